This is an optimization exercise on Yosys and OpenROAD, whose aim is small area and a short achievable clock period, not a production implementation.
In this exercise RTL edits were held to simulation tests only and were not proved equivalent to the original.
Runs are listed by start time; runs that overlapped did not see each other's results, and the first one shown may already differ from the original design.
The series may have gaps, and a smaller design here may also do less where the tests do not look.

## design/flow/run.sh

```bash
#!/bin/bash
# synth_recipe.tcl (not shown) runs the flow's synth.tcl, then flattens the netlist and writes it again
# the make line also repeats each setting of config.mk as NAME=value (left out here)
make -C /OpenROAD-flow-scripts/flow DESIGN_CONFIG=/design/flow/config.mk WORK_HOME=/design/flow/orfs CLKGATE_MAP_FILE= SYNTH_SCRIPT=/design/flow/synth_recipe.tcl finish
```

## design/flow/config.mk

```make
export PLATFORM = sky130hd
export DESIGN_NAME = data_mem_responder
export DESIGN_NICKNAME = data_mem_responder
export VERILOG_FILES = /design/flow/design.v
export SDC_FILE = /design/flow/constraint.sdc
export NUM_CORES = 4
export LEC_CHECK = 0
export CAP_MARGIN = 20
export CORE_MARGIN = 2
export CORE_UTILIZATION = 40
export SLEW_MARGIN = 20
```

## design/flow/constraint.sdc

```tcl
create_clock -name core_clock -period 5.5 [get_ports {clk}]
set_input_delay 1.1000 -clock core_clock [delete_from_list [all_inputs] [get_ports {clk}]]
set_output_delay 1.1000 -clock core_clock [all_outputs]
set_load 0.01 [all_outputs]
```

## design/flow/design.v

```verilog
package data_mem_responder_pkg;
    typedef enum logic [1:0] {
        SzByte    = 2'b00,
        SzHalf    = 2'b01,
        SzWord    = 2'b10,
        SzIllegal = 2'b11
    } size_e;
    typedef enum logic [1:0] {
        StIdle = 2'b00,
        StWait = 2'b01,
        StResp = 2'b10
    } state_e;
    localparam int unsigned CntW = 4;
    function automatic logic is_misaligned(input logic [1:0] size, input logic [1:0] addr);
        logic bad;
        unique case (size)
            data_mem_responder_pkg::SzByte:  bad = 1'b0;
            data_mem_responder_pkg::SzHalf:  bad = addr[0];
            data_mem_responder_pkg::SzWord:  bad = (addr != 2'b00);
            default: bad = 1'b1;
        endcase
        is_misaligned = bad;
    endfunction
endpackage
module data_mem_responder_lane_align
(
    input  logic [31:0] word,
    input  logic [1:0]  addr,
    input  logic [1:0]  size,
    input  logic        sign_ext,
    input  logic [31:0] wdata,
    output logic [31:0] load_ext,
    output logic [31:0] merged_word,
    output logic        misaligned
);
    logic [4:0]  shamt;
    logic [31:0] shifted;
    logic [31:0] lane_mask;
    logic [31:0] wdata_sh;
    always_comb begin
        shamt      = {addr, 3'b000};
        shifted    = word >> shamt;
        wdata_sh   = wdata << shamt;
        misaligned = data_mem_responder_pkg::is_misaligned(size, addr);
        load_ext  = 32'h0;
        lane_mask = 32'h0;
        unique case (size)
            data_mem_responder_pkg::SzByte: begin
                load_ext  = {{24{sign_ext & shifted[7]}}, shifted[7:0]};
                lane_mask = 32'h0000_00ff << shamt;
            end
            data_mem_responder_pkg::SzHalf: begin
                load_ext  = {{16{sign_ext & shifted[15]}}, shifted[15:0]};
                lane_mask = 32'h0000_ffff << shamt;
            end
            data_mem_responder_pkg::SzWord: begin
                load_ext  = shifted;
                lane_mask = 32'hffff_ffff;
            end
            default: begin
                load_ext  = 32'h0;
                lane_mask = 32'h0;
            end
        endcase
        merged_word = (word & ~lane_mask) | (wdata_sh & lane_mask);
    end
endmodule
module data_mem_responder
#(
    parameter int unsigned ADDR_W  = 8,
    parameter int unsigned LATENCY = 2
) (
    input  logic              clk,
    input  logic              reset,
    input  logic              req_valid,
    output logic              req_ready,
    input  logic              req_write,
    input  logic [1:0]        req_size,
    input  logic              req_signed,
    input  logic [ADDR_W-1:0] req_addr,
    input  logic [31:0]       req_wdata,
    output logic              rsp_valid,
    input  logic              rsp_ready,
    output logic [31:0]       rsp_rdata,
    output logic              rsp_err
);
    localparam int unsigned    Words  = 2 ** (ADDR_W - 2);
    localparam logic [data_mem_responder_pkg::CntW-1:0] LatCnt = data_mem_responder_pkg::CntW'(LATENCY);
    data_mem_responder_pkg::state_e            state;
    logic [data_mem_responder_pkg::CntW-1:0]   cnt;
    logic              lat_write;
    logic [1:0]        lat_size;
    logic              lat_signed;
    logic [ADDR_W-1:0] lat_addr;
    logic [31:0]       lat_wdata;
    logic [31:0]       mem [Words];
    logic [31:0]       cur_word;
    logic [31:0]       load_ext;
    logic [31:0]       merged_word;
    logic              misaligned;
    logic              access;
    logic              mem_we;
    assign cur_word = mem[lat_addr[ADDR_W-1:2]];
    data_mem_responder_lane_align u_lane_align (
        .word        (cur_word),
        .addr        (lat_addr[1:0]),
        .size        (lat_size),
        .sign_ext    (lat_signed),
        .wdata       (lat_wdata),
        .load_ext    (load_ext),
        .merged_word (merged_word),
        .misaligned  (misaligned)
    );
    assign access = (state == data_mem_responder_pkg::StWait) && (cnt == '0);
    assign mem_we = access && !reset && lat_write && !misaligned;
    always_ff @(posedge clk) begin
        if (reset) begin
            state     <= data_mem_responder_pkg::StIdle;
            cnt       <= '0;
            req_ready <= 1'b1;
            rsp_valid <= 1'b0;
            rsp_rdata <= 32'h0;
            rsp_err   <= 1'b0;
        end else begin
            unique case (state)
                data_mem_responder_pkg::StIdle: begin
                    if (req_valid) begin
                        lat_write  <= req_write;
                        lat_size   <= req_size;
                        lat_signed <= req_signed;
                        lat_addr   <= req_addr;
                        lat_wdata  <= req_wdata;
                        cnt        <= LatCnt;
                        req_ready  <= 1'b0;
                        state      <= data_mem_responder_pkg::StWait;
                    end
                end
                data_mem_responder_pkg::StWait: begin
                    if (cnt == '0) begin
                        rsp_rdata <= (lat_write || misaligned) ? 32'h0 : load_ext;
                        rsp_err   <= misaligned;
                        rsp_valid <= 1'b1;
                        state     <= data_mem_responder_pkg::StResp;
                    end else begin
                        cnt <= cnt - 1'b1;
                    end
                end
                data_mem_responder_pkg::StResp: begin
                    if (rsp_ready) begin
                        rsp_valid <= 1'b0;
                        req_ready <= 1'b1;
                        state     <= data_mem_responder_pkg::StIdle;
                    end
                end
                default: begin
                    req_ready <= 1'b1;
                    rsp_valid <= 1'b0;
                    state     <= data_mem_responder_pkg::StIdle;
                end
            endcase
        end
    end
    always_ff @(posedge clk) begin
        if (mem_we) begin
            mem[lat_addr[ADDR_W-1:2]] <= merged_word;
        end
    end
endmodule
```

==> run summary, run 1 <==
worst hold-check path type = flip-flop to flip-flop
outcome = finished clean
CTS H-tree depth = 4
capture instance of the worst register-to-register path = mem[19][26]$_DFFE_PP_
wire length of the first global-routing pass = 329000 µm
pin count of the biggest net entering global routing = 66
WP depth = 9
Post-CTS Hold Buffers = 0
final-stage net count = 4085
cell count after placement = 6610
dominant synthesized flop cell = sky130_fd_sc_hd__edfxtp_1
vias = 41800
core box area = 207000 µm²
top cell type's share of synthesized area = 75.5%
critical path data required time = 5980 ps
type of destination of the critical path = flip-flop
TNS Setup = 0 ps
number of synthesis warnings = 2
overall routed net length = 237000 µm
max-slew violation total from the final report = 0
starting density of the core = 40.2%
vias per cell = 5.98
R2R cell count = 9
clk root buf = sky130_fd_sc_hd__clkbuf_16
Seq cells post-synth = 2139
number of design rule violations left after detail routing = 0
Fin Clk Skew = 39.1 ps
number of standard cells in the layout, taps in and fillers out = 7000
CP Buf/Inv Count = 4
fraction of final layout cells sized beyond drive strength 1 = 28.9%
slowest stage delay, CP = 700 ps
Die H = 460 µm
Total Routing Usage GR = 22.4%
max-cap violations = 0
slowest stage cell on the critical path = sky130_fd_sc_hd__o22ai_1
leading cell types by total area after synthesis = sky130_fd_sc_hd__edfxtp_1 (75%), sky130_fd_sc_hd__mux4_2 (16%), sky130_fd_sc_hd__mux2i_1 (1.4%), sky130_fd_sc_hd__dfxtp_1 (1.1%), sky130_fd_sc_hd__nand2_1 (0.62%)
count of cells resized by post-cts repair = 0
HPWL after detailed placement = 135000 µm
worst path cell trace = buf_12 > buf_12 > buf_4 > buf_4 > mux4_2 > mux4_2 > o22ai_1 > a21oi_1 > mux2_4
weighted congestion reported at the end of routability-driven placement = 0.955
Routed wire per std cell = 33.9 µm
count of flip-flops with a built-in enable after synthesis = 2092
Least-Margin Pin Slew = 1190 ps
fin worst setup slack = 686 ps
num ports = 83
Setup crit start kind = flip-flop
endpoints failing setup = 0
Data arrival, critical path = 5290 ps
growth of design area from synthesis to finish = 15.1%
count of routing violations after the opening detailed-route iteration = 5960
first drt pass iteration count = 7
number of different library cells in the post-synthesis netlist = 68
Final ANT Viol Nets = 0
clock latency at the later pin of the worst-skew pair = 850 ps
number of buffers between clock root and the deepest sink = 3
number of global-route vias before repair = 41200
Post-Syn Area = 83200 µm²
Die ar. = 212000 µm²
post-route fraction of the period consumed by the critical path = 87.5%
worst setup slack after placement = 604 ps
# clock sinks = 2139
number of antenna violations at the first check in global routing = 9
clock input transition at the sequential cells of the worst setup and hold paths = 60 ps
worst setup path class = flip-flop to flip-flop
max frequency = 208 MHz
die extent in x = 460 µm
cell row count = 167
setup slack of the worst register-to-register path = 690 ps
end of the critical path = mem[19][26]$_DFFE_PP_
CP top delay family = multiplexers
min cycle time layout = 4810 ps
unrepaired setup endpoints after global routing = false
number of buffer cells added on primary ports = 82
fraction of registers with async set/reset = 0%
area leader, netlist = sky130_fd_sc_hd__edfxtp_1
final global-route overflow total = 0
tightest slew margin relative to the limit = 20.5%
proportion of synthesized chip area in sequential cells = 76.6%
CTS tree = built
crit-path max FO = 64
syn_area_per_cell = 22.3 µm²
final core occ = 46.3%
Inserted Clock Buffers = 210
number of hold violations in the final report = 0
Cells after Synth = 3738
post-CTS setup buffer count = 0
## cell usage in the layout (no fill, tap or decap), drive strengths merged, types with 4 or more instances in the layout
cell type	Yosys	layout
bufinv	0	18
o221ai	4	4
a221o	8	8
buf	142	213
diode	0	4
inv	8	17
mux4	576	576
clkdlybuf4s50	0	82
or2	4	4
a22o	5	5
o31ai	16	16
edfxtp	2092	2092
or3	4	4
clkinvlp	0	6
nand3	18	18
nor3	17	17
a311oi	12	12
a211oi	28	28
o21ai	27	27
nor2b	18	18
mux2	30	30
o2111ai	4	4
a22oi	24	24
a31oi	11	11
clkinv	2	99
mux2i	114	114
clkbuf	68	255
and2	20	20
a21boi	7	7
o211ai	11	11
nand2	138	138
a221oi	19	19
dfxtp	47	47
a21oi	66	66
nor2	125	125
nand2b	11	11
o22ai	8	8
nor4	5	5
a211o	7	7
## layer usage
layer  track usage [%]  vias to the layer above  share of wire [%]
met5                 0                        -              0.023
met3              4.30                      430                8.2
met2              35.2                     2101                 47
met1              30.8                    22800                 40
li1                  -                    16500                  -
met4              9.10                        8                4.6
## state kept, by name, indices dropped and copies added, names as in the netlist, named ones only
register,count
state,2
cnt,4
rsp_rdata,32
rsp_valid,1
lat_size,2
lat_wdata,32
lat_signed,1
lat_write,1
mem,2048
req_ready,1
rsp_err,1
lat_addr,8
## synth_stat cells (24+ instances only)
cell type	count
sky130_fd_sc_hd__a211oi_1	28
sky130_fd_sc_hd__a21oi_1	66
sky130_fd_sc_hd__a22oi_1	24
sky130_fd_sc_hd__buf_2	46
sky130_fd_sc_hd__buf_4	48
sky130_fd_sc_hd__buf_6	26
sky130_fd_sc_hd__clkbuf_1	68
sky130_fd_sc_hd__dfxtp_1	47
sky130_fd_sc_hd__edfxtp_1	2092
sky130_fd_sc_hd__mux2_2	30
sky130_fd_sc_hd__mux2i_1	114
sky130_fd_sc_hd__mux4_2	575
sky130_fd_sc_hd__nand2_1	138
sky130_fd_sc_hd__nor2_1	125
## tightest hold or removal path, stage by stage (launching register included)
cell and delay (ps):
sky130_fd_sc_hd__dfxtp_1 330, sky130_fd_sc_hd__nand2_1 60, sky130_fd_sc_hd__o31ai_1 50
## cell type report
cell class              instances  area (µm²)
diodes                          4        10.0
clock buffers                 255        5500
clock inverters               130        1220
fillers                     17000      111000
inverters                      10        42.5
multi-input cells            1379       18900
flip-flops and latches       2139       63800
well taps                    2788        3490
repair buffers                295        2900
## through the flow
step	cell area, µm²	hold slack (ps)
CTS	95800	497
global placement	89000	485
floorplan	83200	463
detailed placement	89100	490
global route	95800	519
finish	95800	496
## cell families (layout without fill, tap and decap cells)
| family | Yosys count | count (layout) | share of synthesized area [%] |
|---|---|---|---|
| flops | 2139 | 2139 | 76.6 |
| buf+inv | 220 | 690 | 1.61 |
| compound gates | 277 | 277 | 2.34 |
| simple gates | 378 | 378 | 2.03 |
| mux | 720 | 720 | 17.4 |
| other cells | 0 | 4 | 0 |
| fa+ha+maj | 2 | 2 | 0.0301 |
| xor+xnor | 2 | 2 | 0.0210 |
## worst min-delay path by stage
stage | start | slack [ps] | endpoint | depth (start not counted)
after CTS | rsp_rdata[15]$_SDFFE_PP0P_ | 500 | rsp_rdata[15]$_SDFFE_PP0P_ | 2
final | rsp_rdata[15]$_SDFFE_PP0P_ | 500 | rsp_rdata[15]$_SDFFE_PP0P_ | 2
after detailed placement | rsp_rdata[15]$_SDFFE_PP0P_ | 490 | rsp_rdata[15]$_SDFFE_PP0P_ | 2
after global routing | rsp_rdata[15]$_SDFFE_PP0P_ | 520 | rsp_rdata[15]$_SDFFE_PP0P_ | 2
after floorplan | cnt[0]$_SDFFE_PP0P_ | 460 | cnt[0]$_SDFFE_PP0P_ | 2
after global placement | rsp_rdata[15]$_SDFFE_PP0P_ | 480 | rsp_rdata[15]$_SDFFE_PP0P_ | 2
Power of run 1 is not shown: the default activity estimate is doubtful for this run.
==> run 2: changes to the inputs <==
==> design/flow/design.v (replaced) <==
package data_mem_responder_pkg;
    localparam logic [1:0] SZ_BYTE = 2'b00;
    localparam logic [1:0] SZ_HALF = 2'b01;
    localparam logic [1:0] SZ_WORD = 2'b10;
endpackage
module data_mem_responder_lane_align
(
    input  logic [31:0] word,
    input  logic [1:0]  addr,
    input  logic [1:0]  size,
    input  logic        sign_ext,
    input  logic        zero,
    output logic [31:0] load_ext
);
    logic [7:0] b0;
    logic [7:0] b1;
    logic       sgn;
    logic       is_byte;
    logic       is_word;
    always_comb begin
        is_byte = (size == 2'b00);
        is_word = (size == 2'b10);
        unique case (addr)
            2'b00: b0 = word[7:0];
            2'b01: b0 = word[15:8];
            2'b10: b0 = word[23:16];
            default: b0 = word[31:24];
        endcase
        b1  = addr[1] ? word[31:24] : word[15:8];
        sgn = sign_ext & (is_byte ? b0[7] : b1[7]);
        if (zero) begin
            load_ext = 32'h0;
        end else if (is_word) begin
            load_ext = word;
        end else if (is_byte) begin
            load_ext = {{24{sgn}}, b0};
        end else begin
            load_ext = {{16{sgn}}, b1, b0};
        end
    end
endmodule
module data_mem_responder (
    input  logic        clk,
    input  logic        reset,
    input  logic        req_valid,
    output logic        req_ready,
    input  logic        req_write,
    input  logic [1:0]  req_size,
    input  logic        req_signed,
    input  logic [7:0]  req_addr,
    input  logic [31:0] req_wdata,
    output logic        rsp_valid,
    input  logic        rsp_ready,
    output logic [31:0] rsp_rdata,
    output logic        rsp_err
);
    logic        lat_write;
    logic [1:0]  lat_size;
    logic        lat_signed;
    logic [7:0]  lat_addr;
    logic [31:0] lat_wdata;
    logic        ph1, ph2, ph3;
    logic        pend;
    logic        rot;
    logic [31:0] p0 [32];
    logic [31:0] p1 [32];
    logic        misaligned;
    logic        cap;
    logic        wr_now;
    logic [31:0] tap;
    logic [31:0] lane_data;
    logic [3:0]  lane_mask;
    logic [31:0] load_ext;
    always_comb begin
        unique case (lat_size)
            data_mem_responder_pkg::SZ_BYTE: misaligned = 1'b0;
            data_mem_responder_pkg::SZ_HALF: misaligned = lat_addr[0];
            data_mem_responder_pkg::SZ_WORD: misaligned = (lat_addr[1:0] != 2'b00);
            default: misaligned = 1'b1;
        endcase
    end
    assign tap    = p0[lat_addr[7:3]];
    assign cap    = (ph1 | ph2) & ~lat_write & (rot == lat_addr[2]);
    assign wr_now = pend & (rot != lat_addr[2]);
    always_comb begin
        lane_data[7:0]   = lat_wdata[7:0];
        lane_data[15:8]  = (lat_size == data_mem_responder_pkg::SZ_BYTE) ? lat_wdata[7:0] : lat_wdata[15:8];
        lane_data[23:16] = (lat_size == data_mem_responder_pkg::SZ_WORD) ? lat_wdata[23:16] : lat_wdata[7:0];
        lane_data[31:24] = (lat_size == data_mem_responder_pkg::SZ_WORD) ? lat_wdata[31:24] :
                           (lat_size == data_mem_responder_pkg::SZ_HALF) ? lat_wdata[15:8] : lat_wdata[7:0];
        unique case (lat_size)
            data_mem_responder_pkg::SZ_BYTE: lane_mask = 4'b0001 << lat_addr[1:0];
            data_mem_responder_pkg::SZ_HALF: lane_mask = lat_addr[1] ? 4'b1100 : 4'b0011;
            default:                         lane_mask = 4'b1111;
        endcase
    end
    data_mem_responder_lane_align u_lane_align (
        .word     (lat_wdata),
        .addr     (lat_addr[1:0]),
        .size     (lat_size),
        .sign_ext (lat_signed),
        .zero     (lat_write | misaligned),
        .load_ext (load_ext)
    );
    always_ff @(posedge clk) begin
        if (reset) begin
            req_ready <= 1'b1;
            rsp_valid <= 1'b0;
            ph1       <= 1'b0;
            ph2       <= 1'b0;
            ph3       <= 1'b0;
        end else begin
            ph1 <= req_ready & req_valid;
            ph2 <= ph1;
            ph3 <= ph2;
            if (req_ready & req_valid) begin
                req_ready <= 1'b0;
            end
            if (ph3) begin
                rsp_valid <= 1'b1;
            end else if (rsp_valid & rsp_ready) begin
                rsp_valid <= 1'b0;
                req_ready <= 1'b1;
            end
        end
    end
    always_ff @(posedge clk) begin
        pend <= (pend & ~wr_now) | (ph3 & ~reset & lat_write & ~misaligned);
        rot  <= ~rot;
    end
    always_ff @(posedge clk) begin
        rsp_rdata <= load_ext;
        rsp_err   <= misaligned;
    end
    always_ff @(posedge clk) begin
        if (req_ready) begin
            lat_write  <= req_write;
            lat_size   <= req_size;
            lat_signed <= req_signed;
            lat_addr   <= req_addr;
            lat_wdata  <= req_wdata;
        end else if (cap) begin
            lat_wdata  <= tap;
        end
    end
    always_ff @(posedge clk) begin
        for (int i = 0; i < 32; i++) begin
            p1[i] <= p0[i];
            for (int b = 0; b < 4; b++) begin
                if (wr_now && lat_addr[7:3] == 5'(i) && lane_mask[b]) begin
                    p0[i][8*b +: 8] <= lane_data[8*b +: 8];
                end else begin
                    p0[i][8*b +: 8] <= p1[i][8*b +: 8];
                end
            end
        end
    end
endmodule
==> run summary, run 2 <==
fraction of final layout cells sized beyond drive strength 1 = 21.8% (was 28.9%)
worst setup path class = flip-flop to flip-flop (unchanged)
Post-Syn Area = 64000 µm² (was 83200 µm²)
number of buffers between clock root and the deepest sink = 3 (unchanged)
count of routing violations after the opening detailed-route iteration = 4334 (was 5960)
commonest cells after routing, fill and taps aside = sky130_fd_sc_hd__dfxtp_1 (2087), sky130_fd_sc_hd__a21oi_1 (603), sky130_fd_sc_hd__nor2_1 (583) (was sky130_fd_sc_hd__edfxtp_1 (2092), sky130_fd_sc_hd__mux4_2 (575), sky130_fd_sc_hd__clkbuf_16 (212))
leading cell types by total area after synthesis = sky130_fd_sc_hd__dfxtp_1 (65%), sky130_fd_sc_hd__mux2_2 (9.3%), sky130_fd_sc_hd__a21oi_1 (4.8%), sky130_fd_sc_hd__a22oi_1 (4.0%), sky130_fd_sc_hd__nor2_1 (3.5%) (was sky130_fd_sc_hd__edfxtp_1 (75%), sky130_fd_sc_hd__mux4_2 (16%), sky130_fd_sc_hd__mux2i_1 (1.4%), sky130_fd_sc_hd__dfxtp_1 (1.1%), sky130_fd_sc_hd__nand2_1 (0.62%))
area of the multi-input gates = 19900 µm² (was 18900 µm²)
Die ar. = 163000 µm² (was 212000 µm²)
CTS tree = built (unchanged)
weighted congestion reported at the end of routability-driven placement = 0.892 (was 0.955)
Worst R2R Start = lat_addr[7]$_DFFE_PP_
register cell area after layout = 43100 µm² (was 63800 µm²)
tightest slew margin relative to the limit = 15.0% (was 20.5%)
Fin Clk Skew = 29.6 ps (was 39.1 ps)
number of buffer cells added on primary ports = 82 (unchanged)
hold path start = p0[30][25]$_DFF_P_ (was rsp_rdata[15]$_SDFFE_PP0P_)
# clock sinks = 2132 (was 2139)
max-slew violation total from the final report = 0 (unchanged)
min cycle time layout = 3940 ps (was 4810 ps)
post-route fraction of the period consumed by the critical path = 71.7% (was 87.5%)
capture instance of the worst register-to-register path = lat_wdata[10]$_DFFE_PP_ (was mem[19][26]$_DFFE_PP_)
core box area = 159000 µm² (was 207000 µm²)
final-stage net count = 5449 (was 4085)
Die H = 404 µm (was 460 µm)
number of different library cells in the post-synthesis netlist = 55 (was 68)
max-cap violations = 0 (unchanged)
crit-path max FO = 21 (was 64)
Setup crit start kind = flip-flop (unchanged)
HPWL after detailed placement = 134000 µm (was 135000 µm)
count of cells resized by post-cts repair = 0 (unchanged)
Routed wire per std cell = 26.9 µm (was 33.9 µm)
first drt pass iteration count = 6 (was 7)
final core occ = 46.7% (was 46.3%)
number of global-route vias before repair = 40200 (was 41200)
Post-CTS Hold Buffers = 0 (unchanged)
outcome = finished clean (unchanged)
endpoint with the worst hold slack = p1[30][25]$_DFF_P_ (was rsp_rdata[15]$_SDFFE_PP0P_)
wire length of the first global-routing pass = 293000 µm (was 329000 µm)
R2R cell count = 8 (was 9)
launch point of the worst path = lat_addr[7]$_DFFE_PP_
Seq cells post-synth = 2132 (was 2139)
most used standard cells in the synthesized netlist = sky130_fd_sc_hd__dfxtp_1 (2088), sky130_fd_sc_hd__a21oi_1 (611), sky130_fd_sc_hd__nor2_1 (602) (was sky130_fd_sc_hd__edfxtp_1 (2092), sky130_fd_sc_hd__mux4_2 (575), sky130_fd_sc_hd__nand2_1 (138))
Least-Margin Pin Slew = 1270 ps (was 1190 ps)
type of destination of the critical path = flip-flop (unchanged)
clock latency at the later pin of the worst-skew pair = 840 ps (was 850 ps)
most common library cell in the layout ignoring fill and taps = sky130_fd_sc_hd__dfxtp_1 (was sky130_fd_sc_hd__edfxtp_1)
syn_area_per_cell = 12.0 µm² (was 22.3 µm²)
worst hold-check path type = flip-flop to flip-flop (unchanged)
endpoints failing setup = 0 (unchanged)
cell count after placement = 7273 (was 6610)
number of standard cells in the layout, taps in and fillers out = 7642 (was 7000)
critical path data required time = 6150 ps (was 5980 ps)
max frequency = 254 MHz (was 208 MHz)
die extent in x = 404 µm (was 460 µm)
most used standard cell by instance count after synthesis = sky130_fd_sc_hd__dfxtp_1 (was sky130_fd_sc_hd__edfxtp_1)
num ports = 83 (unchanged)
pin count of the biggest net entering global routing = 42 (was 66)
Final ANT Viol Nets = 0 (unchanged)
vias per cell = 5.51 (was 5.98)
growth of design area from synthesis to finish = 15.8% (was 15.1%)
clk root buf = sky130_fd_sc_hd__clkbuf_16 (unchanged)
overall routed net length = 205000 µm (was 237000 µm)
final global-route overflow total = 0 (unchanged)
Total Routing Usage GR = 24.6% (was 22.4%)
number of design rule violations left after detail routing = 0 (unchanged)
number of antenna violations at the first check in global routing = 3 (was 9)
setup slack of the worst register-to-register path = 1560 ps (was 690 ps)
vias = 42100 (was 41800)
starting density of the core = 40.3% (was 40.2%)
CTS H-tree depth = 4 (unchanged)
Cells after Synth = 5323 (was 3738)
top cell type's share of synthesized area = 65.3% (was 75.5%)
post-CTS setup buffer count = 0 (unchanged)
layout filler cell count = 14200 (was 17000)
clock input transition at the sequential cells of the worst setup and hold paths = 60 ps (about the same)
fraction of registers with async set/reset = 0% (unchanged)
TNS Setup = 0 ps (unchanged)
instance count along the most critical hold path = 0 (was 2)
unrepaired setup endpoints after global routing = false (unchanged)
proportion of synthesized chip area in sequential cells = 67.3% (was 76.6%)
number of hold violations in the final report = 0 (unchanged)
number of synthesis warnings = 4 (was 2)
cell row count = 146 (was 167)
count of flip-flops with a built-in enable after synthesis = 44 (was 2092)
dominant synthesized flop cell = sky130_fd_sc_hd__dfxtp_1 (was sky130_fd_sc_hd__edfxtp_1)
area leader, netlist = sky130_fd_sc_hd__dfxtp_1 (was sky130_fd_sc_hd__edfxtp_1)
Inserted Clock Buffers = 194 (was 210)
Data arrival, critical path = 4600 ps (was 5290 ps)
Hold Worst Slack = 344 ps (was 496 ps)
-- run 2: changes by cell type after synthesis, moves of 83 or more --
cell / previous run / this run
sky130_fd_sc_hd__dfxtp_1: 47 / 2088
sky130_fd_sc_hd__nor2_1: 125 / 602
sky130_fd_sc_hd__a22oi_1: 24 / 337
sky130_fd_sc_hd__mux2i_1: 114 / 31
sky130_fd_sc_hd__clkbuf_1: 68 / 173
sky130_fd_sc_hd__mux2_2: 30 / 531
sky130_fd_sc_hd__mux4_2: 575 / 2
sky130_fd_sc_hd__edfxtp_1: 2092 / 44
sky130_fd_sc_hd__a21oi_1: 66 / 611
sky130_fd_sc_hd__buf_2: 46 / 140
-- run 2: critical path: stages (launching register included) --
cell                       delay [ps]
sky130_fd_sc_hd__edfxtp_1         650
sky130_fd_sc_hd__buf_4            320
sky130_fd_sc_hd__nand2b_1         550
sky130_fd_sc_hd__nor2_4          1090
sky130_fd_sc_hd__buf_4            360
sky130_fd_sc_hd__a22oi_1          130
sky130_fd_sc_hd__nand4_1          310
sky130_fd_sc_hd__nor4_1           120
sky130_fd_sc_hd__o31ai_1          230
-- run 2: layer usage --
layer	vias up	track usage, %	part of all wire, %
met4	0	8.63	3.4
met2	1859	38.1	44
met5	-	0.0892	0
li1	18900	-	-
met1	21000	34.2	44
met3	385	4.98	8.5
-- run 2: cell type report --
cell class,instances,area share (%)
diodes,2,0.00675
clock buffers,288,7.81
clock inverters,75,0.911
inverters,9,0.0456
multi-input cells,2836,26.8
flip-flops and latches,2132,58.2
well taps,2072,3.50
repair buffers,228,2.78
-- run 2: worst max path at each step --
| stage | to | slack, ps | depth (start not counted) |
|---|---|---|---|
| floorplan | lat_wdata[0]$_DFFE_PP_ | 2750 | 4 |
| global placement | lat_wdata[31]$_DFFE_PP_ | 1730 | 8 |
| detailed placement | lat_wdata[10]$_DFFE_PP_ | 1690 | 8 |
| CTS | lat_wdata[31]$_DFFE_PP_ | 1660 | 8 |
| global route | lat_wdata[31]$_DFFE_PP_ | 1470 | 8 |
| finish | lat_wdata[10]$_DFFE_PP_ | 1560 | 8 |
-- run 2: metrics by stage --
| step | area, µm² | setup WS [ps] |
|---|---|---|
| final | 74100 | 1560 |
| after global routing | 74100 | 1470 |
| after CTS | 74000 | 1660 |
| after detailed placement | 67500 | 1690 |
| after global placement | 67400 | 1730 |
| after floorplan | 64000 | 2750 |
-- run 2: cell families after synthesis --
logic type | share of synthesized area, %
flops | 67.3
xor+xnor | 0.0137
mux | 9.89
compound gates | 10.8
simple gates | 9.37
buf+inv | 2.54
Power of run 2 is not shown: the default activity estimate is doubtful for this run.
==> run 3: changes to the inputs <==
--- a/design/flow/design.v
+++ b/design/flow/design.v
@@ -39,6 +39,45 @@
         end
     end
 endmodule
+module dmr_wport (
+    input  logic [7:0] d,
+    input  logic [7:0] p,
+    input  logic       s,
+    input  logic       sn,
+    output logic [7:0] y
+);
+    assign y = ~((d | {8{sn}}) & (p | {8{s}}));
+endmodule
+module dmr_aoi222 (
+    input  logic a0, b0, a1, b1, a2, b2,
+    output logic y
+);
+    assign y = ~((a0 & b0) | (a1 & b1) | (a2 & b2));
+endmodule
+module dmr_aoi22 (
+    input  logic a0, b0, a1, b1,
+    output logic y
+);
+    assign y = ~((a0 & b0) | (a1 & b1));
+endmodule
+module dmr_nand4 (
+    input  logic a, b, c, d,
+    output logic y
+);
+    assign y = ~(a & b & c & d);
+endmodule
+module dmr_nand3 (
+    input  logic a, b, c,
+    output logic y
+);
+    assign y = ~(a & b & c);
+endmodule
+module dmr_nor3 (
+    input  logic a, b, c,
+    output logic y
+);
+    assign y = ~(a | b | c);
+endmodule
 module data_mem_responder (
     input  logic        clk,
     input  logic        reset,
@@ -61,7 +100,9 @@
     logic [31:0] lat_wdata;
     logic        ph1, ph2, ph3;
     logic        pend;
+    logic [1:0]  ph;
     logic        rot;
+    logic        cap_inv;
     logic [31:0] p0 [32];
     logic [31:0] p1 [32];
     logic        misaligned;
@@ -79,7 +120,30 @@
             default: misaligned = 1'b1;
         endcase
     end
-    assign tap    = p0[lat_addr[7:3]];
+    assign rot    = ph[0];
+    logic [31:0] oh;
+    logic [31:0] tap_n;
+    always_comb begin
+        for (int i = 0; i < 32; i++) oh[i] = (lat_addr[7:3] == 5'(i));
+    end
+    for (genvar j = 0; j < 32; j++) begin : g_rd
+        logic [10:0] g;
+        logic [2:0]  h;
+        for (genvar k = 0; k < 10; k++) begin : g_a
+            dmr_aoi222 u_a (
+                .a0(p0[3*k][j]),   .b0(oh[3*k]),
+                .a1(p0[3*k+1][j]), .b1(oh[3*k+1]),
+                .a2(p0[3*k+2][j]), .b2(oh[3*k+2]),
+                .y (g[k])
+            );
+        end
+        dmr_aoi22 u_b (.a0(p0[30][j]), .b0(oh[30]), .a1(p0[31][j]), .b1(oh[31]), .y(g[10]));
+        dmr_nand4 u_h0 (.a(g[0]), .b(g[1]), .c(g[2]),  .d(g[3]), .y(h[0]));
+        dmr_nand4 u_h1 (.a(g[4]), .b(g[5]), .c(g[6]),  .d(g[7]), .y(h[1]));
+        dmr_nand3 u_h2 (.a(g[8]), .b(g[9]), .c(g[10]),           .y(h[2]));
+        dmr_nor3  u_o  (.a(h[0]), .b(h[1]), .c(h[2]), .y(tap_n[j]));
+    end
+    assign tap = ~tap_n;
     assign cap    = (ph1 | ph2) & ~lat_write & (rot == lat_addr[2]);
     assign wr_now = pend & (rot != lat_addr[2]);
     always_comb begin
@@ -95,7 +159,7 @@
         endcase
     end
     data_mem_responder_lane_align u_lane_align (
-        .word     (lat_wdata),
+        .word     (lat_wdata ^ {32{cap_inv}}),
         .addr     (lat_addr[1:0]),
         .size     (lat_size),
         .sign_ext (lat_signed),
@@ -126,7 +190,7 @@
     end
     always_ff @(posedge clk) begin
         pend <= (pend & ~wr_now) | (ph3 & ~reset & lat_write & ~misaligned);
-        rot  <= ~rot;
+        ph   <= ph + 2'd1;
     end
     always_ff @(posedge clk) begin
         rsp_rdata <= load_ext;
@@ -134,6 +198,7 @@
     end
     always_ff @(posedge clk) begin
         if (req_ready) begin
+            cap_inv    <= 1'b0;
             lat_write  <= req_write;
             lat_size   <= req_size;
             lat_signed <= req_signed;
@@ -141,18 +206,29 @@
             lat_wdata  <= req_wdata;
         end else if (cap) begin
             lat_wdata  <= tap;
-        end
-    end
-    always_ff @(posedge clk) begin
-        for (int i = 0; i < 32; i++) begin
+            cap_inv    <= ph[1] ^ ph[0];
+        end
+    end
+    logic [31:0] wdat;
+    assign wdat = lane_data ^ {32{ph[1]}};
+    for (genvar i = 0; i < 32; i++) begin : g_ring
+        for (genvar b = 0; b < 4; b++) begin : g_lane
+            logic       s;
+            logic [7:0] nxt;
+            assign s = wr_now & oh[i] & lane_mask[b];
+            dmr_wport u_w (
+                .d (wdat[8*b +: 8]),
+                .p (p1[i][8*b +: 8]),
+                .s (s),
+                .sn(~s),
+                .y (nxt)
+            );
+            always_ff @(posedge clk) begin
+                p0[i][8*b +: 8] <= nxt;
+            end
+        end
+        always_ff @(posedge clk) begin
             p1[i] <= p0[i];
-            for (int b = 0; b < 4; b++) begin
-                if (wr_now && lat_addr[7:3] == 5'(i) && lane_mask[b]) begin
-                    p0[i][8*b +: 8] <= lane_data[8*b +: 8];
-                end else begin
-                    p0[i][8*b +: 8] <= p1[i][8*b +: 8];
-                end
-            end
-        end
-    end
-endmodule
+        end
+    end
+endmodule
--- a/design/flow/config.mk
+++ b/design/flow/config.mk
@@ -7,5 +7,7 @@
 export LEC_CHECK = 0
 export CAP_MARGIN = 20
 export CORE_MARGIN = 2
-export CORE_UTILIZATION = 40
+export CORE_UTILIZATION = 55
+export SETUP_SLACK_MARGIN = 2.5
 export SLEW_MARGIN = 20
+export SYNTH_HIERARCHICAL = 1
==> run summary, run 3 <==
outcome = finished clean (unchanged)
slowest stage cell on the critical path = sky130_fd_sc_hd__nor3_2 (was sky130_fd_sc_hd__nor2_4)
core box area = 122000 µm² (was 159000 µm²)
syn_area_per_cell = 14.4 µm² (was 12.0 µm²)
top cell type's share of synthesized area = 62.2% (was 65.3%)
count of routing violations after the opening detailed-route iteration = 6870 (was 4334)
min cycle time layout = 3080 ps (was 3940 ps)
endpoints failing setup = 0 (unchanged)
count of flip-flops with a built-in enable after synthesis = 44 (unchanged)
commonest cells after routing, fill and taps aside = sky130_fd_sc_hd__dfxtp_1 (2087), sky130_fd_sc_hd__o22ai_2 (1024), sky130_fd_sc_hd__a222oi_1 (320) (was sky130_fd_sc_hd__dfxtp_1 (2087), sky130_fd_sc_hd__a21oi_1 (603), sky130_fd_sc_hd__nor2_1 (583))
layout filler cell count = 8917 (was 14200)
number of global-route vias before repair = 41500 (was 40200)
pin count of the biggest net entering global routing = 47 (was 42)
TNS Setup = 0 ps (unchanged)
number of different library cells in the post-synthesis netlist = 53 (was 55)
area leader, netlist = sky130_fd_sc_hd__dfxtp_1 (unchanged)
Total Routing Usage GR = 34.7% (was 24.6%)
Post-Syn Area = 67200 µm² (was 64000 µm²)
Routed wire per std cell = 33.8 µm (was 26.9 µm)
vias per cell = 6.49 (was 5.51)
Setup crit start kind = flip-flop (unchanged)
instance count along the most critical hold path = 0 (unchanged)
number of hold violations in the final report = 0 (unchanged)
setup slack of the worst register-to-register path = 2420 ps (was 1560 ps)
area of the multi-input gates = 22500 µm² (was 19900 µm²)
num ports = 83 (unchanged)
growth of design area from synthesis to finish = 15.6% (was 15.8%)
fraction of registers with async set/reset = 0% (unchanged)
R2R cell count = 6 (was 8)
worst hold-check path type = flip-flop to flip-flop (unchanged)
HPWL after detailed placement = 141000 µm (was 134000 µm)
die extent in x = 354 µm (was 404 µm)
overall routed net length = 226000 µm (was 205000 µm)
type of destination of the critical path = flip-flop (unchanged)
number of buffer cells added on primary ports = 82 (unchanged)
leading cell types by total area after synthesis = sky130_fd_sc_hd__dfxtp_1 (62%), sky130_fd_sc_hd__o22ai_2 (19%), sky130_fd_sc_hd__a222oi_1 (4.8%), sky130_fd_sc_hd__buf_6 (2.2%), sky130_fd_sc_hd__edfxtp_1 (2.0%) (was sky130_fd_sc_hd__dfxtp_1 (65%), sky130_fd_sc_hd__mux2_2 (9.3%), sky130_fd_sc_hd__a21oi_1 (4.8%), sky130_fd_sc_hd__a22oi_1 (4.0%), sky130_fd_sc_hd__nor2_1 (3.5%))
critical path data required time = 6160 ps (was 6150 ps)
CTS H-tree depth = 4 (unchanged)
endpoint with the worst hold slack = p1[9][9]$_DFF_P_ (was p1[30][25]$_DFF_P_)
# clock sinks = 2134 (was 2132)
Die ar. = 125000 µm² (was 163000 µm²)
max-slew violation total from the final report = 0 (unchanged)
cell repeated most along the worst path = sky130_fd_sc_hd__buf_4 (unchanged)
Worst R2R Start = lat_addr[3]$_DFFE_PP_ (was lat_addr[7]$_DFFE_PP_)
cell row count = 128 (was 146)
max-cap violations = 0 (unchanged)
most used standard cells in the synthesized netlist = sky130_fd_sc_hd__dfxtp_1 (2090), sky130_fd_sc_hd__o22ai_2 (1024), sky130_fd_sc_hd__a222oi_1 (320) (was sky130_fd_sc_hd__dfxtp_1 (2088), sky130_fd_sc_hd__a21oi_1 (611), sky130_fd_sc_hd__nor2_1 (602))
capture instance of the worst register-to-register path = p0[0][14]$_DFF_P_ (was lat_wdata[10]$_DFFE_PP_)
slowest stage delay, CP = 870 ps (was 1090 ps)
first drt pass iteration count = 12 (was 6)
Least-Margin Pin Slew = 1290 ps (was 1270 ps)
register cell area after layout = 43200 µm² (was 43100 µm²)
worst setup path class = flip-flop to flip-flop (unchanged)
final global-route overflow total = 0 (unchanged)
final-stage net count = 4940 (was 5449)
hold path start = p0[9][9]$_DFF_P_ (was p0[30][25]$_DFF_P_)
Seq cells post-synth = 2134 (was 2132)
Inserted Clock Buffers = 199 (was 194)
wire length of the first global-routing pass = 316000 µm (was 293000 µm)
worst path cell trace = buf_4 > nor2_4 > nand2_1 > buf_4 > nor3_2 > o22ai_2 (was buf_4 > nand2b_1 > nor2_4 > buf_4 > a22oi_1 > nand4_1 > nor4_1 > o31ai_1)
CP top delay family = simple AND/OR/NAND/NOR gates (unchanged)
Cells after Synth = 4654 (was 5323)
tightest slew margin relative to the limit = 14.1% (was 15.0%)
clock input transition at the sequential cells of the worst setup and hold paths = 60 ps (about the same)
Fin Clk Skew = 29.1 ps (was 29.6 ps)
clock latency at the later pin of the worst-skew pair = 830 ps (was 840 ps)
number of synthesis warnings = 12 (was 4)
Data arrival, critical path = 3730 ps (was 4600 ps)
most used standard cell by instance count after synthesis = sky130_fd_sc_hd__dfxtp_1 (unchanged)
number of buffers between clock root and the deepest sink = 3 (unchanged)
most common library cell in the layout ignoring fill and taps = sky130_fd_sc_hd__dfxtp_1 (unchanged)
Final ANT Viol Nets = 0 (unchanged)
CP Buf/Inv Count = 2 (unchanged)
unrepaired setup endpoints after global routing = true (was false)
dominant synthesized flop cell = sky130_fd_sc_hd__dfxtp_1 (unchanged)
clk root buf = sky130_fd_sc_hd__clkbuf_16 (unchanged)
fraction of final layout cells sized beyond drive strength 1 = 37.0% (was 21.8%)
proportion of synthesized chip area in sequential cells = 64.2% (was 67.3%)
number of design rule violations left after detail routing = 0 (unchanged)
vias = 43400 (was 42100)
weighted congestion reported at the end of routability-driven placement = 0.906 (was 0.892)
number of antenna violations at the first check in global routing = 13 (was 3)
crit-path max FO = 11 (was 21)
post-route fraction of the period consumed by the critical path = 55.9% (was 71.7%)
Die H = 354 µm (was 404 µm)
CTS tree = built (unchanged)
max frequency = 325 MHz (was 254 MHz)
starting density of the core = 55.3% (was 40.3%)
[run 3: final cells by class]
type	count	share of cell area, %
Tap cell	1625	2.62
Sequential cell	2134	55.6
Antenna cell	5	0.0161
Inverter	7	0.0338
Multi-Input combinational cell	2165	29.0
Clock buffer	314	7.87
Clock inverter	46	0.591
Timing Repair Buffer	385	4.29
[run 3: cell families after synthesis]
logic type             Yosys count  share of synthesized area (%)
AO/OA/AOI/OAI                 1458                           25.2
XOR/XNOR                        67                          0.873
buffers and inverters          365                           4.28
flip-flops                    2134                           64.2
multiplexers                    51                          0.780
AND/OR/NAND/NOR                579                           4.67
[run 3: worst max-delay path by stage]
stage	from	end	slack, ps	depth (start not counted)
final	lat_addr[3]$_DFFE_PP_	p0[0][14]$_DFF_P_	2420	6
after global placement	lat_addr[3]$_DFFE_PP_	lat_wdata[14]$_DFFE_PP_	1650	7
after global routing	lat_addr[7]$_DFFE_PP_	lat_wdata[28]$_DFFE_PP_	2390	9
after detailed placement	lat_addr[3]$_DFFE_PP_	lat_wdata[9]$_DFFE_PP_	1530	7
after floorplan	ph[1]$_DFF_P_	p0[0][5]$_DFF_P_	1780	4
after CTS	lat_addr[4]$_DFFE_PP_	lat_wdata[9]$_DFFE_PP_	2440	9
[run 3: through the flow]
step                util, %  cell area (µm²)  hold WS (ps)  instances  setup WS [ps]
floorplan                 -            67400           330       4654           1780
global placement       57.5            69900           333       6216           1650
detailed placement     57.6            70000           335       6220           1530
CTS                    63.5            77200           333       6630           2440
global route           63.9            77700           342       6677           2390
finish                 63.9            77700           339       6681           2420
[run 3: repair_timing]
action	in CTS	in global routing
resized for setup	42	15
setup buffers	43	43
gates cloned	7	3
hold buffers	0	0
pin swaps	18	15
setup endpoints to repair	869	294
[run 3: per-layer routing]
layer / routed length [µm] / part of all wire (%) / GRT usage [%] / up-vias
met3: 20700 / 9.2 / 7.60 / 490
met4: 9760 / 4.3 / 13.0 / 6
met2: 96000 / 43 / 51.1 / 2341
met1: 99100 / 44 / 50.0 / 22000
li1: - / - / - / 18500
met5: 44 / 0.020 / 0 / -
[run 3: per-module statistics from Yosys (local to each module, per instance), excerpt]
module / cells inside / copies in the design
dmr_nand4: 1 / 64
dmr_nor3: 1 / 32
dmr_aoi222: 1 / 320
data_mem_responder: 2770 / 1
dmr_aoi22: 1 / 32
data_mem_responder_lane_align: 124 / 1
dmr_nand3: 1 / 32
Power of run 3 is not shown: the default activity estimate is doubtful for this run.
==> run 4: changes to the inputs <==
--- a/design/flow/config.mk
+++ b/design/flow/config.mk
@@ -8,6 +8,7 @@
 export CAP_MARGIN = 20
 export CORE_MARGIN = 2
 export CORE_UTILIZATION = 55
-export SETUP_SLACK_MARGIN = 2.5
+export CTS_BUF_LIST = sky130_fd_sc_hd__clkbuf_4 sky130_fd_sc_hd__clkbuf_8
+export SETUP_SLACK_MARGIN = 3.0
 export SLEW_MARGIN = 20
 export SYNTH_HIERARCHICAL = 1
==> run summary, run 4 <==
Die H = 354 µm (unchanged)
HPWL after detailed placement = 138000 µm (was 141000 µm)
number of synthesis warnings = 12 (unchanged)
max frequency = 317 MHz (was 325 MHz)
TNS Setup = 0 ps (unchanged)
adder-cell area share of the yosys netlist = 0% (unchanged)
Fin Clk Skew = 56.5 ps (was 29.1 ps)
most used standard cells in the synthesized netlist = sky130_fd_sc_hd__dfxtp_1 (2090), sky130_fd_sc_hd__o22ai_2 (1024), sky130_fd_sc_hd__a222oi_1 (320) (unchanged)
num ports = 83 (unchanged)
top routing layer in use = met5 (unchanged)
area leader, netlist = sky130_fd_sc_hd__dfxtp_1 (unchanged)
# clock sinks = 2134 (unchanged)
max-slew violation total from the final report = 0 (unchanged)
CTS tree = built (unchanged)
Cells after Synth = 4654 (unchanged)
commonest cells after routing, fill and taps aside = sky130_fd_sc_hd__dfxtp_1 (2062), sky130_fd_sc_hd__o22ai_2 (1024), sky130_fd_sc_hd__clkbuf_8 (440) (was sky130_fd_sc_hd__dfxtp_1 (2087), sky130_fd_sc_hd__o22ai_2 (1024), sky130_fd_sc_hd__a222oi_1 (320))
dominant synthesized flop cell = sky130_fd_sc_hd__dfxtp_1 (unchanged)
clock latency at the later pin of the worst-skew pair = 1040 ps (was 830 ps)
wire length of the first global-routing pass = 326000 µm (was 316000 µm)
vias per cell = 6.41 (was 6.49)
count of flip-flops with a built-in enable after synthesis = 44 (unchanged)
register cell area after layout = 43200 µm² (about the same)
Inserted Clock Buffers = 340 (was 199)
most used standard cell by instance count after synthesis = sky130_fd_sc_hd__dfxtp_1 (unchanged)
met2 WL post-DR = 101000 µm (was 96000 µm)
min cycle time layout = 3150 ps (was 3080 ps)
clk root buf = sky130_fd_sc_hd__clkbuf_8 (was sky130_fd_sc_hd__clkbuf_16)
proportion of synthesized chip area in sequential cells = 64.2% (unchanged)
synthesized-area fraction occupied by ao, oa, aoi and oai cells = 25.2% (unchanged)
met3 layer wire length in the routed design = 24800 µm (was 20700 µm)
CTS H-tree depth = 5 (was 4)
Post-CTS Hold Buffers = 0 (unchanged)
hold path start = p0[9][27]$_DFF_P_ (was p0[9][9]$_DFF_P_)
XOR/XNOR share of the synthesized area = 0.873% (unchanged)
number of buffers between clock root and the deepest sink = 4 (was 3)
Data arrival, critical path = 4000 ps (was 3730 ps)
Seq cells post-synth = 2134 (unchanged)
worst setup path class = flip-flop to flip-flop (unchanged)
area of the multi-input gates = 23800 µm² (was 22500 µm²)
met1 routed wirelength after detailed routing = 100000 µm (was 99100 µm)
launch point of the worst path = lat_addr[5]$_DFFE_PP_ (was lat_addr[3]$_DFFE_PP_)
post-synthesis mux area share = 0.780% (unchanged)
Setup crit start kind = flip-flop (unchanged)
starting density of the core = 55.3% (unchanged)
die extent in x = 354 µm (unchanged)
end of the critical path = p0[2][30]$_DFF_P_ (was p0[0][14]$_DFF_P_)
cell row count = 128 (unchanged)
final core occ = 66.9% (was 63.9%)
crit-path max FO = 12 (was 11)
number of global-route vias before repair = 44200 (was 41500)
worst setup slack after placement = 1910 ps (was 1530 ps)
endpoints failing setup = 0 (unchanged)
fin worst setup slack = 2350 ps (was 2420 ps)
leading cell types by total area after synthesis = sky130_fd_sc_hd__dfxtp_1 (62%), sky130_fd_sc_hd__o22ai_2 (19%), sky130_fd_sc_hd__a222oi_1 (4.8%), sky130_fd_sc_hd__buf_6 (2.2%), sky130_fd_sc_hd__edfxtp_1 (2.0%) (unchanged)
Post-Syn Area = 67200 µm² (unchanged)
overall routed net length = 238000 µm (was 226000 µm)
Die ar. = 125000 µm² (unchanged)
fraction of registers with async set/reset = 0% (unchanged)
number of hold violations in the final report = 0 (unchanged)
layout filler cell count = 8747 (was 8917)
setup slack of the worst register-to-register path = 2350 ps (was 2420 ps)
area share of and/or/nand/nor cells after synthesis = 4.67% (unchanged)
Final ANT Viol Nets = 0 (unchanged)
capture instance of the worst register-to-register path = p0[2][30]$_DFF_P_ (was p0[0][14]$_DFF_P_)
critical path data required time = 6350 ps (was 6160 ps)
max-cap violations = 0 (unchanged)
Routed wire per std cell = 33.8 µm (about the same)
count of routing violations after the opening detailed-route iteration = 6315 (was 6870)
first drt pass iteration count = 10 (was 12)
clock input transition at the sequential cells of the worst setup and hold paths = 60 ps (about the same)
post-route fraction of the period consumed by the critical path = 57.3% (was 55.9%)
number of design rule violations left after detail routing = 0 (unchanged)
vias = 45100 (was 43400)
number of antenna violations at the first check in global routing = 6 (was 13)
Total Routing Usage GR = 36.0% (was 34.7%)
fraction of final layout cells sized beyond drive strength 1 = 46.2% (was 37.0%)
worst hold-check path type = flip-flop to flip-flop (unchanged)
main combinational cell family by area after synthesis = compound AO/OA/AOI/OAI gates (unchanged)
Worst R2R Start = lat_addr[5]$_DFFE_PP_ (was lat_addr[3]$_DFFE_PP_)
R2R cell count = 6 (unchanged)
outcome = finished clean (unchanged)
core box area = 122000 µm² (unchanged)
syn_area_per_cell = 14.4 µm² (unchanged)
tightest slew margin relative to the limit = 25.2% (was 14.1%)
number of different library cells in the post-synthesis netlist = 53 (unchanged)
number of buffer cells added on primary ports = 82 (unchanged)
growth of design area from synthesis to finish = 21.0% (was 15.6%)
type of destination of the critical path = flip-flop (unchanged)
final-stage net count = 5222 (was 4940)
weighted congestion reported at the end of routability-driven placement = 0.882 (was 0.906)
Least-Margin Pin Slew = 1120 ps (was 1290 ps)
most common library cell in the layout ignoring fill and taps = sky130_fd_sc_hd__dfxtp_1 (unchanged)
unrepaired setup endpoints after global routing = true (unchanged)
top cell type's share of synthesized area = 62.2% (unchanged)
pin count of the biggest net entering global routing = 60 (was 47)
final global-route overflow total = 0 (unchanged)
==> run 4: changes by cell type in the layout (fill, tap and decap cells not counted), sizes merged, moves of 2 or more <==
cell           delta
clkbuf          +228
bufinv            -3
bufbuf            +2
buf             +160
nor2              +4
clkinv            -7
inv               -2
and3              +7
a21o              +3
clkdlybuf4s50    -35
==> run 4: final cells by class <==
cell class / instances / share of cell area, %
multi-input cells: 2178 / 29.2
diodes: 5 / 0.0154
clock inverters: 33 / 0.300
clock buffers: 541 / 8.38
inverters: 7 / 0.0369
well taps: 1625 / 2.50
flip-flops and latches: 2134 / 53.1
repair buffers: 513 / 6.45
==> run 4: timing repair <==
action	4_1_cts	5_1_grt
pin swaps	149	83
gates resized for setup	440	125
setup buffers	156	63
setup endpoints to repair	1123	883
gates cloned	17	8
==> run 4: per-module statistics from Yosys (local to each module, per instance) <==
module | cells | cell area (µm²)
dmr_aoi22 | 1 | 12.5
dmr_nand3 | 1 | 5.00
dmr_wport | 10 | 119
dmr_aoi222 | 1 | 10.0
data_mem_responder_lane_align | 124 | 785
data_mem_responder | 2770 | 46700
dmr_nor3 | 1 | 10.0
dmr_nand4 | 1 | 6.26
==> run 4: logic make-up (layout without fill, tap and decap cells) <==
kind of cell    Yosys count  in the layout
simple gates            579            598
other cells               0              5
mux                      51             51
flops                  2134           2134
xor+xnor                 67             68
buf+inv                 365           1094
compound gates         1458           1461
==> run 4: how the worst min path moves through the flow <==
stage / end / cells after the start
after floorplan: p1[0][0]$_DFF_P_ / 0
after global placement: p1[3][7]$_DFF_P_ / 0
after detailed placement: p1[6][19]$_DFF_P_ / 0
after CTS: p1[9][27]$_DFF_P_ / 0
after global routing: p1[9][27]$_DFF_P_ / 0
final: p1[9][27]$_DFF_P_ / 0
==> run 4: routing by layer <==
metal	vias up	global-route usage, %
met2	2535	52.6
met5	-	0.264
met3	600	10.6
li1	19200	-
met1	22800	49.2
met4	4	16.6
==> run 4: worst max-delay path, stage by stage (launching register included) <==
cell,delay (ps)
sky130_fd_sc_hd__edfxtp_1,420
sky130_fd_sc_hd__buf_12,170
sky130_fd_sc_hd__nor2_2,770
sky130_fd_sc_hd__nand2_2,550
sky130_fd_sc_hd__buf_4,410
sky130_fd_sc_hd__nor3_4,480
sky130_fd_sc_hd__o22ai_2,150
==> run 4: metrics by stage <==
step / hold WS, ps / std cells / area (µm²)
after floorplan: 330 / 4654 / 67700
after global placement: 332 / 6209 / 69800
after detailed placement: 336 / 6213 / 70000
after CTS: 297 / 6960 / 80100
after global routing: 329 / 7033 / 81400
final: 307 / 7036 / 81400
Power of run 4 is not shown: the default activity estimate is doubtful for this run.
==> run 5: changes to the inputs <==
--- a/design/flow/design.v
+++ b/design/flow/design.v
@@ -96,7 +96,7 @@
     logic        lat_write;
     logic [1:0]  lat_size;
     logic        lat_signed;
-    logic [7:0]  lat_addr;
+    logic [2:0]  lat_addr;
     logic [31:0] lat_wdata;
     logic        ph1, ph2, ph3;
     logic        pend;
@@ -122,9 +122,10 @@
     end
     assign rot    = ph[0];
     logic [31:0] oh;
+    logic [31:0] oh_d;
     logic [31:0] tap_n;
     always_comb begin
-        for (int i = 0; i < 32; i++) oh[i] = (lat_addr[7:3] == 5'(i));
+        for (int i = 0; i < 32; i++) oh_d[i] = (req_addr[7:3] == 5'(i));
     end
     for (genvar j = 0; j < 32; j++) begin : g_rd
         logic [10:0] g;
@@ -166,26 +167,25 @@
         .zero     (lat_write | misaligned),
         .load_ext (load_ext)
     );
+    logic idle;
+    logic rvld;
     always_ff @(posedge clk) begin
         if (reset) begin
+            idle      <= 1'b1;
+            rvld      <= 1'b0;
             req_ready <= 1'b1;
             rsp_valid <= 1'b0;
             ph1       <= 1'b0;
             ph2       <= 1'b0;
             ph3       <= 1'b0;
         end else begin
-            ph1 <= req_ready & req_valid;
-            ph2 <= ph1;
-            ph3 <= ph2;
-            if (req_ready & req_valid) begin
-                req_ready <= 1'b0;
-            end
-            if (ph3) begin
-                rsp_valid <= 1'b1;
-            end else if (rsp_valid & rsp_ready) begin
-                rsp_valid <= 1'b0;
-                req_ready <= 1'b1;
-            end
+            idle      <= (idle & ~req_valid) | (rvld & rsp_ready);
+            rvld      <= ph3 | (rvld & ~rsp_ready);
+            req_ready <= (req_ready & ~req_valid) | (rsp_valid & rsp_ready);
+            rsp_valid <= ph3 | (rsp_valid & ~rsp_ready);
+            ph1       <= idle & req_valid;
+            ph2       <= ph1;
+            ph3       <= ph2;
         end
     end
     always_ff @(posedge clk) begin
@@ -197,12 +197,13 @@
         rsp_err   <= misaligned;
     end
     always_ff @(posedge clk) begin
-        if (req_ready) begin
+        if (idle) begin
             cap_inv    <= 1'b0;
             lat_write  <= req_write;
             lat_size   <= req_size;
             lat_signed <= req_signed;
-            lat_addr   <= req_addr;
+            lat_addr   <= req_addr[2:0];
+            oh         <= oh_d;
             lat_wdata  <= req_wdata;
         end else if (cap) begin
             lat_wdata  <= tap;
==> design/flow/flow/run.sh (new file) <==
#!/bin/bash
# Own layout flow: the standard flow (standard.sh, which runs the standard
# synthesis unchanged) with two changes:
#  - pre_floorplan.tcl, run right after the synthesized netlist is loaded, sets
#    the single-gate modules' cells (memory write ports, load taps) back to drive
#    strength 1; Yosys/ABC upsizes each such module as if it were critical.
#    Timing repair later upsizes any that need it.
#  - port buffers are plain buffers (buf_2) instead of the delay cell that
#    buffer_ports otherwise picks.
# The make output goes to orfs_make.log here; each ORFS step logs under orfs/logs.
set -euo pipefail
here=$(pwd)
bash standard.sh finish \
  PRE_FLOORPLAN_TCL="$here/flow/pre_floorplan.tcl" \
  "BUFFER_PORTS_ARGS=-buffer_cell sky130_fd_sc_hd__buf_2" \
  > "$here/orfs_make.log" 2>&1
==> design/flow/flow/pre_floorplan.tcl (new file) <==
# Runs inside ORFS floorplan.tcl right after the synthesized netlist is loaded.
# Yosys/ABC maps each single-gate module on its own and upsizes it as if it were
# critical; put those gates (the memory write ports and load taps) back to drive
# strength 1. Timing repair later upsizes any that need it.
set db [ord::get_db]
set block [ord::get_db_block]
set n 0
foreach inst [$block getInsts] {
  set m [[$inst getMaster] getName]
  if { [regexp {^(sky130_fd_sc_hd__(o22ai|a22oi))_[248]$} $m -> base] } {
    set small [$db findMaster ${base}_1]
    if { $small != "NULL" } {
      $inst swapMaster $small
      incr n
    }
  }
}
puts "pre_floorplan: set $n cells to drive strength 1"
==> design/flow/standard.sh (new file) <==
#!/bin/bash
# synth_recipe.tcl (not shown) runs the flow's synth.tcl, then flattens the netlist and writes it again
# the make line also repeats each setting of config.mk as NAME=value (left out here)
make -C /OpenROAD-flow-scripts/flow DESIGN_CONFIG=/design/flow/config.mk WORK_HOME=/design/flow/orfs CLKGATE_MAP_FILE= SYNTH_SCRIPT=/design/flow/synth_recipe.tcl "${@:-finish}"
--- a/design/flow/config.mk
+++ b/design/flow/config.mk
@@ -8,7 +8,8 @@
 export CAP_MARGIN = 20
 export CORE_MARGIN = 2
 export CORE_UTILIZATION = 55
-export CTS_BUF_LIST = sky130_fd_sc_hd__clkbuf_4 sky130_fd_sc_hd__clkbuf_8
-export SETUP_SLACK_MARGIN = 3.0
+export CTS_CLUSTER_DIAMETER = 100
+export CTS_CLUSTER_SIZE = 30
+export SETUP_SLACK_MARGIN = 2.8
 export SLEW_MARGIN = 20
 export SYNTH_HIERARCHICAL = 1
removed: design/flow/run.sh
==> run summary, run 5 <==
outcome = finished clean (unchanged)
vias per cell = 6.50 (was 6.41)
overall routed net length = 187000 µm (was 238000 µm)
commonest cells after routing, fill and taps aside = sky130_fd_sc_hd__dfxtp_1 (2088), sky130_fd_sc_hd__o22ai_1 (1024), sky130_fd_sc_hd__a222oi_1 (320) (was sky130_fd_sc_hd__dfxtp_1 (2062), sky130_fd_sc_hd__o22ai_2 (1024), sky130_fd_sc_hd__clkbuf_8 (440))
CTS tree = built (unchanged)
Die ar. = 114000 µm² (was 125000 µm²)
# clock sinks = 2163 (was 2134)
Die H = 338 µm (was 354 µm)
cell count after placement = 5981 (was 6213)
clk root buf = sky130_fd_sc_hd__clkbuf_16 (was sky130_fd_sc_hd__clkbuf_8)
number of synthesis warnings = 12 (unchanged)
HPWL after detailed placement = 113000 µm (was 138000 µm)
Post-CTS Hold Buffers = 0 (unchanged)
Hold Worst Slack = 345 ps (was 307 ps)
Least-Margin Pin Slew = 1110 ps (was 1120 ps)
starting density of the core = 55.4% (was 55.3%)
min cycle time layout = 2820 ps (was 3150 ps)
clock latency at the later pin of the worst-skew pair = 720 ps (was 1040 ps)
first drt pass iteration count = 10 (unchanged)
max frequency = 355 MHz (was 317 MHz)
max-slew violation total from the final report = 0 (unchanged)
number of buffer cells added on primary ports = 82 (unchanged)
number of antenna violations at the first check in global routing = 5 (was 6)
fraction of final layout cells sized beyond drive strength 1 = 12.0% (was 46.2%)
core box area = 111000 µm² (was 122000 µm²)
critical path data required time = 6080 ps (was 6350 ps)
number of design rule violations left after detail routing = 0 (unchanged)
layout filler cell count = 9012 (was 8747)
number of standard cells in the layout, taps in and fillers out = 6151 (was 7036)
Data arrival, critical path = 3400 ps (was 4000 ps)
worst setup slack after placement = 2140 ps (was 1910 ps)
number of global-route vias before repair = 37700 (was 44200)
num ports = 83 (unchanged)
Final ANT Viol Nets = 0 (unchanged)
worst hold-check path type = flip-flop to flip-flop (unchanged)
Total Routing Usage GR = 31.8% (was 36.0%)
worst setup path class = flip-flop to flip-flop (unchanged)
TNS Setup = 0 ps (unchanged)
endpoints failing setup = 0 (unchanged)
pin count of the biggest net entering global routing = 68 (was 60)
number of buffers between clock root and the deepest sink = 3 (was 4)
type of destination of the critical path = flip-flop (unchanged)
wire length of the first global-routing pass = 264000 µm (was 326000 µm)
Cells after Synth = 4658 (was 4654)
Setup crit start kind = flip-flop (unchanged)
vias = 40000 (was 45100)
count of routing violations after the opening detailed-route iteration = 5508 (was 6315)
final global-route overflow total = 0 (unchanged)
CTS H-tree depth = 3 (was 5)
Fin Clk Skew = 35.9 ps (was 56.5 ps)
number of hold violations in the final report = 0 (unchanged)
most common library cell in the layout ignoring fill and taps = sky130_fd_sc_hd__dfxtp_1 (unchanged)
post-route fraction of the period consumed by the critical path = 51.2% (was 57.3%)
weighted congestion reported at the end of routability-driven placement = 0.870 (was 0.882)
Routed wire per std cell = 30.4 µm (was 33.8 µm)
final-stage net count = 4686 (was 5222)
fin worst setup slack = 2680 ps (was 2350 ps)
unrepaired setup endpoints after global routing = true (unchanged)
tightest slew margin relative to the limit = 25.8% (was 25.2%)
max-cap violations = 0 (unchanged)
Inserted Clock Buffers = 82 (was 340)
cell row count = 122 (was 128)
die extent in x = 338 µm (was 354 µm)
clock input transition at the sequential cells of the worst setup and hold paths = 110 ps (was 60 ps)
crit-path max FO = 37 (was 12)
-- run 5: final timing paths --
path,start,endpoint,slack [ps],cells past startpoint
worst max-delay path,oh[24]$_DFFE_PP_,p0[24][30]$_DFF_P_,2680,4
worst max register to register,oh[24]$_DFFE_PP_,p0[24][30]$_DFF_P_,2680,4
worst min-delay path,p0[11][7]$_DFF_P_,p1[11][7]$_DFF_P_,350,0
worst min register to register,p0[11][7]$_DFF_P_,p1[11][7]$_DFF_P_,350,0
-- run 5: critical path, cell delays in order, from the launching register on --
cell                       delay (ps)
sky130_fd_sc_hd__edfxtp_1         350
sky130_fd_sc_hd__buf_4            520
sky130_fd_sc_hd__nand3_1          850
sky130_fd_sc_hd__nor2_1           770
sky130_fd_sc_hd__o22ai_1          160
-- run 5: metal layers --
| layer | track usage [%] | vias up | wire length [µm] |
|---|---|---|---|
| li1 | - | 17800 | - |
| met3 | 7.59 | 270 | 18000 |
| met1 | 45.6 | 20000 | 80600 |
| met5 | 0.638 | - | 112 |
| met2 | 47.3 | 1914 | 81800 |
| met4 | 10.6 | 8 | 6240 |
-- run 5: what timing repair did --
| item | 4_1_cts | 5_1_grt |
|---|---|---|
| gates cloned | 6 | 0 |
| gates resized for setup | 78 | 82 |
| endpoints found under the hold margin | 0 | 0 |
| pin swaps | 6 | 5 |
| setup buffers | 22 | 31 |
| setup endpoints to repair | 1048 | 895 |
-- run 5: metrics by stage --
stage	cell area, µm²	util [%]
floorplan	61300	-
global placement	62000	56.1
detailed placement	62200	56.3
CTS	65100	58.9
global route	65700	59.4
finish	65700	59.4
-- run 5: final cells by class --
| class | count | area (µm²) | share of cell area, % |
|---|---|---|---|
| Antenna cell | 1 | 2.50 | 0.00381 |
| Clock buffer | 103 | 2240 | 3.41 |
| Clock inverter | 5 | 67.6 | 0.103 |
| Inverter | 9 | 37.5 | 0.0571 |
| Multi-Input combinational cell | 2158 | 15600 | 23.8 |
| Sequential cell | 2163 | 44000 | 67.0 |
| Tap cell | 1488 | 1860 | 2.83 |
| Timing Repair Buffer | 224 | 1830 | 2.79 |
Power of run 5 is not shown: the default activity estimate is doubtful for this run.
==> run 6: changes to the inputs <==
==> design/flow/run.sh (new file) <==
#!/bin/bash
# synth_recipe.tcl (not shown) runs the flow's synth.tcl, then flattens the netlist and writes it again
# the make line also repeats each setting of config.mk as NAME=value (left out here)
make -C /OpenROAD-flow-scripts/flow DESIGN_CONFIG=/design/flow/config.mk WORK_HOME=/design/flow/orfs CLKGATE_MAP_FILE= SYNTH_SCRIPT=/design/flow/synth_recipe.tcl finish
removed: design/flow/flow/run.sh
removed: design/flow/flow/pre_floorplan.tcl
removed: design/flow/standard.sh
==> run summary, run 6 <==
growth of design area from synthesis to finish = 8.35%
worst setup path class = flip-flop to flip-flop (unchanged)
vias = 40100 (was 40000)
post-route fraction of the period consumed by the critical path = 50.7% (was 51.2%)
# clock sinks = 2163 (unchanged)
Least-Margin Pin Slew = 1060 ps (was 1110 ps)
worst hold-check path type = flip-flop to flip-flop (unchanged)
number of antenna violations at the first check in global routing = 3 (was 5)
core box area = 122000 µm² (was 111000 µm²)
min cycle time layout = 2790 ps (was 2820 ps)
clock input transition at the sequential cells of the worst setup and hold paths = 110 ps (about the same)
TNS Setup = 0 ps (unchanged)
CTS tree = built (unchanged)
pin count of the biggest net entering global routing = 69 (was 68)
number of hold violations in the final report = 0 (unchanged)
Data arrival, critical path = 3240 ps (was 3400 ps)
syn_area_per_cell = 14.6 µm²
Cells after Synth = 4658 (unchanged)
final global-route overflow total = 0 (unchanged)
unrepaired setup endpoints after global routing = true (unchanged)
Post-Syn Area = 67800 µm²
max frequency = 358 MHz (was 355 MHz)
wire length of the first global-routing pass = 284000 µm (was 264000 µm)
Final ANT Viol Nets = 0 (unchanged)
Hold Worst Slack = 346 ps (was 345 ps)
commonest cells after routing, fill and taps aside = sky130_fd_sc_hd__dfxtp_1 (2086), sky130_fd_sc_hd__o22ai_2 (1024), sky130_fd_sc_hd__a222oi_1 (320) (was sky130_fd_sc_hd__dfxtp_1 (2088), sky130_fd_sc_hd__o22ai_1 (1024), sky130_fd_sc_hd__a222oi_1 (320))
Total Routing Usage GR = 30.7% (was 31.8%)
vias per cell = 6.38 (was 6.50)
weighted congestion reported at the end of routability-driven placement = 0.829 (was 0.870)
CTS H-tree depth = 3 (unchanged)
outcome = finished clean (unchanged)
number of different library cells in the post-synthesis netlist = 46
Setup crit start kind = flip-flop (unchanged)
number of global-route vias before repair = 38900 (was 37700)
number of buffers between clock root and the deepest sink = 3 (unchanged)
clock latency at the later pin of the worst-skew pair = 710 ps (was 720 ps)
Routed wire per std cell = 31.8 µm (was 30.4 µm)
most used standard cell by instance count after synthesis = sky130_fd_sc_hd__dfxtp_1
Die H = 355 µm (was 338 µm)
number of buffer cells added on primary ports = 82 (unchanged)
worst path cell trace = buf_6 > nor3_1 > nor2_1 > or2_4 > nor2b_1 > nand3_1 > o21ai_0 (was buf_4 > nand3_1 > nor2_1 > o22ai_1)
max-slew violation total from the final report = 0 (unchanged)
num ports = 83 (unchanged)
most common library cell in the layout ignoring fill and taps = sky130_fd_sc_hd__dfxtp_1 (unchanged)
slowest stage cell on the critical path = sky130_fd_sc_hd__edfxtp_1 (was sky130_fd_sc_hd__nand3_1)
top cell type's share of synthesized area = 61.8%
proportion of synthesized chip area in sequential cells = 64.9%
Inserted Clock Buffers = 82 (unchanged)
starting density of the core = 55.5% (was 55.4%)
Post-CTS Hold Buffers = 0 (unchanged)
number of synthesis warnings = 12 (unchanged)
clk root buf = sky130_fd_sc_hd__clkbuf_16 (unchanged)
Die ar. = 126000 µm² (was 114000 µm²)
final-stage net count = 4674 (was 4686)
Fin Clk Skew = 23.7 ps (was 35.9 ps)
count of flip-flops with a built-in enable after synthesis = 71
CP top delay family = simple AND/OR/NAND/NOR gates (unchanged)
leading cell types by total area after synthesis = sky130_fd_sc_hd__dfxtp_1 (62%), sky130_fd_sc_hd__o22ai_2 (19%), sky130_fd_sc_hd__a222oi_1 (4.7%), sky130_fd_sc_hd__edfxtp_1 (3.1%), sky130_fd_sc_hd__buf_6 (2.2%)
endpoints failing setup = 0 (unchanged)
die extent in x = 355 µm (was 338 µm)
tightest slew margin relative to the limit = 29.3% (was 25.8%)
most used standard cells in the synthesized netlist = sky130_fd_sc_hd__dfxtp_1 (2092), sky130_fd_sc_hd__o22ai_2 (1024), sky130_fd_sc_hd__a222oi_1 (320)
cell row count = 128 (was 122)
Seq cells post-synth = 2163
type of destination of the critical path = flip-flop (unchanged)
CP Buf/Inv Count = 1 (unchanged)
first drt pass iteration count = 10 (unchanged)
HPWL after detailed placement = 121000 µm (was 113000 µm)
count of routing violations after the opening detailed-route iteration = 5537 (was 5508)
fraction of registers with async set/reset = 0%
crit-path max FO = 26 (was 37)
critical path data required time = 5950 ps (was 6080 ps)
overall routed net length = 199000 µm (was 187000 µm)
area leader, netlist = sky130_fd_sc_hd__dfxtp_1
dominant synthesized flop cell = sky130_fd_sc_hd__dfxtp_1
max-cap violations = 0 (unchanged)
number of design rule violations left after detail routing = 0 (unchanged)
fraction of final layout cells sized beyond drive strength 1 = 35.7% (was 12.0%)
slowest stage delay, CP = 580 ps (was 850 ps)
## run 6: changes by cell type in the layout (fill, tap and decap cells not counted), moves of 30 or more
cell | before | now
sky130_fd_sc_hd__a22oi_1 | 32 | 0
sky130_fd_sc_hd__o22ai_2 | 0 | 1024
sky130_fd_sc_hd__o22ai_1 | 1024 | 0
sky130_fd_sc_hd__nand3_1 | 145 | 47
sky130_fd_sc_hd__nand3_2 | 49 | 138
sky130_fd_sc_hd__clkdlybuf4s50_1 | 0 | 48
sky130_fd_sc_hd__nor2_4 | 3 | 33
sky130_fd_sc_hd__nor2_1 | 98 | 58
sky130_fd_sc_hd__buf_2 | 82 | 0
sky130_fd_sc_hd__a22oi_2 | 0 | 32
## run 6: per-stage QoR
step | util, % | std cells | cell area, µm² | worst slack (ps)
6_report | 60.2 | 6277 | 73400 | 2710
5_1_grt | 60.2 | 6273 | 73400 | 2720
4_1_cts | 59.8 | 6258 | 73000 | 2580
3_5_place_dp | 56.8 | 6127 | 69300 | 1970
3_3_place_gp | 56.7 | 6122 | 69200 | 1620
2_1_floorplan | - | 4658 | 68100 | 2280
## run 6: cells by family after synthesis
kind of cell | after synthesis | synth area share [%]
flops | 2163 | 64.9
compound gates | 1456 | 25.0
simple gates | 578 | 4.28
buf+inv | 343 | 4.16
xor+xnor | 66 | 0.864
mux | 52 | 0.788
## run 6: final cells by class
class                   count  area, µm²
multi-input cells        2156      23000
clock buffers             103       2240
fillers                  9560      48600
flip-flops and latches   2163      44000
inverters                   9       33.8
clock inverters             3       37.5
well taps                1625       2030
diodes                      4       10.0
repair buffers            214       2090
## run 6: worst paths after layout
check / startpoint / end / slack [ps] / cells past startpoint
hold / removal: p0[17][5]$_DFF_P_ / p1[17][5]$_DFF_P_ / 350 / 0
setup / recovery: lat_size[0]$_DFFE_PP_ / rsp_rdata[10]$_DFF_P_ / 2710 / 7
setup reg to reg: lat_size[0]$_DFFE_PP_ / rsp_rdata[10]$_DFF_P_ / 2710 / 7
hold reg to reg: p0[17][5]$_DFF_P_ / p1[17][5]$_DFF_P_ / 350 / 0
## run 6: routing by layer
| metal | track usage [%] | up-vias | wire length, µm |
|---|---|---|---|
| li1 | - | 17700 | - |
| met1 | 46.4 | 20500 | 91600 |
| met2 | 44.6 | 1573 | 84600 |
| met3 | 5.47 | 271 | 16000 |
| met4 | 9.71 | 0 | 7170 |
| met5 | 0 | - | 0 |
## run 6: timing repair
item,CTS,global route
cloned,3,2
endpoints found under the setup margin,1062,871
pin swaps,8,9
setup buffers,22,13
gates resized for setup,323,72
## run 6: per-module statistics from Yosys, one instance, submodules excluded
module,cells inside,flip-flops and latches,area (µm²),copies in the design
data_mem_responder_lane_align,124,0,785,1
dmr_aoi222,1,0,10.0,320
dmr_nand3,1,0,5.00,32
dmr_nand4,1,0,6.26,64
dmr_wport,10,0,119,128
data_mem_responder,2774,2163,47300,1
dmr_aoi22,1,0,12.5,32
dmr_nor3,1,0,10.0,32
Power of run 6 is not shown: the default activity estimate is doubtful for this run.
==> run 7: changes to the inputs <==
--- a/design/flow/design.v
+++ b/design/flow/design.v
@@ -78,6 +78,18 @@
 );
     assign y = ~(a | b | c);
 endmodule
+module dmr_hold #(
+    parameter int W = 1
+) (
+    input  logic [W-1:0] a,
+    input  logic         sa,
+    input  logic [W-1:0] b,
+    input  logic         sb,
+    input  logic [W-1:0] q,
+    output logic [W-1:0] y
+);
+    assign y = sa ? a : (sb ? b : q);
+endmodule
 module data_mem_responder (
     input  logic        clk,
     input  logic        reset,
@@ -108,7 +120,8 @@
     logic        misaligned;
     logic        cap;
     logic        wr_now;
-    logic [31:0] tap;
+    logic        commit;
+    logic [3:0]  wmask;
     logic [31:0] lane_data;
     logic [3:0]  lane_mask;
     logic [31:0] load_ext;
@@ -144,9 +157,9 @@
         dmr_nand3 u_h2 (.a(g[8]), .b(g[9]), .c(g[10]),           .y(h[2]));
         dmr_nor3  u_o  (.a(h[0]), .b(h[1]), .c(h[2]), .y(tap_n[j]));
     end
-    assign tap = ~tap_n;
     assign cap    = (ph1 | ph2) & ~lat_write & (rot == lat_addr[2]);
-    assign wr_now = pend & (rot != lat_addr[2]);
+    assign commit = ph3 & ~reset & lat_write & ~misaligned;
+    assign wr_now = |wmask;
     always_comb begin
         lane_data[7:0]   = lat_wdata[7:0];
         lane_data[15:8]  = (lat_size == data_mem_responder_pkg::SZ_BYTE) ? lat_wdata[7:0] : lat_wdata[15:8];
@@ -189,7 +202,8 @@
         end
     end
     always_ff @(posedge clk) begin
-        pend <= (pend & ~wr_now) | (ph3 & ~reset & lat_write & ~misaligned);
+        pend  <= (pend & ~wr_now) | commit;
+        wmask <= {4{(commit & (rot == lat_addr[2])) | (pend & ~wr_now)}} & lane_mask;
         ph   <= ph + 2'd1;
     end
     always_ff @(posedge clk) begin
@@ -203,12 +217,21 @@
             lat_size   <= req_size;
             lat_signed <= req_signed;
             lat_addr   <= req_addr[2:0];
-            oh         <= oh_d;
-            lat_wdata  <= req_wdata;
         end else if (cap) begin
-            lat_wdata  <= tap;
-            cap_inv    <= ph[1] ^ ph[0];
-        end
+            cap_inv    <= ~(ph[1] ^ ph[0]);    
+        end
+    end
+    logic [31:0] oh_nxt;
+    logic [31:0] wdata_nxt;
+    dmr_hold #(.W(32)) u_oh_nxt (
+        .a(oh_d), .sa(idle), .b(oh_d), .sb(1'b0), .q(oh), .y(oh_nxt)
+    );
+    dmr_hold #(.W(32)) u_wdata_nxt (
+        .a(tap_n), .sa(cap), .b(req_wdata), .sb(idle), .q(lat_wdata), .y(wdata_nxt)
+    );
+    always_ff @(posedge clk) begin
+        oh        <= oh_nxt;
+        lat_wdata <= wdata_nxt;
     end
     logic [31:0] wdat;
     assign wdat = lane_data ^ {32{ph[1]}};
@@ -216,7 +239,7 @@
         for (genvar b = 0; b < 4; b++) begin : g_lane
             logic       s;
             logic [7:0] nxt;
-            assign s = wr_now & oh[i] & lane_mask[b];
+            assign s = oh[i] & wmask[b];
             dmr_wport u_w (
                 .d (wdat[8*b +: 8]),
                 .p (p1[i][8*b +: 8]),
==> design/flow/flow/run.sh (new file) <==
#!/bin/bash
# Own layout flow: the standard flow (standard.sh, which runs the standard
# synthesis unchanged) with these changes:
#  - pre_floorplan.tcl, run right after the synthesized netlist is loaded, sets
#    the single-gate modules' cells (memory write ports, load taps) back to drive
#    strength 1; Yosys/ABC upsizes each such module as if it were critical.
#    Timing repair later upsizes any that need it.
#  - the buffers ABC inserted are removed at floorplan (REMOVE_ABC_BUFFERS);
#    repair_design buffers high-fanout nets again as placement requires.
#  - port buffers are plain buffers (buf_2) instead of the delay cell that
#    buffer_ports otherwise picks.
# The make output goes to orfs_make.log here; each ORFS step logs under orfs/logs.
set -euo pipefail
here=$(pwd)
bash standard.sh finish \
  PRE_FLOORPLAN_TCL="$here/flow/pre_floorplan.tcl" \
  REMOVE_ABC_BUFFERS=1 \
  "BUFFER_PORTS_ARGS=-buffer_cell sky130_fd_sc_hd__buf_2" \
  > "$here/orfs_make.log" 2>&1
==> design/flow/flow/pre_floorplan.tcl (new file) <==
# Runs inside ORFS floorplan.tcl right after the synthesized netlist is loaded.
# Yosys/ABC maps each single-gate module on its own and upsizes it as if it were
# critical; put those gates (the memory write ports and load taps) back to drive
# strength 1. Timing repair later upsizes any that need it.
set db [ord::get_db]
set block [ord::get_db_block]
set n 0
foreach inst [$block getInsts] {
  set m [[$inst getMaster] getName]
  if { [regexp {^(sky130_fd_sc_hd__(o22ai|a22oi))_[248]$} $m -> base] } {
    set small [$db findMaster ${base}_1]
    if { $small != "NULL" } {
      $inst swapMaster $small
      incr n
    }
  }
}
puts "pre_floorplan: set $n cells to drive strength 1"
==> design/flow/standard.sh (new file) <==
#!/bin/bash
# synth_recipe.tcl (not shown) runs the flow's synth.tcl, then flattens the netlist and writes it again
# the make line also repeats each setting of config.mk as NAME=value (left out here)
make -C /OpenROAD-flow-scripts/flow DESIGN_CONFIG=/design/flow/config.mk WORK_HOME=/design/flow/orfs CLKGATE_MAP_FILE= SYNTH_SCRIPT=/design/flow/synth_recipe.tcl "${@:-finish}"
--- a/design/flow/config.mk
+++ b/design/flow/config.mk
@@ -8,8 +8,8 @@
 export CAP_MARGIN = 20
 export CORE_MARGIN = 2
 export CORE_UTILIZATION = 55
-export CTS_CLUSTER_DIAMETER = 100
-export CTS_CLUSTER_SIZE = 30
-export SETUP_SLACK_MARGIN = 2.8
+export CTS_CLUSTER_DIAMETER = 90
+export CTS_CLUSTER_SIZE = 25
+export SETUP_SLACK_MARGIN = 3.0
 export SLEW_MARGIN = 20
 export SYNTH_HIERARCHICAL = 1
removed: design/flow/run.sh
==> run summary, run 7 <==
Least-Margin Pin Slew = 1140 ps (was 1060 ps)
weighted congestion reported at the end of routability-driven placement = 0.820 (was 0.829)
outcome = finished clean (unchanged)
HPWL after detailed placement = 100000 µm (was 121000 µm)
fraction of final layout cells sized beyond drive strength 1 = 8.54% (was 35.7%)
max-slew violation total from the final report = 0 (unchanged)
clock latency at the later pin of the worst-skew pair = 720 ps (was 710 ps)
count of routing violations after the opening detailed-route iteration = 4459 (was 5537)
max-cap violations = 0 (unchanged)
post-route fraction of the period consumed by the critical path = 44.7% (was 50.7%)
commonest cells after routing, fill and taps aside = sky130_fd_sc_hd__dfxtp_1 (2119), sky130_fd_sc_hd__o22ai_1 (1024), sky130_fd_sc_hd__a222oi_1 (320) (was sky130_fd_sc_hd__dfxtp_1 (2086), sky130_fd_sc_hd__o22ai_2 (1024), sky130_fd_sc_hd__a222oi_1 (320))
final-stage net count = 4733 (was 4674)
num ports = 83 (unchanged)
Setup crit start kind = flip-flop (unchanged)
pin count of the biggest net entering global routing = 82 (was 69)
Cells after Synth = 4748 (was 4658)
min cycle time layout = 2460 ps (was 2790 ps)
starting density of the core = 55.4% (was 55.5%)
number of hold violations in the final report = 0 (unchanged)
worst path cell trace = buf_2 (was buf_6 > nor3_1 > nor2_1 > or2_4 > nor2b_1 > nand3_1 > o21ai_0)
Total Routing Usage GR = 28.2% (was 30.7%)
vias per cell = 6.22 (was 6.38)
slowest stage delay, CP = 470 ps (was 580 ps)
clk root buf = sky130_fd_sc_hd__clkbuf_16 (unchanged)
Inserted Clock Buffers = 96 (was 82)
crit-path max FO = 1 (was 26)
number of buffers between clock root and the deepest sink = 3 (unchanged)
tightest slew margin relative to the limit = 24.2% (was 29.3%)
final global-route overflow total = 0 (unchanged)
Hold Worst Slack = 345 ps (was 346 ps)
core box area = 111000 µm² (was 122000 µm²)
wire length of the first global-routing pass = 242000 µm (was 284000 µm)
worst setup path class = flip-flop to output port (was flip-flop to flip-flop)
max frequency = 407 MHz (was 358 MHz)
Die H = 338 µm (was 355 µm)
critical path data required time = 4400 ps (was 5950 ps)
number of design rule violations left after detail routing = 0 (unchanged)
Die ar. = 114000 µm² (was 126000 µm²)
Final ANT Viol Nets = 0 (unchanged)
number of antenna violations at the first check in global routing = 9 (was 3)
# clock sinks = 2167 (was 2163)
cell row count = 122 (was 128)
first drt pass iteration count = 9 (was 10)
Fin Clk Skew = 24.5 ps (was 23.7 ps)
number of global-route vias before repair = 37000 (was 38900)
CTS H-tree depth = 3 (unchanged)
CTS tree = built (unchanged)
unrepaired setup endpoints after global routing = true (unchanged)
CP top delay family = flip-flops (was simple AND/OR/NAND/NOR gates)
most common library cell in the layout ignoring fill and taps = sky130_fd_sc_hd__dfxtp_1 (unchanged)
type of destination of the critical path = output port (was flip-flop)
endpoints failing setup = 0 (unchanged)
TNS Setup = 0 ps (unchanged)
overall routed net length = 166000 µm (was 199000 µm)
Routed wire per std cell = 26.8 µm (was 31.8 µm)
worst hold-check path type = flip-flop to flip-flop (unchanged)
final core occ = 58.4% (was 60.2%)
Data arrival, critical path = 1360 ps (was 3240 ps)
number of synthesis warnings = 12 (unchanged)
clock input transition at the sequential cells of the worst setup and hold paths = 100 ps (was 110 ps)
slowest stage cell on the critical path = sky130_fd_sc_hd__dfxtp_1 (was sky130_fd_sc_hd__edfxtp_1)
number of buffer cells added on primary ports = 82 (unchanged)
die extent in x = 338 µm (was 355 µm)
vias = 38500 (was 40100)
CP Buf/Inv Count = 1 (unchanged)
run 7: layer usage:
metal / share of wire [%] / GRT usage [%] / up-vias
li1: - / - / 17700
met1: 47 / 42.0 / 19200
met2: 43 / 42.3 / 1289
met3: 6.8 / 4.32 / 214
met4: 2.9 / 8.76 / 4
met5: 0.014 / 0 / -
run 7: worst paths after layout:
check / startpoint / endpoint / slack (ps) / depth (start not counted)
max: rsp_rdata[11]$_DFF_P_ / rsp_rdata[11] / 3040 / 1
min: p0[8][3]$_DFF_P_ / p1[8][3]$_DFF_P_ / 340 / 0
max reg2reg: lat_wdata[6]$_DFF_P_ / p0[25][30]$_DFF_P_ / 3080 / 5
min reg2reg: p0[8][3]$_DFF_P_ / p1[8][3]$_DFF_P_ / 340 / 0
run 7: repair_timing:
action                     4_1_cts  5_1_grt
hold buffers                     0        0
pin swaps                        6        1
cloned                           3        0
resized for setup               17        6
setup buffers                    2        5
setup endpoints to repair      406       65
run 7: cell type report:
type	count	area (µm²)
Fill cell	9123	46000
Sequential cell	2167	43500
Multi-Input combinational cell	2128	15100
Clock buffer	105	2540
Tap cell	1488	1860
Timing Repair Buffer	157	1080
Inverter	135	507
Clock inverter	3	26.3
Antenna cell	4	10.0
run 7: through the flow:
stage	setup WS (ps)	cells	cell area, µm²
2_1_floorplan	1060	4427	58500
3_3_place_gp	2280	6061	61700
3_5_place_dp	2190	6065	61800
4_1_cts	3000	6178	64500
5_1_grt	3000	6183	64600
6_report	3040	6187	64600
Power of run 7 is not shown: the default activity estimate is doubtful for this run.
==> run 8: changes to the inputs <==
--- a/design/flow/config.mk
+++ b/design/flow/config.mk
@@ -7,7 +7,7 @@
 export LEC_CHECK = 0
 export CAP_MARGIN = 20
 export CORE_MARGIN = 2
-export CORE_UTILIZATION = 55
+export CORE_UTILIZATION = 65
 export CTS_CLUSTER_DIAMETER = 90
 export CTS_CLUSTER_SIZE = 25
 export SETUP_SLACK_MARGIN = 3.0
==> run summary, run 8 <==
Least-Margin Pin Slew = 1250 ps (was 1140 ps)
worst setup path class = flip-flop to output port (unchanged)
number of buffers between clock root and the deepest sink = 3 (unchanged)
number of standard cells in the layout, taps in and fillers out = 5955 (was 6187)
instance count along the most critical hold path = 0 (unchanged)
wire length of the first global-routing pass = 239000 µm (was 242000 µm)
type of destination of the critical path = output port (unchanged)
max frequency = 403 MHz (was 407 MHz)
R2R cell count = 5 (unchanged)
fraction of final layout cells sized beyond drive strength 1 = 8.52% (was 8.54%)
commonest cells after routing, fill and taps aside = sky130_fd_sc_hd__dfxtp_1 (2119), sky130_fd_sc_hd__o22ai_1 (1024), sky130_fd_sc_hd__a222oi_1 (320) (unchanged)
Cells after Synth = 4748 (unchanged)
number of antenna violations at the first check in global routing = 12 (was 9)
worst path cell trace = buf_2 (unchanged)
number of global-route vias before repair = 37900 (was 37000)
overall routed net length = 162000 µm (was 166000 µm)
cell row count = 112 (was 122)
Die ar. = 96800 µm² (was 114000 µm²)
max-slew violation total from the final report = 0 (unchanged)
final core occ = 68.8% (was 58.4%)
final-stage net count = 4732 (was 4733)
cell count after placement = 5825 (was 6065)
Final ANT Viol Nets = 0 (unchanged)
first drt pass iteration count = 14 (was 9)
max-cap violations = 0 (unchanged)
number of design rule violations left after detail routing = 0 (unchanged)
TNS Setup = 0 ps (unchanged)
number of hold violations in the final report = 0 (unchanged)
clock latency at the later pin of the worst-skew pair = 720 ps (about the same)
clock input transition at the sequential cells of the worst setup and hold paths = 100 ps (about the same)
vias per cell = 6.55 (was 6.22)
Inserted Clock Buffers = 96 (unchanged)
Fin Clk Skew = 34.6 ps (was 24.5 ps)
slowest stage cell on the critical path = sky130_fd_sc_hd__dfxtp_1 (unchanged)
die extent in x = 311 µm (was 338 µm)
final global-route overflow total = 0 (unchanged)
unrepaired setup endpoints after global routing = false (was true)
count of routing violations after the opening detailed-route iteration = 5563 (was 4459)
weighted congestion reported at the end of routability-driven placement = 0.830 (was 0.820)
clk root buf = sky130_fd_sc_hd__clkbuf_16 (unchanged)
Die H = 311 µm (was 338 µm)
post-route fraction of the period consumed by the critical path = 45.2% (was 44.7%)
met3 layer wire length in the routed design = 14600 µm (was 11300 µm)
starting density of the core = 65.6% (was 55.4%)
HPWL after detailed placement = 97100 µm (was 100000 µm)
Total Routing Usage GR = 32.4% (was 28.2%)
met1 routed wirelength after detailed routing = 73200 µm (was 77500 µm)
vias = 39000 (was 38500)
Setup crit start kind = flip-flop (unchanged)
crit-path max FO = 1 (unchanged)
CP top delay family = flip-flops (unchanged)
number of buffer cells added on primary ports = 82 (unchanged)
# clock sinks = 2167 (unchanged)
area of the multi-input gates = 15000 µm² (was 15100 µm²)
CP Buf/Inv Count = 1 (unchanged)
Routed wire per std cell = 27.2 µm (was 26.8 µm)
endpoints failing setup = 0 (unchanged)
number of synthesis warnings = 12 (unchanged)
num ports = 83 (unchanged)
outcome = finished clean (unchanged)
most common library cell in the layout ignoring fill and taps = sky130_fd_sc_hd__dfxtp_1 (unchanged)
met2 WL post-DR = 68300 µm (was 72000 µm)
CTS tree = built (unchanged)
WP depth = 1 (unchanged)
Post-CTS Hold Buffers = 0 (unchanged)
core box area = 93500 µm² (was 111000 µm²)
slowest stage delay, CP = 480 ps (was 470 ps)
critical path data required time = 4400 ps (about the same)
pin count of the biggest net entering global routing = 74 (was 82)
CTS H-tree depth = 3 (unchanged)
min cycle time layout = 2480 ps (was 2460 ps)
top routing layer in use = met5 (unchanged)
tightest slew margin relative to the limit = 16.9% (was 24.2%)
layout filler cell count = 6876 (was 9123)
Data arrival, critical path = 1380 ps (was 1360 ps)
worst hold-check path type = flip-flop to flip-flop (unchanged)
register cell area after layout = 43500 µm² (about the same)
==> run 8: per-stage QoR <==
stage,hold WS (ps),worst slack (ps),area (µm²)
after floorplan,330,1060,58500
after global placement,332,1910,61400
after detailed placement,335,1890,61500
after CTS,337,2990,64200
after global routing,347,2990,64300
final,336,3020,64300
==> run 8: area by class of cell <==
type / instances / share of cell area [%]
inverters: 135 / 0.788
repair buffers: 158 / 1.67
diodes: 5 / 0.0194
well taps: 1254 / 2.44
flip-flops and latches: 2167 / 67.6
clock buffers: 106 / 3.96
multi-input cells: 2126 / 23.4
clock inverters: 4 / 0.121
==> run 8: what timing repair did <==
item,CTS,global route
setup buffers,6,8
gates resized for setup,12,6
setup endpoints to repair,415,79
pin swaps,2,2
cloned,1,0
==> run 8: final timing paths <==
| kind | from | endpoint | slack [ps] |
|---|---|---|---|
| min reg2reg | p0[9][30]$_DFF_P_ | p1[9][30]$_DFF_P_ | 340 |
| max reg2reg | lat_wdata[2]$_DFF_P_ | p0[21][26]$_DFF_P_ | 3060 |
| max | rsp_rdata[14]$_DFF_P_ | rsp_rdata[14] | 3020 |
| min | p0[9][30]$_DFF_P_ | p1[9][30]$_DFF_P_ | 340 |
==> run 8: routing by layer <==
metal / global-route usage, % / up-vias
met2: 46.4 / 1620
li1: - / 17700
met4: 11.9 / 10
met5: 0 / -
met1: 48.0 / 19400
met3: 7.12 / 288
Power of run 8 is not shown: the default activity estimate is doubtful for this run.
==> run 9: changes to the inputs <==
--- a/design/flow/design.v
+++ b/design/flow/design.v
@@ -108,20 +108,30 @@
     logic        lat_write;
     logic [1:0]  lat_size;
     logic        lat_signed;
-    logic [2:0]  lat_addr;
+    logic [7:0]  lat_addr;
     logic [31:0] lat_wdata;
+    logic        cap_first;      
+    logic        cap_inv;        
     logic        ph1, ph2, ph3;
+    logic        idle;
+    logic        rvld;
+    logic [2:0]  t;
     logic        pend;
-    logic [1:0]  ph;
-    logic        rot;
-    logic        cap_inv;
-    logic [31:0] p0 [32];
-    logic [31:0] p1 [32];
+    logic [31:0] sdata;
+    logic [3:0]  smask;
+    logic [3:0]  sring;
+    logic [1:0]  sslot;
+    logic [3:0]  wmask;
+    logic        wpol;
+    logic        fwd;            
+    logic [31:0] q0 [16];
+    logic [31:0] q1 [16];
+    logic [31:0] q2 [16];
+    logic [31:0] q3 [16];
     logic        misaligned;
     logic        cap;
     logic        wr_now;
     logic        commit;
-    logic [3:0]  wmask;
     logic [31:0] lane_data;
     logic [3:0]  lane_mask;
     logic [31:0] load_ext;
@@ -133,31 +143,41 @@
             default: misaligned = 1'b1;
         endcase
     end
-    assign rot    = ph[0];
+    logic [2:0]  u0;
+    logic [2:0]  uc;
     logic [31:0] oh;
     logic [31:0] oh_d;
     logic [31:0] tap_n;
-    always_comb begin
-        for (int i = 0; i < 32; i++) oh_d[i] = (req_addr[7:3] == 5'(i));
+    assign u0 = 3'(req_addr[3:2]) + t + 3'd1;
+    assign uc = u0 + 3'(u0[0]);
+    always_comb begin
+        for (int i = 0; i < 32; i++) oh_d[i] = ({req_addr[7:4], uc[1]} == 5'(i));
+    end
+    logic [31:0] tp [32];
+    always_comb begin
+        for (int r = 0; r < 16; r++) begin
+            tp[2*r]   = q0[r];
+            tp[2*r+1] = q2[r];
+        end
     end
     for (genvar j = 0; j < 32; j++) begin : g_rd
         logic [10:0] g;
         logic [2:0]  h;
         for (genvar k = 0; k < 10; k++) begin : g_a
             dmr_aoi222 u_a (
-                .a0(p0[3*k][j]),   .b0(oh[3*k]),
-                .a1(p0[3*k+1][j]), .b1(oh[3*k+1]),
-                .a2(p0[3*k+2][j]), .b2(oh[3*k+2]),
+                .a0(tp[3*k][j]),   .b0(oh[3*k]),
+                .a1(tp[3*k+1][j]), .b1(oh[3*k+1]),
+                .a2(tp[3*k+2][j]), .b2(oh[3*k+2]),
                 .y (g[k])
             );
         end
-        dmr_aoi22 u_b (.a0(p0[30][j]), .b0(oh[30]), .a1(p0[31][j]), .b1(oh[31]), .y(g[10]));
+        dmr_aoi22 u_b (.a0(tp[30][j]), .b0(oh[30]), .a1(tp[31][j]), .b1(oh[31]), .y(g[10]));
         dmr_nand4 u_h0 (.a(g[0]), .b(g[1]), .c(g[2]),  .d(g[3]), .y(h[0]));
         dmr_nand4 u_h1 (.a(g[4]), .b(g[5]), .c(g[6]),  .d(g[7]), .y(h[1]));
         dmr_nand3 u_h2 (.a(g[8]), .b(g[9]), .c(g[10]),           .y(h[2]));
         dmr_nor3  u_o  (.a(h[0]), .b(h[1]), .c(h[2]), .y(tap_n[j]));
     end
-    assign cap    = (ph1 | ph2) & ~lat_write & (rot == lat_addr[2]);
+    assign cap    = ((ph1 & cap_first) | (ph2 & ~cap_first)) & ~lat_write;
     assign commit = ph3 & ~reset & lat_write & ~misaligned;
     assign wr_now = |wmask;
     always_comb begin
@@ -172,16 +192,21 @@
             default:                         lane_mask = 4'b1111;
         endcase
     end
+    logic [31:0] word;
+    always_comb begin
+        word = lat_wdata ^ {32{cap_inv}};
+        for (int b = 0; b < 4; b++) begin
+            if (fwd && smask[b]) word[8*b +: 8] = sdata[8*b +: 8];
+        end
+    end
     data_mem_responder_lane_align u_lane_align (
-        .word     (lat_wdata ^ {32{cap_inv}}),
+        .word     (word),
         .addr     (lat_addr[1:0]),
         .size     (lat_size),
         .sign_ext (lat_signed),
         .zero     (lat_write | misaligned),
         .load_ext (load_ext)
     );
-    logic idle;
-    logic rvld;
     always_ff @(posedge clk) begin
         if (reset) begin
             idle      <= 1'b1;
@@ -201,10 +226,25 @@
             ph3       <= ph2;
         end
     end
-    always_ff @(posedge clk) begin
-        pend  <= (pend & ~wr_now) | commit;
-        wmask <= {4{(commit & (rot == lat_addr[2])) | (pend & ~wr_now)}} & lane_mask;
-        ph   <= ph + 2'd1;
+    logic       pend_n;
+    logic [1:0] slot_n;
+    logic [3:0] mask_n;
+    logic [2:0] uw;
+    assign pend_n = (pend & ~wr_now) | commit;
+    assign slot_n = commit ? lat_addr[3:2] : sslot;
+    assign mask_n = commit ? lane_mask : smask;
+    assign uw     = 3'(slot_n) + t + 3'd1;
+    always_ff @(posedge clk) begin
+        pend  <= pend_n;
+        wmask <= {4{pend_n & (uw[1:0] == 2'd3)}} & mask_n;
+        wpol  <= ~(uw[2] ^ (uw[1:0] == 2'd3));
+        t     <= t + 3'd1;
+        if (commit) begin
+            sdata <= lane_data;
+            smask <= lane_mask;
+            sring <= lat_addr[7:4];
+            sslot <= lat_addr[3:2];
+        end
     end
     always_ff @(posedge clk) begin
         rsp_rdata <= load_ext;
@@ -212,13 +252,15 @@
     end
     always_ff @(posedge clk) begin
         if (idle) begin
-            cap_inv    <= 1'b0;
+            cap_first  <= ~u0[0];
+            cap_inv    <= ~uc[2];        
+            fwd        <= 1'b0;
             lat_write  <= req_write;
             lat_size   <= req_size;
             lat_signed <= req_signed;
-            lat_addr   <= req_addr[2:0];
+            lat_addr   <= req_addr;
         end else if (cap) begin
-            cap_inv    <= ~(ph[1] ^ ph[0]);    
+            fwd        <= pend & (sring == lat_addr[7:4]) & (sslot == lat_addr[3:2]);
         end
     end
     logic [31:0] oh_nxt;
@@ -234,25 +276,31 @@
         lat_wdata <= wdata_nxt;
     end
     logic [31:0] wdat;
-    assign wdat = lane_data ^ {32{ph[1]}};
-    for (genvar i = 0; i < 32; i++) begin : g_ring
+    logic [15:0] wring;
+    assign wdat = sdata ^ {32{wpol}};
+    always_comb begin
+        for (int r = 0; r < 16; r++) wring[r] = (sring == 4'(r));
+    end
+    for (genvar r = 0; r < 16; r++) begin : g_ring
         for (genvar b = 0; b < 4; b++) begin : g_lane
             logic       s;
             logic [7:0] nxt;
-            assign s = oh[i] & wmask[b];
+            assign s = wring[r] & wmask[b];
             dmr_wport u_w (
                 .d (wdat[8*b +: 8]),
-                .p (p1[i][8*b +: 8]),
+                .p (q3[r][8*b +: 8]),
                 .s (s),
                 .sn(~s),
                 .y (nxt)
             );
             always_ff @(posedge clk) begin
-                p0[i][8*b +: 8] <= nxt;
+                q0[r][8*b +: 8] <= nxt;
             end
         end
         always_ff @(posedge clk) begin
-            p1[i] <= p0[i];
-        end
-    end
-endmodule
+            q1[r] <= q0[r];
+            q2[r] <= q1[r];
+            q3[r] <= q2[r];
+        end
+    end
+endmodule
--- a/design/flow/config.mk
+++ b/design/flow/config.mk
@@ -7,9 +7,9 @@
 export LEC_CHECK = 0
 export CAP_MARGIN = 20
 export CORE_MARGIN = 2
-export CORE_UTILIZATION = 65
+export CORE_UTILIZATION = 55
 export CTS_CLUSTER_DIAMETER = 90
 export CTS_CLUSTER_SIZE = 25
-export SETUP_SLACK_MARGIN = 3.0
+export SETUP_SLACK_MARGIN = 3.2
 export SLEW_MARGIN = 20
 export SYNTH_HIERARCHICAL = 1
==> run summary, run 9 <==
R2R cell count = 6 (was 5)
WP depth = 1 (unchanged)
HPWL after detailed placement = 98900 µm (was 97100 µm)
Data arrival, critical path = 1280 ps (was 1380 ps)
CP top delay family = flip-flops (unchanged)
unrepaired setup endpoints after global routing = true (was false)
number of hold violations in the final report = 0 (unchanged)
CTS tree = built (unchanged)
# clock sinks = 2218 (was 2167)
outcome = finished clean (unchanged)
CP Buf/Inv Count = 1 (unchanged)
final global-route overflow total = 0 (unchanged)
core box area = 106000 µm² (was 93500 µm²)
Die H = 331 µm (was 311 µm)
wire length of the first global-routing pass = 229000 µm (was 239000 µm)
slowest stage delay, CP = 430 ps (was 480 ps)
endpoints failing setup = 0 (unchanged)
launch point of the worst path = rsp_rdata[5]$_DFF_P_ (was rsp_rdata[14]$_DFF_P_)
Total Routing Usage GR = 28.8% (was 32.4%)
CTS H-tree depth = 3 (unchanged)
number of buffer cells added on primary ports = 82 (unchanged)
worst hold-check path type = flip-flop to flip-flop (unchanged)
Inserted Clock Buffers = 98 (was 96)
most common library cell in the layout ignoring fill and taps = sky130_fd_sc_hd__dfxtp_1 (unchanged)
number of synthesis warnings = 18 (was 12)
setup slack of the worst register-to-register path = 3220 ps (was 3060 ps)
Die ar. = 109000 µm² (was 96800 µm²)
number of antenna violations at the first check in global routing = 12 (unchanged)
capture instance of the worst register-to-register path = lat_wdata[26]$_DFF_P_ (was p0[21][26]$_DFF_P_)
count of routing violations after the opening detailed-route iteration = 4463 (was 5563)
fraction of final layout cells sized beyond drive strength 1 = 13.3% (was 8.52%)
worst path cell trace = buf_6 (was buf_2)
final-stage net count = 4335 (was 4732)
Final ANT Viol Nets = 0 (unchanged)
clk root buf = sky130_fd_sc_hd__clkbuf_16 (unchanged)
clock input transition at the sequential cells of the worst setup and hold paths = 110 ps (was 100 ps)
Least-Margin Pin Slew = 1210 ps (was 1250 ps)
num ports = 83 (unchanged)
max-slew violation total from the final report = 0 (unchanged)
layout filler cell count = 8266 (was 6876)
worst setup path class = flip-flop to output port (unchanged)
Cells after Synth = 4174 (was 4748)
crit-path max FO = 1 (unchanged)
cell row count = 119 (was 112)
max frequency = 420 MHz (was 403 MHz)
critical path data required time = 4400 ps (about the same)
die extent in x = 331 µm (was 311 µm)
overall routed net length = 160000 µm (was 162000 µm)
tightest slew margin relative to the limit = 19.5% (was 16.9%)
slowest stage cell on the critical path = sky130_fd_sc_hd__dfxtp_4 (was sky130_fd_sc_hd__dfxtp_1)
vias = 34400 (was 39000)
weighted congestion reported at the end of routability-driven placement = 0.890 (was 0.830)
type of destination of the critical path = output port (unchanged)
number of design rule violations left after detail routing = 0 (unchanged)
number of buffers between clock root and the deepest sink = 3 (unchanged)
Setup crit start kind = flip-flop (unchanged)
TNS Setup = 0 ps (unchanged)
post-route fraction of the period consumed by the critical path = 43.3% (was 45.2%)
starting density of the core = 55.7% (was 65.6%)
instance count along the most critical hold path = 0 (unchanged)
Routed wire per std cell = 28.2 µm (was 27.2 µm)
end of the critical path = rsp_rdata[5] (was rsp_rdata[14])
pin count of the biggest net entering global routing = 73 (was 74)
number of global-route vias before repair = 33000 (was 37900)
clock latency at the later pin of the worst-skew pair = 730 ps (was 720 ps)
register cell area after layout = 45100 µm² (was 43500 µm²)
max-cap violations = 0 (unchanged)
Fin Clk Skew = 42.8 ps (was 34.6 ps)
min cycle time layout = 2380 ps (was 2480 ps)
vias per cell = 6.05 (was 6.55)
area of the multi-input gates = 12200 µm² (was 15000 µm²)
Worst R2R Start = oh[20]$_DFF_P_ (was lat_wdata[2]$_DFF_P_)
commonest cells after routing, fill and taps aside = sky130_fd_sc_hd__dfxtp_1 (2095), sky130_fd_sc_hd__o22ai_1 (512), sky130_fd_sc_hd__a222oi_1 (320) (was sky130_fd_sc_hd__dfxtp_1 (2119), sky130_fd_sc_hd__o22ai_1 (1024), sky130_fd_sc_hd__a222oi_1 (320))
first drt pass iteration count = 8 (was 14)
[run 9: changes by cell type in the layout (fill, tap and decap cells not counted), sizes merged, moves of 9 or more]
cell,before,now
nor2,58,71
o22ai,1024,512
clkinvlp,0,21
xor2,51,39
mux2i,114,84
inv,136,56
xnor2,17,36
edfxtp,7,50
mux2,1,18
o21ai,74,106
buf,158,200
nand2,231,205
clkbuf,106,115
[run 9: metal layers]
layer	share of wire (%)	track usage [%]	vias up	routed length (µm)
li1	-	-	15600	-
met1	47	44.0	17100	74800
met2	42	41.5	1436	67500
met3	8.7	5.71	210	13900
met4	2.5	7.63	6	3980
met5	0.029	0	-	46
[run 9: worst min path at each step]
stage | endpoint | from
floorplan | q2[0][0]$_DFF_P_ | q1[0][0]$_DFF_P_
global placement | q2[14][23]$_DFF_P_ | q1[14][23]$_DFF_P_
detailed placement | q2[13][27]$_DFF_P_ | q1[13][27]$_DFF_P_
CTS | q2[6][14]$_DFF_P_ | q1[6][14]$_DFF_P_
global route | q2[6][14]$_DFF_P_ | q1[6][14]$_DFF_P_
finish | q2[6][14]$_DFF_P_ | q1[6][14]$_DFF_P_
[run 9: layout make-up]
class / count / area share, %
Antenna cell: 2 / 0.00785
Clock buffer: 112 / 4.06
Clock inverter: 2 / 0.0393
Inverter: 78 / 0.607
Multi-Input combinational cell: 1681 / 19.1
Sequential cell: 2218 / 70.7
Tap cell: 1391 / 2.73
Timing Repair Buffer: 204 / 2.67
[run 9: stage by stage]
step                area [µm²]  util, %  instances  hold WS, ps  worst slack [ps]
floorplan                57100        -       3976          310              2140
global placement         59900     56.8       5529          310              2370
detailed placement       60000     56.8       5529          312              2330
CTS                      63300     60.0       5670          315              3100
global route             63700     60.4       5687          329              3070
finish                   63700     60.4       5688          316              3120
[run 9: timing repair]
| action | 4_1_cts | 5_1_grt |
|---|---|---|
| cloned | 2 | 2 |
| setup buffers | 25 | 14 |
| hold buffers | 0 | 0 |
| resized for setup | 165 | 74 |
| pin swaps | 7 | 9 |
| endpoints found under the setup margin | 458 | 397 |
Power of run 9 is not shown: the default activity estimate is doubtful for this run.
==> run 10: changes to the inputs <==
--- a/design/flow/config.mk
+++ b/design/flow/config.mk
@@ -10,6 +10,6 @@
 export CORE_UTILIZATION = 55
 export CTS_CLUSTER_DIAMETER = 90
 export CTS_CLUSTER_SIZE = 25
-export SETUP_SLACK_MARGIN = 3.2
+export SETUP_SLACK_MARGIN = 3.4
 export SLEW_MARGIN = 20
 export SYNTH_HIERARCHICAL = 1
==> run summary, run 10 <==
fraction of final layout cells sized beyond drive strength 1 = 15.2% (was 13.3%)
max-slew violation total from the final report = 0 (unchanged)
outcome = finished clean (unchanged)
CTS H-tree depth = 3 (unchanged)
core box area = 106000 µm² (unchanged)
Hold Worst Slack = 319 ps (was 316 ps)
fin worst setup slack = 3120 ps (about the same)
Cells after Synth = 4174 (unchanged)
starting density of the core = 55.7% (unchanged)
met1 routing resource usage after global routing = 44.2% (was 44.0%)
Die H = 331 µm (unchanged)
num ports = 83 (unchanged)
post-route fraction of the period consumed by the critical path = 43.2% (was 43.3%)
instance count along the most critical hold path = 0 (unchanged)
CP Buf/Inv Count = 1 (unchanged)
# clock sinks = 2218 (unchanged)
Data arrival, critical path = 1280 ps (about the same)
GR Util met3 = 5.73% (was 5.71%)
CP top delay family = flip-flops (unchanged)
type of destination of the critical path = output port (unchanged)
TNS Setup = 0 ps (unchanged)
WP depth = 1 (unchanged)
worst hold-check path type = flip-flop to flip-flop (unchanged)
endpoints failing setup = 0 (unchanged)
number of antenna violations at the first check in global routing = 10 (was 12)
crit-path max FO = 1 (unchanged)
wire length of the first global-routing pass = 231000 µm (was 229000 µm)
Fin Clk Skew = 37.6 ps (was 42.8 ps)
CTS tree = built (unchanged)
overall routed net length = 162000 µm (was 160000 µm)
max frequency = 421 MHz (was 420 MHz)
number of synthesis warnings = 18 (unchanged)
max-cap violations = 0 (unchanged)
Final ANT Viol Nets = 0 (unchanged)
global-route track usage on met2 = 42.4% (was 41.5%)
pin count of the biggest net entering global routing = 73 (unchanged)
Post-CTS Hold Buffers = 0 (unchanged)
R2R cell count = 9 (was 6)
final-stage net count = 4353 (was 4335)
Total Routing Usage GR = 29.1% (was 28.8%)
number of hold violations in the final report = 0 (unchanged)
Die ar. = 109000 µm² (unchanged)
tightest slew margin relative to the limit = 25.5% (was 19.5%)
setup slack of the worst register-to-register path = 3210 ps (was 3220 ps)
number of buffer cells added on primary ports = 82 (unchanged)
hold path start = q1[10][14]$_DFF_P_ (was q1[6][14]$_DFF_P_)
Worst R2R Start = lat_addr[1]$_DFFE_PP_ (was oh[20]$_DFF_P_)
Inserted Clock Buffers = 98 (unchanged)
worst setup path class = flip-flop to output port (unchanged)
clock input transition at the sequential cells of the worst setup and hold paths = 110 ps (about the same)
number of design rule violations left after detail routing = 0 (unchanged)
count of routing violations after the opening detailed-route iteration = 4541 (was 4463)
gr busiest metal = met1 (unchanged)
worst path cell trace = buf_6 (unchanged)
endpoint with the worst hold slack = q2[10][14]$_DFF_P_ (was q2[6][14]$_DFF_P_)
Least-Margin Pin Slew = 1120 ps (was 1210 ps)
worst setup slack after placement = 2330 ps (unchanged)
HPWL after detailed placement = 98900 µm (unchanged)
capture instance of the worst register-to-register path = wpol$_DFF_P_ (was lat_wdata[26]$_DFF_P_)
final global-route overflow total = 0 (unchanged)
commonest cells after routing, fill and taps aside = sky130_fd_sc_hd__dfxtp_1 (2093), sky130_fd_sc_hd__o22ai_1 (512), sky130_fd_sc_hd__a222oi_1 (320) (was sky130_fd_sc_hd__dfxtp_1 (2095), sky130_fd_sc_hd__o22ai_1 (512), sky130_fd_sc_hd__a222oi_1 (320))
critical path data required time = 4400 ps (about the same)
most common library cell in the layout ignoring fill and taps = sky130_fd_sc_hd__dfxtp_1 (unchanged)
vias per cell = 6.07 (was 6.05)
clock latency at the later pin of the worst-skew pair = 730 ps (about the same)
clk root buf = sky130_fd_sc_hd__clkbuf_16 (unchanged)
number of global-route vias before repair = 33300 (was 33000)
Routed wire per std cell = 28.4 µm (was 28.2 µm)
slowest stage cell on the critical path = sky130_fd_sc_hd__dfxtp_4 (unchanged)
die extent in x = 331 µm (unchanged)
vias = 34600 (was 34400)
unrepaired setup endpoints after global routing = true (unchanged)
slowest stage delay, CP = 420 ps (was 430 ps)
cell row count = 119 (unchanged)
number of buffers between clock root and the deepest sink = 3 (unchanged)
Setup crit start kind = flip-flop (unchanged)
min cycle time layout = 2380 ps (about the same)
first drt pass iteration count = 10 (was 8)
weighted congestion reported at the end of routability-driven placement = 0.890 (unchanged)
[run 10: worst max path at each step]
stage	endpoint	startpoint	slack [ps]
3_3_place_gp	wpol$_DFF_P_	reset	2370
5_1_grt	rsp_rdata[13]	rsp_rdata[13]$_DFF_P_	3070
6_report	rsp_rdata[4]	rsp_rdata[4]$_DFF_P_	3120
4_1_cts	rsp_rdata[1]	rsp_rdata[1]$_DFF_P_	3100
2_1_floorplan	fwd$_SDFFE_PP0P_	idle$_SDFF_PP1_	2140
3_5_place_dp	wpol$_DFF_P_	reset	2330
[run 10: layout make-up]
cell class | count | area [µm²]
inverter | 78 | 410
timing repair buffer | 222 | 1990
sequential | 2218 | 45100
fill | 8223 | 41300
tap | 1391 | 1740
antenna | 2 | 5.00
clock buffer | 112 | 2590
multi-input combinational | 1681 | 12400
clock inverter | 2 | 25.0
[run 10: stage by stage]
step	util (%)	std cells	cell area [µm²]
global placement	56.8	5529	59900
global route	60.9	5705	64200
finish	60.9	5706	64200
floorplan	-	3976	57100
CTS	60.6	5697	63900
detailed placement	56.8	5529	60000
[run 10: what timing repair did]
action                     CTS  global route
gates cloned                 5             0
setup endpoints to repair  666           391
setup buffers               49             7
pin swaps                   30            22
gates resized for setup    273            85
[run 10: layer usage]
metal,vias up,part of all wire (%)
met5,-,0
met4,0,2.7
met3,215,8.7
met2,1474,42
met1,17300,47
li1,15600,-
Power of run 10 is not shown: the default activity estimate is doubtful for this run.
==> run 11: changes to the inputs <==
==> design/flow/run.sh (new file) <==
#!/bin/bash
# synth_recipe.tcl (not shown) runs the flow's synth.tcl, then flattens the netlist and writes it again
# the make line also repeats each setting of config.mk as NAME=value (left out here)
make -C /OpenROAD-flow-scripts/flow DESIGN_CONFIG=/design/flow/config.mk WORK_HOME=/design/flow/orfs CLKGATE_MAP_FILE= SYNTH_SCRIPT=/design/flow/synth_recipe.tcl finish
--- a/design/flow/config.mk
+++ b/design/flow/config.mk
@@ -10,6 +10,6 @@
 export CORE_UTILIZATION = 55
 export CTS_CLUSTER_DIAMETER = 90
 export CTS_CLUSTER_SIZE = 25
-export SETUP_SLACK_MARGIN = 3.4
+export SETUP_SLACK_MARGIN = 3.2
 export SLEW_MARGIN = 20
 export SYNTH_HIERARCHICAL = 1
removed: design/flow/flow/run.sh
removed: design/flow/flow/pre_floorplan.tcl
removed: design/flow/standard.sh
==> run summary, run 11 <==
slowest stage delay, CP = 410 ps (was 420 ps)
unrepaired setup endpoints after global routing = true (unchanged)
count of routing violations after the opening detailed-route iteration = 4009 (was 4541)
worst hold-check path type = flip-flop to flip-flop (unchanged)
TNS Setup = 0 ps (unchanged)
count of flip-flops with a built-in enable after synthesis = 50
tightest slew margin relative to the limit = 23.0% (was 25.5%)
die extent in x = 340 µm (was 331 µm)
Routed wire per std cell = 28.3 µm (was 28.4 µm)
cell row count = 123 (was 119)
CTS tree = built (unchanged)
number of antenna violations at the first check in global routing = 2 (was 10)
type of destination of the critical path = output port (unchanged)
register cell area after layout = 45000 µm² (was 45100 µm²)
post-route fraction of the period consumed by the critical path = 42.9% (was 43.2%)
fraction of registers with async set/reset = 0%
number of global-route vias before repair = 33800 (was 33300)
area of the multi-input gates = 16100 µm² (was 12400 µm²)
worst setup path class = flip-flop to output port (unchanged)
critical path data required time = 4400 ps (about the same)
core box area = 112000 µm² (was 106000 µm²)
crit-path max FO = 1 (unchanged)
clock latency at the later pin of the worst-skew pair = 730 ps (about the same)
max-slew violation total from the final report = 0 (unchanged)
CTS H-tree depth = 3 (unchanged)
most common library cell in the layout ignoring fill and taps = sky130_fd_sc_hd__dfxtp_1 (unchanged)
Seq cells post-synth = 2218
dominant synthesized flop cell = sky130_fd_sc_hd__dfxtp_1
number of buffer cells added on primary ports = 82 (unchanged)
final-stage net count = 4398 (was 4353)
Fin Clk Skew = 35.9 ps (was 37.6 ps)
outcome = finished clean (unchanged)
most used standard cells in the synthesized netlist = sky130_fd_sc_hd__dfxtp_1 (2168), sky130_fd_sc_hd__o22ai_2 (512), sky130_fd_sc_hd__a222oi_1 (320)
number of inserted diodes = 0 (was 2)
endpoints failing setup = 0 (unchanged)
proportion of synthesized chip area in sequential cells = 72.3%
Inserted Clock Buffers = 98 (unchanged)
number of design rule violations left after detail routing = 0 (unchanged)
# clock sinks = 2218 (unchanged)
HPWL after detailed placement = 105000 µm (was 98900 µm)
min cycle time layout = 2360 ps (was 2380 ps)
clock input transition at the sequential cells of the worst setup and hold paths = 100 ps (was 110 ps)
Data arrival, critical path = 1260 ps (was 1280 ps)
Die ar. = 116000 µm² (was 109000 µm²)
overall routed net length = 166000 µm (was 162000 µm)
first drt pass iteration count = 8 (was 10)
Die H = 340 µm (was 331 µm)
CP Buf/Inv Count = 1 (unchanged)
num ports = 83 (unchanged)
Total Routing Usage GR = 28.0% (was 29.1%)
leading cell types by total area after synthesis = sky130_fd_sc_hd__dfxtp_1 (70%), sky130_fd_sc_hd__o22ai_2 (10%), sky130_fd_sc_hd__a222oi_1 (5.2%), sky130_fd_sc_hd__edfxtp_1 (2.4%), sky130_fd_sc_hd__buf_6 (1.3%)
max-cap violations = 0 (unchanged)
number of hold violations in the final report = 0 (unchanged)
layout filler cell count = 8654 (was 8223)
weighted congestion reported at the end of routability-driven placement = 0.907 (was 0.890)
max frequency = 424 MHz (was 421 MHz)
Final ANT Viol Nets = 0 (unchanged)
CP top delay family = flip-flops (unchanged)
number of synthesis warnings = 18 (unchanged)
Least-Margin Pin Slew = 1150 ps (was 1120 ps)
growth of design area from synthesis to finish = 10.9%
wire length of the first global-routing pass = 238000 µm (was 231000 µm)
number of buffers between clock root and the deepest sink = 3 (unchanged)
final global-route overflow total = 0 (unchanged)
Cells after Synth = 4174 (unchanged)
pin count of the biggest net entering global routing = 72 (was 73)
most used standard cell by instance count after synthesis = sky130_fd_sc_hd__dfxtp_1
area leader, netlist = sky130_fd_sc_hd__dfxtp_1
starting density of the core = 55.3% (was 55.7%)
top cell type's share of synthesized area = 69.9%
Setup crit start kind = flip-flop (unchanged)
vias = 34500 (was 34600)
fraction of final layout cells sized beyond drive strength 1 = 29.0% (was 15.2%)
vias per cell = 5.88 (was 6.07)
worst path cell trace = buf_6 (unchanged)
number of different library cells in the post-synthesis netlist = 64
syn_area_per_cell = 14.9 µm²
slowest stage cell on the critical path = sky130_fd_sc_hd__dfxtp_4 (unchanged)
commonest cells after routing, fill and taps aside = sky130_fd_sc_hd__dfxtp_1 (2097), sky130_fd_sc_hd__o22ai_2 (512), sky130_fd_sc_hd__a222oi_1 (320) (was sky130_fd_sc_hd__dfxtp_1 (2093), sky130_fd_sc_hd__o22ai_1 (512), sky130_fd_sc_hd__a222oi_1 (320))
clk root buf = sky130_fd_sc_hd__clkbuf_16 (unchanged)
Post-Syn Area = 62100 µm²
## run 11: modules after synthesis, one instance, submodules excluded, excerpt
module,times used,area (µm²),flip-flops and latches,cells inside
data_mem_responder,1,47800,2218,2716
data_mem_responder_lane_align,1,785,0,124
dmr_aoi22,32,12.5,0,1
dmr_nor3,32,10.0,0,1
dmr_nand4,64,6.26,0,1
dmr_nand3,32,5.00,0,1
## run 11: timing repair
action	CTS	global route
setup buffers	84	16
hold buffers	0	0
cloned	2	1
setup endpoints to repair	661	413
gates resized for setup	386	55
pin swaps	15	19
## run 11: area by class of cell
class	count	area share, %
Sequential cell	2218	65.4
Multi-Input combinational cell	1680	23.4
Timing Repair Buffer	267	3.83
Clock buffer	112	3.79
Tap cell	1500	2.72
Inverter	78	0.792
Clock inverter	2	0.0254
Timing Repair inverter	1	0.00727
## run 11: logic make-up (layout without fill, tap and decap cells)
group	after synthesis	after routing	share of synthesized area, %
fa+ha+maj	6	6	0.145
other cells	1	1	0.00604
flops	2218	2218	72.3
xor+xnor	75	75	1.06
compound gates	1026	1026	17.7
buf+inv	276	460	3.20
mux	102	102	1.71
simple gates	470	470	3.91
## run 11: worst reg2reg max path, delay by kind of cell (launching register included)
family | cells | cell delay (ps)
buffers and inverters | 3 | 680
AND/OR/NAND/NOR | 3 | 860
AO/OA/AOI/OAI | 1 | 80
flip-flops | 1 | 520
## run 11: path summary, 6_finish.rpt
kind / cells past startpoint / end / slack, ps / startpoint
worst max-delay path: 1 / rsp_rdata[8] / 3140 / rsp_rdata[8]$_DFF_P_
worst min-delay path: 0 / q2[14][14]$_DFF_P_ / 310 / q1[14][14]$_DFF_P_
worst max register to register: 7 / q0[11][29]$_DFF_P_ / 3220 / sring[1]$_DFFE_PN_
worst min register to register: 0 / q2[14][14]$_DFF_P_ / 310 / q1[14][14]$_DFF_P_
## run 11: through the flow
step / setup slack (ps) / utilization, % / hold slack [ps] / std cells / cell area [µm²]
after floorplan: 2680 / - / 310 / 4174 / 62500
after global routing: 3080 / 61.3 / 328 / 5858 / 68900
after detailed placement: 1670 / 57.3 / 312 / 5640 / 64300
after global placement: 1660 / 57.3 / 310 / 5640 / 64300
final: 3140 / 61.3 / 313 / 5858 / 68900
after CTS: 3110 / 61.0 / 315 / 5840 / 68500
## run 11: metal layers
metal | wire length [µm] | GRT usage [%] | part of all wire [%]
met5 | 0 | 0 | 0
met3 | 10300 | 3.79 | 6.2
met4 | 4250 | 6.77 | 2.6
met2 | 74100 | 43.5 | 45
met1 | 77100 | 41.6 | 47
Power of run 11 is not shown: the default activity estimate is doubtful for this run.
==> run 12: changes to the inputs <==
==> design/flow/flow/run.sh (new file) <==
#!/bin/bash
# Own layout flow: the standard flow (standard.sh, which runs the standard
# synthesis unchanged) with these changes:
#  - pre_floorplan.tcl, run right after the synthesized netlist is loaded, sets
#    the single-gate modules' cells (memory write ports, load taps) back to drive
#    strength 1; Yosys/ABC upsizes each such module as if it were critical.
#    Timing repair later upsizes any that need it.
#  - the buffers ABC inserted are removed at floorplan (REMOVE_ABC_BUFFERS);
#    repair_design buffers high-fanout nets again as placement requires.
#  - port buffers are plain buffers (buf_2) instead of the delay cell that
#    buffer_ports otherwise picks.
#  - io.tcl puts all pins on the top edge (IO_CONSTRAINTS).
# The make output goes to orfs_make.log here; each ORFS step logs under orfs/logs.
set -euo pipefail
here=$(pwd)
bash standard.sh finish \
  PRE_FLOORPLAN_TCL="$here/flow/pre_floorplan.tcl" \
  REMOVE_ABC_BUFFERS=1 \
  IO_CONSTRAINTS="$here/flow/io.tcl" \
  "BUFFER_PORTS_ARGS=-buffer_cell sky130_fd_sc_hd__buf_2" \
  > "$here/orfs_make.log" 2>&1
==> design/flow/flow/io.tcl (new file) <==
# Pin constraints (sourced by ORFS floorplan.tcl through IO_CONSTRAINTS): all
# ports on the top edge, so the request latch, the response registers and the
# control sit together near their pins instead of in the middle of the die.
set_io_pin_constraint -pin_names [concat [get_ports req_*] [get_ports rsp_*] [get_ports reset] [get_ports clk]] -region top:*
==> design/flow/flow/pre_floorplan.tcl (new file) <==
# Runs inside ORFS floorplan.tcl right after the synthesized netlist is loaded.
# Yosys/ABC maps each single-gate module on its own and upsizes it as if it were
# critical; put those gates (the memory write ports and load taps) back to drive
# strength 1. Timing repair later upsizes any that need it.
set db [ord::get_db]
set block [ord::get_db_block]
set n 0
foreach inst [$block getInsts] {
  set m [[$inst getMaster] getName]
  if { [regexp {^(sky130_fd_sc_hd__(o22ai|a22oi))_[248]$} $m -> base] } {
    set small [$db findMaster ${base}_1]
    if { $small != "NULL" } {
      $inst swapMaster $small
      incr n
    }
  }
}
puts "pre_floorplan: set $n cells to drive strength 1"
==> design/flow/standard.sh (new file) <==
#!/bin/bash
# synth_recipe.tcl (not shown) runs the flow's synth.tcl, then flattens the netlist and writes it again
# the make line also repeats each setting of config.mk as NAME=value (left out here)
make -C /OpenROAD-flow-scripts/flow DESIGN_CONFIG=/design/flow/config.mk WORK_HOME=/design/flow/orfs CLKGATE_MAP_FILE= SYNTH_SCRIPT=/design/flow/synth_recipe.tcl "${@:-finish}"
removed: design/flow/run.sh
==> run summary, run 12 <==
number of buffers between clock root and the deepest sink = 3 (unchanged)
type of destination of the critical path = flip-flop (was output port)
capture instance of the worst register-to-register path = q0[10][10]$_DFF_P_ (was q0[11][29]$_DFF_P_)
Routed wire per std cell = 27.5 µm (was 28.3 µm)
clk root buf = sky130_fd_sc_hd__clkbuf_16 (unchanged)
crit-path max FO = 9 (was 1)
CTS H-tree depth = 3 (unchanged)
CTS tree = built (unchanged)
clock latency at the later pin of the worst-skew pair = 730 ps (about the same)
Final ANT Viol Nets = 0 (unchanged)
overall routed net length = 156000 µm (was 166000 µm)
num ports = 83 (unchanged)
wire length of the first global-routing pass = 223000 µm (was 238000 µm)
Fin Clk Skew = 26.4 ps (was 35.9 ps)
Inserted Clock Buffers = 99 (was 98)
tightest slew margin relative to the limit = 18.2% (was 23.0%)
setup slack of the worst register-to-register path = 3200 ps (was 3220 ps)
Total Routing Usage GR = 27.9% (was 28.0%)
unrepaired setup endpoints after global routing = true (unchanged)
outcome = finished clean (unchanged)
critical path data required time = 6070 ps (was 4400 ps)
max-cap violations = 0 (unchanged)
most common library cell in the layout ignoring fill and taps = sky130_fd_sc_hd__dfxtp_1 (unchanged)
launch point of the worst path = sring[0]$_DFFE_PN_ (was rsp_rdata[8]$_DFF_P_)
weighted congestion reported at the end of routability-driven placement = 0.870 (was 0.907)
core box area = 106000 µm² (was 112000 µm²)
global-route track usage on met2 = 44.4% (was 43.5%)
TNS Setup = 0 ps (unchanged)
min cycle time layout = 2300 ps (was 2360 ps)
post-route fraction of the period consumed by the critical path = 41.7% (was 42.9%)
Post-CTS Hold Buffers = 0 (unchanged)
end of the critical path = q0[10][10]$_DFF_P_ (was rsp_rdata[8])
max frequency = 436 MHz (was 424 MHz)
number of hold violations in the final report = 0 (unchanged)
Least-Margin Pin Slew = 1230 ps (was 1150 ps)
met1 routing resource usage after global routing = 39.6% (was 41.6%)
Cells after Synth = 4174 (unchanged)
vias = 34000 (was 34500)
# clock sinks = 2218 (unchanged)
cell row count = 119 (was 123)
vias per cell = 5.99 (was 5.88)
Data arrival, critical path = 2870 ps (was 1260 ps)
Worst R2R Start = sring[0]$_DFFE_PN_ (was sring[1]$_DFFE_PN_)
number of antenna violations at the first check in global routing = 7 (was 2)
number of buffer cells added on primary ports = 82 (unchanged)
count of routing violations after the opening detailed-route iteration = 4387 (was 4009)
final-stage net count = 4319 (was 4398)
number of synthesis warnings = 18 (unchanged)
endpoints failing setup = 0 (unchanged)
GR Util met3 = 3.32% (was 3.79%)
clock input transition at the sequential cells of the worst setup and hold paths = 100 ps (about the same)
starting density of the core = 55.7% (was 55.3%)
number of global-route vias before repair = 32900 (was 33800)
Die H = 331 µm (was 340 µm)
worst setup path class = flip-flop to flip-flop (was flip-flop to output port)
commonest cells after routing, fill and taps aside = sky130_fd_sc_hd__dfxtp_1 (2111), sky130_fd_sc_hd__o22ai_1 (512), sky130_fd_sc_hd__a222oi_1 (320) (was sky130_fd_sc_hd__dfxtp_1 (2097), sky130_fd_sc_hd__o22ai_2 (512), sky130_fd_sc_hd__a222oi_1 (320))
HPWL after detailed placement = 99100 µm (was 105000 µm)
number of design rule violations left after detail routing = 0 (unchanged)
Setup crit start kind = flip-flop (unchanged)
worst hold-check path type = flip-flop to flip-flop (unchanged)
gr busiest metal = met2 (unchanged)
die extent in x = 331 µm (was 340 µm)
first drt pass iteration count = 10 (was 8)
final global-route overflow total = 0 (unchanged)
R2R cell count = 6 (was 7)
Die ar. = 109000 µm² (was 116000 µm²)
pin count of the biggest net entering global routing = 91 (was 72)
fraction of final layout cells sized beyond drive strength 1 = 13.1% (was 29.0%)
max-slew violation total from the final report = 0 (unchanged)
==> run 12: stage by stage <==
| stage | utilization (%) | setup slack (ps) | instances | hold slack, ps | instance area [µm²] |
|---|---|---|---|---|---|
| after CTS | 60.1 | 3080 | 5656 | 324 | 63400 |
| after global placement | 56.8 | 2330 | 5507 | 310 | 59900 |
| after detailed placement | 56.8 | 2320 | 5507 | 312 | 60000 |
| after floorplan | - | 2140 | 3976 | 310 | 57100 |
| after global routing | 60.5 | 3120 | 5673 | 332 | 63900 |
| final | 60.5 | 3200 | 5673 | 325 | 63900 |
==> run 12: how the worst min path moves through the flow <==
| stage | startpoint | to | slack, ps | cells past startpoint |
|---|---|---|---|---|
| 6_report | q1[14][16]$_DFF_P_ | q2[14][16]$_DFF_P_ | 320 | 0 |
| 5_1_grt | q1[11][9]$_DFF_P_ | q2[11][9]$_DFF_P_ | 330 | 0 |
| 4_1_cts | q1[15][28]$_DFF_P_ | q2[15][28]$_DFF_P_ | 320 | 0 |
| 3_5_place_dp | q1[11][31]$_DFF_P_ | q2[11][31]$_DFF_P_ | 310 | 0 |
| 3_3_place_gp | q1[8][25]$_DFF_P_ | q2[8][25]$_DFF_P_ | 310 | 0 |
| 2_1_floorplan | q1[0][0]$_DFF_P_ | q2[0][0]$_DFF_P_ | 310 | 0 |
==> run 12: critical path, stage by stage, from the launching register on <==
cell and delay [ps]:
sky130_fd_sc_hd__edfxtp_1 550, sky130_fd_sc_hd__nand2b_1 400, sky130_fd_sc_hd__nor2_4 310, sky130_fd_sc_hd__buf_4 220, sky130_fd_sc_hd__nand2_1 270, sky130_fd_sc_hd__inv_2 290
sky130_fd_sc_hd__o22ai_1 110
==> run 12: per-layer routing <==
metal  up-vias  routed length [µm]
met5         -                   0
met4         0                5350
met3       242                8880
met2      1178               71600
met1     17000               69900
li1      15600                   -
==> run 12: what timing repair did <==
| action | in CTS | in global routing |
|---|---|---|
| hold endpoints to repair | 0 | 0 |
| resized for setup | 121 | 80 |
| endpoints found under the setup margin | 620 | 483 |
| setup buffers | 31 | 12 |
| cloned | 1 | 2 |
| pin swaps | 27 | 17 |
==> run 12: final cells by class <==
cell class	instances	area [µm²]
Antenna cell	1	2.50
Clock buffer	112	2650
Clock inverter	5	77.6
Fill cell	8305	41700
Inverter	78	348
Multi-Input combinational cell	1681	12500
Sequential cell	2218	45000
Tap cell	1391	1740
Timing Repair Buffer	187	1490
Power of run 12 is not shown: the default activity estimate is doubtful for this run.
==> run 13: changes to the inputs <==
--- a/design/flow/config.mk
+++ b/design/flow/config.mk
@@ -10,6 +10,6 @@
 export CORE_UTILIZATION = 55
 export CTS_CLUSTER_DIAMETER = 90
 export CTS_CLUSTER_SIZE = 25
-export SETUP_SLACK_MARGIN = 3.2
+export SETUP_SLACK_MARGIN = 3.4
 export SLEW_MARGIN = 20
 export SYNTH_HIERARCHICAL = 1
==> run summary, run 13 <==
HPWL after detailed placement = 99100 µm (unchanged)
fraction of final layout cells sized beyond drive strength 1 = 15.4% (was 13.1%)
number of buffer cells added on primary ports = 82 (unchanged)
count of routing violations after the opening detailed-route iteration = 4355 (was 4387)
vias per cell = 6.02 (was 5.99)
CTS tree = built (unchanged)
CP Buf/Inv Count = 1 (was 2)
number of hold violations in the final report = 0 (unchanged)
worst path cell trace = buf_6 (was nand2b_1 > nor2_4 > buf_4 > nand2_1 > inv_2 > o22ai_1)
pin count of the biggest net entering global routing = 91 (unchanged)
final-stage net count = 4367 (was 4319)
Routed wire per std cell = 27.5 µm (about the same)
R2R cell count = 8 (was 6)
CTS H-tree depth = 3 (unchanged)
wire length of the first global-routing pass = 226000 µm (was 223000 µm)
first drt pass iteration count = 8 (was 10)
WP depth = 1 (was 6)
die extent in x = 331 µm (unchanged)
slowest stage cell on the critical path = sky130_fd_sc_hd__dfxtp_2 (was sky130_fd_sc_hd__edfxtp_1)
clock latency at the later pin of the worst-skew pair = 730 ps (about the same)
vias = 34400 (was 34000)
max frequency = 436 MHz (about the same)
number of buffers between clock root and the deepest sink = 3 (unchanged)
worst hold-check path type = flip-flop to flip-flop (unchanged)
Setup crit start kind = flip-flop (unchanged)
launch point of the worst path = rsp_valid$_SDFF_PP0_ (was sring[0]$_DFFE_PN_)
number of synthesis warnings = 18 (unchanged)
unrepaired setup endpoints after global routing = true (unchanged)
Worst R2R Start = lat_addr[0]$_DFFE_PP_ (was sring[0]$_DFFE_PN_)
end of the critical path = rsp_valid (was q0[10][10]$_DFF_P_)
setup slack of the worst register-to-register path = 3240 ps (was 3200 ps)
hold path start = q1[15][28]$_DFF_P_ (was q1[14][16]$_DFF_P_)
Least-Margin Pin Slew = 1170 ps (was 1230 ps)
overall routed net length = 157000 µm (was 156000 µm)
commonest cells after routing, fill and taps aside = sky130_fd_sc_hd__dfxtp_1 (2110), sky130_fd_sc_hd__o22ai_1 (512), sky130_fd_sc_hd__a222oi_1 (320) (was sky130_fd_sc_hd__dfxtp_1 (2111), sky130_fd_sc_hd__o22ai_1 (512), sky130_fd_sc_hd__a222oi_1 (320))
TNS Setup = 0 ps (unchanged)
Data arrival, critical path = 1190 ps (was 2870 ps)
endpoints failing setup = 0 (unchanged)
post-route fraction of the period consumed by the critical path = 41.7% (about the same)
max-cap violations = 0 (unchanged)
Die ar. = 109000 µm² (unchanged)
starting density of the core = 55.7% (unchanged)
clk root buf = sky130_fd_sc_hd__clkbuf_16 (unchanged)
slowest stage delay, CP = 360 ps (was 550 ps)
min cycle time layout = 2290 ps (was 2300 ps)
clock input transition at the sequential cells of the worst setup and hold paths = 100 ps (about the same)
cell row count = 119 (unchanged)
type of destination of the critical path = output port (was flip-flop)
number of design rule violations left after detail routing = 0 (unchanged)
worst setup path class = flip-flop to output port (was flip-flop to flip-flop)
num ports = 83 (unchanged)
number of antenna violations at the first check in global routing = 5 (was 7)
critical path data required time = 4400 ps (was 6070 ps)
CP top delay family = flip-flops (was simple AND/OR/NAND/NOR gates)
Inserted Clock Buffers = 99 (unchanged)
max-slew violation total from the final report = 0 (unchanged)
number of global-route vias before repair = 33300 (was 32900)
core box area = 106000 µm² (unchanged)
most common library cell in the layout ignoring fill and taps = sky130_fd_sc_hd__dfxtp_1 (unchanged)
final global-route overflow total = 0 (unchanged)
outcome = finished clean (unchanged)
weighted congestion reported at the end of routability-driven placement = 0.870 (unchanged)
Total Routing Usage GR = 28.1% (was 27.9%)
Post-CTS Hold Buffers = 0 (unchanged)
# clock sinks = 2218 (unchanged)
instance count along the most critical hold path = 0 (unchanged)
tightest slew margin relative to the limit = 22.1% (was 18.2%)
Final ANT Viol Nets = 0 (unchanged)
Die H = 331 µm (unchanged)
Cells after Synth = 4174 (unchanged)
Fin Clk Skew = 25.6 ps (was 26.4 ps)
crit-path max FO = 2 (was 9)
layout filler cell count = 8194 (was 8305)
capture instance of the worst register-to-register path = wpol$_DFF_P_ (was q0[10][10]$_DFF_P_)
-- run 13: changes by cell type in the layout (fill, tap and decap cells not counted), moves of 7 or more --
| cell | change |
|---|---|
| sky130_fd_sc_hd__buf_12 | +21 |
| sky130_fd_sc_hd__dfxtp_4 | +7 |
| sky130_fd_sc_hd__nor2_1 | -10 |
| sky130_fd_sc_hd__nor2_4 | +9 |
| sky130_fd_sc_hd__nand2_2 | +13 |
| sky130_fd_sc_hd__inv_1 | -21 |
| sky130_fd_sc_hd__inv_2 | +16 |
| sky130_fd_sc_hd__buf_4 | +19 |
| sky130_fd_sc_hd__nand2_1 | -13 |
-- run 13: final cells by class --
class | count | area [µm²] | area share, %
clock inverters | 5 | 77.6 | 0.120
repair buffers | 234 | 2170 | 3.36
well taps | 1391 | 1740 | 2.69
clock buffers | 112 | 2650 | 4.10
inverters | 78 | 360 | 0.557
multi-input cells | 1682 | 12700 | 19.6
diodes | 2 | 5.00 | 0.00773
flip-flops and latches | 2218 | 45000 | 69.5
-- run 13: stage by stage --
step	util, %	setup slack [ps]	instance area (µm²)	hold WS, ps	instances
finish	61.3	3210	64700	319	5722
global placement	56.8	2330	59900	310	5507
CTS	60.9	3180	64300	324	5703
detailed placement	56.8	2320	60000	312	5507
global route	61.3	3160	64700	332	5722
floorplan	-	2140	57100	310	3976
-- run 13: metal layers --
layer / GRT usage, % / vias to the layer above / wire length, µm
met2: 45.1 / 1224 / 73100
met5: 0 / - / 0
met4: 9.65 / 0 / 5260
li1: - / 15700 / -
met1: 39.3 / 17300 / 69300
met3: 3.98 / 226 / 9590
-- run 13: timing repair --
item | in CTS | in global routing
cloned | 5 | 0
pin swaps | 65 | 40
setup buffers | 74 | 16
setup endpoints to repair | 693 | 454
resized for setup | 210 | 99
-- run 13: worst min path at each step --
| stage | endpoint | slack (ps) |
|---|---|---|
| finish | q2[15][28]$_DFF_P_ | 320 |
| CTS | q2[15][28]$_DFF_P_ | 320 |
| global placement | q2[8][25]$_DFF_P_ | 310 |
| floorplan | q2[0][0]$_DFF_P_ | 310 |
| detailed placement | q2[11][31]$_DFF_P_ | 310 |
| global route | q2[11][9]$_DFF_P_ | 330 |
Power of run 13 is not shown: the default activity estimate is doubtful for this run.
==> run 14: changes to the inputs <==
--- a/design/flow/design.v
+++ b/design/flow/design.v
@@ -119,7 +119,8 @@
     logic        pend;
     logic [31:0] sdata;
     logic [3:0]  smask;
-    logic [3:0]  sring;
+    logic [3:0]  whi;            
+    logic [3:0]  wlo;            
     logic [1:0]  sslot;
     logic [3:0]  wmask;
     logic        wpol;
@@ -242,7 +243,6 @@
         if (commit) begin
             sdata <= lane_data;
             smask <= lane_mask;
-            sring <= lat_addr[7:4];
             sslot <= lat_addr[3:2];
         end
     end
@@ -260,7 +260,7 @@
             lat_signed <= req_signed;
             lat_addr   <= req_addr;
         end else if (cap) begin
-            fwd        <= pend & (sring == lat_addr[7:4]) & (sslot == lat_addr[3:2]);
+            fwd        <= pend & whi[lat_addr[7:6]] & wlo[lat_addr[5:4]] & (sslot == lat_addr[3:2]);
         end
     end
     logic [31:0] oh_nxt;
@@ -275,11 +275,31 @@
         oh        <= oh_nxt;
         lat_wdata <= wdata_nxt;
     end
+    logic [3:0] hi_d;
+    logic [3:0] lo_d;
+    logic [3:0] whi_nxt;
+    logic [3:0] wlo_nxt;
+    always_comb begin
+        for (int k = 0; k < 4; k++) begin
+            hi_d[k] = (lat_addr[7:6] == 2'(k));
+            lo_d[k] = (lat_addr[5:4] == 2'(k));
+        end
+    end
+    dmr_hold #(.W(4)) u_whi_nxt (
+        .a(hi_d), .sa(commit), .b(hi_d), .sb(1'b0), .q(whi), .y(whi_nxt)
+    );
+    dmr_hold #(.W(4)) u_wlo_nxt (
+        .a(lo_d), .sa(commit), .b(lo_d), .sb(1'b0), .q(wlo), .y(wlo_nxt)
+    );
+    always_ff @(posedge clk) begin
+        whi <= whi_nxt;
+        wlo <= wlo_nxt;
+    end
     logic [31:0] wdat;
     logic [15:0] wring;
     assign wdat = sdata ^ {32{wpol}};
     always_comb begin
-        for (int r = 0; r < 16; r++) wring[r] = (sring == 4'(r));
+        for (int r = 0; r < 16; r++) wring[r] = whi[r / 4] & wlo[r % 4];
     end
     for (genvar r = 0; r < 16; r++) begin : g_ring
         for (genvar b = 0; b < 4; b++) begin : g_lane
--- a/design/flow/config.mk
+++ b/design/flow/config.mk
@@ -10,6 +10,6 @@
 export CORE_UTILIZATION = 55
 export CTS_CLUSTER_DIAMETER = 90
 export CTS_CLUSTER_SIZE = 25
-export SETUP_SLACK_MARGIN = 3.4
+export SETUP_SLACK_MARGIN = 3.2
 export SLEW_MARGIN = 20
 export SYNTH_HIERARCHICAL = 1
==> run summary, run 14 <==
outcome = finished clean (unchanged)
count of routing violations after the opening detailed-route iteration = 4115 (was 4355)
weighted congestion reported at the end of routability-driven placement = 0.859 (was 0.870)
critical path data required time = 6110 ps (was 4400 ps)
number of synthesis warnings = 18 (unchanged)
Routed wire per std cell = 27.2 µm (was 27.5 µm)
vias per cell = 5.97 (was 6.02)
# clock sinks = 2222 (was 2218)
endpoints failing setup = 0 (unchanged)
cell row count = 120 (was 119)
number of hold violations in the final report = 0 (unchanged)
final-stage net count = 4301 (was 4367)
core box area = 107000 µm² (was 106000 µm²)
die extent in x = 331 µm (about the same)
TNS Setup = 0 ps (unchanged)
clock input transition at the sequential cells of the worst setup and hold paths = 100 ps (about the same)
min cycle time layout = 2300 ps (was 2290 ps)
starting density of the core = 55.3% (was 55.7%)
Inserted Clock Buffers = 99 (unchanged)
final core occ = 59.5% (was 61.3%)
post-route fraction of the period consumed by the critical path = 41.9% (was 41.7%)
Die ar. = 110000 µm² (was 109000 µm²)
Least-Margin Pin Slew = 1200 ps (was 1170 ps)
first drt pass iteration count = 12 (was 8)
number of buffer cells added on primary ports = 82 (unchanged)
number of design rule violations left after detail routing = 0 (unchanged)
Total Routing Usage GR = 27.3% (was 28.1%)
worst path cell trace = buf_12 > nor3_4 > o2111ai_4 > mux2i_2 > ha_1 > inv_1 > fa_1 > nand2b_4 > xnor2_1 (was buf_6)
max-slew violation total from the final report = 0 (unchanged)
slowest stage cell on the critical path = sky130_fd_sc_hd__fa_1 (was sky130_fd_sc_hd__dfxtp_2)
Die H = 331 µm (about the same)
CTS tree = built (unchanged)
vias = 33800 (was 34400)
num ports = 83 (unchanged)
number of antenna violations at the first check in global routing = 6 (was 5)
CTS H-tree depth = 3 (unchanged)
Setup crit start kind = flip-flop (unchanged)
max frequency = 434 MHz (was 436 MHz)
pin count of the biggest net entering global routing = 68 (was 91)
type of destination of the critical path = flip-flop (was output port)
final global-route overflow total = 0 (unchanged)
most common library cell in the layout ignoring fill and taps = sky130_fd_sc_hd__dfxtp_1 (unchanged)
clk root buf = sky130_fd_sc_hd__clkbuf_16 (unchanged)
commonest cells after routing, fill and taps aside = sky130_fd_sc_hd__dfxtp_1 (2110), sky130_fd_sc_hd__o22ai_1 (512), sky130_fd_sc_hd__a222oi_1 (320) (unchanged)
clock latency at the later pin of the worst-skew pair = 710 ps (was 730 ps)
Cells after Synth = 4200 (was 4174)
HPWL after detailed placement = 96700 µm (was 99100 µm)
unrepaired setup endpoints after global routing = true (unchanged)
fraction of final layout cells sized beyond drive strength 1 = 10.9% (was 15.4%)
slowest stage delay, CP = 530 ps (was 360 ps)
crit-path max FO = 8 (was 2)
number of global-route vias before repair = 32800 (was 33300)
Final ANT Viol Nets = 0 (unchanged)
wire length of the first global-routing pass = 223000 µm (was 226000 µm)
tightest slew margin relative to the limit = 19.9% (was 22.1%)
overall routed net length = 154000 µm (was 157000 µm)
worst hold-check path type = flip-flop to flip-flop (unchanged)
number of buffers between clock root and the deepest sink = 3 (unchanged)
max-cap violations = 0 (unchanged)
Data arrival, critical path = 2910 ps (was 1190 ps)
worst setup path class = flip-flop to flip-flop (was flip-flop to output port)
Fin Clk Skew = 15.7 ps (was 25.6 ps)
==> run 14: worst paths after layout <==
kind	endpoint	start	slack, ps	depth (start not counted)
worst max-delay path	wpol$_DFF_P_	lat_size[0]$_DFFE_PP_	3200	9
worst min-delay path	q2[14][11]$_DFF_P_	q1[14][11]$_DFF_P_	330	0
worst max register to register	wpol$_DFF_P_	lat_size[0]$_DFFE_PP_	3200	9
worst min register to register	q2[14][11]$_DFF_P_	q1[14][11]$_DFF_P_	330	0
==> run 14: cell type report <==
type | instances | area (µm²)
tap | 1403 | 1760
multi-input combinational | 1688 | 12500
fill | 8403 | 43200
sequential | 2222 | 45100
clock buffer | 110 | 2580
antenna | 2 | 5.00
inverter | 80 | 300
timing repair buffer | 156 | 1260
clock inverter | 7 | 53.8
==> run 14: worst max-delay path, delay by kind of cell, from the launching register on <==
kind / cells / cell delay (ps)
mux: 1 / 240
flops: 1 / 440
buf+inv: 2 / 210
compound gates: 1 / 170
simple gates: 2 / 300
xor+xnor: 1 / 130
fa+ha+maj: 2 / 710
==> run 14: per-layer routing <==
layer	GRT usage (%)	part of all wire, %	vias to the layer above
li1	-	-	15600
met1	38.9	45	16900
met2	44.3	47	1168
met3	3.19	5.9	212
met4	7.83	3.0	0
met5	0	0	-
==> run 14: metrics by stage <==
| step | std cells | instance area [µm²] | hold WS [ps] | setup WS [ps] |
|---|---|---|---|---|
| 4_1_cts | 5657 | 63100 | 318 | 3110 |
| 6_report | 5668 | 63500 | 326 | 3200 |
| 2_1_floorplan | 3990 | 57200 | 310 | 2180 |
| 5_1_grt | 5668 | 63500 | 326 | 3070 |
| 3_3_place_gp | 5531 | 60100 | 309 | 2320 |
| 3_5_place_dp | 5534 | 60200 | 312 | 2320 |
==> run 14: what timing repair did <==
action,in CTS,in global routing
hold buffers,0,0
setup buffers,6,8
setup endpoints to repair,266,319
resized for setup,66,66
pin swaps,17,18
cloned,0,1
Power of run 14 is not shown: the default activity estimate is doubtful for this run.
==> run 15: changes to the inputs <==
--- a/design/flow/config.mk
+++ b/design/flow/config.mk
@@ -10,6 +10,6 @@
 export CORE_UTILIZATION = 55
 export CTS_CLUSTER_DIAMETER = 90
 export CTS_CLUSTER_SIZE = 25
-export SETUP_SLACK_MARGIN = 3.2
+export SETUP_SLACK_MARGIN = 3.4
 export SLEW_MARGIN = 20
 export SYNTH_HIERARCHICAL = 1
==> run summary, run 15 <==
overall routed net length = 157000 µm (was 154000 µm)
slowest stage cell on the critical path = sky130_fd_sc_hd__fa_1 (unchanged)
Die ar. = 110000 µm² (unchanged)
clock latency at the later pin of the worst-skew pair = 720 ps (was 710 ps)
critical path data required time = 6110 ps (about the same)
number of synthesis warnings = 18 (unchanged)
unrepaired setup endpoints after global routing = true (unchanged)
max-slew violation total from the final report = 0 (unchanged)
number of buffer cells added on primary ports = 82 (unchanged)
wire length of the first global-routing pass = 227000 µm (was 223000 µm)
HPWL after detailed placement = 96700 µm (unchanged)
max frequency = 435 MHz (was 434 MHz)
Inserted Clock Buffers = 99 (unchanged)
starting density of the core = 55.3% (unchanged)
endpoint with the worst hold slack = q2[14][11]$_DFF_P_ (unchanged)
crit-path max FO = 5 (was 8)
clk root buf = sky130_fd_sc_hd__clkbuf_16 (unchanged)
min cycle time layout = 2300 ps (about the same)
Total Routing Usage GR = 27.7% (was 27.3%)
worst setup path class = flip-flop to flip-flop (unchanged)
clock input transition at the sequential cells of the worst setup and hold paths = 100 ps (about the same)
cell count after placement = 5534 (unchanged)
Die H = 331 µm (unchanged)
R2R cell count = 9 (unchanged)
num ports = 83 (unchanged)
Post-CTS Hold Buffers = 0 (unchanged)
outcome = finished clean (unchanged)
final-stage net count = 4363 (was 4301)
CP Buf/Inv Count = 2 (unchanged)
CP top delay family = adder cells (unchanged)
tightest slew margin relative to the limit = 22.3% (was 19.9%)
setup slack of the worst register-to-register path = 3200 ps (about the same)
Data arrival, critical path = 2910 ps (about the same)
first drt pass iteration count = 9 (was 12)
TNS Setup = 0 ps (unchanged)
Routed wire per std cell = 27.4 µm (was 27.2 µm)
vias = 34300 (was 33800)
layout filler cell count = 8305 (was 8403)
die extent in x = 331 µm (unchanged)
Fin Clk Skew = 17.2 ps (was 15.7 ps)
post-route fraction of the period consumed by the critical path = 41.8% (was 41.9%)
CTS H-tree depth = 3 (unchanged)
worst hold-check path type = flip-flop to flip-flop (unchanged)
cell row count = 120 (unchanged)
# clock sinks = 2222 (unchanged)
max-cap violations = 0 (unchanged)
commonest cells after routing, fill and taps aside = sky130_fd_sc_hd__dfxtp_1 (2108), sky130_fd_sc_hd__o22ai_1 (512), sky130_fd_sc_hd__a222oi_1 (320) (was sky130_fd_sc_hd__dfxtp_1 (2110), sky130_fd_sc_hd__o22ai_1 (512), sky130_fd_sc_hd__a222oi_1 (320))
number of standard cells in the layout, taps in and fillers out = 5734 (was 5668)
CTS tree = built (unchanged)
number of design rule violations left after detail routing = 0 (unchanged)
core box area = 107000 µm² (unchanged)
number of global-route vias before repair = 33200 (was 32800)
pin count of the biggest net entering global routing = 68 (unchanged)
number of antenna violations at the first check in global routing = 8 (was 6)
Setup crit start kind = flip-flop (unchanged)
Worst R2R Start = lat_addr[1]$_DFFE_PP_ (was lat_size[0]$_DFFE_PP_)
post-detailed-placement cell area = 60200 µm² (unchanged)
endpoints failing setup = 0 (unchanged)
worst path cell trace = buf_12 > nor3_4 > o2111ai_4 > mux2i_2 > ha_1 > inv_1 > fa_1 > nand2b_4 > xnor2_2 (was buf_12 > nor3_4 > o2111ai_4 > mux2i_2 > ha_1 > inv_1 > fa_1 > nand2b_4 > xnor2_1)
fraction of final layout cells sized beyond drive strength 1 = 13.1% (was 10.9%)
slowest stage delay, CP = 520 ps (was 530 ps)
hold path start = q1[14][11]$_DFF_P_ (unchanged)
fin area = 64600 µm² (was 63500 µm²)
final global-route overflow total = 0 (unchanged)
Least-Margin Pin Slew = 1160 ps (was 1200 ps)
Final ANT Viol Nets = 0 (unchanged)
Cells after Synth = 4200 (unchanged)
vias per cell = 5.98 (was 5.97)
instance count along the most critical hold path = 0 (unchanged)
number of hold violations in the final report = 0 (unchanged)
weighted congestion reported at the end of routability-driven placement = 0.859 (unchanged)
final core occ = 60.5% (was 59.5%)
count of routing violations after the opening detailed-route iteration = 4299 (was 4115)
number of buffers between clock root and the deepest sink = 3 (unchanged)
capture instance of the worst register-to-register path = wpol$_DFF_P_ (unchanged)
most common library cell in the layout ignoring fill and taps = sky130_fd_sc_hd__dfxtp_1 (unchanged)
type of destination of the critical path = flip-flop (unchanged)
-- run 15: area by class of cell --
| cell class | count | area, µm² | share of cell area (%) |
|---|---|---|---|
| clock buffers | 110 | 2580 | 4.00 |
| inverters | 80 | 310 | 0.481 |
| flip-flops and latches | 2222 | 45100 | 69.9 |
| clock inverters | 7 | 53.8 | 0.0833 |
| diodes | 6 | 15.0 | 0.0233 |
| multi-input cells | 1689 | 12700 | 19.6 |
| repair buffers | 217 | 2090 | 3.23 |
| well taps | 1403 | 1760 | 2.72 |
-- run 15: worst register-to-register path: cells and delay by family, from the launching register on --
kind                     cells  cell delay [ps]
AO/OA/AOI/OAI                1              170
XOR/XNOR                     1              140
adder cells (fa/ha/maj)      2              690
buffers and inverters        2              200
flip-flops                   1              440
multiplexers                 1              240
AND/OR/NAND/NOR              2              310
-- run 15: what timing repair did --
item	CTS	global route
setup endpoints to repair	640	317
pin swaps	54	57
setup buffers	36	33
resized for setup	170	74
endpoints found under the hold margin	0	0
cloned	3	4
-- run 15: metal layers --
metal  vias to the layer above  track usage (%)  wire length [µm]
li1                      15700                -                 -
met1                     17200             39.5             69400
met2                      1155             44.9             73300
met3                       226             3.02              9690
met4                         0             7.90              4850
met5                         -                0                 0
-- run 15: worst max-delay path by stage --
stage / end / cells after the start / start
after global placement: oh[24]$_DFF_P_ / 10 / req_addr[2]
after global routing: wpol$_DFF_P_ / 9 / lat_addr[1]$_DFFE_PP_
final: wpol$_DFF_P_ / 9 / lat_addr[1]$_DFFE_PP_
after CTS: wpol$_DFF_P_ / 9 / lat_addr[1]$_DFFE_PP_
after detailed placement: oh[24]$_DFF_P_ / 10 / req_addr[2]
after floorplan: fwd$_SDFFE_PP0P_ / 3 / idle$_SDFF_PP1_
-- run 15: per-stage QoR --
stage	hold WS, ps	setup slack [ps]
6_report	324	3200
5_1_grt	327	3070
4_1_cts	318	3180
3_5_place_dp	312	2320
3_3_place_gp	309	2320
2_1_floorplan	310	2180
Power of run 15 is not shown: the default activity estimate is doubtful for this run.
==> run 16: changes to the inputs <==
--- a/design/flow/config.mk
+++ b/design/flow/config.mk
@@ -7,7 +7,7 @@
 export LEC_CHECK = 0
 export CAP_MARGIN = 20
 export CORE_MARGIN = 2
-export CORE_UTILIZATION = 55
+export CORE_UTILIZATION = 62
 export CTS_CLUSTER_DIAMETER = 90
 export CTS_CLUSTER_SIZE = 25
 export SETUP_SLACK_MARGIN = 3.4
==> run summary, run 16 <==
post-route fraction of the period consumed by the critical path = 42.8% (was 41.8%)
clock latency at the later pin of the worst-skew pair = 730 ps (was 720 ps)
Total Routing Usage GR = 31.4% (was 27.7%)
Final ANT Viol Nets = 0 (unchanged)
# clock sinks = 2222 (unchanged)
final global-route overflow total = 0 (unchanged)
number of antenna violations at the first check in global routing = 5 (was 8)
cell count after placement = 5392 (was 5534)
count of routing violations after the opening detailed-route iteration = 4346 (was 4299)
pin count of the biggest net entering global routing = 81 (was 68)
final-stage net count = 4341 (was 4363)
post-detailed-placement cell area = 60000 µm² (was 60200 µm²)
hold path start = q1[0][24]$_DFF_P_ (was q1[14][11]$_DFF_P_)
Die H = 312 µm (was 331 µm)
fin worst setup slack = 3150 ps (was 3200 ps)
tightest slew margin relative to the limit = 20.5% (was 22.3%)
number of hold violations in the final report = 0 (unchanged)
num ports = 83 (unchanged)
Fin Clk Skew = 33.2 ps (was 17.2 ps)
number of buffers between clock root and the deepest sink = 3 (unchanged)
Setup crit start kind = flip-flop (unchanged)
fraction of final layout cells sized beyond drive strength 1 = 13.1% (about the same)
max-cap violations = 0 (unchanged)
max frequency = 425 MHz (was 435 MHz)
CTS H-tree depth = 3 (unchanged)
Least-Margin Pin Slew = 1190 ps (was 1160 ps)
starting density of the core = 62.4% (was 55.3%)
Data arrival, critical path = 2960 ps (was 2910 ps)
endpoint with the worst hold slack = q2[0][24]$_DFF_P_ (was q2[14][11]$_DFF_P_)
Worst R2R Start = lat_size[0]$_DFFE_PP_ (was lat_addr[1]$_DFFE_PP_)
type of destination of the critical path = flip-flop (unchanged)
CTS tree = built (unchanged)
layout filler cell count = 6847 (was 8305)
setup slack of the worst register-to-register path = 3150 ps (was 3200 ps)
overall routed net length = 157000 µm (about the same)
vias per cell = 6.19 (was 5.98)
worst setup path class = flip-flop to flip-flop (unchanged)
core box area = 94600 µm² (was 107000 µm²)
number of synthesis warnings = 18 (unchanged)
TNS Setup = 0 ps (unchanged)
min cycle time layout = 2350 ps (was 2300 ps)
crit-path max FO = 5 (unchanged)
fin area = 64200 µm² (was 64600 µm²)
worst hold-check path type = flip-flop to flip-flop (unchanged)
die extent in x = 312 µm (was 331 µm)
wire length of the first global-routing pass = 227000 µm (about the same)
first drt pass iteration count = 9 (unchanged)
Cells after Synth = 4200 (unchanged)
capture instance of the worst register-to-register path = wpol$_DFF_P_ (unchanged)
vias = 34500 (was 34300)
number of standard cells in the layout, taps in and fillers out = 5570 (was 5734)
HPWL after detailed placement = 94300 µm (was 96700 µm)
critical path data required time = 6110 ps (about the same)
number of design rule violations left after detail routing = 0 (unchanged)
max-slew violation total from the final report = 0 (unchanged)
outcome = finished clean (unchanged)
R2R cell count = 9 (unchanged)
most common library cell in the layout ignoring fill and taps = sky130_fd_sc_hd__dfxtp_1 (unchanged)
clk root buf = sky130_fd_sc_hd__clkbuf_16 (unchanged)
Routed wire per std cell = 28.1 µm (was 27.4 µm)
Inserted Clock Buffers = 99 (unchanged)
cell row count = 113 (was 120)
instance count along the most critical hold path = 0 (unchanged)
unrepaired setup endpoints after global routing = true (unchanged)
Die ar. = 97600 µm² (was 110000 µm²)
number of global-route vias before repair = 33400 (was 33200)
worst setup slack after placement = 2340 ps (was 2320 ps)
commonest cells after routing, fill and taps aside = sky130_fd_sc_hd__dfxtp_1 (2111), sky130_fd_sc_hd__o22ai_1 (512), sky130_fd_sc_hd__a222oi_1 (320) (was sky130_fd_sc_hd__dfxtp_1 (2108), sky130_fd_sc_hd__o22ai_1 (512), sky130_fd_sc_hd__a222oi_1 (320))
clock input transition at the sequential cells of the worst setup and hold paths = 100 ps (about the same)
weighted congestion reported at the end of routability-driven placement = 0.854 (was 0.859)
endpoints failing setup = 0 (unchanged)
number of buffer cells added on primary ports = 82 (unchanged)
-- run 16: cell count changes in the layout (fill, tap and decap cells not counted), sizes merged --
cell	previous run	this run
buf	211	193
clkbuf	114	111
diode	6	3
clkinv	6	4
inv	79	80
o221ai	2	1
-- run 16: per-layer routing --
| metal | up-vias | routed length (µm) | track usage, % |
|---|---|---|---|
| met3 | 230 | 9870 | 3.65 |
| met5 | - | 0 | 0 |
| met1 | 17400 | 68500 | 44.7 |
| met4 | 0 | 5220 | 11.1 |
| met2 | 1260 | 73000 | 50.2 |
| li1 | 15700 | - | - |
-- run 16: cell type report --
cell class	count	area, µm²	share of cell area, %
Clock buffer	110	2600	4.05
Multi-Input combinational cell	1688	12700	19.7
Timing Repair Buffer	196	1890	2.95
Antenna cell	3	7.51	0.0117
Inverter	80	310	0.483
Clock inverter	6	86.3	0.134
Sequential cell	2222	45100	70.2
Tap cell	1265	1580	2.46
-- run 16: worst max-delay path by stage --
stage	from	to	slack, ps	cells past startpoint
4_1_cts	lat_addr[1]$_DFFE_PP_	wpol$_DFF_P_	3120	9
6_report	lat_size[0]$_DFFE_PP_	wpol$_DFF_P_	3150	9
3_3_place_gp	req_addr[2]	oh[20]$_DFF_P_	2350	10
5_1_grt	lat_size[0]$_DFFE_PP_	wpol$_DFF_P_	3060	9
3_5_place_dp	req_addr[2]	oh[16]$_DFF_P_	2340	10
2_1_floorplan	idle$_SDFF_PP1_	fwd$_SDFFE_PP0P_	2180	3
-- run 16: worst max-delay path, cell delays in order, from the launching register on --
cell	delay (ps)
sky130_fd_sc_hd__edfxtp_1	440
sky130_fd_sc_hd__buf_12	160
sky130_fd_sc_hd__nor3_4	210
sky130_fd_sc_hd__o2111ai_4	170
sky130_fd_sc_hd__mux2i_2	270
sky130_fd_sc_hd__ha_2	220
sky130_fd_sc_hd__inv_2	30
sky130_fd_sc_hd__fa_1	520
sky130_fd_sc_hd__nand2b_4	100
sky130_fd_sc_hd__xnor2_1	130
-- run 16: repair_timing --
| action | CTS | global route |
|---|---|---|
| pin swaps | 69 | 23 |
| gates cloned | 4 | 1 |
| endpoints found under the setup margin | 638 | 210 |
| hold buffers | 0 | 0 |
| setup buffers | 44 | 10 |
| resized for setup | 180 | 54 |
-- run 16: stage by stage --
step	hold WS [ps]	util, %
after global routing	325	67.9
final	318	67.9
after floorplan	310	-
after global placement	309	63.4
after detailed placement	312	63.4
after CTS	322	67.5
Power of run 16 is not shown: the default activity estimate is doubtful for this run.
==> run 17: changes to the inputs <==
--- a/design/flow/design.v
+++ b/design/flow/design.v
@@ -119,8 +119,7 @@
     logic        pend;
     logic [31:0] sdata;
     logic [3:0]  smask;
-    logic [3:0]  whi;            
-    logic [3:0]  wlo;            
+    logic [3:0]  sring;
     logic [1:0]  sslot;
     logic [3:0]  wmask;
     logic        wpol;
@@ -243,6 +242,7 @@
         if (commit) begin
             sdata <= lane_data;
             smask <= lane_mask;
+            sring <= lat_addr[7:4];
             sslot <= lat_addr[3:2];
         end
     end
@@ -260,7 +260,7 @@
             lat_signed <= req_signed;
             lat_addr   <= req_addr;
         end else if (cap) begin
-            fwd        <= pend & whi[lat_addr[7:6]] & wlo[lat_addr[5:4]] & (sslot == lat_addr[3:2]);
+            fwd        <= pend & (sring == lat_addr[7:4]) & (sslot == lat_addr[3:2]);
         end
     end
     logic [31:0] oh_nxt;
@@ -275,31 +275,11 @@
         oh        <= oh_nxt;
         lat_wdata <= wdata_nxt;
     end
-    logic [3:0] hi_d;
-    logic [3:0] lo_d;
-    logic [3:0] whi_nxt;
-    logic [3:0] wlo_nxt;
-    always_comb begin
-        for (int k = 0; k < 4; k++) begin
-            hi_d[k] = (lat_addr[7:6] == 2'(k));
-            lo_d[k] = (lat_addr[5:4] == 2'(k));
-        end
-    end
-    dmr_hold #(.W(4)) u_whi_nxt (
-        .a(hi_d), .sa(commit), .b(hi_d), .sb(1'b0), .q(whi), .y(whi_nxt)
-    );
-    dmr_hold #(.W(4)) u_wlo_nxt (
-        .a(lo_d), .sa(commit), .b(lo_d), .sb(1'b0), .q(wlo), .y(wlo_nxt)
-    );
-    always_ff @(posedge clk) begin
-        whi <= whi_nxt;
-        wlo <= wlo_nxt;
-    end
     logic [31:0] wdat;
     logic [15:0] wring;
     assign wdat = sdata ^ {32{wpol}};
     always_comb begin
-        for (int r = 0; r < 16; r++) wring[r] = whi[r / 4] & wlo[r % 4];
+        for (int r = 0; r < 16; r++) wring[r] = (sring == 4'(r));
     end
     for (genvar r = 0; r < 16; r++) begin : g_ring
         for (genvar b = 0; b < 4; b++) begin : g_lane
--- a/design/flow/config.mk
+++ b/design/flow/config.mk
@@ -7,7 +7,8 @@
 export LEC_CHECK = 0
 export CAP_MARGIN = 20
 export CORE_MARGIN = 2
-export CORE_UTILIZATION = 62
+export CORE_UTILIZATION = 55
+export CTS_BUF_LIST = sky130_fd_sc_hd__clkbuf_8 sky130_fd_sc_hd__clkbuf_16
 export CTS_CLUSTER_DIAMETER = 90
 export CTS_CLUSTER_SIZE = 25
 export SETUP_SLACK_MARGIN = 3.4
==> run summary, run 17 <==
outcome = finished clean (unchanged)
first drt pass iteration count = 13 (was 9)
CP Buf/Inv Count = 1 (was 2)
worst setup path class = flip-flop to output port (was flip-flop to flip-flop)
tightest slew margin relative to the limit = 23.3% (was 20.5%)
final-stage net count = 4366 (was 4341)
max frequency = 436 MHz (was 425 MHz)
weighted congestion reported at the end of routability-driven placement = 0.870 (was 0.854)
CTS H-tree depth = 3 (unchanged)
endpoints failing setup = 0 (unchanged)
GR Util met3 = 4.00% (was 3.65%)
pin count of the biggest net entering global routing = 91 (was 81)
TNS Setup = 0 ps (unchanged)
Total Routing Usage GR = 28.1% (was 31.4%)
clk root buf = sky130_fd_sc_hd__clkbuf_16 (unchanged)
max-cap violations = 0 (unchanged)
number of global-route vias before repair = 33300 (was 33400)
number of synthesis warnings = 18 (unchanged)
worst hold-check path type = flip-flop to flip-flop (unchanged)
Die ar. = 109000 µm² (was 97600 µm²)
number of design rule violations left after detail routing = 0 (unchanged)
clock input transition at the sequential cells of the worst setup and hold paths = 100 ps (about the same)
final global-route overflow total = 0 (unchanged)
CP top delay family = flip-flops (was adder cells)
capture instance of the worst register-to-register path = wpol$_DFF_P_ (unchanged)
count of routing violations after the opening detailed-route iteration = 4270 (was 4346)
number of buffer cells added on primary ports = 82 (unchanged)
# clock sinks = 2218 (was 2222)
fraction of final layout cells sized beyond drive strength 1 = 15.4% (was 13.1%)
R2R cell count = 9 (unchanged)
number of hold violations in the final report = 0 (unchanged)
Fin Clk Skew = 26.5 ps (was 33.2 ps)
max-slew violation total from the final report = 0 (unchanged)
slowest stage delay, CP = 360 ps (was 520 ps)
Cells after Synth = 4174 (was 4200)
layout filler cell count = 8190 (was 6847)
die extent in x = 331 µm (was 312 µm)
starting density of the core = 55.7% (was 62.4%)
post-route fraction of the period consumed by the critical path = 41.7% (was 42.8%)
overall routed net length = 157000 µm (about the same)
area of the multi-input gates = 12700 µm² (about the same)
Die H = 331 µm (was 312 µm)
min cycle time layout = 2290 ps (was 2350 ps)
Inserted Clock Buffers = 99 (unchanged)
register cell area after layout = 45000 µm² (was 45100 µm²)
met1 routing resource usage after global routing = 39.3% (was 44.7%)
Data arrival, critical path = 1190 ps (was 2960 ps)
slowest stage cell on the critical path = sky130_fd_sc_hd__dfxtp_2 (was sky130_fd_sc_hd__fa_1)
Worst R2R Start = lat_addr[1]$_DFFE_PP_ (was lat_size[0]$_DFFE_PP_)
HPWL after detailed placement = 99100 µm (was 94300 µm)
Post-CTS Hold Buffers = 0 (unchanged)
cell row count = 119 (was 113)
number of buffers between clock root and the deepest sink = 3 (unchanged)
critical path data required time = 4400 ps (was 6110 ps)
worst path cell trace = buf_6 (was buf_12 > nor3_4 > o2111ai_4 > mux2i_2 > ha_2 > inv_2 > fa_1 > nand2b_4 > xnor2_1)
type of destination of the critical path = output port (was flip-flop)
instance count along the most critical hold path = 0 (unchanged)
fin worst setup slack = 3210 ps (was 3150 ps)
commonest cells after routing, fill and taps aside = sky130_fd_sc_hd__dfxtp_1 (2110), sky130_fd_sc_hd__o22ai_1 (512), sky130_fd_sc_hd__a222oi_1 (320) (was sky130_fd_sc_hd__dfxtp_1 (2111), sky130_fd_sc_hd__o22ai_1 (512), sky130_fd_sc_hd__a222oi_1 (320))
number of antenna violations at the first check in global routing = 5 (unchanged)
vias = 34400 (was 34500)
Hold Worst Slack = 320 ps (was 318 ps)
wire length of the first global-routing pass = 226000 µm (was 227000 µm)
vias per cell = 6.01 (was 6.19)
unrepaired setup endpoints after global routing = true (unchanged)
CTS tree = built (unchanged)
endpoint with the worst hold slack = q2[14][16]$_DFF_P_ (was q2[0][24]$_DFF_P_)
crit-path max FO = 2 (was 5)
Least-Margin Pin Slew = 1150 ps (was 1190 ps)
global-route track usage on met2 = 45.1% (was 50.2%)
setup slack of the worst register-to-register path = 3250 ps (was 3150 ps)
hold path start = q1[14][16]$_DFF_P_ (was q1[0][24]$_DFF_P_)
worst setup slack after placement = 2320 ps (was 2340 ps)
Final ANT Viol Nets = 0 (unchanged)
clock latency at the later pin of the worst-skew pair = 730 ps (about the same)
num ports = 83 (unchanged)
core box area = 106000 µm² (was 94600 µm²)
Routed wire per std cell = 27.5 µm (was 28.1 µm)
Setup crit start kind = flip-flop (unchanged)
most common library cell in the layout ignoring fill and taps = sky130_fd_sc_hd__dfxtp_1 (unchanged)
launch point of the worst path = rsp_valid$_SDFF_PP0_ (was lat_size[0]$_DFFE_PP_)
gr busiest metal = met2 (unchanged)
-- run 17: how the worst max path moves through the flow --
stage	end	slack [ps]	cells past startpoint
global route	wpol$_DFF_P_	3160	8
finish	rsp_valid	3210	1
CTS	rsp_rdata[24]	3180	1
floorplan	fwd$_SDFFE_PP0P_	2140	4
global placement	oh[20]$_DFF_P_	2330	10
detailed placement	oh[28]$_DFF_P_	2320	10
-- run 17: through the flow --
step	util, %	std cells	area (µm²)
global placement	56.8	5507	59900
CTS	60.9	5703	64300
detailed placement	56.8	5507	60000
finish	61.3	5721	64700
global route	61.3	5721	64700
floorplan	-	3976	57100
-- run 17: what timing repair did --
action / 4_1_cts / 5_1_grt
gates resized for setup: 211 / 99
endpoints found under the setup margin: 693 / 456
pin swaps: 65 / 39
setup buffers: 74 / 15
gates cloned: 5 / 0
-- run 17: final cells by class --
type	count	area share (%)
tap	1391	2.69
clock inverter	12	0.160
timing repair buffer	233	3.35
clock buffer	105	4.06
inverter	78	0.557
antenna	2	0.00773
sequential	2218	69.5
multi-input combinational	1682	19.6
-- run 17: per-layer routing --
layer	part of all wire, %	vias to the layer above
met3	6.0	237
met2	46	1199
met4	3.4	0
met5	0	-
met1	44	17300
li1	-	15700
Power of run 17 is not shown: the default activity estimate is doubtful for this run.
==> run 18: changes to the inputs <==
--- a/design/flow/config.mk
+++ b/design/flow/config.mk
@@ -8,9 +8,8 @@
 export CAP_MARGIN = 20
 export CORE_MARGIN = 2
 export CORE_UTILIZATION = 55
-export CTS_BUF_LIST = sky130_fd_sc_hd__clkbuf_8 sky130_fd_sc_hd__clkbuf_16
-export CTS_CLUSTER_DIAMETER = 90
-export CTS_CLUSTER_SIZE = 25
+export CTS_CLUSTER_DIAMETER = 60
+export CTS_CLUSTER_SIZE = 20
 export SETUP_SLACK_MARGIN = 3.4
 export SLEW_MARGIN = 20
 export SYNTH_HIERARCHICAL = 1
==> run summary, run 18 <==
CTS tree = built (unchanged)
unrepaired setup endpoints after global routing = true (unchanged)
R2R cell count = 9 (unchanged)
slowest stage delay, CP = 330 ps (was 360 ps)
final global-route overflow total = 0 (unchanged)
Die ar. = 109000 µm² (unchanged)
Routed wire per std cell = 27.5 µm (about the same)
max-slew violation total from the final report = 0 (unchanged)
final-stage net count = 4400 (was 4366)
number of global-route vias before repair = 33700 (was 33300)
starting density of the core = 55.7% (unchanged)
pin count of the biggest net entering global routing = 91 (unchanged)
number of antenna violations at the first check in global routing = 8 (was 5)
vias per cell = 5.99 (was 6.01)
worst path cell trace = buf_6 (unchanged)
post-route fraction of the period consumed by the critical path = 41.7% (about the same)
Inserted Clock Buffers = 135 (was 99)
CP Buf/Inv Count = 1 (unchanged)
Final ANT Viol Nets = 0 (unchanged)
slowest stage cell on the critical path = sky130_fd_sc_hd__dfxtp_2 (unchanged)
worst setup path class = flip-flop to output port (unchanged)
Data arrival, critical path = 1190 ps (about the same)
core box area = 106000 µm² (unchanged)
Hold Worst Slack = 319 ps (was 320 ps)
wire length of the first global-routing pass = 227000 µm (was 226000 µm)
Die H = 331 µm (unchanged)
Cells after Synth = 4174 (unchanged)
min cycle time layout = 2290 ps (about the same)
first drt pass iteration count = 10 (was 13)
Total Routing Usage GR = 28.4% (was 28.1%)
CTS H-tree depth = 4 (was 3)
number of synthesis warnings = 18 (unchanged)
weighted congestion reported at the end of routability-driven placement = 0.870 (unchanged)
die extent in x = 331 µm (unchanged)
CP top delay family = flip-flops (unchanged)
crit-path max FO = 2 (unchanged)
number of hold violations in the final report = 0 (unchanged)
max-cap violations = 0 (unchanged)
most common library cell in the layout ignoring fill and taps = sky130_fd_sc_hd__dfxtp_1 (unchanged)
fraction of final layout cells sized beyond drive strength 1 = 16.5% (was 15.4%)
tightest slew margin relative to the limit = 23.1% (was 23.3%)
worst hold-check path type = flip-flop to flip-flop (unchanged)
number of buffers between clock root and the deepest sink = 3 (unchanged)
cell row count = 119 (unchanged)
max frequency = 436 MHz (about the same)
endpoints failing setup = 0 (unchanged)
instance count along the most critical hold path = 0 (unchanged)
clk root buf = sky130_fd_sc_hd__clkbuf_16 (unchanged)
# clock sinks = 2218 (unchanged)
num ports = 83 (unchanged)
number of design rule violations left after detail routing = 0 (unchanged)
critical path data required time = 4400 ps (about the same)
TNS Setup = 0 ps (unchanged)
Setup crit start kind = flip-flop (unchanged)
type of destination of the critical path = output port (unchanged)
clock input transition at the sequential cells of the worst setup and hold paths = 80 ps (was 100 ps)
number of buffer cells added on primary ports = 82 (unchanged)
Fin Clk Skew = 26.5 ps (about the same)
Post-CTS Hold Buffers = 0 (unchanged)
count of routing violations after the opening detailed-route iteration = 4474 (was 4270)
vias = 34600 (was 34400)
outcome = finished clean (unchanged)
clock latency at the later pin of the worst-skew pair = 760 ps (was 730 ps)
overall routed net length = 159000 µm (was 157000 µm)
commonest cells after routing, fill and taps aside = sky130_fd_sc_hd__dfxtp_1 (2110), sky130_fd_sc_hd__o22ai_1 (512), sky130_fd_sc_hd__a222oi_1 (320) (unchanged)
Least-Margin Pin Slew = 1150 ps (about the same)
WP depth = 1 (unchanged)
HPWL after detailed placement = 99100 µm (unchanged)
-- run 18: through the flow --
stage / instances / area (µm²) / worst slack, ps / utilization (%)
after floorplan: 3976 / 57100 / 2140 / -
after global placement: 5507 / 59900 / 2330 / 56.8
after detailed placement: 5507 / 60000 / 2320 / 56.8
after CTS: 5753 / 65400 / 3170 / 62.0
after global routing: 5772 / 65900 / 3140 / 62.5
final: 5772 / 65900 / 3210 / 62.5
-- run 18: per-layer routing --
layer | part of all wire, % | GRT usage, % | vias up
li1 | - | - | 15800
met1 | 45 | 39.8 | 17400
met2 | 46 | 45.2 | 1222
met3 | 5.6 | 3.64 | 268
met4 | 3.5 | 10.4 | 0
met5 | 0 | 0 | -
-- run 18: timing repair --
action,CTS,global route
pin swaps,62,50
setup buffers,70,17
cloned,5,0
setup endpoints to repair,693,438
gates resized for setup,226,96
-- run 18: worst paths after layout --
kind	end	startpoint	slack, ps
max	rsp_valid	rsp_valid$_SDFF_PP0_	3210
min	q2[0][23]$_DFF_P_	q1[0][23]$_DFF_P_	320
max reg2reg	wpol$_DFF_P_	lat_addr[1]$_DFFE_PP_	3220
min reg2reg	q2[0][23]$_DFF_P_	q1[0][23]$_DFF_P_	320
-- run 18: layout make-up --
type                       instances  area, µm²
antenna                            1       2.50
clock buffer                     152       3600
clock inverter                    19        293
fill                            8082      39600
inverter                          78        358
multi-input combinational       1682      12800
sequential                      2218      45000
tap                             1391       1740
timing repair buffer             231       2150
Power of run 18 is not shown: the default activity estimate is doubtful for this run.
==> run 19: changes to the inputs <==
--- a/design/flow/config.mk
+++ b/design/flow/config.mk
@@ -8,8 +8,8 @@
 export CAP_MARGIN = 20
 export CORE_MARGIN = 2
 export CORE_UTILIZATION = 55
-export CTS_CLUSTER_DIAMETER = 60
-export CTS_CLUSTER_SIZE = 20
+export CTS_CLUSTER_DIAMETER = 80
+export CTS_CLUSTER_SIZE = 28
 export SETUP_SLACK_MARGIN = 3.4
 export SLEW_MARGIN = 20
 export SYNTH_HIERARCHICAL = 1
==> run summary, run 19 <==
final global-route overflow total = 0 (unchanged)
vias per cell = 6.01 (was 5.99)
endpoints failing setup = 0 (unchanged)
cell row count = 119 (unchanged)
R2R cell count = 8 (was 9)
TNS Setup = 0 ps (unchanged)
final-stage net count = 4348 (was 4400)
CTS H-tree depth = 3 (was 4)
CTS tree = built (unchanged)
Least-Margin Pin Slew = 1120 ps (was 1150 ps)
Routed wire per std cell = 27.5 µm (about the same)
CP Buf/Inv Count = 1 (unchanged)
max-cap violations = 0 (unchanged)
wire length of the first global-routing pass = 225000 µm (was 227000 µm)
worst path cell trace = buf_6 (unchanged)
post-detailed-placement cell area = 60000 µm² (unchanged)
number of buffers between clock root and the deepest sink = 3 (unchanged)
Post-CTS Hold Buffers = 0 (unchanged)
die extent in x = 331 µm (unchanged)
HPWL after detailed placement = 99100 µm (unchanged)
Inserted Clock Buffers = 89 (was 135)
count of routing violations after the opening detailed-route iteration = 4523 (was 4474)
overall routed net length = 157000 µm (was 159000 µm)
clk root buf = sky130_fd_sc_hd__clkbuf_16 (unchanged)
instance count along the most critical hold path = 0 (unchanged)
tightest slew margin relative to the limit = 25.2% (was 23.1%)
endpoint with the worst hold slack = q2[9][21]$_DFF_P_ (was q2[0][23]$_DFF_P_)
number of hold violations in the final report = 0 (unchanged)
core box area = 106000 µm² (unchanged)
worst setup path class = flip-flop to output port (unchanged)
setup slack of the worst register-to-register path = 3270 ps (was 3220 ps)
worst setup slack after placement = 2320 ps (unchanged)
clock input transition at the sequential cells of the worst setup and hold paths = 100 ps (was 80 ps)
number of design rule violations left after detail routing = 0 (unchanged)
# clock sinks = 2218 (unchanged)
Die ar. = 109000 µm² (unchanged)
number of antenna violations at the first check in global routing = 5 (was 8)
post-route fraction of the period consumed by the critical path = 41.3% (was 41.7%)
Die H = 331 µm (unchanged)
vias = 34300 (was 34600)
Fin Clk Skew = 20.5 ps (was 26.5 ps)
fin worst setup slack = 3230 ps (was 3210 ps)
min cycle time layout = 2270 ps (was 2290 ps)
clock latency at the later pin of the worst-skew pair = 710 ps (was 760 ps)
fin area = 64300 µm² (was 65900 µm²)
Final ANT Viol Nets = 0 (unchanged)
num ports = 83 (unchanged)
hold path start = q1[9][21]$_DFF_P_ (was q1[0][23]$_DFF_P_)
slowest stage cell on the critical path = sky130_fd_sc_hd__dfxtp_2 (unchanged)
outcome = finished clean (unchanged)
slowest stage delay, CP = 370 ps (was 330 ps)
Total Routing Usage GR = 28.0% (was 28.4%)
worst hold-check path type = flip-flop to flip-flop (unchanged)
commonest cells after routing, fill and taps aside = sky130_fd_sc_hd__dfxtp_1 (2109), sky130_fd_sc_hd__o22ai_1 (512), sky130_fd_sc_hd__a222oi_1 (320) (was sky130_fd_sc_hd__dfxtp_1 (2110), sky130_fd_sc_hd__o22ai_1 (512), sky130_fd_sc_hd__a222oi_1 (320))
Setup crit start kind = flip-flop (unchanged)
number of synthesis warnings = 18 (unchanged)
max frequency = 440 MHz (was 436 MHz)
number of global-route vias before repair = 33100 (was 33700)
critical path data required time = 4400 ps (about the same)
capture instance of the worst register-to-register path = wpol$_DFF_P_ (unchanged)
pin count of the biggest net entering global routing = 91 (unchanged)
unrepaired setup endpoints after global routing = true (unchanged)
fraction of final layout cells sized beyond drive strength 1 = 15.0% (was 16.5%)
weighted congestion reported at the end of routability-driven placement = 0.870 (unchanged)
most common library cell in the layout ignoring fill and taps = sky130_fd_sc_hd__dfxtp_1 (unchanged)
Data arrival, critical path = 1170 ps (was 1190 ps)
crit-path max FO = 2 (unchanged)
starting density of the core = 55.7% (unchanged)
CP top delay family = flip-flops (unchanged)
Cells after Synth = 4174 (unchanged)
number of buffer cells added on primary ports = 82 (unchanged)
first drt pass iteration count = 9 (was 10)
Worst R2R Start = lat_addr[0]$_DFFE_PP_ (was lat_addr[1]$_DFFE_PP_)
max-slew violation total from the final report = 0 (unchanged)
type of destination of the critical path = output port (unchanged)
## run 19: timing repair
action / in CTS / in global routing
pin swaps: 70 / 32
gates cloned: 5 / 0
endpoints found under the setup margin: 693 / 356
gates resized for setup: 233 / 73
setup buffers: 70 / 11
## run 19: stage by stage
stage	util, %	instances	hold WS (ps)
2_1_floorplan	-	3976	310
3_3_place_gp	56.8	5507	310
3_5_place_dp	56.8	5507	312
4_1_cts	60.6	5686	321
5_1_grt	60.9	5700	330
6_report	60.9	5700	323
## run 19: cell type report
| type | instances | area (µm²) |
|---|---|---|
| flip-flops and latches | 2218 | 45000 |
| diodes | 2 | 5.00 |
| well taps | 1391 | 1740 |
| inverters | 78 | 360 |
| fillers | 8243 | 41300 |
| multi-input cells | 1682 | 12700 |
| clock buffers | 100 | 2330 |
| clock inverters | 4 | 55.1 |
| repair buffers | 225 | 2040 |
## run 19: routing by layer
| metal | routed length, µm | track usage (%) | part of all wire [%] |
|---|---|---|---|
| met2 | 73200 | 45.1 | 47 |
| met4 | 4890 | 8.50 | 3.1 |
| met3 | 9190 | 3.65 | 5.9 |
| met1 | 69600 | 39.7 | 44 |
| met5 | 0 | 0 | 0 |
## run 19: how the worst max path moves through the flow
stage / from / endpoint / slack, ps / depth (start not counted)
finish: rsp_valid$_SDFF_PP0_ / rsp_valid / 3230 / 1
global route: rsp_valid$_SDFF_PP0_ / rsp_valid / 3190 / 1
CTS: rsp_rdata[28]$_DFF_P_ / rsp_rdata[28] / 3210 / 1
detailed placement: req_addr[2] / oh[28]$_DFF_P_ / 2320 / 10
global placement: req_addr[2] / oh[20]$_DFF_P_ / 2330 / 10
floorplan: idle$_SDFF_PP1_ / fwd$_SDFFE_PP0P_ / 2140 / 4
Power of run 19 is not shown: the default activity estimate is doubtful for this run.
==> run 20: changes to the inputs <==
--- a/design/flow/config.mk
+++ b/design/flow/config.mk
@@ -8,8 +8,9 @@
 export CAP_MARGIN = 20
 export CORE_MARGIN = 2
 export CORE_UTILIZATION = 55
-export CTS_CLUSTER_DIAMETER = 80
-export CTS_CLUSTER_SIZE = 28
+export CTS_CLUSTER_DIAMETER = 90
+export CTS_CLUSTER_SIZE = 25
+export PLACE_DENSITY = 0.7
 export SETUP_SLACK_MARGIN = 3.4
 export SLEW_MARGIN = 20
 export SYNTH_HIERARCHICAL = 1
==> run summary, run 20 <==
instance count along the most critical hold path = 0 (unchanged)
final-stage net count = 4337 (was 4348)
first drt pass iteration count = 10 (was 9)
endpoint with the worst hold slack = q2[0][5]$_DFF_P_ (was q2[9][21]$_DFF_P_)
Die H = 331 µm (unchanged)
clk root buf = sky130_fd_sc_hd__clkbuf_16 (unchanged)
Cells after Synth = 4174 (unchanged)
min cycle time layout = 2270 ps (about the same)
pin count of the biggest net entering global routing = 79 (was 91)
Worst R2R Start = lat_addr[0]$_DFFE_PP_ (unchanged)
HPWL after detailed placement = 91000 µm (was 99100 µm)
number of standard cells in the layout, taps in and fillers out = 5694 (was 5700)
worst hold-check path type = flip-flop to flip-flop (unchanged)
post-route fraction of the period consumed by the critical path = 41.3% (about the same)
worst setup path class = input pin to flip-flop (was flip-flop to output port)
type of destination of the critical path = flip-flop (was output port)
max-slew violation total from the final report = 0 (unchanged)
vias per cell = 6.10 (was 6.01)
number of synthesis warnings = 18 (unchanged)
CTS tree = built (unchanged)
post-detailed-placement cell area = 59700 µm² (was 60000 µm²)
most common library cell in the layout ignoring fill and taps = sky130_fd_sc_hd__dfxtp_1 (unchanged)
Final ANT Viol Nets = 0 (unchanged)
Data arrival, critical path = 2870 ps (was 1170 ps)
vias = 34700 (was 34300)
unrepaired setup endpoints after global routing = true (unchanged)
final global-route overflow total = 0 (unchanged)
max frequency = 440 MHz (about the same)
CTS H-tree depth = 3 (unchanged)
core box area = 106000 µm² (unchanged)
fraction of final layout cells sized beyond drive strength 1 = 15.0% (about the same)
# clock sinks = 2218 (unchanged)
Die ar. = 109000 µm² (unchanged)
number of buffers between clock root and the deepest sink = 3 (unchanged)
capture instance of the worst register-to-register path = wpol$_DFF_P_ (unchanged)
Hold Worst Slack = 307 ps (was 323 ps)
cell row count = 119 (unchanged)
number of buffer cells added on primary ports = 82 (unchanged)
weighted congestion reported at the end of routability-driven placement = 0.862 (was 0.870)
die extent in x = 331 µm (unchanged)
R2R cell count = 8 (unchanged)
max-cap violations = 0 (unchanged)
hold path start = q1[0][5]$_DFF_P_ (was q1[9][21]$_DFF_P_)
layout filler cell count = 7834 (was 8243)
number of hold violations in the final report = 0 (unchanged)
clock input transition at the sequential cells of the worst setup and hold paths = 110 ps (was 100 ps)
critical path data required time = 6090 ps (was 4400 ps)
commonest cells after routing, fill and taps aside = sky130_fd_sc_hd__dfxtp_1 (2112), sky130_fd_sc_hd__o22ai_1 (512), sky130_fd_sc_hd__a222oi_1 (320) (was sky130_fd_sc_hd__dfxtp_1 (2109), sky130_fd_sc_hd__o22ai_1 (512), sky130_fd_sc_hd__a222oi_1 (320))
crit-path max FO = 8 (was 2)
endpoints failing setup = 0 (unchanged)
overall routed net length = 151000 µm (was 157000 µm)
Total Routing Usage GR = 26.3% (was 28.0%)
num ports = 83 (unchanged)
tightest slew margin relative to the limit = 21.8% (was 25.2%)
Inserted Clock Buffers = 98 (was 89)
cell count after placement = 5486 (was 5507)
starting density of the core = 55.7% (unchanged)
fin area = 64400 µm² (was 64300 µm²)
TNS Setup = 0 ps (unchanged)
number of design rule violations left after detail routing = 0 (unchanged)
count of routing violations after the opening detailed-route iteration = 5001 (was 4523)
Setup crit start kind = input pin (was flip-flop)
setup slack of the worst register-to-register path = 3240 ps (was 3270 ps)
Routed wire per std cell = 26.5 µm (was 27.5 µm)
number of antenna violations at the first check in global routing = 6 (was 5)
Fin Clk Skew = 42.2 ps (was 20.5 ps)
number of global-route vias before repair = 33600 (was 33100)
Least-Margin Pin Slew = 1170 ps (was 1120 ps)
wire length of the first global-routing pass = 216000 µm (was 225000 µm)
clock latency at the later pin of the worst-skew pair = 710 ps (about the same)
outcome = finished clean (unchanged)
==> run 20: layer usage <==
metal	global-route usage [%]	up-vias	share of wire, %
li1	-	15600	-
met1	36.9	17300	43
met2	41.2	1496	46
met3	3.60	289	7.4
met4	10.9	2	4.0
met5	0	-	0.077
==> run 20: worst max-delay path by stage <==
stage / cells after the start / from / end
floorplan: 4 / idle$_SDFF_PP1_ / fwd$_SDFFE_PP0P_
global placement: 10 / req_addr[2] / oh[0]$_DFF_P_
detailed placement: 10 / req_addr[2] / oh[4]$_DFF_P_
CTS: 1 / rsp_rdata[22]$_DFF_P_ / rsp_rdata[22]
global route: 8 / lat_addr[0]$_DFFE_PP_ / wpol$_DFF_P_
finish: 9 / reset / wpol$_DFF_P_
==> run 20: worst max-delay path, cell delays in order <==
cell and delay [ps]:
sky130_fd_sc_hd__buf_2 140, sky130_fd_sc_hd__nand3b_4 160, sky130_fd_sc_hd__o21bai_4 200, sky130_fd_sc_hd__mux2i_2 230, sky130_fd_sc_hd__ha_2 210, sky130_fd_sc_hd__inv_2 30
sky130_fd_sc_hd__fa_1 520, sky130_fd_sc_hd__nand2b_4 110, sky130_fd_sc_hd__xnor2_2 140
==> run 20: timing repair <==
| action | CTS | global route |
|---|---|---|
| setup endpoints to repair | 684 | 608 |
| setup buffers | 54 | 32 |
| resized for setup | 206 | 169 |
| pin swaps | 45 | 50 |
| hold buffers | 0 | 0 |
| gates cloned | 1 | 1 |
| endpoints found under the hold margin | 0 | 0 |
==> run 20: metrics by stage <==
| step | worst slack (ps) | util, % |
|---|---|---|
| 6_report | 3230 | 61.0 |
| 5_1_grt | 3190 | 61.0 |
| 4_1_cts | 3210 | 60.2 |
| 3_5_place_dp | 2370 | 56.6 |
| 3_3_place_gp | 2360 | 56.6 |
| 2_1_floorplan | 2140 | - |
==> run 20: cell type report <==
cell class | count | area (µm²) | area share (%)
multi-input cells | 1680 | 12900 | 20.1
clock buffers | 111 | 2500 | 3.88
flip-flops and latches | 2218 | 45000 | 69.9
repair buffers | 207 | 1770 | 2.75
clock inverters | 6 | 88.8 | 0.138
diodes | 3 | 7.51 | 0.0117
inverters | 78 | 359 | 0.557
well taps | 1391 | 1740 | 2.70
Power of run 20 is not shown: the default activity estimate is doubtful for this run.
==> run 21: changes to the inputs <==
--- a/design/flow/config.mk
+++ b/design/flow/config.mk
@@ -8,9 +8,8 @@
 export CAP_MARGIN = 20
 export CORE_MARGIN = 2
 export CORE_UTILIZATION = 55
-export CTS_CLUSTER_DIAMETER = 90
-export CTS_CLUSTER_SIZE = 25
-export PLACE_DENSITY = 0.7
+export CTS_CLUSTER_DIAMETER = 80
+export CTS_CLUSTER_SIZE = 30
 export SETUP_SLACK_MARGIN = 3.4
 export SLEW_MARGIN = 20
 export SYNTH_HIERARCHICAL = 1
==> run summary, run 21 <==
outcome = finished clean (unchanged)
post-route fraction of the period consumed by the critical path = 40.9% (was 41.3%)
Cells after Synth = 4174 (unchanged)
unrepaired setup endpoints after global routing = true (unchanged)
cell row count = 119 (unchanged)
Final ANT Viol Nets = 0 (unchanged)
Die ar. = 109000 µm² (unchanged)
vias per cell = 5.99 (was 6.10)
Total Routing Usage GR = 28.0% (was 26.3%)
slowest stage cell on the critical path = sky130_fd_sc_hd__fa_1 (unchanged)
vias = 34200 (was 34700)
end of the critical path = wpol$_DFF_P_ (unchanged)
die extent in x = 331 µm (unchanged)
CP Buf/Inv Count = 2 (unchanged)
min cycle time layout = 2250 ps (was 2270 ps)
final global-route overflow total = 0 (unchanged)
number of buffer cells added on primary ports = 82 (unchanged)
hold path start = q1[15][28]$_DFF_P_ (was q1[0][5]$_DFF_P_)
HPWL after detailed placement = 99100 µm (was 91000 µm)
slowest stage delay, CP = 520 ps (about the same)
number of design rule violations left after detail routing = 0 (unchanged)
pin count of the biggest net entering global routing = 91 (was 79)
Worst R2R Start = lat_addr[1]$_DFFE_PP_ (was lat_addr[0]$_DFFE_PP_)
Die H = 331 µm (unchanged)
launch point of the worst path = lat_addr[1]$_DFFE_PP_ (was reset)
number of global-route vias before repair = 32900 (was 33600)
worst setup path class = flip-flop to flip-flop (was input pin to flip-flop)
number of antenna violations at the first check in global routing = 7 (was 6)
most common library cell in the layout ignoring fill and taps = sky130_fd_sc_hd__dfxtp_1 (unchanged)
first drt pass iteration count = 9 (was 10)
worst path cell trace = buf_12 > nor3_4 > o21bai_4 > mux2i_2 > ha_1 > inv_1 > fa_1 > nand2b_4 > xnor2_1 (was buf_2 > nand3b_4 > o21bai_4 > mux2i_2 > ha_2 > inv_2 > fa_1 > nand2b_4 > xnor2_2)
Fin Clk Skew = 23.8 ps (was 42.2 ps)
tightest slew margin relative to the limit = 20.3% (was 21.8%)
R2R cell count = 9 (was 8)
TNS Setup = 0 ps (unchanged)
Data arrival, critical path = 2840 ps (was 2870 ps)
layout filler cell count = 8246 (was 7834)
num ports = 83 (unchanged)
crit-path max FO = 5 (was 8)
capture instance of the worst register-to-register path = wpol$_DFF_P_ (unchanged)
commonest cells after routing, fill and taps aside = sky130_fd_sc_hd__dfxtp_1 (2110), sky130_fd_sc_hd__o22ai_1 (512), sky130_fd_sc_hd__a222oi_1 (320) (was sky130_fd_sc_hd__dfxtp_1 (2112), sky130_fd_sc_hd__o22ai_1 (512), sky130_fd_sc_hd__a222oi_1 (320))
number of hold violations in the final report = 0 (unchanged)
max frequency = 444 MHz (was 440 MHz)
type of destination of the critical path = flip-flop (unchanged)
critical path data required time = 6090 ps (about the same)
CTS H-tree depth = 3 (unchanged)
count of routing violations after the opening detailed-route iteration = 4409 (was 5001)
max-slew violation total from the final report = 0 (unchanged)
Inserted Clock Buffers = 84 (was 98)
endpoints failing setup = 0 (unchanged)
# clock sinks = 2218 (unchanged)
number of buffers between clock root and the deepest sink = 3 (unchanged)
CTS tree = built (unchanged)
clk root buf = sky130_fd_sc_hd__clkbuf_16 (unchanged)
wire length of the first global-routing pass = 225000 µm (was 216000 µm)
Least-Margin Pin Slew = 1200 ps (was 1170 ps)
Routed wire per std cell = 27.4 µm (was 26.5 µm)
setup slack of the worst register-to-register path = 3250 ps (was 3240 ps)
worst hold-check path type = flip-flop to flip-flop (unchanged)
number of synthesis warnings = 18 (unchanged)
max-cap violations = 0 (unchanged)
core box area = 106000 µm² (unchanged)
CP top delay family = adder cells (unchanged)
final-stage net count = 4353 (was 4337)
weighted congestion reported at the end of routability-driven placement = 0.870 (was 0.862)
fraction of final layout cells sized beyond drive strength 1 = 15.4% (was 15.0%)
Setup crit start kind = flip-flop (was input pin)
overall routed net length = 156000 µm (was 151000 µm)
WP depth = 9 (unchanged)
starting density of the core = 55.7% (unchanged)
clock input transition at the sequential cells of the worst setup and hold paths = 120 ps (was 110 ps)
clock latency at the later pin of the worst-skew pair = 700 ps (was 710 ps)
run 21: changes by cell type in the layout (fill, tap and decap cells not counted), moves of 7 or more:
cell | previous run | this run
sky130_fd_sc_hd__buf_12 | 16 | 24
sky130_fd_sc_hd__buf_4 | 95 | 108
sky130_fd_sc_hd__buf_6 | 29 | 36
sky130_fd_sc_hd__clkbuf_16 | 99 | 86
sky130_fd_sc_hd__clkinvlp_4 | 3 | 11
sky130_fd_sc_hd__inv_4 | 22 | 12
sky130_fd_sc_hd__nor2_1 | 24 | 38
sky130_fd_sc_hd__nor2_2 | 2 | 10
sky130_fd_sc_hd__nor2_4 | 44 | 23
sky130_fd_sc_hd__nor3_2 | 20 | 28
sky130_fd_sc_hd__nor3_4 | 19 | 11
sky130_fd_sc_hd__o21ai_1 | 66 | 56
sky130_fd_sc_hd__xor2_2 | 4 | 14
run 21: how the worst min path moves through the flow:
stage                                    end  slack, ps  depth (start not counted)
after floorplan             q2[0][0]$_DFF_P_        310                          0
after CTS                  q2[6][24]$_DFF_P_        330                          0
after global routing       q2[3][22]$_DFF_P_        330                          0
after global placement     q2[8][25]$_DFF_P_        310                          0
final                     q2[15][28]$_DFF_P_        320                          0
after detailed placement  q2[11][31]$_DFF_P_        310                          0
run 21: repair_timing:
| action | CTS | global route |
|---|---|---|
| hold buffers | 0 | 0 |
| resized for setup | 234 | 99 |
| pin swaps | 64 | 42 |
| endpoints found under the setup margin | 693 | 440 |
| gates cloned | 5 | 0 |
| setup buffers | 76 | 15 |
run 21: cell type report:
cell class | count | area, µm² | area share [%]
antenna | 3 | 7.51 | 0.0117
clock buffer | 93 | 2180 | 3.39
clock inverter | 7 | 57.6 | 0.0895
inverter | 78 | 364 | 0.566
multi-input combinational | 1682 | 12800 | 19.9
sequential | 2218 | 45000 | 70.0
tap | 1391 | 1740 | 2.71
timing repair buffer | 235 | 2140 | 3.33
run 21: worst reg2reg max path, stage by stage, from the launching register on:
cell                       delay (ps)
sky130_fd_sc_hd__edfxtp_1         450
sky130_fd_sc_hd__buf_12           160
sky130_fd_sc_hd__nor3_4           250
sky130_fd_sc_hd__o21bai_4         110
sky130_fd_sc_hd__mux2i_2          220
sky130_fd_sc_hd__ha_1             180
sky130_fd_sc_hd__inv_1             50
sky130_fd_sc_hd__fa_1             520
sky130_fd_sc_hd__nand2b_4          90
sky130_fd_sc_hd__xnor2_1          130
run 21: metal layers:
layer	up-vias	GRT usage, %	share of wire [%]
met4	0	9.15	3.2
met2	1120	44.6	46
met1	17200	40.0	45
met3	202	3.27	5.2
met5	-	0	0
li1	15600	-	-
run 21: per-stage QoR:
stage	setup slack, ps	hold WS (ps)	area, µm²	util, %	std cells
detailed placement	2320	312	60000	56.8	5507
finish	3250	321	64300	60.9	5707
global route	3160	334	64300	60.9	5707
floorplan	2140	310	57100	-	3976
global placement	2330	310	59900	56.8	5507
CTS	3210	327	63900	60.5	5688
Power of run 21 is not shown: the default activity estimate is doubtful for this run.
==> run 22: changes to the inputs <==
--- a/design/flow/config.mk
+++ b/design/flow/config.mk
@@ -9,7 +9,7 @@
 export CORE_MARGIN = 2
 export CORE_UTILIZATION = 55
 export CTS_CLUSTER_DIAMETER = 80
-export CTS_CLUSTER_SIZE = 30
-export SETUP_SLACK_MARGIN = 3.4
+export CTS_CLUSTER_SIZE = 28
+export SETUP_SLACK_MARGIN = 3.3
 export SLEW_MARGIN = 20
 export SYNTH_HIERARCHICAL = 1
==> run summary, run 22 <==
critical path data required time = 6070 ps (was 6090 ps)
TNS Setup = 0 ps (unchanged)
number of antenna violations at the first check in global routing = 7 (unchanged)
core box area = 106000 µm² (unchanged)
number of buffer cells added on primary ports = 82 (unchanged)
number of design rule violations left after detail routing = 0 (unchanged)
Least-Margin Pin Slew = 1160 ps (was 1200 ps)
weighted congestion reported at the end of routability-driven placement = 0.870 (unchanged)
number of global-route vias before repair = 32800 (was 32900)
min cycle time layout = 2310 ps (was 2250 ps)
worst hold-check path type = flip-flop to flip-flop (unchanged)
layout filler cell count = 8268 (was 8246)
cell row count = 119 (unchanged)
unrepaired setup endpoints after global routing = true (unchanged)
max-cap violations = 0 (unchanged)
Final ANT Viol Nets = 0 (unchanged)
final-stage net count = 4334 (was 4353)
commonest cells after routing, fill and taps aside = sky130_fd_sc_hd__dfxtp_1 (2109), sky130_fd_sc_hd__o22ai_1 (512), sky130_fd_sc_hd__a222oi_1 (320) (was sky130_fd_sc_hd__dfxtp_1 (2110), sky130_fd_sc_hd__o22ai_1 (512), sky130_fd_sc_hd__a222oi_1 (320))
first drt pass iteration count = 7 (was 9)
Cells after Synth = 4174 (unchanged)
Data arrival, critical path = 2880 ps (was 2840 ps)
clock input transition at the sequential cells of the worst setup and hold paths = 110 ps (was 120 ps)
Die ar. = 109000 µm² (unchanged)
fraction of final layout cells sized beyond drive strength 1 = 14.4% (was 15.4%)
wire length of the first global-routing pass = 224000 µm (was 225000 µm)
number of synthesis warnings = 18 (unchanged)
CTS H-tree depth = 3 (unchanged)
Inserted Clock Buffers = 89 (was 84)
most common library cell in the layout ignoring fill and taps = sky130_fd_sc_hd__dfxtp_1 (unchanged)
post-route fraction of the period consumed by the critical path = 42.0% (was 40.9%)
Routed wire per std cell = 27.5 µm (was 27.4 µm)
number of buffers between clock root and the deepest sink = 3 (unchanged)
max frequency = 433 MHz (was 444 MHz)
max-slew violation total from the final report = 0 (unchanged)
# clock sinks = 2218 (unchanged)
vias = 34300 (was 34200)
Setup crit start kind = flip-flop (unchanged)
type of destination of the critical path = flip-flop (unchanged)
CTS tree = built (unchanged)
register cell area after layout = 45000 µm² (about the same)
Die H = 331 µm (unchanged)
clock latency at the later pin of the worst-skew pair = 710 ps (was 700 ps)
clk root buf = sky130_fd_sc_hd__clkbuf_16 (unchanged)
tightest slew margin relative to the limit = 22.9% (was 20.3%)
die extent in x = 331 µm (unchanged)
count of routing violations after the opening detailed-route iteration = 4471 (was 4409)
final global-route overflow total = 0 (unchanged)
area of the multi-input gates = 12700 µm² (was 12800 µm²)
vias per cell = 6.03 (was 5.99)
overall routed net length = 156000 µm (about the same)
starting density of the core = 55.7% (unchanged)
Fin Clk Skew = 22.9 ps (was 23.8 ps)
Total Routing Usage GR = 27.9% (was 28.0%)
HPWL after detailed placement = 99100 µm (unchanged)
pin count of the biggest net entering global routing = 91 (unchanged)
crit-path max FO = 9 (was 5)
num ports = 83 (unchanged)
worst setup path class = flip-flop to flip-flop (unchanged)
outcome = finished clean (unchanged)
endpoints failing setup = 0 (unchanged)
number of hold violations in the final report = 0 (unchanged)
-- run 22: layout make-up --
| cell class | count | area share (%) |
|---|---|---|
| inverter | 78 | 0.545 |
| multi-input combinational | 1682 | 19.9 |
| clock buffer | 100 | 3.64 |
| tap | 1391 | 2.72 |
| antenna | 3 | 0.0117 |
| sequential | 2218 | 70.3 |
| clock inverter | 4 | 0.0859 |
| timing repair buffer | 211 | 2.88 |
-- run 22: final timing paths --
path | start | endpoint | slack [ps] | cells after the start
hold reg to reg | q1[15][28]$_DFF_P_ | q2[15][28]$_DFF_P_ | 320 | 0
setup reg to reg | sring[0]$_DFFE_PN_ | q0[2][30]$_DFF_P_ | 3190 | 6
hold / removal | q1[15][28]$_DFF_P_ | q2[15][28]$_DFF_P_ | 320 | 0
setup / recovery | sring[0]$_DFFE_PN_ | q0[2][30]$_DFF_P_ | 3190 | 6
-- run 22: stage by stage --
step / hold slack, ps / worst slack (ps) / util (%) / cell area (µm²) / instances
finish: 322 / 3190 / 60.7 / 64100 / 5687
global route: 330 / 3150 / 60.7 / 64100 / 5686
CTS: 321 / 3130 / 60.0 / 63300 / 5654
detailed placement: 312 / 2320 / 56.8 / 60000 / 5507
global placement: 310 / 2330 / 56.8 / 59900 / 5507
floorplan: 310 / 2140 / - / 57100 / 3976
-- run 22: worst max-delay path, stage by stage, from the launching register on --
cell and delay, ps:
sky130_fd_sc_hd__edfxtp_1 550, sky130_fd_sc_hd__nand2b_1 410, sky130_fd_sc_hd__nor3_4 290, sky130_fd_sc_hd__buf_4 200, sky130_fd_sc_hd__nand2_1 310, sky130_fd_sc_hd__inv_2 300
sky130_fd_sc_hd__o22ai_1 110
-- run 22: timing repair --
item                                    4_1_cts  5_1_grt
hold buffers                                  0        0
gates cloned                                  3        0
gates resized for setup                     158      123
setup buffers                                40       29
endpoints found under the setup margin      680      477
hold endpoints to repair                      0        0
pin swaps                                    26       56
-- run 22: routing by layer --
layer,routed length [µm],vias to the layer above,global-route usage [%]
li1,-,15600,-
met2,72500,1224,44.4
met1,69800,17200,40.0
met4,4890,0,8.92
met5,0,-,0
met3,9100,210,3.17
Power of run 22 is not shown: the default activity estimate is doubtful for this run.
==> run 23: changes to the inputs <==
--- a/design/flow/config.mk
+++ b/design/flow/config.mk
@@ -9,7 +9,7 @@
 export CORE_MARGIN = 2
 export CORE_UTILIZATION = 55
 export CTS_CLUSTER_DIAMETER = 80
-export CTS_CLUSTER_SIZE = 28
-export SETUP_SLACK_MARGIN = 3.3
+export CTS_CLUSTER_SIZE = 30
+export SETUP_SLACK_MARGIN = 3.5
 export SLEW_MARGIN = 20
 export SYNTH_HIERARCHICAL = 1
==> run summary, run 23 <==
outcome = finished clean (unchanged)
fin worst setup slack = 3240 ps (was 3190 ps)
fraction of final layout cells sized beyond drive strength 1 = 17.6% (was 14.4%)
Routed wire per std cell = 27.7 µm (was 27.5 µm)
# clock sinks = 2218 (unchanged)
number of buffer cells added on primary ports = 82 (unchanged)
TNS Setup = 0 ps (unchanged)
final global-route overflow total = 0 (unchanged)
worst setup slack after placement = 2320 ps (unchanged)
max-cap violations = 0 (unchanged)
wire length of the first global-routing pass = 227000 µm (was 224000 µm)
pin count of the biggest net entering global routing = 47 (was 91)
CP top delay family = flip-flops (was simple AND/OR/NAND/NOR gates)
HPWL after detailed placement = 99100 µm (unchanged)
max-slew violation total from the final report = 0 (unchanged)
min cycle time layout = 2260 ps (was 2310 ps)
CTS H-tree depth = 3 (unchanged)
hold path start = q1[15][28]$_DFF_P_ (unchanged)
num ports = 83 (unchanged)
clk root buf = sky130_fd_sc_hd__clkbuf_16 (unchanged)
core box area = 106000 µm² (unchanged)
layout filler cell count = 8130 (was 8268)
area of the multi-input gates = 13100 µm² (was 12700 µm²)
unrepaired setup endpoints after global routing = true (unchanged)
Fin Clk Skew = 23.2 ps (was 22.9 ps)
CP Buf/Inv Count = 1 (was 2)
Final ANT Viol Nets = 0 (unchanged)
number of synthesis warnings = 18 (unchanged)
tightest slew margin relative to the limit = 48.2% (was 22.9%)
worst setup path class = flip-flop to output port (was flip-flop to flip-flop)
die extent in x = 331 µm (unchanged)
Post-CTS Hold Buffers = 0 (unchanged)
endpoints failing setup = 0 (unchanged)
register cell area after layout = 45000 µm² (about the same)
starting density of the core = 55.7% (unchanged)
count of routing violations after the opening detailed-route iteration = 4567 (was 4471)
Data arrival, critical path = 1160 ps (was 2880 ps)
Inserted Clock Buffers = 84 (was 89)
first drt pass iteration count = 9 (was 7)
final-stage net count = 4401 (was 4334)
vias = 34500 (was 34300)
clock latency at the later pin of the worst-skew pair = 710 ps (about the same)
worst path cell trace = buf_6 (was nand2b_1 > nor3_4 > buf_4 > nand2_1 > inv_2 > o22ai_1)
cell row count = 119 (unchanged)
Die ar. = 109000 µm² (unchanged)
weighted congestion reported at the end of routability-driven placement = 0.870 (unchanged)
max frequency = 443 MHz (was 433 MHz)
post-route fraction of the period consumed by the critical path = 41.0% (was 42.0%)
type of destination of the critical path = output port (was flip-flop)
Die H = 331 µm (unchanged)
Worst R2R Start = lat_addr[1]$_DFFE_PP_ (was sring[0]$_DFFE_PN_)
slowest stage delay, CP = 340 ps (was 550 ps)
critical path data required time = 4400 ps (was 6070 ps)
clock input transition at the sequential cells of the worst setup and hold paths = 110 ps (about the same)
Cells after Synth = 4174 (unchanged)
number of buffers between clock root and the deepest sink = 3 (unchanged)
number of design rule violations left after detail routing = 0 (unchanged)
number of hold violations in the final report = 0 (unchanged)
most common library cell in the layout ignoring fill and taps = sky130_fd_sc_hd__dfxtp_1 (unchanged)
number of global-route vias before repair = 33100 (was 32800)
launch point of the worst path = rsp_rdata[21]$_DFF_P_ (was sring[0]$_DFFE_PN_)
number of antenna violations at the first check in global routing = 5 (was 7)
Setup crit start kind = flip-flop (unchanged)
worst hold-check path type = flip-flop to flip-flop (unchanged)
commonest cells after routing, fill and taps aside = sky130_fd_sc_hd__dfxtp_1 (2110), sky130_fd_sc_hd__o22ai_1 (512), sky130_fd_sc_hd__a222oi_1 (320) (was sky130_fd_sc_hd__dfxtp_1 (2109), sky130_fd_sc_hd__o22ai_1 (512), sky130_fd_sc_hd__a222oi_1 (320))
crit-path max FO = 1 (was 9)
CTS tree = built (unchanged)
vias per cell = 6.00 (was 6.03)
Least-Margin Pin Slew = 775 ps (was 1160 ps)
overall routed net length = 160000 µm (was 156000 µm)
slowest stage cell on the critical path = sky130_fd_sc_hd__dfxtp_2 (was sky130_fd_sc_hd__edfxtp_1)
Total Routing Usage GR = 28.3% (was 27.9%)
run 23: area by class of cell:
| cell class | count | share of cell area [%] |
|---|---|---|
| Inverter | 78 | 0.587 |
| Clock buffer | 93 | 3.34 |
| Sequential cell | 2218 | 69.0 |
| Clock inverter | 7 | 0.0882 |
| Tap cell | 1391 | 2.67 |
| Antenna cell | 1 | 0.00383 |
| Timing Repair Buffer | 283 | 4.23 |
| Multi-Input combinational cell | 1682 | 20.1 |
run 23: worst register-to-register path, stage by stage, from the launching register on:
cell and delay (ps):
sky130_fd_sc_hd__edfxtp_1 450, sky130_fd_sc_hd__buf_12 160, sky130_fd_sc_hd__nor3_4 250, sky130_fd_sc_hd__o21bai_4 110
sky130_fd_sc_hd__mux2i_2 220, sky130_fd_sc_hd__ha_1 170, sky130_fd_sc_hd__inv_1 40, sky130_fd_sc_hd__fa_1 520
sky130_fd_sc_hd__nand2b_4 90, sky130_fd_sc_hd__xnor2_1 130
run 23: worst paths after layout:
path / to / slack [ps] / depth (start not counted)
worst max-delay path: rsp_rdata[21] / 3240 / 1
worst min-delay path: q2[15][28]$_DFF_P_ / 320 / 0
worst max register to register: wpol$_DFF_P_ / 3260 / 9
worst min register to register: q2[15][28]$_DFF_P_ / 320 / 0
run 23: routing by layer:
layer | share of wire [%] | vias to the layer above | global-route usage, % | routed length (µm)
li1 | - | 15700 | - | -
met1 | 45 | 17400 | 40.1 | 71100
met2 | 46 | 1162 | 45.2 | 74100
met3 | 5.9 | 215 | 3.80 | 9350
met4 | 3.1 | 0 | 9.07 | 5000
met5 | 0 | - | 0 | 0
run 23: timing repair:
| item | in CTS | in global routing |
|---|---|---|
| endpoints found under the setup margin | 702 | 539 |
| gates resized for setup | 312 | 171 |
| pin swaps | 108 | 100 |
| setup buffers | 96 | 40 |
| cloned | 6 | 2 |
run 23: per-stage QoR:
stage	std cells	cell area [µm²]	hold WS (ps)	util [%]
6_report	5753	65300	322	61.8
5_1_grt	5753	65300	334	61.8
4_1_cts	5709	64300	327	60.9
3_5_place_dp	5507	60000	312	56.8
3_3_place_gp	5507	59900	310	56.8
2_1_floorplan	3976	57100	310	-
Power of run 23 is not shown: the default activity estimate is doubtful for this run.
==> run 24: changes to the inputs <==
--- a/design/flow/config.mk
+++ b/design/flow/config.mk
@@ -7,9 +7,9 @@
 export LEC_CHECK = 0
 export CAP_MARGIN = 20
 export CORE_MARGIN = 2
-export CORE_UTILIZATION = 55
+export CORE_UTILIZATION = 58
 export CTS_CLUSTER_DIAMETER = 80
 export CTS_CLUSTER_SIZE = 30
-export SETUP_SLACK_MARGIN = 3.5
+export SETUP_SLACK_MARGIN = 3.4
 export SLEW_MARGIN = 20
 export SYNTH_HIERARCHICAL = 1
==> run summary, run 24 <==
outcome = finished clean (unchanged)
max-slew violation total from the final report = 0 (unchanged)
slowest stage delay, CP = 360 ps (was 340 ps)
most common library cell in the layout ignoring fill and taps = sky130_fd_sc_hd__dfxtp_1 (unchanged)
core box area = 100000 µm² (was 106000 µm²)
fraction of final layout cells sized beyond drive strength 1 = 15.9% (was 17.6%)
slowest stage cell on the critical path = sky130_fd_sc_hd__dfxtp_2 (unchanged)
HPWL after detailed placement = 98400 µm (was 99100 µm)
Final ANT Viol Nets = 0 (unchanged)
Inserted Clock Buffers = 85 (was 84)
weighted congestion reported at the end of routability-driven placement = 0.845 (was 0.870)
number of antenna violations at the first check in global routing = 5 (unchanged)
Least-Margin Pin Slew = 895 ps (was 775 ps)
cell row count = 116 (was 119)
num ports = 83 (unchanged)
Setup crit start kind = flip-flop (unchanged)
CP Buf/Inv Count = 1 (unchanged)
CTS tree = built (unchanged)
min cycle time layout = 2260 ps (about the same)
number of buffers between clock root and the deepest sink = 3 (unchanged)
first drt pass iteration count = 10 (was 9)
worst setup path class = flip-flop to output port (unchanged)
CTS H-tree depth = 3 (unchanged)
Die ar. = 104000 µm² (was 109000 µm²)
number of synthesis warnings = 18 (unchanged)
Data arrival, critical path = 1160 ps (about the same)
crit-path max FO = 2 (was 1)
final core occ = 64.5% (was 61.8%)
vias per cell = 6.05 (was 6.00)
worst hold-check path type = flip-flop to flip-flop (unchanged)
final-stage net count = 4380 (was 4401)
type of destination of the critical path = output port (unchanged)
tightest slew margin relative to the limit = 39.7% (was 48.2%)
overall routed net length = 159000 µm (was 160000 µm)
clk root buf = sky130_fd_sc_hd__clkbuf_16 (unchanged)
Hold Worst Slack = 320 ps (was 322 ps)
GR Util met3 = 3.41% (was 3.80%)
clock latency at the later pin of the worst-skew pair = 710 ps (about the same)
worst path cell trace = buf_6 (unchanged)
setup slack of the worst register-to-register path = 3290 ps (was 3260 ps)
starting density of the core = 58.6% (was 55.7%)
max-cap violations = 0 (unchanged)
layout filler cell count = 7548 (was 8130)
pin count of the biggest net entering global routing = 76 (was 47)
critical path data required time = 4400 ps (about the same)
Routed wire per std cell = 27.8 µm (was 27.7 µm)
number of global-route vias before repair = 32900 (was 33100)
number of design rule violations left after detail routing = 0 (unchanged)
TNS Setup = 0 ps (unchanged)
wire length of the first global-routing pass = 226000 µm (was 227000 µm)
unrepaired setup endpoints after global routing = true (unchanged)
Cells after Synth = 4174 (unchanged)
met1 routing resource usage after global routing = 41.9% (was 40.1%)
die extent in x = 322 µm (was 331 µm)
post-route fraction of the period consumed by the critical path = 41.2% (was 41.0%)
max frequency = 442 MHz (was 443 MHz)
CP top delay family = flip-flops (unchanged)
gr busiest metal = met2 (unchanged)
count of routing violations after the opening detailed-route iteration = 4314 (was 4567)
Die H = 322 µm (was 331 µm)
number of buffer cells added on primary ports = 82 (unchanged)
global-route track usage on met2 = 47.7% (was 45.2%)
clock input transition at the sequential cells of the worst setup and hold paths = 110 ps (about the same)
# clock sinks = 2218 (unchanged)
number of hold violations in the final report = 0 (unchanged)
vias = 34500 (about the same)
Total Routing Usage GR = 29.8% (was 28.3%)
Fin Clk Skew = 24.2 ps (was 23.2 ps)
commonest cells after routing, fill and taps aside = sky130_fd_sc_hd__dfxtp_1 (2113), sky130_fd_sc_hd__o22ai_1 (512), sky130_fd_sc_hd__a222oi_1 (320) (was sky130_fd_sc_hd__dfxtp_1 (2110), sky130_fd_sc_hd__o22ai_1 (512), sky130_fd_sc_hd__a222oi_1 (320))
final global-route overflow total = 0 (unchanged)
endpoints failing setup = 0 (unchanged)
## run 24: cell count changes in the layout (fill, tap and decap cells not counted), sizes merged
cell | previous run | this run
inv | 69 | 76
clkinv | 8 | 4
buf | 279 | 259
nor2 | 71 | 72
o221ai | 2 | 1
diode | 1 | 3
clkbuf | 95 | 96
bufbuf | 2 | 1
clkinvlp | 8 | 6
## run 24: final timing paths
check,endpoint,from,depth (start not counted)
worst max-delay path,req_ready,req_ready$_SDFF_PP1_,1
worst min-delay path,q2[5][8]$_DFF_P_,q1[5][8]$_DFF_P_,0
worst max register to register,wpol$_DFF_P_,lat_addr[0]$_DFFE_PP_,8
worst min register to register,q2[5][8]$_DFF_P_,q1[5][8]$_DFF_P_,0
## run 24: final cells by class
| cell class | count | area, µm² | area share [%] |
|---|---|---|---|
| Sequential cell | 2218 | 45000 | 69.6 |
| Multi-Input combinational cell | 1682 | 12800 | 19.8 |
| Timing Repair Buffer | 261 | 2370 | 3.66 |
| Clock buffer | 95 | 2270 | 3.51 |
| Tap cell | 1357 | 1700 | 2.63 |
| Inverter | 78 | 370 | 0.573 |
| Clock inverter | 8 | 111 | 0.172 |
| Antenna cell | 3 | 7.51 | 0.0116 |
## run 24: repair_timing
item / in CTS / in global routing
pin swaps: 86 / 48
endpoints found under the setup margin: 677 / 446
cloned: 3 / 1
setup buffers: 84 / 31
gates resized for setup: 242 / 115
hold buffers: 0 / 0
endpoints found under the hold margin: 0 / 0
## run 24: through the flow
step           worst slack [ps]  instance area, µm²  std cells
6_report                   3240               64700       5702
3_3_place_gp               2380               60000       5477
2_1_floorplan              2140               57100       3976
5_1_grt                    3180               64700       5702
4_1_cts                    3200               64000       5667
3_5_place_dp               2370               60000       5477
## run 24: layer usage
layer  routed length, µm  vias to the layer above
met5                  34                        -
met4                6060                        4
met3                9200                      262
met2               73100                     1212
met1               70100                    17300
li1                    -                    15700
Power of run 24 is not shown: the default activity estimate is doubtful for this run.

port drivers added, routing unchanged:
Ports are ideal in the flow. The routed layouts listed here were re-timed in OpenROAD. Step 1 sets driving cells, clkbuf_16 on the clock port and buf_2 on the other inputs (assumed; they add their load-dependent delay and slew). Step 2, shift: input delay + t, output delay - t, t = (earliest + latest rising clock arrival at the registers) / 2. This alone moves slack from input paths to output paths. a / b / c = ideal ports / drivers / drivers and shift; a / b = the first two.
run | shift t [ns] | setup slack, ns | latest minus earliest clock arrival (ns)
run 1 | 0.923 | 0.686 / 0.686 / 0.615 | 0.045 / 0.045
run 2 | 0.909 | 1.557 / 1.557 / 1.557 | 0.032 / 0.031
run 3 | 0.893 | 2.424 / 2.424 / 2.424 | 0.030 / 0.030
run 4 | 1.077 | 2.349 / 2.349 / 2.349 | 0.065 / 0.064
run 5 | 0.776 | 2.682 / 2.682 / 2.682 | 0.037 / 0.036
run 6 | 0.782 | 2.710 / 2.710 / 2.710 | 0.025 / 0.025
run 7 | 0.776 | 3.042 / 2.971 / 3.082 | 0.027 / 0.027
run 8 | 0.773 | 3.016 / 2.947 / 3.060 | 0.041 / 0.042
run 9 | 0.787 | 3.117 / 3.043 / 2.516 | 0.048 / 0.048
run 10 | 0.788 | 3.124 / 3.050 / 2.502 | 0.043 / 0.043
run 11 | 0.791 | 3.143 / 3.069 / 2.484 | 0.036 / 0.036
run 12 | 0.790 | 3.204 / 3.132 / 2.550 | 0.030 / 0.030
run 13 | 0.788 | 3.209 / 3.135 / 2.533 | 0.028 / 0.029
run 14 | 0.782 | 3.195 / 3.164 / 2.555 | 0.018 / 0.019
run 15 | 0.788 | 3.203 / 3.158 / 2.556 | 0.020 / 0.019
run 16 | 0.784 | 3.148 / 3.148 / 2.571 | 0.038 / 0.038
run 17 | 0.791 | 3.206 / 3.133 / 2.534 | 0.032 / 0.032
run 18 | 0.819 | 3.207 / 3.128 / 2.532 | 0.032 / 0.033
run 19 | 0.774 | 3.228 / 3.154 / 2.544 | 0.025 / 0.025
run 20 | 0.765 | 3.227 / 3.180 / 2.512 | 0.046 / 0.046
run 21 | 0.759 | 3.250 / 3.181 / 2.573 | 0.030 / 0.030
run 22 | 0.775 | 3.189 / 3.153 / 2.483 | 0.027 / 0.026
run 23 | 0.782 | 3.243 / 3.161 / 2.574 | 0.025 / 0.025
run 24 | 0.777 | 3.236 / 3.160 / 2.561 | 0.028 / 0.028
After both steps setup and hold are still met in every run listed. The setup slack of run 20, which loses most, moves by -0.047 ns with the drivers and by -0.715 ns with both steps.
